From an optimization exercise on the open Yosys and OpenROAD flow, aimed at a short achievable clock period and few clock cycles; shortcuts taken in it are not production practice.
Where RTL was checked, it was by simulation tests only, not by an equivalence proof against the original.
Order is by start time. A run may have started before the one above it ended, and the first run may already hold edits.
The series may have gaps, and a smaller design here may also do less where the tests do not look.
The RTL of runs 2 to 6 was laid out without a check of its function.
The flow treats the clock pin as an ideal source, which a real chip does not have.
Power is estimated from default activity; no workload was simulated.

<file path="design/flow/run.sh">
#!/bin/bash
# synth_recipe.tcl (not shown) runs the flow's synth.tcl, then flattens the netlist and writes it again
# the make line also repeats each setting of config.mk as NAME=value (left out here)
make -C /OpenROAD-flow-scripts/flow DESIGN_CONFIG=/design/flow/config.mk WORK_HOME=/design/flow/orfs CLKGATE_MAP_FILE= SYNTH_SCRIPT=/design/flow/synth_recipe.tcl finish
</file>
<file path="design/flow/config.mk">
export PLATFORM = sky130hd
export DESIGN_NAME = icache_top
export DESIGN_NICKNAME = icache_top
export VERILOG_FILES = /design/flow/design.v
export SDC_FILE = /design/flow/constraint.sdc
export NUM_CORES = 4
export LEC_CHECK = 0
export CAP_MARGIN = 20
export CORE_MARGIN = 2
export CORE_UTILIZATION = 45
export PLACE_DENSITY = 0.6
export SLEW_MARGIN = 20
</file>
<file path="design/flow/constraint.sdc">
create_clock -name core_clock -period 6.0 [get_ports {clk_i}]
set_input_delay 1.2000 -clock core_clock [delete_from_list [all_inputs] [get_ports {clk_i}]]
set_output_delay 1.2000 -clock core_clock [all_outputs]
set_load 0.01 [all_outputs]
</file>
<file path="design/flow/design.v">
package icache_pkg;
  localparam int unsigned ICACHE_OFF_W = $clog2(4);
  localparam int unsigned ICACHE_IDX_W = $clog2(16);
  localparam int unsigned ICACHE_TAG_W = 32 - ICACHE_IDX_W - ICACHE_OFF_W - 2;
  typedef union packed {
    logic [32-1:0] raw;
    struct packed {
      logic [ICACHE_TAG_W-1:0] tag;
      logic [ICACHE_IDX_W-1:0] index;
      logic [ICACHE_OFF_W-1:0] offset;
      logic [1:0]              byte_off;
    } fields;
  } icache_addr_u;
  typedef enum logic [1:0] {
    LOOKUP,
    RESPOND,
    REFILL,
    ALLOCATE
  } icache_state_e;
endpackage
`timescale 1ns/1ps
module icache_top (
  input  logic                      clk_i,
  input  logic                      rst_ni,
  input  logic                      flush_i,
  input  logic                      if_req_i,
  input  logic [32-1:0] if_addr_i,
  output logic                      if_ack_o,
  output logic [31:0]               if_data_o,
  output logic                      m_arvalid_o,
  output logic [32-1:0] m_araddr_o,
  input  logic                      m_arready_i,
  input  logic                      m_rvalid_i,
  input  logic [31:0]               m_rdata_i,
  output logic                      m_rready_o
);
  logic [29:0] addr;
  assign addr = if_addr_i[31:2];
  logic [31:0] mem_q [64];
  logic [23:0] tag_q [16];
  logic [15:0] lval_q;    
  logic [63:0] wval_q;    
  logic [29:0] p_q;       
  logic [29:0] n_q;       
  logic [31:0] d_q;       
  logic        ok_q;      
  logic        mode_q;    
  logic [29:0] last_q;    
  logic [29:0] lb_q;      
  logic [29:0] le_q;      
  logic        lv_q;      
  logic [5:0]  fq_iw_q   [8];
  logic [7:0]  fq_live_q;
  logic [2:0]  hd_q;
  logic [3:0]  cnt_q;
  logic        arv_q;
  logic [27:0] ar_line_q;
  logic [1:0]  ar_w_q;
  logic [2:0]  eng_cnt_q;   
  logic        eng_live_q;
  logic        lineok_p, lineok_n;
  assign lineok_p = lval_q[p_q[5:2]] && (tag_q[p_q[5:2]] == p_q[29:6]);
  assign lineok_n = lval_q[n_q[5:2]] && (tag_q[n_q[5:2]] == n_q[29:6]);
  logic [5:0]  head_iw;
  logic        head_live;
  logic        beat, beat_live;
  assign head_iw   = fq_iw_q[hd_q];
  assign head_live = fq_live_q[hd_q];
  assign m_rready_o = (cnt_q != 4'd0);
  assign beat      = m_rvalid_i && m_rready_o;
  assign beat_live = beat && head_live;
  logic        fwd_p, fwd_n;
  assign fwd_p = beat_live && (head_iw == p_q[5:0]) && lineok_p;
  assign fwd_n = beat_live && (head_iw == n_q[5:0]);
  logic [31:0] d_n;
  logic        ok_n;
  assign d_n  = fwd_n ? m_rdata_i : mem_q[n_q[5:0]];
  assign ok_n = lineok_n && (wval_q[n_q[5:0]] || fwd_n);
  logic [29:0] pred_n;
  assign pred_n = (lv_q && (n_q == le_q)) ? lb_q : n_q + 30'd1;
  logic match, ack, miss_new;
  assign match    = (addr == p_q);
  assign ack      = if_req_i && match && !mode_q && (ok_q || fwd_p);
  assign miss_new = if_req_i && !match;
  assign if_ack_o  = ack;
  assign if_data_o = ok_q ? d_q : m_rdata_i;
  logic start, arfire;
  assign start  = if_req_i && match && !lineok_p && (eng_cnt_q == 3'd0) && (cnt_q != 4'd8);
  assign m_arvalid_o = arv_q || start;
  assign m_araddr_o  = arv_q ? {ar_line_q, ar_w_q, 2'b00} : {p_q, 2'b00};
  assign arfire = m_arvalid_o && m_arready_i;
  logic [3:0] cnt_n;
  assign cnt_n = cnt_q + {3'd0, arfire} - {3'd0, beat};
  logic [2:0] eng_cnt_n;
  always_comb begin
    eng_cnt_n = eng_cnt_q;
    if (start) eng_cnt_n = 3'd4;
    if (arfire) eng_cnt_n = eng_cnt_n - 3'd1;
  end
  always_ff @(posedge clk_i or negedge rst_ni) begin
    if (!rst_ni) begin
      arv_q      <= 1'b0;
      ar_line_q  <= '0;
      ar_w_q     <= '0;
      eng_cnt_q  <= '0;
      eng_live_q <= 1'b0;
    end else begin
      eng_cnt_q <= eng_cnt_n;
      arv_q     <= (eng_cnt_n != 3'd0) && (cnt_n != 4'd8);
      if (start) begin
        ar_line_q  <= p_q[29:2];
        ar_w_q     <= arfire ? p_q[1:0] + 2'd1 : p_q[1:0];
        eng_live_q <= 1'b1;
      end else if (arfire) begin
        ar_w_q <= ar_w_q + 2'd1;
      end
      if (flush_i) eng_live_q <= 1'b0;
    end
  end
  always_ff @(posedge clk_i or negedge rst_ni) begin
    if (!rst_ni) begin
      hd_q      <= '0;
      cnt_q     <= '0;
      fq_live_q <= '0;
    end else begin
      cnt_q <= cnt_n;
      if (beat) hd_q <= hd_q + 3'd1;
      for (int i = 0; i < 8; i++) begin
        if (flush_i || (start && fq_iw_q[i][5:2] == p_q[5:2])) fq_live_q[i] <= 1'b0;
      end
      if (arfire) begin
        fq_live_q[hd_q + cnt_q[2:0]] <= (start || eng_live_q) && !flush_i;
      end
    end
  end
  always_ff @(posedge clk_i) begin
    if (arfire) fq_iw_q[hd_q + cnt_q[2:0]] <= m_araddr_o[7:2];
  end
  always_ff @(posedge clk_i or negedge rst_ni) begin
    if (!rst_ni) begin
      lval_q <= '0;
      wval_q <= '0;
    end else begin
      if (beat_live && !flush_i && !(start && head_iw[5:2] == p_q[5:2])) begin
        wval_q[head_iw] <= 1'b1;
      end
      if (start) begin
        lval_q[p_q[5:2]]        <= 1'b1;
        wval_q[p_q[5:2]*4 +: 4] <= 4'b0000;
      end
      if (flush_i) lval_q <= '0;
    end
  end
  always_ff @(posedge clk_i) begin
    if (start) tag_q[p_q[5:2]] <= p_q[29:6];
    if (beat_live) mem_q[head_iw] <= m_rdata_i;
  end
  always_ff @(posedge clk_i or negedge rst_ni) begin
    if (!rst_ni) begin
      p_q    <= '0;
      n_q    <= '0;
      ok_q   <= 1'b0;
      mode_q <= 1'b0;
      last_q <= '0;
      lb_q   <= '0;
      le_q   <= '0;
      lv_q   <= 1'b0;
    end else begin
      if (ack) begin
        p_q    <= n_q;
        n_q    <= pred_n;
        ok_q   <= ok_n;
        last_q <= p_q;
      end else if (miss_new) begin
        p_q    <= addr;
        n_q    <= addr;
        ok_q   <= 1'b0;
        mode_q <= 1'b1;
        if (addr == lb_q) begin
          le_q <= last_q;
          lv_q <= 1'b1;
        end else begin
          lb_q <= addr;
          lv_q <= 1'b0;
        end
      end else if (mode_q) begin
        n_q    <= pred_n;
        ok_q   <= ok_n;
        mode_q <= 1'b0;
      end else if (fwd_p) begin
        ok_q <= 1'b1;
      end
      if (flush_i) ok_q <= 1'b0;
    end
  end
  always_ff @(posedge clk_i) begin
    if (ack || (mode_q && !miss_new)) begin
      d_q <= d_n;
    end else if (fwd_p) begin
      d_q <= m_rdata_i;
    end
  end
endmodule
</file>
==> results of run 1 <==
## power groups by stage
stage                     Sequential [uW]  Combinational (uW)  Clock [uW]
after floorplan                     21900                3750           0
after global placement              22100                5620           0
after detailed placement            22100                5670           0
after CTS                           21700                5740       18400
after global routing                21700                6120       19100
final                               21700                5770       18000
## layout make-up
class | instances | area, um2
clock buffers | 395 | 8280
clock inverters | 148 | 1200
repair buffers | 444 | 4280
inverters | 41 | 160
multi-input cells | 2424 | 32100
fillers | 20016 | 123000
well taps | 3384 | 4230
diodes | 6 | 15.0
flip-flops and latches | 2795 | 82600
## cells in the final DEF, fill, tap and decap left out, types with 25 or more instances in the layout
| cell type | Yosys | final |
|---|---|---|
| sky130_fd_sc_hd__buf_4 | 21 | 252 |
| sky130_fd_sc_hd__clkbuf_1 | 211 | 73 |
| sky130_fd_sc_hd__xor2_1 | 94 | 94 |
| sky130_fd_sc_hd__nand4_1 | 36 | 36 |
| sky130_fd_sc_hd__a31oi_1 | 90 | 90 |
| sky130_fd_sc_hd__mux2i_1 | 117 | 116 |
| sky130_fd_sc_hd__buf_12 | 0 | 53 |
| sky130_fd_sc_hd__o21ai_0 | 57 | 54 |
| sky130_fd_sc_hd__inv_1 | 36 | 35 |
| sky130_fd_sc_hd__a21oi_1 | 80 | 78 |
| sky130_fd_sc_hd__clkinv_1 | 4 | 65 |
| sky130_fd_sc_hd__nor4_1 | 27 | 25 |
| sky130_fd_sc_hd__nand3_1 | 50 | 50 |
| sky130_fd_sc_hd__nor2_1 | 183 | 104 |
| sky130_fd_sc_hd__mux4_2 | 888 | 888 |
| sky130_fd_sc_hd__xnor2_1 | 118 | 115 |
| sky130_fd_sc_hd__buf_2 | 57 | 31 |
| sky130_fd_sc_hd__dfrtp_1 | 283 | 269 |
| sky130_fd_sc_hd__a221o_1 | 38 | 38 |
| sky130_fd_sc_hd__clkdlybuf4s50_1 | 0 | 98 |
| sky130_fd_sc_hd__clkinv_2 | 0 | 48 |
| sky130_fd_sc_hd__and3_1 | 54 | 54 |
| sky130_fd_sc_hd__nor2_4 | 0 | 76 |
| sky130_fd_sc_hd__mux2_2 | 205 | 205 |
| sky130_fd_sc_hd__nor3_1 | 34 | 27 |
| sky130_fd_sc_hd__edfxtp_1 | 2512 | 2512 |
| sky130_fd_sc_hd__nand2_1 | 98 | 97 |
| sky130_fd_sc_hd__clkbuf_16 | 0 | 318 |
## metal layers
| metal | routed length, um | up-vias | global-route usage |
|---|---|---|---|
| li1 | - | 24289 | - |
| met1 | 125000 | 31826 | 0.317 |
| met2 | 149000 | 2247 | 0.380 |
| met3 | 19600 | 502 | 0.0377 |
| met4 | 8860 | 2 | 0.0643 |
| met5 | 20 | - | 0 |
## final timing paths
path,endpoint,slack (ps),cells past startpoint
worst min register to register,le_q[29],450,1
min in group core_clock,le_q[29],450,1
worst min-delay path,ar_line_q[13],310,1
worst max register to register,arv_q,1210,19
worst max-delay path,m_arvalid_o,200,11
max in group asynchronous,wval_q[4],4340,2
## state kept, by name, summed over array words and instances, names as in the netlist
signal      count
mem_q        2048
tag_q         384
wval_q         64
fq_iw_q        48
d_q            32
last_q         30
lb_q           30
le_q           30
n_q            30
p_q            30
ar_line_q      28
lval_q         16
fq_live_q       8
cnt_q           4
eng_cnt_q       3
hd_q            3
ar_w_q          2
arv_q           1
eng_live_q      1
lv_q            1
mode_q          1
ok_q            1
## cells by family after synthesis
kind of cell	count (synthesis)
AOI/OAI and AO/OA	389
xor gates and xnor gates	212
adders and majority gates	22
buffers and inverters	414
DFF	2795
muxes	1232
other	1
and+or+nand+nor	567
## stage by stage
stage | hold slack [ps] | setup WS, ps | cells | area, um2
after global placement | 470 | 279 | 9076 | 123000
final | 313 | 201 | 9637 | 133000
after global routing | 350 | 5.54 | 9633 | 133000
after detailed placement | 488 | 291 | 9076 | 123000
after floorplan | 457 | 1080 | 5633 | 116000
after CTS | 333 | 74.0 | 9628 | 133000
## repair_timing
action	4_1_cts	5_1_grt
gates resized for setup	21	8
pin swaps	0	1
setup buffers	9	2
hold buffers	0	0
endpoints found under the setup margin	2	1
cloned	0	1
==> results.txt, run 1 <==
The run finished with no timing, DRC or antenna violations. The mean instance size in the synthesized netlist came out at 20.5 um2. The worst setup path is captured at a primary output. By area, the combinational part of the netlist is dominated by multiplexers.

The number of hold violations in the final report came out at 0. The via count of the first global-routing pass came to 60.2k. The adder-cell share of the synthesized area came out at 0.00251.

The vertical extent of the die is 511 um. The relative slew slack is 0.235. The number of antenna violations at the first check in global routing is 15.

After detailed routing, the number of vias per cell comes to 6.11. The share of total power dissipated in combinational logic is 0.127. The routed layout has 58.9k vias. The total grt overflow is 0. STA classifies the critical path startpoint as a flop. In this run the static leakage power is 0.0433 uW. The detailed router's first-iteration violation count came out at 6280. The overall global routing resource usage came out at 0.230.

In the synthesized netlist the dominant register cell turns out to be sky130_fd_sc_hd__edfxtp_1. The number of endpoints failing setup at the final stage is 0. The worst hold-check path type is input port to async pin. The area of the core region is 256000 um2. The global-route wire length before repair came out at 436000 um.

The final standard cell utilization of the core came out at 0.518. For this run, the slowest stage of the critical path takes 620 ps. The area of the die came out at 261000 um2. The TritonCTS clock tree is done. Among the stages of the critical path, the cell type that occurs most often is sky130_fd_sc_hd__nand2b_1.

The peak supply drop is 0.329 mV. Of the post-synthesis cell area, the dominant cell type holds 0.652. By instance count, the leading cell after synthesis is sky130_fd_sc_hd__edfxtp_1. In this run, synthesis produced a sequential element count of 2795.

The clock slew at the register clock pins of the worst setup and hold paths is 60 ps. The net count reported at finish came out at 6111. The sequential share of the synthesized area is 0.713. The setup clock skew after layout is 85.3 ps. In this run the power density over the cells is 343 nW/um2. The category of the critical setup timing path is flop to primary output. Along the worst path, the maximum fanout reaches 25. Entering global routing, the biggest net connects 115 pins. The proportion of register bits with asynchronous set or reset after synthesis came out at 0.101. The total length of routed wires is 302000 um. The number of synthesized flops with an enable pin is 2512. In this run the number of H-tree levels came out at 5. The worst register-to-register path begins at p_q[2]. The clock latency on the worst-skew pair came out at 950 ps. The number of buffers on the longest clock path is 4. Pin placement for this block handled 137 I/O pins. The post-detailed-route count of antenna-violating nets is 0. Sorting the synthesized cells by how often they occur yields sky130_fd_sc_hd__edfxtp_1 (2512), sky130_fd_sc_hd__mux4_2 (888), sky130_fd_sc_hd__dfrtp_1 (283). The floorplan has 186 rows.

The clock sink count came out at 2795. The number of buffer and inverter instances along the worst setup path is 3. Summed over all instances, the cell type with the most area after synthesis is sky130_fd_sc_hd__edfxtp_1. Of the total power, the clock network draws 0.396. By area the synthesized netlist is led by sky130_fd_sc_hd__edfxtp_1 (65%), sky130_fd_sc_hd__mux4_2 (17%), sky130_fd_sc_hd__dfrtp_1 (6.1%).

The synthesis warning total is 1. In this run the horizontal extent of the chip is 511 um. The synthesized-area fraction occupied by xor and xnor cells is 0.0160.

The data required time of the critical path came out at 4800 ps. The distinct cell type count of the synthesized netlist came out at 86. The share of final-layout standard cells stronger than drive strength 1 is 0.318. The multiplexer share of the synthesized area is 0.205. Clock tree synthesis inserted a total of 313 buffers.

For this run, the detailed router's first-pass iteration total came to 6. The synthesized-area fraction occupied by ao, oa, aoi and oai cells is 0.0232. At the end of routability-driven placement, the weighted congestion stood at 0.886.

The layout overhead on the synthesized area came out at 14.8%. The HPWL after detailed placement is 179000 um. The total negative slack for setup checks is 0 ps. The start point of the critical path is p_q[2]. The internal power came out at 34300 uW. The post-route DRC violation count came out at 0.

Port buffering added 132 buffers. The part of the total power dissipated in sequential elements came out at 0.477. The max-cap check violation count is 0. In this design, the largest share of critical-path delay is due to buffers and inverters. Setup repair after global routing left no endpoint under its margin.

The transition time at the pin with the least slew margin came out at 1140 ps. The synthesized area is 116000 um2. For this configuration, the core starts out at a cell density of 0.452. The switching power share of the total is 0.247. Synthesis produced a netlist whose cell count is 5632.

The buffer cell driving the clock tree root is sky130_fd_sc_hd__clkbuf_16. The signal on the critical path passes through buf_8, mux4_2, mux2i_1, xor2_1, a31oi_1, nand2b_1, nor4_4, buf_4, a21o_1, nand2b_1, clkdlybuf4s50_1. Data arrives at the worst endpoint at 4600 ps. Derived from the worst setup path, the maximum achievable clock frequency is 0.172 GHz. The completed layout was analyzed and its total power is 45500 uW. The number of max-slew violations in the final report is 0. The wire length per cell came out at 31.4 um. On the critical path, the stage with the largest delay is an instance of sky130_fd_sc_hd__dfrtp_4.

The analysis attributes to net switching a power of 11300 uW. The area fraction in and, or, nand and nor cells after synthesis is 0.0244. The clock period could shrink to 5800 ps.

Of the available clock period, the critical path in the final layout requires 0.966.
Testbench counts, summed over its fixed seeds: cycles 29,311.
==> run 2, diff against run 1 <==
--- a/design/flow/design.v
+++ b/design/flow/design.v
@@ -45,13 +45,14 @@
   logic [31:0] d_q;       
   logic        ok_q;      
-  logic        mode_q;    
+  logic        lok_q;     
+  logic        need_q;    
   logic [29:0] last_q;    
   logic [29:0] lb_q;      
   logic [29:0] le_q;      
   logic        lv_q;      
-  logic [5:0]  fq_iw_q   [8];
+  logic [5:0]  fq_iw_q   [8];   
   logic [7:0]  fq_live_q;
-  logic [2:0]  hd_q;
   logic [3:0]  cnt_q;
+  logic        rdy_q;          
   logic        arv_q;
   logic [27:0] ar_line_q;
@@ -59,17 +60,16 @@
   logic [2:0]  eng_cnt_q;   
   logic        eng_live_q;
-  logic        lineok_p, lineok_n;
-  assign lineok_p = lval_q[p_q[5:2]] && (tag_q[p_q[5:2]] == p_q[29:6]);
+  logic        lineok_n;
   assign lineok_n = lval_q[n_q[5:2]] && (tag_q[n_q[5:2]] == n_q[29:6]);
   logic [5:0]  head_iw;
   logic        head_live;
   logic        beat, beat_live;
-  assign head_iw   = fq_iw_q[hd_q];
-  assign head_live = fq_live_q[hd_q];
-  assign m_rready_o = (cnt_q != 4'd0);
+  assign head_iw   = fq_iw_q[0];
+  assign head_live = fq_live_q[0];
+  assign m_rready_o = rdy_q;
   assign beat      = m_rvalid_i && m_rready_o;
   assign beat_live = beat && head_live;
   logic        fwd_p, fwd_n;
-  assign fwd_p = beat_live && (head_iw == p_q[5:0]) && lineok_p;
+  assign fwd_p = beat_live && (head_iw == p_q[5:0]) && lok_q;
   assign fwd_n = beat_live && (head_iw == n_q[5:0]);
   logic [31:0] d_n;
@@ -77,14 +77,27 @@
   assign d_n  = fwd_n ? m_rdata_i : mem_q[n_q[5:0]];
   assign ok_n = lineok_n && (wval_q[n_q[5:0]] || fwd_n);
+  logic        lineok_a, fwd_a, ok_a;
+  logic [31:0] d_a;
+  assign lineok_a = lval_q[addr[5:2]] && (tag_q[addr[5:2]] == addr[29:6]);
+  assign fwd_a    = beat_live && (head_iw == addr[5:0]);
+  assign d_a      = fwd_a ? m_rdata_i : mem_q[addr[5:0]];
+  assign ok_a     = lineok_a && (wval_q[addr[5:0]] || fwd_a);
+  logic        lok_nx;
+  always_comb begin
+    if (flush_i)       lok_nx = 1'b0;
+    else if (ack)      lok_nx = lineok_n;
+    else if (miss_new) lok_nx = lineok_a;
+    else               lok_nx = lok_q || start;
+  end
   logic [29:0] pred_n;
   assign pred_n = (lv_q && (n_q == le_q)) ? lb_q : n_q + 30'd1;
   logic match, ack, miss_new;
   assign match    = (addr == p_q);
-  assign ack      = if_req_i && match && !mode_q && (ok_q || fwd_p);
+  assign ack      = if_req_i && match && (ok_q || fwd_p);
   assign miss_new = if_req_i && !match;
   assign if_ack_o  = ack;
   assign if_data_o = ok_q ? d_q : m_rdata_i;
   logic start, arfire;
-  assign start  = if_req_i && match && !lineok_p && (eng_cnt_q == 3'd0) && (cnt_q != 4'd8);
+  assign start  = if_req_i && match && need_q;
   assign m_arvalid_o = arv_q || start;
   assign m_araddr_o  = arv_q ? {ar_line_q, ar_w_q, 2'b00} : {p_q, 2'b00};
@@ -92,4 +105,12 @@
   logic [3:0] cnt_n;
   assign cnt_n = cnt_q + {3'd0, arfire} - {3'd0, beat};
+  logic [2:0] push_at;
+  assign push_at = cnt_q[2:0] - {2'd0, beat};
+  logic [5:0] fq_iw_nx [8];
+  always_comb begin
+    for (int i = 0; i < 8; i++) begin
+      fq_iw_nx[i] = (beat && i < 7) ? fq_iw_q[(i + 1) % 8] : fq_iw_q[i];
+    end
+  end
   logic [2:0] eng_cnt_n;
   always_comb begin
@@ -120,20 +141,24 @@
   always_ff @(posedge clk_i or negedge rst_ni) begin
     if (!rst_ni) begin
-      hd_q      <= '0;
       cnt_q     <= '0;
+      rdy_q     <= 1'b0;
       fq_live_q <= '0;
     end else begin
       cnt_q <= cnt_n;
-      if (beat) hd_q <= hd_q + 3'd1;
+      rdy_q <= (cnt_n != 4'd0);
       for (int i = 0; i < 8; i++) begin
-        if (flush_i || (start && fq_iw_q[i][5:2] == p_q[5:2])) fq_live_q[i] <= 1'b0;
-      end
-      if (arfire) begin
-        fq_live_q[hd_q + cnt_q[2:0]] <= (start || eng_live_q) && !flush_i;
+        logic live;
+        live = (i < 7) ? (beat ? fq_live_q[(i + 1) % 8] : fq_live_q[i]) : (!beat && fq_live_q[7]);
+        if (flush_i || (start && fq_iw_nx[i][5:2] == p_q[5:2])) live = 1'b0;
+        if (arfire && (3'(i) == push_at)) live = (start || eng_live_q) && !flush_i;
+        fq_live_q[i] <= live;
       end
     end
   end
   always_ff @(posedge clk_i) begin
-    if (arfire) fq_iw_q[hd_q + cnt_q[2:0]] <= m_araddr_o[7:2];
+    for (int i = 0; i < 8; i++) begin
+      if (arfire && (3'(i) == push_at)) fq_iw_q[i] <= m_araddr_o[7:2];
+      else if (beat && i < 7) fq_iw_q[i] <= fq_iw_q[(i + 1) % 8];
+    end
   end
   always_ff @(posedge clk_i or negedge rst_ni) begin
@@ -161,5 +186,6 @@
       n_q    <= '0;
       ok_q   <= 1'b0;
-      mode_q <= 1'b0;
+      lok_q  <= 1'b0;
+      need_q <= 1'b0;
       last_q <= '0;
       lb_q   <= '0;
@@ -171,10 +197,11 @@
         n_q    <= pred_n;
         ok_q   <= ok_n;
+        lok_q  <= lineok_n;
         last_q <= p_q;
       end else if (miss_new) begin
         p_q    <= addr;
-        n_q    <= addr;
-        ok_q   <= 1'b0;
-        mode_q <= 1'b1;
+        n_q    <= addr + 30'd1;
+        ok_q   <= ok_a;
+        lok_q  <= lineok_a;
         if (addr == lb_q) begin
           le_q <= last_q;
@@ -184,17 +211,20 @@
           lv_q <= 1'b0;
         end
-      end else if (mode_q) begin
-        n_q    <= pred_n;
-        ok_q   <= ok_n;
-        mode_q <= 1'b0;
-      end else if (fwd_p) begin
-        ok_q <= 1'b1;
-      end
-      if (flush_i) ok_q <= 1'b0;
+      end else begin
+        if (fwd_p) ok_q <= 1'b1;
+        if (start) lok_q <= 1'b1;
+      end
+      if (flush_i) begin
+        ok_q  <= 1'b0;
+        lok_q <= 1'b0;
+      end
+      need_q <= !lok_nx && (eng_cnt_n == 3'd0) && (cnt_n != 4'd8);
     end
   end
   always_ff @(posedge clk_i) begin
-    if (ack || (mode_q && !miss_new)) begin
+    if (ack) begin
       d_q <= d_n;
+    end else if (miss_new) begin
+      d_q <= d_a;
     end else if (fwd_p) begin
       d_q <= m_rdata_i;
--- a/design/flow/config.mk
+++ b/design/flow/config.mk
@@ -6,7 +6,9 @@
 export NUM_CORES = 4
 export LEC_CHECK = 0
+export ABC_CLOCK_PERIOD_IN_PS = 3500
 export CAP_MARGIN = 20
 export CORE_MARGIN = 2
 export CORE_UTILIZATION = 45
 export PLACE_DENSITY = 0.6
+export SETUP_SLACK_MARGIN = 2.5
 export SLEW_MARGIN = 20
==> run 2 against run 1 <==
Effect of this change:
- still clean
- synthesized cell count up 23%
- clock power up 4%
- sequential cell count down 1
- critical path type is now input port to primary output
- highest routed layer unchanged
==> results.txt, run 2 <==
The number of detailed-route iterations in the first pass was 6 (unchanged). The area of the core region is 293000 um2 (+14%). The transition time at the pin with the least slew margin is 1220 ps (+80.8 ps). The share of final-layout standard cells stronger than drive strength 1 is 0.390 (+0.0722). Relative to the synthesized area, the layout overhead comes to 15.6%. The post-route DRC violation count was 0 (unchanged). The library cell used most frequently in the layout, excluding fill and tap cells, is sky130_fd_sc_hd__edfxtp_1. The number of buffer and inverter instances along the worst setup path is 3 (unchanged). The TritonCTS clock tree is done. The data arrival time of the critical path came out at 3070 ps (-1530 ps).

Setup repair after global routing could not meet its margin everywhere. The vertical extent of the die is 547 um (+6.9%). The count of pins on the block boundary is 137 (unchanged).

The number of antenna violations at the first check in global routing came out at 15 (unchanged). The post-layout worst setup margin is 1730 ps (+1530 ps). The launch instance of the worst register-to-register path is p_q[1]. The distinct cell type count of the synthesized netlist is 77 (-10%). The number of input and output port buffers inserted came to 132 (unchanged).

The synthesized area is 132000 um2 (+14%). The total number of vias came out at 76.9k (+31%). The critical path goes through dlygate4sd2_1, xnor2_2, nand4_1, nor4_4, buf_4, and4_4, or2_4, buf_6. The initial core utilization is 0.452 (about the same). The placer congestion estimate is 0.920 (+3.8%). The largest net degree at the start of global routing is 123 (+7.0%). Among all cell types in the netlist, the one instantiated most often is sky130_fd_sc_hd__edfxtp_1. The setup path with the least slack is of type input port to primary output.

The flip-flop count of the largest register, all copies and words added came to 2048 (unchanged). The buffer cell driving the clock tree root is sky130_fd_sc_hd__clkbuf_16. The worst-case setup slack after placement came to 415 ps (+125 ps). The post-synthesis register bit count is 2794 (-0.036%). The wire length per cell is 38.1 um (+21%).

The horizontal die dimension is 547 um (+6.9%). The via count of the first global-routing pass came out at 77.6k (+29%). STA classifies the critical path startpoint as an input port. The register-to-register path setup slack is 2000 ps (+790 ps). The net count reported at finish came to 7365 (+21%).

The logic depth of the worst register-to-register path came out at 18 (-1). The biggest area contributor in the post-synthesis netlist is sky130_fd_sc_hd__edfxtp_1. The commonest cells after synthesis are sky130_fd_sc_hd__edfxtp_1 (2484), sky130_fd_sc_hd__mux4_2 (1531), sky130_fd_sc_hd__clkbuf_1 (353). The largest individual stage delay along the critical path comes from the cell sky130_fd_sc_hd__nor4_4.

The total negative slack for setup checks is 0 ps (unchanged). The area of the die is 299000 um2 (+14%). The final period utilization is 0.712 (-0.255). The hold buffer count at cts is 0 (unchanged). The max-cap check violation count is 0 (unchanged).

The clock latency on the worst-skew pair is 940 ps (about the same). The sequential share of the synthesized area came out at 0.621 (-0.0925). The post-layout minimum cycle time came out at 4270 ps (-1530 ps). The number of buffers on the longest clock path is 4 (unchanged). The clock sink count came out at 2794 (-0.036%). The number of cells produced by synthesis is 6922 (+23%).

The data required time of the critical path came out at 4800 ps (about the same). The leakage power total came out at 0.0505 uW (+17%). The nature of the critical path endpoint is a primary output. The post-detailed-route count of antenna-violating nets came out at 0 (unchanged). For this run, the leading register cell type out of synthesis is sky130_fd_sc_hd__edfxtp_1.

The total length of routed wires is 436000 um (+44%). The worst stage delay on the critical path is 420 ps (-200 ps). The global-route wire length before repair is 607000 um (+39%).

The area fraction of the dominant cell type after synthesis came out at 0.563 (-0.0888). The number of synthesized flops with an enable pin came out at 2484 (-1.1%). The clock slew at the register clock pins of the worst setup and hold paths came out at 60 ps (about the same). The final standard cell utilization of the core is 0.522 (+0.00357). The peak supply drop was 0.227 mV (-31%). The number of max-slew violations in the final report is 0 (unchanged). The destination of the worst register-to-register timing path is rdy_q. The half-perimeter wire length after placement is 241000 um (+35%). The critical path starts at if_addr_i[17]. The number of rows created at floorplan is 199 (+7.0%). By area the synthesized netlist is led by sky130_fd_sc_hd__edfxtp_1 (56%), sky130_fd_sc_hd__mux4_2 (26%), sky130_fd_sc_hd__dfrtp_1 (5.3%). The clock buffer count from CTS is 312 (-0.32%).

The detailed router's first-iteration violation count is 10.6k (+68%). The proportion of register bits with asynchronous set or reset after synthesis came to 0.101 (-0.000322). The cell family contributing the most delay on the critical path is simple AND/OR/NAND/NOR gates. The library cells used most frequently in the layout, excluding fill and tap cells, are sky130_fd_sc_hd__edfxtp_1 (2484), sky130_fd_sc_hd__mux4_2 (1531), sky130_fd_sc_hd__clkbuf_16 (323), sky130_fd_sc_hd__nand2_1 (291), sky130_fd_sc_hd__buf_4 (289). The worst hold-check path type is input port to async pin.

The per-cell via count in the routed design came out at 6.71 (+9.9%). The worst-path maximum fanout came out at 3 (-88%). The overall global routing resource usage was 0.289 (+0.0593). The highest achievable clock rate came out at 0.234 GHz (+36%). The mean instance size in the synthesized netlist was 19.1 um2 (-6.9%). The total grt overflow came out at 0 (unchanged).

The setup clock skew after layout is 72.2 ps (-13.1 ps). The relative slew slack is 0.187 (-0.0481). Counting flops per register, the top entry is mem_q. The power density over the cells came to 305 nW/um2 (-11%).

The deepest level of the CTS H-tree came to 5 (unchanged). The number of endpoints failing setup at the final stage is 0 (unchanged). The synthesis warning total is 3 (+2).

The run finished with no timing, DRC or antenna violations. The number of hold violations in the final report is 0 (unchanged).
## run 2: changes by cell type after synthesis, sizes merged, moves of 42 or more
cell and change:
nand2 +203, nor2 +129, mux2i +70, a31oi -49
mux4 +643, clkbuf +144, mux2 -43, buf +42
## run 2: stage by stage
step / total power, uW / instance area (um2) / std cells / hold slack, ps
after floorplan: 25800 / 133000 / 6923 / 440
after global placement: 27800 / 140000 / 10733 / 455
after detailed placement: 27800 / 140000 / 10733 / 460
after CTS: 46700 / 152000 / 11419 / 242
after global routing: 47900 / 153000 / 11450 / 283
final: 46600 / 153000 / 11452 / 265
## run 2: routing by layer
| layer | routed length, um | track usage |
|---|---|---|
| met5 | 34 | 0 |
| met4 | 16700 | 0.0993 |
| met3 | 44200 | 0.0603 |
| met2 | 208000 | 0.457 |
| met1 | 167000 | 0.401 |
## run 2: repair_timing
| action | in CTS | in global routing |
|---|---|---|
| gates cloned | 7 | 3 |
| endpoints found under the hold margin | 0 | 0 |
| setup buffers | 113 | 25 |
| endpoints found under the setup margin | 1095 | 659 |
| resized for setup | 502 | 177 |
| pin swaps | 33 | 21 |
## run 2: power by group
| group | switching [uW] | internal (uW) |
|---|---|---|
| clock network | 8010 | 10700 |
| logic | 3430 | 2720 |
| registers | 301 | 21400 |
## run 2: area by class of cell
cell class	instances	area, um2
fillers	23210	140000
clock inverters	155	1400
diodes	5	12.5
multi-input cells	3517	49200
well taps	3919	4900
inverters	53	235
clock buffers	411	8430
repair buffers	598	6640
flip-flops and latches	2794	82300
## run 2: worst max path at each step
stage                              to  slack, ps  cells after the start
after CTS                 m_arvalid_o       1750                      7
after floorplan                 rdy_q       1950                     17
after global placement         need_q        460                     14
after global routing      m_arvalid_o       1740                      8
after detailed placement       need_q        420                     13
final                     m_arvalid_o       1730                      8
## run 2: logic make-up (layout without fill, tap and decap cells)
| kind of cell | after synthesis | after routing | share of synthesized area |
|---|---|---|---|
| AO/OA/AOI/OAI | 445 | 445 | 0.0221 |
| XOR/XNOR | 242 | 242 | 0.0160 |
| adder cells (fa/ha/maj) | 19 | 19 | 0.00185 |
| buffers and inverters | 612 | 1217 | 0.0189 |
| flip-flops | 2794 | 2794 | 0.621 |
| multiplexers | 1902 | 1902 | 0.290 |
| other | 1 | 7 | 0.0000283 |
| AND/OR/NAND/NOR | 907 | 907 | 0.0306 |
## run 2: worst reg2reg max path, cell delays in order (launching register included)
cell                      delay, ps
sky130_fd_sc_hd__dfrtp_2        500
sky130_fd_sc_hd__xnor2_2        270
sky130_fd_sc_hd__nand4_1        170
sky130_fd_sc_hd__nor4_4         420
sky130_fd_sc_hd__buf_4          200
sky130_fd_sc_hd__and4_4         300
sky130_fd_sc_hd__buf_4          140
sky130_fd_sc_hd__buf_6           80
sky130_fd_sc_hd__buf_6          110
sky130_fd_sc_hd__o21a_4         150
sky130_fd_sc_hd__inv_6           50
sky130_fd_sc_hd__ha_4           250
sky130_fd_sc_hd__inv_2           40
sky130_fd_sc_hd__ha_4           150
sky130_fd_sc_hd__a21o_1         160
sky130_fd_sc_hd__a21oi_2        160
sky130_fd_sc_hd__xnor2_2        140
sky130_fd_sc_hd__inv_1           70
sky130_fd_sc_hd__or4_1          520
==> run 3, diff against run 2 <==
==> design/flow/flow/run.sh (new file) <==
#!/bin/bash
# Standard ORFS layout, with the delay cells kept out of the port buffers and
# timing repair (plain buffers are faster for the I/O paths).
set -euo pipefail
export DONT_USE_CELLS="sky130_fd_sc_hd__clkdlybuf4s15_1 sky130_fd_sc_hd__clkdlybuf4s15_2 sky130_fd_sc_hd__clkdlybuf4s18_1 sky130_fd_sc_hd__clkdlybuf4s18_2 sky130_fd_sc_hd__clkdlybuf4s25_1 sky130_fd_sc_hd__clkdlybuf4s25_2 sky130_fd_sc_hd__clkdlybuf4s50_1 sky130_fd_sc_hd__clkdlybuf4s50_2 sky130_fd_sc_hd__dlygate4sd1_1 sky130_fd_sc_hd__dlygate4sd2_1 sky130_fd_sc_hd__dlygate4sd3_1 sky130_fd_sc_hd__dlymetal6s2s_1 sky130_fd_sc_hd__dlymetal6s4s_1 sky130_fd_sc_hd__dlymetal6s6s_1"
export BUFFER_PORTS_ARGS="-buffer_cell sky130_fd_sc_hd__buf_4"
bash standard.sh > standard.log 2>&1
==> design/flow/standard.sh (new file) <==
#!/bin/bash
# synth_recipe.tcl (not shown) runs the flow's synth.tcl, then flattens the netlist and writes it again
# the make line also repeats each setting of config.mk as NAME=value (left out here)
make -C /OpenROAD-flow-scripts/flow DESIGN_CONFIG=/design/flow/config.mk WORK_HOME=/design/flow/orfs CLKGATE_MAP_FILE= SYNTH_SCRIPT=/design/flow/synth_recipe.tcl "${@:-finish}"
removed: design/flow/run.sh
==> run 3 against run 2 <==
Effect of this change:
- design area rose by 0.24%
- sequential share of layout area fell by 0.12 points
- largest power group unchanged
- routed wire length rose by 0.94%
- via count rose by 0.96%
- register-to-register slack improved by 270 ps
- still clean on timing, DRC and antenna
==> results.txt, run 3 <==
The placer congestion estimate is 0.921 (+0.13%). The tree is rooted in a sky130_fd_sc_hd__clkbuf_16. The part of the total power dissipated in sequential elements is 0.462 (-0.004). The synthesized area came out at 132000 um2 (unchanged). The post-route DRC violation count came to 0 (unchanged). The net count reported at finish came out at 7351 (-0.19%). STA classifies the critical path endpoint as a primary output.

The leakage power total is 0.0507 uW (+0.32%). The data arrival time of the critical path came out at 2890 ps (-180 ps). The hold buffer count at cts is 0 (unchanged).

The largest register by flop count is mem_q. The synthesis warning total was 3 (unchanged). The largest total area in the synthesized netlist belongs to sky130_fd_sc_hd__edfxtp_1.

Setup repair after global routing could not meet its margin everywhere. The max-cap check violation count is 0 (unchanged). The sequential share of the synthesized area came out at 0.621 (unchanged). The worst setup path is of the flop to primary output kind. Among all cell types in the netlist, the one instantiated most often is sky130_fd_sc_hd__edfxtp_1. In the layout the commonest cells are sky130_fd_sc_hd__edfxtp_1 (2484), sky130_fd_sc_hd__mux4_2 (1531), sky130_fd_sc_hd__buf_4 (359), sky130_fd_sc_hd__clkbuf_16 (328), sky130_fd_sc_hd__nand2_1 (295). The critical path starts at p_q[2]. The internal power is 35200 uW (+0.84%).

The power density over the cells is 306 nW/um2 (+0.46%). The total negative slack for setup checks came to 0 ps (unchanged). The data required time of the critical path was 4800 ps (about the same). The final standard cell count with taps included and fillers excluded is 11.4k (-0.17%). The distinct cell type count of the synthesized netlist came to 77 (unchanged). The worst-path maximum fanout came out at 3 (unchanged). The number of buffers on the longest clock path is 4 (unchanged).

The horizontal die dimension is 547 um (unchanged). The area fraction in and, or, nand and nor cells after synthesis is 0.0306 (unchanged). The setup clock skew after layout is 65.7 ps (-6.54 ps). The wire length per cell is 38.5 um (+1.1%). The post-synthesis register bit count came out at 2794 (unchanged). The deepest level of the CTS H-tree came out at 5 (unchanged). The register-to-register path setup slack came out at 2270 ps (+270 ps). The synthesized-area fraction occupied by xor and xnor cells came out at 0.0160 (unchanged). The switching component of the power came out at 11800 uW (+0.32%). The layout overhead on the synthesized area came out at 15.8%. The number of cells produced by synthesis is 6922 (unchanged). The initial core utilization is 0.452 (unchanged). The library cell used most frequently in the layout, excluding fill and tap cells, is sky130_fd_sc_hd__edfxtp_1. The number of hold violations in the final report is 0 (unchanged).

In this run the worst hold path is classified as input port to async pin. In this design, the largest share of critical-path delay is due to simple AND/OR/NAND/NOR gates. The flip-flop count of the largest register, all copies and words added is 2048 (unchanged). The final period utilization came out at 0.682 (-0.0296). The number of antenna violations at the first check in global routing is 17 (+2). The placed cell count is 10.7k (-0.41%). The relative slew slack came out at 0.202 (+0.0150).

The peak supply drop is 0.270 mV (+19%). The number of buffer and inverter instances along the worst setup path is 3 (unchanged). The global-route wire length before repair is 611000 um (+0.68%). The area fraction of the dominant cell type after synthesis is 0.563 (unchanged). The overall global routing resource usage came out at 0.291 (+0.00185). The worst stage delay on the critical path is 540 ps (+120 ps). Ranked by total cell area, the synthesized netlist is headed by sky130_fd_sc_hd__edfxtp_1 (56%), sky130_fd_sc_hd__mux4_2 (26%), sky130_fd_sc_hd__dfrtp_1 (5.3%). The worst-case setup slack after placement is 949 ps (+534 ps). The tightest hold margin is 309 ps (+44.4 ps).

The number of endpoints failing setup at the final stage came to 0 (unchanged). For this run, the leading register cell type out of synthesis is sky130_fd_sc_hd__edfxtp_1. The half-perimeter wire length after placement came out at 250000 um (+3.7%).

The number of input and output port buffers inserted is 132 (unchanged). The number of synthesized flops with an enable pin is 2484 (unchanged). The post-detailed-route count of antenna-violating nets is 0 (unchanged). The synthesized-area fraction occupied by ao, oa, aoi and oai cells was 0.0221 (unchanged).

The per-cell via count in the routed design is 6.79 (+1.1%). The total number of vias is 77.6k (+0.96%). The area of the die is 299000 um2 (unchanged). The multiplexer share of the synthesized area is 0.290 (unchanged). The number of rows created at floorplan came out at 199 (unchanged). The vertical extent of the die is 547 um (unchanged). The slowest stage of the critical path is the sky130_fd_sc_hd__dfrtp_4 cell.

TritonCTS built the clock tree. The adder-cell share of the synthesized area was 0.00185 (unchanged). The clock slew at the register clock pins of the worst setup and hold paths was 60 ps (about the same). The clock latency on the worst-skew pair is 950 ps (about the same). The mean instance size in the synthesized netlist is 19.1 um2 (unchanged). The main combinational cell family by area after synthesis is multiplexers.

The run finished with no timing, DRC or antenna violations. The clock buffer count from CTS came to 313 (+0.32%). The detailed router's first-iteration violation count is 10.5k (-0.53%). The via count of the first global-routing pass came out at 77.7k (+0.075%). The total grt overflow came to 0 (unchanged). The worst setup path is launched from a flop. The total length of routed wires is 440000 um (+0.94%). The worst register-to-register path begins at n_q[2]. The clock sink count came out at 2794 (unchanged). The share of final-layout standard cells stronger than drive strength 1 is 0.390 (+0.000632). The post-layout minimum cycle time is 4090 ps (-178 ps).

The largest net degree at the start of global routing is 117 (-4.9%). The post-layout worst setup margin came out at 1910 ps (+178 ps). The count of pins on the block boundary is 137 (unchanged).

Ranked by instance count, the synthesized netlist is headed by sky130_fd_sc_hd__edfxtp_1 (2484), sky130_fd_sc_hd__mux4_2 (1531), sky130_fd_sc_hd__clkbuf_1 (353). The proportion of register bits with asynchronous set or reset after synthesis is 0.101 (unchanged). The area of the core region is 293000 um2 (unchanged).

The number of detailed-route iterations in the first pass is 9 (+3). The transition time at the pin with the least slew margin is 1190 ps (-33.4 ps). The combinational group share of total power is 0.134 (+0.002). The switching power share of the total is 0.251 (-0.000955).

The clock group share of total power came out at 0.403 (about the same). The highest achievable clock rate came out at 0.244 GHz (+4.3%). Walking the worst path, the cells encountered are xnor2_2, nand4_1, nor4_2, buf_4, and4_4, buf_12, or2_4, buf_6. The number of max-slew violations in the final report is 0 (unchanged).
## run 3: area by class of cell
cell class	count	area [um2]
Tap cell	3919	4900
Fill cell	23118	140000
Inverter	53	239
Clock buffer	387	8230
Antenna cell	10	25.0
Sequential cell	2794	82300
Clock inverter	169	1680
Multi-Input combinational cell	3517	49100
Timing Repair Buffer	583	6980
## run 3: final timing paths
path | to | cells after the start
max in group asynchronous | p_q[22] | 2
min reg2reg | last_q[9] | 2
max | m_arvalid_o | 8
min | ar_line_q[22] | 1
max reg2reg | need_q | 12
min in group core_clock | last_q[9] | 2
## run 3: routing by layer
layer | routed length [um] | vias to the layer above | global-route usage | part of all wire
li1 | - | 29904 | - | -
met1 | 166000 | 42323 | 0.396 | 0.38
met2 | 212000 | 4493 | 0.468 | 0.48
met3 | 41700 | 903 | 0.0525 | 0.095
met4 | 20700 | 6 | 0.117 | 0.047
met5 | 34 | - | 0 | 0.000077
## run 3: repair_timing
action | 4_1_cts | 5_1_grt
pin swaps | 21 | 27
gates resized for setup | 195 | 115
setup buffers | 84 | 63
gates cloned | 19 | 11
endpoints found under the setup margin | 1014 | 428
## run 3: worst register-to-register path: stages (launching register included)
cell and delay [ps]:
sky130_fd_sc_hd__dfrtp_4 440, sky130_fd_sc_hd__buf_4 180, sky130_fd_sc_hd__buf_12 170, sky130_fd_sc_hd__buf_16 200
sky130_fd_sc_hd__mux2i_4 300, sky130_fd_sc_hd__a221o_1 200, sky130_fd_sc_hd__nor2_1 40, sky130_fd_sc_hd__or4_1 530
sky130_fd_sc_hd__a222oi_1 400, sky130_fd_sc_hd__nand4_1 130, sky130_fd_sc_hd__or4_4 600, sky130_fd_sc_hd__a22oi_2 300
sky130_fd_sc_hd__a211oi_1 110
## run 3: cell families after synthesis
family                     count (synthesis)
DFF                                     2794
xor gates and xnor gates                 242
muxes                                   1902
other                                      1
buffers and inverters                    612
AOI/OAI and AO/OA                        445
adders and majority gates                 19
and+or+nand+nor                          907
## run 3: power by group through the flow
| stage | registers [uW] | logic, uW | clock network [uW] |
|---|---|---|---|
| 2_1_floorplan | 21900 | 3870 | 0 |
| 3_3_place_gp | 22200 | 5580 | 0 |
| 3_5_place_dp | 22200 | 5630 | 0 |
| 4_1_cts | 21700 | 6050 | 19100 |
| 5_1_grt | 21700 | 6610 | 19900 |
| 6_report | 21700 | 6310 | 18900 |
## run 3: stage by stage
stage | power [uW] | instance area [um2] | util
floorplan | 25800 | 133000 | -
global placement | 27800 | 140000 | 0.477
detailed placement | 27800 | 140000 | 0.477
CTS | 46900 | 152000 | 0.519
global route | 48300 | 153000 | 0.523
finish | 47000 | 153000 | 0.523
==> run 4, diff against run 3 <==
==> design/flow/config.mk (replaced) <==
export PLATFORM = sky130hd
export DESIGN_NAME = icache_top
export DESIGN_NICKNAME = icache_top
export VERILOG_FILES = /design/flow/design.v
export SDC_FILE = /design/flow/constraint.sdc
export NUM_CORES = 4
export LEC_CHECK = 0
export ABC_CLOCK_PERIOD_IN_PS = 1500
export CAP_MARGIN = 20
export CORE_MARGIN = 2
export CORE_UTILIZATION = 55
export PLACE_DENSITY = 0.65
export SETUP_SLACK_MARGIN = 2.8
export SLEW_MARGIN = 20
export TNS_END_PERCENT = 20
==> run 4 against run 3 <==
Effect of this change:
- clock skew shrank 12 ps
- routed wire length is 1.1% lower
- worst hold slack better by 36 ps
- non-clock buffer count rose by 6
- critical path depth did not move
- count of clock-buffer cells in the layout up 10
- total power fell by 1.5%
- die area shrank 18%
- utilization increased by 11 points
- design area fell by 0.63%
- sequential power about the same
- critical path type is now input port to primary output
- largest power group unchanged
==> results.txt, run 4 <==
The run finished with no timing, DRC or antenna violations. The initial core utilization came to 0.552 (+0.100). The number of hold violations in the final report came to 0 (unchanged). The worst stage delay on the critical path is 380 ps (-160 ps). The total negative slack for setup checks came to 0 ps (unchanged). The placer congestion estimate came out at 0.937 (+1.7%). The power density over the cells came out at 303 nW/um2 (-0.90%). The number of synthesized flops with an enable pin came out at 2484 (unchanged).

The post-synthesis register bit count is 2794 (unchanged). The placed cell count came out at 9919 (-7.2%). In this run the clock root is driven by a sky130_fd_sc_hd__clkbuf_16. The number of antenna violations at the first check in global routing is 19 (+2).

The flip-flop count of the largest register, all copies and words added is 2048 (unchanged). The vertical extent of the die is 495 um (-9.5%). The met2 usage in global routing was 0.533 (+0.0654).

The critical path is of the input port to primary output type. The final period utilization is 0.700 (+0.0177). The total grt overflow is 0 (unchanged).

The nature of the critical path endpoint is a primary output. In the synthesized netlist the dominant register cell turns out to be sky130_fd_sc_hd__edfxtp_1. The proportion of register bits with asynchronous set or reset after synthesis is 0.101 (unchanged).

In the layout the commonest cells are sky130_fd_sc_hd__edfxtp_1 (2484), sky130_fd_sc_hd__mux4_2 (1531), sky130_fd_sc_hd__clkbuf_16 (358), sky130_fd_sc_hd__buf_4 (339), sky130_fd_sc_hd__nand2_1 (291). The area of the die is 245000 um2 (-18%). The worst-path maximum fanout is 8 (+5). mem_q holds more flip-flops than any other register. The per-cell via count in the routed design came to 7.35 (+8.2%). The global-route wire length before repair came to 589000 um (-3.7%). The detailed router's first-iteration violation count came out at 12.2k (+16%).

The distinct cell type count of the synthesized netlist came out at 77 (unchanged). The sequential share of the synthesized area is 0.621 (unchanged). The synthesized area is 132000 um2 (unchanged). The data arrival time of the critical path is 3000 ps (+110 ps). The most common cell after layout, fill and taps aside is sky130_fd_sc_hd__edfxtp_1. The total length of routed wires is 435000 um (-1.1%).

The peak supply drop came out at 0.254 mV (-5.9%). The number of endpoints failing setup at the final stage is 0 (unchanged). The max-cap check violation count came to 0 (unchanged). The hold buffer count at cts was 0 (unchanged). The clock buffer count from CTS came to 312 (-0.32%).

The synthesis warning total is 3 (unchanged). The met1 track demand over resource is 0.490 (+0.0940). The horizontal die dimension came out at 495 um (-9.5%). The total number of vias came out at 78.4k (+0.94%). Setup repair after global routing could not meet its margin everywhere. The kind of start point of the critical path is an input port. Yosys attributes the largest share of cell area to sky130_fd_sc_hd__edfxtp_1 (56%), sky130_fd_sc_hd__mux4_2 (26%), sky130_fd_sc_hd__dfrtp_1 (5.3%). The deepest level of the CTS H-tree is 5 (unchanged). The area of the core region came out at 240000 um2 (-18%). The share of final-layout standard cells stronger than drive strength 1 is 0.392 (+0.00194). TritonCTS built the clock tree. The post-layout minimum cycle time came out at 4200 ps (+106 ps).

The net count reported at finish came out at 7356 (+0.068%). The commonest cells after synthesis are sky130_fd_sc_hd__edfxtp_1 (2484), sky130_fd_sc_hd__mux4_2 (1531), sky130_fd_sc_hd__clkbuf_1 (353). The largest net degree at the start of global routing came out at 131 (+12%). The number of buffer and inverter instances along the worst setup path came to 3 (unchanged). The final standard cell count with taps included and fillers excluded is 10.7k (-6.7%).

The number of max-slew violations in the final report is 0 (unchanged). The tightest hold margin was 345 ps (+35.8 ps). The count of pins on the block boundary is 137 (unchanged). In this run the most used layer during global routing was met2. The area fraction of the dominant cell type after synthesis came out at 0.563 (unchanged).

The wire length per cell came to 40.8 um (+6.0%). The critical path goes through buf_4, xnor2_2, nand4_1, nor4_4, and4_4, buf_12, or2_4, buf_6. The mean instance size in the synthesized netlist is 19.1 um2 (unchanged). The number of detailed-route iterations in the first pass was 6 (-3). The leakage power total is 0.0507 uW (about the same). The number of input and output port buffers inserted is 132 (unchanged).

The largest individual stage delay along the critical path comes from the cell sky130_fd_sc_hd__nor4_4. The met3 track utilization from global routing came out at 0.0763 (+0.0238). The highest achievable clock rate is 0.238 GHz (-2.5%). The via count of the first global-routing pass is 76.8k (-1.1%).

The layout overhead on the synthesized area came out at 15.1%. The clock slew at the register clock pins of the worst setup and hold paths came out at 60 ps (about the same). The category of cells accounting for the largest share of critical-path delay is simple AND/OR/NAND/NOR gates. The transition time at the pin with the least slew margin came out at 1220 ps (+36.7 ps).

The number of cells produced by synthesis is 6922 (unchanged). The setup clock skew after layout came to 53.2 ps (-12.5 ps). The number of rows created at floorplan is 180 (-9.5%). The biggest area contributor in the post-synthesis netlist is sky130_fd_sc_hd__edfxtp_1. The relative slew slack came out at 0.185 (-0.0172). The tightest min-delay check is of the input port to async pin type. The post-detailed-route count of antenna-violating nets came out at 0 (unchanged). The cell with the most instances after synthesis is sky130_fd_sc_hd__edfxtp_1. The clock latency on the worst-skew pair is 990 ps (+40 ps).

The half-perimeter wire length after placement is 236000 um (-5.5%). The number of buffers on the longest clock path came out at 4 (unchanged). The overall global routing resource usage came out at 0.346 (+0.0551).

The post-route DRC violation count was 0 (unchanged). The clock sink count came out at 2794 (unchanged). The data required time of the critical path was 4800 ps (about the same).
-- run 4: changes by cell type in the layout (fill, tap and decap cells not counted), sizes merged --
cell,delta
buf,-14
clkbuf,+36
clkinv,-28
bufbuf,-6
inv,-1
bufinv,-10
clkinvlp,-4
diode,-4
-- run 4: through the flow --
step | power, uW | util | area (um2) | setup WS [ps]
4_1_cts | 45900 | 0.624 | 150000 | 1860
6_report | 46200 | 0.635 | 152000 | 1800
2_1_floorplan | 25800 | - | 134000 | 1950
3_5_place_dp | 27700 | 0.577 | 139000 | 630
5_1_grt | 47400 | 0.635 | 152000 | 1780
3_3_place_gp | 27600 | 0.577 | 139000 | 703
-- run 4: path summary, 6_finish.rpt --
path,slack [ps],start,cells past startpoint,endpoint
worst max register to register,2110,p_q[14],16,rdy_q
worst max-delay path,1800,if_addr_i[16],8,m_arvalid_o
worst min-delay path,340,rst_ni,1,lb_q[23]
worst min register to register,470,last_q[7],2,last_q[7]
max in group asynchronous,4540,rst_ni,2,ok_q
min in group core_clock,470,last_q[7],2,last_q[7]
-- run 4: what timing repair did --
item | in CTS | in global routing
hold endpoints to repair | 0 | 0
pin swaps | 15 | 28
setup buffers | 77 | 87
cloned | 12 | 43
resized for setup | 182 | 193
endpoints found under the setup margin | 1793 | 1948
-- run 4: cell type report --
cell class / instances / area, um2
diodes: 6 / 15.0
clock buffers: 397 / 8300
clock inverters: 126 / 1070
fillers: 16341 / 87600
inverters: 53 / 223
multi-input cells: 3517 / 49200
flip-flops and latches: 2794 / 82300
well taps: 3185 / 3990
repair buffers: 589 / 7390
-- run 4: kinds of logic (layout without fill, tap and decap cells) --
group,count (synthesis),in the layout,share of synthesized area
multiplexers,1902,1902,0.290
flip-flops,2794,2794,0.621
AND/OR/NAND/NOR,907,907,0.0306
adder cells (fa/ha/maj),19,19,0.00185
AO/OA/AOI/OAI,445,445,0.0221
other,1,8,0.0000283
buffers and inverters,612,1165,0.0189
XOR/XNOR,242,242,0.0160
-- run 4: report_power, final --
group	internal [uW]	switching, uW
clock	10500	7630
sequential	21400	272
combinational	2860	3580
-- run 4: metal layers --
layer	up-vias	part of all wire
met3	936	0.12
met5	-	0.00016
li1	29868	-
met4	12	0.043
met1	42125	0.36
met2	5414	0.47
==> run 5, diff against run 4 <==
--- a/design/flow/design.v
+++ b/design/flow/design.v
@@ -61,5 +61,9 @@
   logic        eng_live_q;
   logic        lineok_n;
-  assign lineok_n = lval_q[n_q[5:2]] && (tag_q[n_q[5:2]] == n_q[29:6]);
+  logic [15:0] eq_n;
+  always_comb begin
+    for (int i = 0; i < 16; i++) eq_n[i] = lval_q[i] && (tag_q[i] == n_q[29:6]);
+  end
+  assign lineok_n = eq_n[n_q[5:2]];
   logic [5:0]  head_iw;
   logic        head_live;
@@ -103,6 +107,8 @@
   assign m_araddr_o  = arv_q ? {ar_line_q, ar_w_q, 2'b00} : {p_q, 2'b00};
   assign arfire = m_arvalid_o && m_arready_i;
-  logic [3:0] cnt_n;
-  assign cnt_n = cnt_q + {3'd0, arfire} - {3'd0, beat};
+  logic [3:0] cnt_nn, cnt_nf, cnt_n;
+  assign cnt_nn = cnt_q - {3'd0, beat};
+  assign cnt_nf = cnt_q + 4'd1 - {3'd0, beat};
+  assign cnt_n  = arfire ? cnt_nf : cnt_nn;
   logic [2:0] push_at;
   assign push_at = cnt_q[2:0] - {2'd0, beat};
@@ -119,4 +125,12 @@
     if (arfire) eng_cnt_n = eng_cnt_n - 3'd1;
   end
+  logic       fire_ns;    
+  logic [2:0] eng_ns;
+  logic       arv_ns, arv_n, engz_ns;
+  assign fire_ns = arv_q && m_arready_i;
+  assign eng_ns  = fire_ns ? eng_cnt_q - 3'd1 : eng_cnt_q;
+  assign engz_ns = (eng_ns == 3'd0);
+  assign arv_ns  = !engz_ns;
+  assign arv_n   = start || arv_ns;
   always_ff @(posedge clk_i or negedge rst_ni) begin
     if (!rst_ni) begin
@@ -128,5 +142,5 @@
     end else begin
       eng_cnt_q <= eng_cnt_n;
-      arv_q     <= (eng_cnt_n != 3'd0) && (cnt_n != 4'd8);
+      arv_q     <= arv_n;
       if (start) begin
         ar_line_q  <= p_q[29:2];
@@ -146,5 +160,5 @@
     end else begin
       cnt_q <= cnt_n;
-      rdy_q <= (cnt_n != 4'd0);
+      rdy_q <= arfire || (cnt_nn != 4'd0);
       for (int i = 0; i < 8; i++) begin
         logic live;
@@ -219,5 +233,5 @@
         lok_q <= 1'b0;
       end
-      need_q <= !lok_nx && (eng_cnt_n == 3'd0) && (cnt_n != 4'd8);
+      need_q <= !start && !lok_nx && engz_ns;
     end
   end
==> design/flow/flow/run.sh (replaced) <==
#!/bin/bash
# Standard ORFS layout, with the delay cells kept out of the port buffers and
# timing repair (plain buffers are faster for the I/O paths), and the fetch
# request pins placed together.
set -euo pipefail
export DONT_USE_CELLS="sky130_fd_sc_hd__clkdlybuf4s15_1 sky130_fd_sc_hd__clkdlybuf4s15_2 sky130_fd_sc_hd__clkdlybuf4s18_1 sky130_fd_sc_hd__clkdlybuf4s18_2 sky130_fd_sc_hd__clkdlybuf4s25_1 sky130_fd_sc_hd__clkdlybuf4s25_2 sky130_fd_sc_hd__clkdlybuf4s50_1 sky130_fd_sc_hd__clkdlybuf4s50_2 sky130_fd_sc_hd__dlygate4sd1_1 sky130_fd_sc_hd__dlygate4sd2_1 sky130_fd_sc_hd__dlygate4sd3_1 sky130_fd_sc_hd__dlymetal6s2s_1 sky130_fd_sc_hd__dlymetal6s4s_1 sky130_fd_sc_hd__dlymetal6s6s_1"
export BUFFER_PORTS_ARGS="-buffer_cell sky130_fd_sc_hd__buf_4"
export PRE_IO_PLACEMENT_TCL="$PWD/flow/pins.tcl"
bash standard.sh > standard.log 2>&1
==> design/flow/flow/pins.tcl (new file) <==
# The fetch request, its address and the signals that depend on it in the
# same cycle sit together on one edge, so the address compare stays short.
set_io_pin_constraint -pin_names {if_req_i if_addr_i[*] if_ack_o m_arvalid_o m_rvalid_i m_arready_i} -region left:150-400
==> design/flow/config.mk (replaced) <==
export PLATFORM = sky130hd
export DESIGN_NAME = icache_top
export DESIGN_NICKNAME = icache_top
export VERILOG_FILES = /design/flow/design.v
export SDC_FILE = /design/flow/constraint.sdc
export NUM_CORES = 4
export LEC_CHECK = 0
export ABC_CLOCK_PERIOD_IN_PS = 3500
export CAP_MARGIN = 20
export CORE_MARGIN = 2
export CORE_UTILIZATION = 45
export PLACE_DENSITY = 0.6
export SETUP_SLACK_MARGIN = 2.5
export SLEW_MARGIN = 20
==> run 5 against run 4 <==
Effect of this change:
- still clean
- global-route usage down 3.9 points
- utilization shrank 12 points
- combinational power fell by 3.9%
- clock skew grew 15 ps
- sequential share of layout area shrank 0.11 points
- die area up 23%
- first-iteration DRC count shrank 3.7%
- design area increased by 0.16%
- critical endpoint unchanged
==> results.txt, run 5 <==
The sequential share of the synthesized area is 0.614 (-0.00632). The half-perimeter wire length after placement came out at 268000 um (+14%). The leakage power total came out at 0.0494 uW (-2.6%).

The destination of the worst register-to-register timing path is tag_q[11][8]. The number of synthesized flops with an enable pin is 2484 (unchanged). sky130_fd_sc_hd__edfxtp_1 is the most common cell in the netlist. The count of pins on the block boundary is 137 (unchanged). The final period utilization is 0.679 (-0.0206). The library cell occupying the most area in the post-synthesis netlist is sky130_fd_sc_hd__edfxtp_1.

The number of hold violations in the final report came out at 0 (unchanged). The setup clock skew after layout is 68.7 ps (+15.5 ps). The detailed router's first-iteration violation count is 11.7k (-3.7%). The synthesized area came out at 134000 um2 (+1.0%). The placer congestion estimate came out at 0.973 (+3.8%).

The distinct cell type count of the synthesized netlist is 81 (+5.2%). The proportion of register bits with asynchronous set or reset after synthesis is 0.101 (unchanged). After synthesis, the most frequently instantiated cells are sky130_fd_sc_hd__edfxtp_1 (2484), sky130_fd_sc_hd__mux4_2 (1441), sky130_fd_sc_hd__xnor2_1 (403). The post-layout worst setup margin is 1920 ps (+123 ps). The synthesis warning total is 3 (unchanged). The per-cell via count in the routed design came out at 6.87 (-6.5%). The data required time of the critical path is 4800 ps (about the same).

The largest register by flop count is mem_q. The area fraction of the dominant cell type after synthesis was 0.557 (-0.00573). The area of the core region came out at 296000 um2 (+23%).

The max-cap check violation count was 0 (unchanged). The highest achievable clock rate is 0.245 GHz (+3.0%). The vertical extent of the die came out at 549 um (+11%).

The post-detailed-route count of antenna-violating nets came to 0 (unchanged). For this design, the slowest cell found on the critical path is sky130_fd_sc_hd__nor4_4. The transition time at the pin with the least slew margin is 1190 ps (-33.2 ps).

The signal on the critical path passes through buf_16, xnor2_1, nand4_1, nor4_4, nand4_1, buf_12, nand2b_4, buf_6. The via count of the first global-routing pass came to 78.9k (+2.8%). The total length of routed wires is 467000 um (+7.2%). The number of cells produced by synthesis came out at 7117 (+2.8%). The clock sink count came out at 2794 (unchanged).

Yosys attributes the largest share of cell area to sky130_fd_sc_hd__edfxtp_1 (56%), sky130_fd_sc_hd__mux4_2 (24%), sky130_fd_sc_hd__dfrtp_1 (5.3%). The total number of vias is 79.4k (+1.3%). The fill cell total of the finished layout came out at 23.7k (+45%). The clock latency on the worst-skew pair came out at 940 ps (-50 ps). The total grt overflow is 0 (unchanged). The run finished with no timing, DRC or antenna violations. The layout overhead on the synthesized area came out at 14.1%. The nature of the critical path endpoint is a primary output. The area occupied by multi-input gates came to 50100 um2 (+1.8%).

The number of antenna violations at the first check in global routing came out at 42 (+23). The placed cell count came to 10.9k (+9.8%). The total power came out at 46500 uW (+0.53%).

The final standard cell count with taps included and fillers excluded is 11.6k (+8.3%). The relative slew slack came out at 0.207 (+0.0221). The share of final-layout standard cells stronger than drive strength 1 came out at 0.356 (-0.0365). The overall global routing resource usage is 0.307 (-0.0390). The worst-path maximum fanout is 12 (+4). The peak supply drop came to 0.217 mV (-15%). The largest net degree at the start of global routing came to 124 (-5.3%). The post-synthesis register bit count is 2794 (unchanged). The total negative slack for setup checks is 0 ps (unchanged). The mean instance size in the synthesized netlist is 18.8 um2 (-1.7%). The data arrival time of the critical path is 2880 ps (-120 ps).

The initial core utilization is 0.452 (-0.100). The number of input and output port buffers inserted is 132 (unchanged). Setup repair after global routing could not meet its margin everywhere.

The worst-case setup slack after placement came out at 1080 ps (+453 ps). The register-to-register path setup slack is 2260 ps (+150 ps). The clock buffer count from CTS is 307 (-1.6%).

The logic depth of the worst register-to-register path came out at 8 (-8). Leaving out fill and tap cells, the most frequent cells in the layout are sky130_fd_sc_hd__edfxtp_1 (2484), sky130_fd_sc_hd__mux4_2 (1441), sky130_fd_sc_hd__xnor2_1 (391), sky130_fd_sc_hd__clkbuf_16 (318), sky130_fd_sc_hd__buf_4 (302). The flip-flop count of the largest register, all copies and words added is 2048 (unchanged).

The deepest level of the CTS H-tree is 5 (unchanged). The post-route DRC violation count was 0 (unchanged). The global-route wire length before repair came out at 641000 um (+8.8%). The worst hold path belongs to the class input port to async pin. The worst register-to-register path begins at p_q[29]. The number of buffers on the longest clock path came out at 4 (unchanged). The power density over the cells is 304 nW/um2 (+0.37%).

The number of endpoints failing setup at the final stage was 0 (unchanged). The number of max-slew violations in the final report came out at 0 (unchanged). The critical path is of the input port to primary output type. The number of detailed-route iterations in the first pass is 5 (-1). Among the stages of the critical path, the cell type that occurs most often is sky130_fd_sc_hd__nand4_1. The most used flip-flop cell after synthesis is sky130_fd_sc_hd__edfxtp_1. The root buffer cell chosen for the clock tree is sky130_fd_sc_hd__clkbuf_16. The tightest hold margin is 421 ps (+75.9 ps).

The horizontal die dimension came out at 549 um (+11%). The post-layout minimum cycle time came to 4080 ps (-123 ps). TritonCTS built the clock tree. The register area is 82300 um2 (about the same). The worst stage delay on the critical path was 330 ps (-50 ps). The number of rows created at floorplan is 200 (+11%). The kind of start point of the critical path is an input port.

The area of the die came out at 302000 um2 (+23%). The net count reported at finish came out at 7453 (+1.3%). The wire length per cell came out at 40.4 um (-1.1%). The most common cell after layout, fill and taps aside is sky130_fd_sc_hd__edfxtp_1. The clock slew at the register clock pins of the worst setup and hold paths is 60 ps (about the same).
-- run 5: worst max path at each step --
stage,startpoint,to,slack [ps],depth (start not counted)
after floorplan,m_rvalid_i,mem_q[25][0],2210,4
after global placement,if_addr_i[4],tag_q[2][7],1100,8
after CTS,p_q[3],m_arvalid_o,1950,7
after detailed placement,if_addr_i[4],tag_q[2][7],1080,8
after global routing,if_addr_i[2],m_arvalid_o,1830,8
final,if_addr_i[3],m_arvalid_o,1920,8
-- run 5: stage by stage --
stage                      util  instance area (um2)
after floorplan               -               135000
after global placement    0.476               141000
after detailed placement  0.476               141000
after CTS                 0.514               152000
after global routing      0.515               153000
final                     0.515               153000
-- run 5: area by class of cell --
cell class / instances / area share
antenna: 13 / 0.000213
clock buffer: 401 / 0.0544
clock inverter: 148 / 0.00859
inverter: 44 / 0.00113
multi-input combinational: 3734 / 0.328
sequential: 2794 / 0.539
tap: 3939 / 0.0323
timing repair buffer: 484 / 0.0369
-- run 5: repair_timing --
| item | 4_1_cts | 5_1_grt |
|---|---|---|
| setup buffers | 58 | 18 |
| hold buffers | 0 | 0 |
| pin swaps | 19 | 23 |
| gates resized for setup | 138 | 47 |
| cloned | 12 | 13 |
| setup endpoints to repair | 701 | 472 |
-- run 5: metal layers --
metal	track usage	vias to the layer above	part of all wire
met4	0.121	42	0.045
li1	-	30220	-
met2	0.466	5174	0.46
met3	0.0908	1043	0.12
met5	0	-	0.00076
met1	0.419	42917	0.38
-- run 5: logic make-up (layout without fill, tap and decap cells) --
kind of cell	after synthesis	after routing	share of synthesized area
AO/OA/AOI/OAI	418	418	0.0220
XOR/XNOR	615	615	0.0402
adder cells (fa/ha/maj)	18	18	0.00168
buffers and inverters	605	1077	0.0207
flip-flops	2794	2794	0.614
multiplexers	1766	1766	0.268
other	1	15	0.0000280
AND/OR/NAND/NOR	900	915	0.0327
-- run 5: power breakdown --
| group | total, uW | internal, uW | switching, uW | leakage, uW |
|---|---|---|---|---|
| logic | 6180 | 2600 | 3570 | 0.0184 |
| clock network | 18600 | 10600 | 7940 | 0.00471 |
| registers | 21700 | 21500 | 298 | 0.0263 |
| total | 46500 | 34700 | 11800 | 0.0494 |
-- run 5: worst max-delay path, delay by kind of cell --
| family | cells | cell delay [ps] |
|---|---|---|
| xor gates and xnor gates | 1 | 210 |
| buffers and inverters | 3 | 480 |
| and+or+nand+nor | 4 | 910 |
==> run 6, diff against run 5 <==
==> design/flow/flow/run.sh (replaced) <==
#!/bin/bash
# Standard ORFS layout, with the delay cells kept out of the port buffers and
# timing repair (plain buffers are faster for the I/O paths).
set -euo pipefail
export DONT_USE_CELLS="sky130_fd_sc_hd__clkdlybuf4s15_1 sky130_fd_sc_hd__clkdlybuf4s15_2 sky130_fd_sc_hd__clkdlybuf4s18_1 sky130_fd_sc_hd__clkdlybuf4s18_2 sky130_fd_sc_hd__clkdlybuf4s25_1 sky130_fd_sc_hd__clkdlybuf4s25_2 sky130_fd_sc_hd__clkdlybuf4s50_1 sky130_fd_sc_hd__clkdlybuf4s50_2 sky130_fd_sc_hd__dlygate4sd1_1 sky130_fd_sc_hd__dlygate4sd2_1 sky130_fd_sc_hd__dlygate4sd3_1 sky130_fd_sc_hd__dlymetal6s2s_1 sky130_fd_sc_hd__dlymetal6s4s_1 sky130_fd_sc_hd__dlymetal6s6s_1"
export BUFFER_PORTS_ARGS="-buffer_cell sky130_fd_sc_hd__buf_4"
bash standard.sh > standard.log 2>&1
removed: design/flow/flow/pins.tcl
==> run 6 against run 5 <==
Effect of this change:
- first-iteration DRC count is 1.5% higher
- setup slack better by 73 ps
- utilization is 0.074 points lower
- global-route usage is 0.16 points higher
- clock power is 2% lower
- critical path depth stayed put
- combinational power is 1% higher
- via count is 0.12% higher
- register-to-register slack better by 40 ps
- clock skew is 25 ps higher
- sequential share of layout area is 0.079 points higher
- design area is 0.14% lower
==> results.txt, run 6 <==
The global-route wire length before repair is 642000 um (+0.22%). The number of endpoints failing setup at the final stage came out at 0 (unchanged). The per-cell via count in the routed design is 6.87 (about the same). The internal power is 34400 uW (-0.72%).

The setup clock skew after layout came to 93.4 ps (+24.8 ps). The launch instance of the worst register-to-register path is n_q[6]. The logic depth of the worst register-to-register path is 9 (+1).

The layout overhead on the synthesized area is 13.9%. The hold buffer count at cts is 0 (unchanged). The area of the die came out at 302000 um2 (unchanged). The combinational group share of total power came out at 0.135 (+0.002).

The power density over the cells came out at 303 nW/um2 (-0.42%). The post-layout minimum cycle time is 4000 ps (-72.9 ps). The register-to-register path setup slack came out at 2300 ps (+40 ps). The number of cells produced by synthesis came to 7117 (unchanged). The total number of vias came out at 79.5k (+0.12%).

The part of the total power dissipated in sequential elements came out at 0.471 (+0.003). By area the synthesized netlist is led by sky130_fd_sc_hd__edfxtp_1 (56%), sky130_fd_sc_hd__mux4_2 (24%), sky130_fd_sc_hd__dfrtp_1 (5.3%). Setup repair after global routing could not meet its margin everywhere. In this run the clock root is driven by a sky130_fd_sc_hd__clkbuf_16. The post-synthesis register bit count is 2794 (unchanged). The largest net degree at the start of global routing is 127 (+2.4%). The worst setup path is of the input port to primary output kind. The highest achievable clock rate came out at 0.250 GHz (+1.8%). The sequential share of the synthesized area came out at 0.614 (unchanged).

The proportion of register bits with asynchronous set or reset after synthesis came out at 0.101 (unchanged). The area occupied by multi-input gates is 49900 um2 (-0.44%). The clock latency on the worst-skew pair came out at 900 ps (-40 ps). The switching component of the power came out at 11800 uW (-0.10%). The number of buffers on the longest clock path came out at 4 (unchanged). The clock buffer count from CTS is 308 (+0.33%). The peak supply drop is 0.250 mV (+15%). The register area came out at 82300 um2 (about the same). The initial core utilization came out at 0.452 (unchanged). The most common cell after layout, fill and taps aside is sky130_fd_sc_hd__edfxtp_1. The total length of routed wires is 470000 um (+0.71%). The area of the core region is 296000 um2 (unchanged).

The number of detailed-route iterations in the first pass is 5 (unchanged). Leaving out fill and tap cells, the most frequent cells in the layout are sky130_fd_sc_hd__edfxtp_1 (2484), sky130_fd_sc_hd__mux4_2 (1441), sky130_fd_sc_hd__xnor2_1 (392), sky130_fd_sc_hd__buf_4 (357), sky130_fd_sc_hd__clkbuf_16 (318). The total negative slack for setup checks came out at 0 ps (unchanged). The fill cell total of the finished layout is 23.7k (-0.23%). The area fraction of the dominant cell type after synthesis came out at 0.557 (unchanged).

The clock sink count came out at 2794 (unchanged). The data arrival time of the critical path was 2800 ps (-80 ps). The number of hold violations in the final report is 0 (unchanged). The mean instance size in the synthesized netlist is 18.8 um2 (unchanged). TritonCTS built the clock tree. The detailed router's first-iteration violation count is 11.9k (+1.5%). The deepest level of the CTS H-tree came out at 5 (unchanged).

The half-perimeter wire length after placement is 269000 um (about the same). The endpoint identified for the worst register-to-register timing path is lok_q. STA classifies the critical path endpoint as a primary output. The post-detailed-route count of antenna-violating nets is 0 (unchanged). The count of pins on the block boundary came out at 137 (unchanged). The share of final-layout standard cells stronger than drive strength 1 came out at 0.358 (+0.00170). The switching power share of the total came to 0.255 (+0.00117). The transition time at the pin with the least slew margin is 1210 ps (+22.0 ps). The relative slew slack came to 0.193 (-0.0147). The post-route DRC violation count came out at 0 (unchanged). The clock slew at the register clock pins of the worst setup and hold paths came to 60 ps (about the same).

The wire length per cell came out at 40.6 um (+0.56%). The overall global routing resource usage came to 0.309 (+0.00157). The standard cell area after detailed placement came out at 141000 um2 (about the same). The vertical extent of the die came out at 549 um (unchanged). The total grt overflow is 0 (unchanged).

Summed over all instances, the cell type with the most area after synthesis is sky130_fd_sc_hd__edfxtp_1. The final non-filler cell area is 153000 um2 (-0.14%). The flip-flop count of the largest register, all copies and words added came to 2048 (unchanged). The leakage power total came out at 0.0495 uW (+0.11%). The distinct cell type count of the synthesized netlist came out at 81 (unchanged). The total power came to 46200 uW (-0.56%). The data required time of the critical path is 4800 ps (about the same). The via count of the first global-routing pass is 78.8k (-0.19%). The horizontal die dimension came out at 549 um (unchanged). More flip-flops sit in one register than any other, and that register is mem_q.

In this run the worst hold path is classified as input port to async pin. The most common cell in the synthesized netlist is sky130_fd_sc_hd__edfxtp_1. The tightest hold margin is 300 ps (-121 ps). The max-cap check violation count is 0 (unchanged). The synthesized area came out at 134000 um2 (unchanged). The number of rows created at floorplan came out at 200 (unchanged). The placer congestion estimate is 0.956 (-1.7%).

The net count reported at finish came to 7474 (+0.28%). The final period utilization is 0.667 (-0.0121). The run finished with no timing, DRC or antenna violations. Sorting the synthesized cells by how often they occur yields sky130_fd_sc_hd__edfxtp_1 (2484), sky130_fd_sc_hd__mux4_2 (1441), sky130_fd_sc_hd__xnor2_1 (403). The dominant register cell in the synthesized netlist is sky130_fd_sc_hd__edfxtp_1.

The synthesis warning total is 3 (unchanged). The number of max-slew violations in the final report came out at 0 (unchanged). The number of antenna violations at the first check in global routing came to 29 (-31%). The number of synthesized flops with an enable pin came out at 2484 (unchanged). The number of input and output port buffers inserted came out at 132 (unchanged).

The worst-path maximum fanout is 9 (-3). STA classifies the critical path startpoint as an input port. The clock group share of total power came out at 0.394 (-0.005).
==> run 6: cell counts after synthesis <==
Identical to the previous run, type by type.
==> run 6: routing by layer <==
metal / track usage / share of wire / up-vias
li1: - / - / 30208
met1: 0.420 / 0.37 / 43081
met2: 0.481 / 0.47 / 5125
met3: 0.0602 / 0.10 / 1061
met4: 0.148 / 0.055 / 14
met5: 0 / 0.00016 / -
==> run 6: area by class of cell <==
class / instances / share of cell area
clock buffer: 389 / 0.0533
clock inverter: 157 / 0.00836
antenna: 13 / 0.000213
timing repair buffer: 519 / 0.0384
multi-input combinational: 3719 / 0.327
inverter: 44 / 0.00113
tap: 3939 / 0.0323
sequential: 2794 / 0.539
==> run 6: power by group through the flow <==
stage               combinational, uW  clock, uW  sequential [uW]
finish                           6240      18200            21800
global route                     6510      19100            21800
CTS                              6090      18400            21800
detailed placement               5870          0            22200
global placement                 5820          0            22200
floorplan                        3950          0            22000
==> run 6: cells by family (layout without fill, tap and decap cells) <==
group,Yosys count,after routing,synth area share
flops,2794,2794,0.614
mux,1766,1766,0.268
simple gates,900,900,0.0327
xor+xnor,615,615,0.0402
buf+inv,605,1109,0.0207
compound gates,418,418,0.0220
fa+ha+maj,18,18,0.00168
other cells,1,15,0.0000280
==> run 6: how the worst max path moves through the flow <==
stage	startpoint	to	slack (ps)	cells after the start
detailed placement	if_addr_i[31]	n_q[9]	1150	10
finish	if_addr_i[26]	m_arvalid_o	2000	8
CTS	p_q[5]	m_arvalid_o	2020	7
global placement	if_addr_i[31]	n_q[9]	1160	10
global route	if_addr_i[10]	m_arvalid_o	1860	8
floorplan	m_rvalid_i	mem_q[25][0]	2210	4
==> run 6: metrics by stage <==
| step | util | setup slack, ps | instances |
|---|---|---|---|
| finish | 0.515 | 2000 | 11574 |
| global route | 0.515 | 1860 | 11567 |
| CTS | 0.513 | 2020 | 11524 |
| detailed placement | 0.476 | 1150 | 10931 |
| global placement | 0.476 | 1160 | 10927 |
| floorplan | - | 2210 | 7118 |
==> run 6: critical path, cell delays in order <==
cell and delay [ps]:
sky130_fd_sc_hd__buf_6 200, sky130_fd_sc_hd__xnor2_2 140, sky130_fd_sc_hd__nand4_1 200, sky130_fd_sc_hd__nor4_4 370
sky130_fd_sc_hd__buf_4 200, sky130_fd_sc_hd__nand4_1 240, sky130_fd_sc_hd__nand2b_4 150, sky130_fd_sc_hd__buf_6 100
==> run 6: what timing repair did <==
item,in CTS,in global routing
pin swaps,8,8
setup buffers,32,29
gates resized for setup,127,44
hold endpoints to repair,0,0
setup endpoints to repair,714,155
gates cloned,15,7
==> run 7, diff against run 6 <==
--- a/design/flow/design.v
+++ b/design/flow/design.v
@@ -47,4 +47,5 @@
   logic        lok_q;     
   logic        need_q;    
+  logic        byp_q;     
   logic [29:0] last_q;    
   logic [29:0] lb_q;      
@@ -75,5 +76,5 @@
   assign beat_live = beat && head_live;
   logic        fwd_p, fwd_n;
-  assign fwd_p = beat_live && (head_iw == p_q[5:0]) && lok_q;
+  assign fwd_p = m_rvalid_i && byp_q;
   assign fwd_n = beat_live && (head_iw == n_q[5:0]);
   logic [31:0] d_n;
@@ -161,12 +162,16 @@
       cnt_q <= cnt_n;
       rdy_q <= arfire || (cnt_nn != 4'd0);
-      for (int i = 0; i < 8; i++) begin
-        logic live;
-        live = (i < 7) ? (beat ? fq_live_q[(i + 1) % 8] : fq_live_q[i]) : (!beat && fq_live_q[7]);
-        if (flush_i || (start && fq_iw_nx[i][5:2] == p_q[5:2])) live = 1'b0;
-        if (arfire && (3'(i) == push_at)) live = (start || eng_live_q) && !flush_i;
-        fq_live_q[i] <= live;
-      end
-    end
+      fq_live_q <= fq_live_nx;
+    end
+  end
+  logic [7:0] fq_live_nx;
+  logic [5:0] iw0_nx;
+  always_comb begin
+    for (int i = 0; i < 8; i++) begin
+      fq_live_nx[i] = (i < 7) ? (beat ? fq_live_q[(i + 1) % 8] : fq_live_q[i]) : (!beat && fq_live_q[7]);
+      if (flush_i || (start && fq_iw_nx[i][5:2] == p_q[5:2])) fq_live_nx[i] = 1'b0;
+      if (arfire && (3'(i) == push_at)) fq_live_nx[i] = (start || eng_live_q) && !flush_i;
+    end
+    iw0_nx = (arfire && push_at == 3'd0) ? m_araddr_o[7:2] : fq_iw_nx[0];
   end
   always_ff @(posedge clk_i) begin
@@ -202,4 +207,5 @@
       lok_q  <= 1'b0;
       need_q <= 1'b0;
+      byp_q  <= 1'b0;
       last_q <= '0;
       lb_q   <= '0;
@@ -234,4 +240,7 @@
       end
       need_q <= !start && !lok_nx && engz_ns;
+      byp_q  <= ack      ? fq_live_nx[0] && (iw0_nx == n_q[5:0]) && lineok_n :
+                miss_new ? fq_live_nx[0] && (iw0_nx == addr[5:0]) && lineok_a :
+                           fq_live_nx[0] && (iw0_nx == p_q[5:0]) && (lok_q || start) && !flush_i;
     end
   end
==> run 7 against run 6 <==
Effect of this change:
- highest routed layer unchanged
- critical path depth did not move
- still clean on timing, DRC and antenna
- count of clock-buffer cells in the layout shrank 2
- routed wire length is 3.3% lower
==> results.txt, run 7 <==
On the critical path the largest part of the delay comes from buffers and inverters. Among all flip-flop cells after synthesis, the most frequent one is sky130_fd_sc_hd__edfxtp_1. The fill cell total of the finished layout came to 23.2k (-1.8%). The logic depth of the worst register-to-register path came out at 11 (+2).

The number of input and output port buffers inserted was 132 (unchanged). The wire length per cell is 39.1 um (-3.6%). The synthesis warning total is 3 (unchanged). The register area came to 82300 um2 (about the same). The flip-flop count of the largest register, all copies and words added is 2048 (unchanged). The data arrival time of the critical path is 2910 ps (+110 ps). The vertical extent of the die is 548 um (-0.33%). In this run the critical register-to-register path is launched from n_q[13]. The global-route wire length before repair came out at 627000 um (-2.4%). The slowest stage of the critical path is the sky130_fd_sc_hd__inv_1 cell. The number of hold violations in the final report is 0 (unchanged). The max-cap check violation count came out at 0 (unchanged).

The synthesized area came out at 133000 um2 (-0.67%). The register-to-register path setup slack is 2330 ps (+30 ps). The number of max-slew violations in the final report is 0 (unchanged). The library cells used most frequently in the layout, excluding fill and tap cells, are sky130_fd_sc_hd__edfxtp_1 (2482), sky130_fd_sc_hd__mux4_2 (1482), sky130_fd_sc_hd__buf_4 (413), sky130_fd_sc_hd__xnor2_1 (382), sky130_fd_sc_hd__clkbuf_16 (318). The clock latency on the worst-skew pair is 930 ps (+30 ps). The data required time of the critical path came to 4800 ps (about the same).

The worst stage delay on the critical path came out at 390 ps (+20 ps). The worst-path maximum fanout came to 8 (-1). The area occupied by multi-input gates came to 49800 um2 (about the same). The leakage power total is 0.0497 uW (+0.42%). The placer congestion estimate came out at 0.951 (-0.60%). The initial core utilization was 0.452 (+0.000751). The total grt overflow is 0 (unchanged).

The overall global routing resource usage came out at 0.301 (-0.00805). The clock buffer count from CTS is 308 (unchanged). The area of the die came out at 300000 um2 (-0.67%).

The net count reported at finish is 7532 (+0.78%). The transition time at the pin with the least slew margin is 1060 ps (-148 ps). The count of pins on the block boundary came out at 137 (unchanged).

The sequential share of the synthesized area came out at 0.618 (+0.00419). The post-detailed-route count of antenna-violating nets came out at 0 (unchanged). The area fraction of the dominant cell type after synthesis was 0.561 (+0.00331). The distinct cell type count of the synthesized netlist is 63 (-22%). The final non-filler cell area is 153000 um2 (+0.34%). The mean instance size in the synthesized netlist is 18.7 um2 (-0.48%). The largest net degree at the start of global routing was 151 (+19%).

The number of antenna violations at the first check in global routing came out at 18 (-38%). The number of synthesized flops with an enable pin was 2482 (-0.081%). The flow ran to the end and the layout has no timing, DRC or antenna violations. The clock sink count is 2795 (+0.036%). The post-layout minimum cycle time is 4110 ps (+106 ps). The deepest level of the CTS H-tree came out at 5 (unchanged).

The proportion of register bits with asynchronous set or reset after synthesis is 0.101 (+0.000322). Leaving out fill and tap cells, the most frequent cell in the layout is sky130_fd_sc_hd__edfxtp_1. The detailed router's first-iteration violation count came out at 11.0k (-7.5%). Ranked by total cell area, the synthesized netlist is headed by sky130_fd_sc_hd__edfxtp_1 (56%), sky130_fd_sc_hd__mux4_2 (25%), sky130_fd_sc_hd__dfrtp_1 (5.3%). The clock slew at the register clock pins of the worst setup and hold paths came out at 60 ps (about the same). More flip-flops sit in one register than any other, and that register is mem_q.

The peak supply drop came out at 0.274 mV (+9.5%). The cell sitting at the root of the clock tree is a sky130_fd_sc_hd__clkbuf_16. The per-cell via count in the routed design came to 6.78 (-1.3%). The highest achievable clock rate came out at 0.243 GHz (-2.6%). Setup repair after global routing could not meet its margin everywhere. The number of buffers on the longest clock path is 4 (unchanged).

The number of cells produced by synthesis came out at 7103 (-0.20%). The number of buffer and inverter instances along the worst setup path was 4 (+1). TritonCTS built the clock tree. The destination of the worst register-to-register timing path is byp_q. The number of endpoints failing setup at the final stage was 0 (unchanged). The final period utilization was 0.685 (+0.0177).

The most common cell in the synthesized netlist is sky130_fd_sc_hd__edfxtp_1. The via count of the first global-routing pass is 79.0k (+0.26%). Among the stages of the critical path, the cell type that occurs most often is sky130_fd_sc_hd__buf_6.

The power density over the cells is 307 nW/um2 (+1.3%). The commonest cells after synthesis are sky130_fd_sc_hd__edfxtp_1 (2482), sky130_fd_sc_hd__mux4_2 (1480), sky130_fd_sc_hd__xnor2_1 (388). The area of the core region was 294000 um2 (-0.84%). The post-route DRC violation count came out at 0 (unchanged).

The nature of the critical path endpoint is a primary output. The setup clock skew after layout was 53.6 ps (-39.9 ps). The synthesized design spends more area on one cell type than any other, namely sky130_fd_sc_hd__edfxtp_1. The relative slew slack came to 0.290 (+0.0970). The post-synthesis register bit count came out at 2795 (+0.036%). The tightest hold margin is 246 ps (-54.1 ps).

The number of rows created at floorplan came out at 199 (-0.50%). The total number of vias was 78.8k (-0.92%). The number of detailed-route iterations in the first pass is 8 (+3).

The half-perimeter wire length after placement was 262000 um (-2.3%). The category of the critical setup timing path is input port to primary output. The layout overhead on the synthesized area is 15.1%. The path class of the tightest hold or removal check is input port to async pin. The total length of routed wires was 454000 um (-3.3%). The horizontal die dimension is 548 um (-0.33%). The signal on the critical path passes through buf_4, inv_1, o2111ai_1, nor3_1, nand4_1, nor2_4, buf_6, buf_6. The standard cell area after detailed placement is 141000 um2 (-0.39%). The kind of start point of the critical path is an input port.

The share of final-layout standard cells stronger than drive strength 1 is 0.369 (+0.0112). The total negative slack for setup checks came out at 0 ps (unchanged).
## run 7: worst reg2reg max path: stages (launching register included)
cell and delay [ps]:
sky130_fd_sc_hd__dfrtp_4 610, sky130_fd_sc_hd__buf_4 290, sky130_fd_sc_hd__xor2_1 200, sky130_fd_sc_hd__nor4_1 510, sky130_fd_sc_hd__nand4_1 190, sky130_fd_sc_hd__nor4_1 260, sky130_fd_sc_hd__nor3_1 120, sky130_fd_sc_hd__nor4_2 540
sky130_fd_sc_hd__a221oi_2 210, sky130_fd_sc_hd__nor4_1 360, sky130_fd_sc_hd__a41oi_1 160, sky130_fd_sc_hd__a211oi_2 170
## run 7: worst max-delay path by stage
stage / end / startpoint / depth (start not counted)
after floorplan: byp_q / m_rvalid_i / 17
after global placement: ok_q / if_addr_i[4] / 11
after detailed placement: d_q[14] / if_addr_i[4] / 10
after CTS: if_ack_o / p_q[28] / 8
after global routing: if_ack_o / p_q[14] / 8
final: if_ack_o / if_addr_i[8] / 8
## run 7: cells by family (layout without fill, tap and decap cells)
family                     after synthesis  in the layout  synth area share
DFF                                   2795           2795             0.618
muxes                                 1701           1701             0.269
and+or+nand+nor                        952            965            0.0340
xor gates and xnor gates               616            616            0.0406
buffers and inverters                  601           1175            0.0178
AOI/OAI and AO/OA                      419            419            0.0187
adders and majority gates               18             18           0.00169
other                                    1             10         0.0000282
## run 7: area by class of cell
cell class                      instances  share of cell area
Clock buffer                          387              0.0534
Clock inverter                        170             0.00974
Antenna cell                            8            0.000131
Tap cell                             3919              0.0320
Timing Repair Buffer                  575              0.0402
Sequential cell                      2795               0.538
Inverter                               43             0.00124
Multi-Input combinational cell       3721               0.326
## run 7: through the flow
step                worst slack (ps)  cells   util  total power, uW
floorplan                       1790   7104      -            26300
global placement                 927  10916  0.478            28400
detailed placement               881  10917  0.478            28500
CTS                             1810  11576  0.519            47100
global route                    1850  11613  0.521            48200
finish                          1890  11618  0.521            47000
## run 7: power breakdown
group,leakage [uW],internal [uW],switching [uW]
sequential,0.0263,21500,401
combinational,0.0186,2850,3680
clock,0.00471,10500,8010
## run 7: metal layers
| layer | vias to the layer above | GRT usage | share of wire |
|---|---|---|---|
| met4 | 9 | 0.134 | 0.051 |
| met1 | 42704 | 0.406 | 0.37 |
| met2 | 4819 | 0.467 | 0.47 |
| met5 | - | 0.00253 | 0.00035 |
| li1 | 30212 | - | - |
| met3 | 1012 | 0.0715 | 0.11 |
## run 7: what timing repair did
action | in CTS | in global routing
gates resized for setup | 186 | 59
pin swaps | 30 | 10
hold buffers | 0 | 0
cloned | 26 | 5
endpoints found under the setup margin | 921 | 446
setup buffers | 76 | 29
Testbench counts for the RTL of run 7, summed over its fixed seeds: cycles 29,144.
==> run 8, diff against run 7 <==
--- a/design/flow/config.mk
+++ b/design/flow/config.mk
@@ -6,5 +6,5 @@
 export NUM_CORES = 4
 export LEC_CHECK = 0
-export ABC_CLOCK_PERIOD_IN_PS = 3500
+export ABC_CLOCK_PERIOD_IN_PS = 1500
 export CAP_MARGIN = 20
 export CORE_MARGIN = 2
==> run 8 against run 7 <==
Effect of this change:
- still clean
- setup slack stayed put
- first-iteration DRC count unchanged
- global-route usage stayed put
- combinational power barely moved
- fmax stayed put
- count of clock-buffer cells in the layout did not move
- critical path type unchanged
==> results.txt, run 8 <==
The worst stage delay on the critical path came to 390 ps (about the same). The number of input and output port buffers inserted came out at 132 (unchanged). The area of the core region came out at 294000 um2 (unchanged). The distinct cell type count of the synthesized netlist is 63 (unchanged). The number of detailed-route iterations in the first pass came out at 8 (unchanged).

The layout overhead on the synthesized area was 15.1% (unchanged). The number of synthesized flops with an enable pin is 2482 (unchanged). The number of hold violations in the final report is 0 (unchanged). The max-cap check violation count came out at 0 (unchanged). The detailed router's first-iteration violation count is 11.0k (unchanged).

The total number of vias is 78.8k (unchanged). The initial core utilization came to 0.452 (unchanged). The critical path is of the input port to primary output type. The half-perimeter wire length after placement is 262000 um (unchanged). The overall global routing resource usage came out at 0.301 (unchanged). The wire length per cell is 39.1 um (unchanged). The dominant register cell in the synthesized netlist is sky130_fd_sc_hd__edfxtp_1. The post-detailed-route count of antenna-violating nets is 0 (unchanged). The vertical extent of the die came out at 548 um (unchanged). The total grt overflow was 0 (unchanged). The clock sink count is 2795 (unchanged). The clock buffer count from CTS came out at 308 (unchanged).

The mean instance size in the synthesized netlist is 18.7 um2 (unchanged). The number of antenna violations at the first check in global routing is 18 (unchanged). The global-route wire length before repair is 627000 um (unchanged).

The relative slew slack is 0.290 (unchanged). The hold buffer count at cts is 0 (unchanged). The total power came out at 47000 uW (unchanged).

The total length of routed wires is 454000 um (unchanged). The sequential share of the synthesized area came out at 0.618 (unchanged). The worst setup path is launched from an input port. The number of cells produced by synthesis is 7103 (unchanged).

The number of buffer and inverter instances along the worst setup path was 4 (unchanged). The synthesized area was 133000 um2 (unchanged). The area fraction of the dominant cell type after synthesis came out at 0.561 (unchanged). The area of the die is 300000 um2 (unchanged). Among the stages of the critical path, the cell type that occurs most often is sky130_fd_sc_hd__buf_6. The transition time at the pin with the least slew margin is 1060 ps (unchanged).

TritonCTS built the clock tree. The total negative slack for setup checks came out at 0 ps (unchanged). The net count reported at finish is 7532 (unchanged).

The deepest level of the CTS H-tree was 5 (unchanged). The number of endpoints failing setup at the final stage is 0 (unchanged). The cell with the most instances after synthesis is sky130_fd_sc_hd__edfxtp_1. The leakage power total is 0.0497 uW (unchanged). The number of rows created at floorplan came out at 199 (unchanged).

The register area came out at 82300 um2 (unchanged). The count of pins on the block boundary is 137 (unchanged). The data arrival time of the critical path came to 2910 ps (about the same). Leaving out fill and tap cells, the most frequent cell in the layout is sky130_fd_sc_hd__edfxtp_1. Leaving out fill and tap cells, the most frequent cells in the layout are sky130_fd_sc_hd__edfxtp_1 (2482), sky130_fd_sc_hd__mux4_2 (1482), sky130_fd_sc_hd__buf_4 (413), sky130_fd_sc_hd__xnor2_1 (382), sky130_fd_sc_hd__clkbuf_16 (318). The peak supply drop came to 0.274 mV (unchanged).

The via count of the first global-routing pass is 79.0k (unchanged). The number of buffers on the longest clock path came out at 4 (unchanged). The share of final-layout standard cells stronger than drive strength 1 is 0.369 (unchanged).

The proportion of register bits with asynchronous set or reset after synthesis is 0.101 (unchanged). The per-cell via count in the routed design came out at 6.78 (unchanged). The clock slew at the register clock pins of the worst setup and hold paths is 60 ps (about the same). The post-route DRC violation count came to 0 (unchanged).

The clock latency on the worst-skew pair came out at 930 ps (about the same). By count the netlist is led by sky130_fd_sc_hd__edfxtp_1 (2482), sky130_fd_sc_hd__mux4_2 (1480), sky130_fd_sc_hd__xnor2_1 (388). The worst hold-check path type is input port to async pin. Traced cell by cell, the critical path runs through buf_4, inv_1, o2111ai_1, nor3_1, nand4_1, nor2_4, buf_6, buf_6.

The library cell occupying the most area in the post-synthesis netlist is sky130_fd_sc_hd__edfxtp_1. The area occupied by multi-input gates is 49800 um2 (unchanged). The run finished with no timing, DRC or antenna violations. The final period utilization is 0.685 (unchanged). The flip-flop count of the largest register, all copies and words added was 2048 (unchanged).

The data required time of the critical path came to 4800 ps (about the same). The horizontal die dimension came to 548 um (unchanged). The highest achievable clock rate is 0.243 GHz (unchanged). In this run the clock root is driven by a sky130_fd_sc_hd__clkbuf_16. The largest net degree at the start of global routing came out at 151 (unchanged). STA classifies the critical path endpoint as a primary output. Setup repair after global routing could not meet its margin everywhere. Ranked by total cell area, the synthesized netlist is headed by sky130_fd_sc_hd__edfxtp_1 (56%), sky130_fd_sc_hd__mux4_2 (25%), sky130_fd_sc_hd__dfrtp_1 (5.3%).

The power density over the cells is 307 nW/um2 (unchanged). The largest register by flop count is mem_q. The setup clock skew after layout was 53.6 ps (unchanged).

The fill cell total of the finished layout is 23.2k (unchanged). The number of max-slew violations in the final report is 0 (unchanged). The post-layout minimum cycle time is 4110 ps (unchanged).

The synthesis warning total came out at 3 (unchanged). The slowest stage of the critical path is the sky130_fd_sc_hd__inv_1 cell. The placer congestion estimate came out at 0.951 (unchanged). The worst-path maximum fanout came to 8 (unchanged). The post-synthesis register bit count is 2795 (unchanged). Grouping stages by cell kind, the critical path spends the most delay in buffers and inverters.
run 8: cell counts after synthesis:
No cell type changed its count.
run 8: layer usage:
| metal | vias up | track usage | part of all wire |
|---|---|---|---|
| li1 | 30212 | - | - |
| met1 | 42704 | 0.406 | 0.37 |
| met2 | 4819 | 0.467 | 0.47 |
| met3 | 1012 | 0.0715 | 0.11 |
| met4 | 9 | 0.134 | 0.051 |
| met5 | - | 0.00253 | 0.00035 |
run 8: cell type report:
cell class                      instances  area share
Multi-Input combinational cell       3721       0.326
Timing Repair Buffer                  575      0.0402
Tap cell                             3919      0.0320
Clock buffer                          387      0.0534
Clock inverter                        170     0.00974
Sequential cell                      2795       0.538
Antenna cell                            8    0.000131
Inverter                               43     0.00124
run 8: cell families (layout without fill, tap and decap cells):
logic type,after synthesis,count (layout),synth area share
adders and majority gates,18,18,0.00169
AOI/OAI and AO/OA,419,419,0.0187
DFF,2795,2795,0.618
buffers and inverters,601,1175,0.0178
other,1,10,0.0000282
muxes,1701,1701,0.269
xor gates and xnor gates,616,616,0.0406
and+or+nand+nor,952,965,0.0340
run 8: final timing paths:
path	from	to	slack, ps	cells after the start
worst max-delay path	if_addr_i[8]	if_ack_o	1890	8
worst min-delay path	rst_ni	le_q[21]	250	1
worst max register to register	n_q[13]	byp_q	2330	11
worst min register to register	ar_line_q[12]	ar_line_q[12]	460	2
max in group asynchronous	rst_ni	lval_q[5]	4360	2
min in group core_clock	ar_line_q[12]	ar_line_q[12]	460	2
run 8: worst reg2reg max path: stages, from the launching register on:
cell                       delay [ps]
sky130_fd_sc_hd__dfrtp_4          610
sky130_fd_sc_hd__buf_4            290
sky130_fd_sc_hd__xor2_1           200
sky130_fd_sc_hd__nor4_1           510
sky130_fd_sc_hd__nand4_1          190
sky130_fd_sc_hd__nor4_1           260
sky130_fd_sc_hd__nor3_1           120
sky130_fd_sc_hd__nor4_2           540
sky130_fd_sc_hd__a221oi_2         210
sky130_fd_sc_hd__nor4_1           360
sky130_fd_sc_hd__a41oi_1          160
sky130_fd_sc_hd__a211oi_2         170
run 8: through the flow:
| step | area [um2] | std cells | hold WS (ps) | worst slack (ps) | utilization |
|---|---|---|---|---|---|
| finish | 153000 | 11618 | 246 | 1890 | 0.521 |
| global route | 153000 | 11613 | 314 | 1850 | 0.521 |
| CTS | 152000 | 11576 | 283 | 1810 | 0.519 |
| detailed placement | 141000 | 10917 | 453 | 881 | 0.478 |
| global placement | 141000 | 10916 | 450 | 927 | 0.478 |
| floorplan | 134000 | 7104 | 433 | 1790 | - |
run 8: what timing repair did:
action                                  CTS  global route
pin swaps                                30            10
resized for setup                       186            59
setup buffers                            76            29
cloned                                   26             5
endpoints found under the setup margin  921           446
run 8: where the power goes:
group,switching [uW],leakage (uW),internal [uW]
Sequential,401,0.0263,21500
Clock,8010,0.00471,10500
Combinational,3680,0.0186,2850
==> run 9, diff against run 8 <==
--- a/design/flow/design.v
+++ b/design/flow/design.v
@@ -42,4 +42,5 @@
   logic [63:0] wval_q;    
   logic [29:0] p_q;       
+  logic [29:0] pn_q;      
   logic [29:0] n_q;       
   logic [31:0] d_q;       
@@ -101,9 +102,11 @@
   assign ack      = if_req_i && match && (ok_q || fwd_p);
   assign miss_new = if_req_i && !match;
-  assign if_ack_o  = ack;
+  logic match_o;
+  assign match_o  = (addr == ~pn_q);
+  assign if_ack_o = if_req_i && match_o && (ok_q || fwd_p);
   assign if_data_o = ok_q ? d_q : m_rdata_i;
   logic start, arfire;
   assign start  = if_req_i && match && need_q;
-  assign m_arvalid_o = arv_q || start;
+  assign m_arvalid_o = arv_q || (if_req_i && match_o && need_q);
   assign m_araddr_o  = arv_q ? {ar_line_q, ar_w_q, 2'b00} : {p_q, 2'b00};
   assign arfire = m_arvalid_o && m_arready_i;
@@ -203,4 +206,5 @@
     if (!rst_ni) begin
       p_q    <= '0;
+      pn_q   <= '1;
       n_q    <= '0;
       ok_q   <= 1'b0;
@@ -215,4 +219,5 @@
       if (ack) begin
         p_q    <= n_q;
+        pn_q   <= ~n_q;
         n_q    <= pred_n;
         ok_q   <= ok_n;
@@ -221,4 +226,5 @@
       end else if (miss_new) begin
         p_q    <= addr;
+        pn_q   <= ~addr;
         n_q    <= addr + 30'd1;
         ok_q   <= ok_a;
--- a/design/flow/config.mk
+++ b/design/flow/config.mk
@@ -6,5 +6,5 @@
 export NUM_CORES = 4
 export LEC_CHECK = 0
-export ABC_CLOCK_PERIOD_IN_PS = 1500
+export ABC_CLOCK_PERIOD_IN_PS = 3500
 export CAP_MARGIN = 20
 export CORE_MARGIN = 2
==> run 9 against run 8 <==
Effect of this change:
- largest power group unchanged
- synthesized cell count increased by 1.7%
- count of clock-buffer cells in the layout is 26 higher
- sequential power about the same
- sequential cell count increased by 30
- register-to-register slack improved by 200 ps
- largest cell class unchanged
==> results.txt, run 9 <==
The flow ran to the end and the layout has no timing, DRC or antenna violations. The transition time at the pin with the least slew margin is 1170 ps (+106 ps). The total number of vias is 79.5k (+0.91%).

The register-to-register path setup slack came out at 2530 ps (+200 ps). The post-layout minimum cycle time came to 3860 ps (-251 ps). The worst setup path is captured at a primary output. The clock latency on the worst-skew pair came out at 920 ps (about the same). The destination of the worst register-to-register timing path is n_q[22]. The total length of routed wires is 460000 um (+1.2%). The start point of the critical path is if_addr_i[3]. The number of max-slew violations in the final report came out at 0 (unchanged).

The wire length per cell is 39.3 um (+0.44%). The sequential share of the synthesized area came to 0.616 (-0.00259). TritonCTS built the clock tree. In the post-synthesis netlist, the cell with the most instances is sky130_fd_sc_hd__edfxtp_1.

The dominant register cell in the synthesized netlist is sky130_fd_sc_hd__edfxtp_1. The deepest level of the CTS H-tree is 5 (unchanged). Setup repair after global routing could not meet its margin everywhere. The buffer cell driving the clock tree root is sky130_fd_sc_hd__clkbuf_16. The synthesis warning total is 3 (unchanged). The proportion of register bits with asynchronous set or reset after synthesis came out at 0.111 (+0.00954). The worst-path maximum fanout is 28 (+20).

The distinct cell type count of the synthesized netlist came to 82 (+30%). The half-perimeter wire length after placement is 265000 um (+1.0%). The category of the critical setup timing path is input port to primary output. The placer congestion estimate came to 0.928 (-2.3%). The net count reported at finish came to 7595 (+0.84%). The total power came out at 47600 uW (+1.4%). The share of final-layout standard cells stronger than drive strength 1 is 0.365 (-0.00423). The clock slew at the register clock pins of the worst setup and hold paths is 60 ps (about the same). The area of the die came out at 304000 um2 (+1.4%).

The final non-filler cell area came to 155000 um2 (+1.2%). The data arrival time of the critical path came out at 2660 ps (-250 ps). The horizontal die dimension came out at 551 um (+0.68%).

The top cell types in the final layout, fill and taps aside, are sky130_fd_sc_hd__edfxtp_1 (2482), sky130_fd_sc_hd__mux4_2 (1478), sky130_fd_sc_hd__buf_4 (347), sky130_fd_sc_hd__xnor2_1 (328), sky130_fd_sc_hd__clkbuf_16 (322). The detailed router's first-iteration violation count came out at 11.3k (+2.4%). The global-route wire length before repair came out at 635000 um (+1.3%). The standard cell area after detailed placement came to 142000 um2 (+1.2%).

The most critical setup path has its endpoint at m_arvalid_o. The number of cells produced by synthesis was 7225 (+1.7%). Leaving out fill and tap cells, the most frequent cell in the layout is sky130_fd_sc_hd__edfxtp_1.

The post-detailed-route count of antenna-violating nets came to 0 (unchanged). The number of buffers on the longest clock path came out at 4 (unchanged). The max-cap check violation count was 0 (unchanged). The commonest cells after synthesis are sky130_fd_sc_hd__edfxtp_1 (2482), sky130_fd_sc_hd__mux4_2 (1478), sky130_fd_sc_hd__xnor2_1 (336). The fill cell total of the finished layout came out at 23.5k (+1.1%). The launch instance of the worst register-to-register path is n_q[1]. The logic depth of the worst register-to-register path came out at 10 (-1).

The count of pins on the block boundary is 137 (unchanged). The number of endpoints failing setup at the final stage came out at 0 (unchanged). The worst-case setup slack after placement is 995 ps (+114 ps). The post-synthesis register bit count is 2825 (+1.1%). The clock buffer count from CTS is 313 (+1.6%).

The area occupied by multi-input gates came out at 50700 um2 (+1.7%). The synthesized area came to 135000 um2 (+1.4%). The flip-flop count of the largest register, all copies and words added came out at 2048 (unchanged). The setup clock skew after layout came out at 43.7 ps (-9.83 ps). The data required time of the critical path was 4800 ps (about the same).

Sorting the synthesized cells by area gives the leading types as sky130_fd_sc_hd__edfxtp_1 (55%), sky130_fd_sc_hd__mux4_2 (25%), sky130_fd_sc_hd__dfrtp_1 (5.3%). The min-delay analysis places its worst path in the category input port to async pin. The final period utilization came to 0.643 (-0.0419).

The total negative slack for setup checks was 0 ps (unchanged). The layout overhead on the synthesized area is 14.9%. The register area came out at 83100 um2 (+0.96%). The post-layout worst setup margin came out at 2140 ps (+251 ps). The number of input and output port buffers inserted came out at 132 (unchanged).

The number of synthesized flops with an enable pin is 2482 (unchanged). The per-cell via count in the routed design came out at 6.79 (+0.16%). The kind of start point of the critical path is an input port. The final standard cell utilization of the core is 0.520 (-0.000556). The largest net degree at the start of global routing came to 132 (-13%). The area of the core region came out at 298000 um2 (+1.3%). The power density over the cells was 308 nW/um2 (+0.24%).

The area fraction of the dominant cell type after synthesis came to 0.553 (-0.00765). The mean instance size in the synthesized netlist is 18.7 um2 (-0.33%). The number of hold violations in the final report came out at 0 (unchanged). The overall global routing resource usage was 0.302 (+0.00143).

The relative slew slack was 0.220 (-0.0692). The vertical extent of the die came out at 551 um (+0.68%). The peak supply drop was 0.237 mV (-14%).

The number of antenna violations at the first check in global routing came out at 25 (+7). The leakage power total is 0.0506 uW (+1.8%). The number of detailed-route iterations in the first pass is 5 (-3). The biggest area contributor in the post-synthesis netlist is sky130_fd_sc_hd__edfxtp_1.

The number of rows created at floorplan came out at 200 (+0.50%). The via count of the first global-routing pass is 79.4k (+0.52%). The clock sink count is 2825 (+1.1%).

The post-route DRC violation count came out at 0 (unchanged). The total grt overflow is 0 (unchanged). The highest achievable clock rate came to 0.259 GHz (+6.5%). mem_q holds more flip-flops than any other register.

The initial core utilization is 0.453 (+0.000511).
-- run 9: cell types whose count changed in the layout (fill, tap and decap cells not counted), sizes merged, moves of 10 or more --
| cell | change |
|---|---|
| buf | -37 |
| dfstp | +30 |
| o21a | +31 |
| and3 | -13 |
| nand2 | +36 |
| xnor2 | -52 |
| o21ai | -37 |
| nor2b | -11 |
| clkbuf | +27 |
| xor2 | +87 |
| nand2b | -10 |
| clkinv | -13 |
| mux2i | +35 |
| a21oi | -43 |
-- run 9: final cells by class --
class                   count  area share
clock inverters           156      0.0108
diodes                      6   0.0000970
well taps                3939      0.0318
multi-input cells        3790       0.327
repair buffers            533      0.0375
clock buffers             413      0.0545
inverters                  44     0.00120
flip-flops and latches   2825       0.537
-- run 9: metrics by stage --
step                      instances  hold WS, ps
after detailed placement      11036          453
after global routing          11704          239
after CTS                     11650          431
after floorplan                7226          433
after global placement        11036          451
final                         11706          225
-- run 9: logic make-up after synthesis --
kind of cell / share of synthesized area
DFF: 0.616
muxes: 0.269
and+or+nand+nor: 0.0338
xor gates and xnor gates: 0.0424
buffers and inverters: 0.0190
AOI/OAI and AO/OA: 0.0187
adders and majority gates: 0.00167
other: 0.0000278
-- run 9: report_power, final --
part | total, uW | internal (uW) | switching (uW)
registers | 22100 | 21700 | 380
clock network | 19300 | 11100 | 8190
logic | 6280 | 2690 | 3590
total | 47600 | 35500 | 12200
-- run 9: worst min-delay path by stage --
| stage | startpoint | endpoint | cells after the start |
|---|---|---|---|
| 2_1_floorplan | last_q[0] | last_q[0] | 2 |
| 3_3_place_gp | last_q[28] | last_q[28] | 2 |
| 3_5_place_dp | last_q[15] | last_q[15] | 2 |
| 4_1_cts | rst_ni | le_q[6] | 1 |
| 5_1_grt | rst_ni | p_q[27] | 1 |
| 6_report | rst_ni | eng_cnt_q[0] | 1 |
-- run 9: timing repair --
| item | 4_1_cts | 5_1_grt |
|---|---|---|
| resized for setup | 185 | 114 |
| hold buffers | 0 | 0 |
| endpoints found under the hold margin | 0 | 0 |
| cloned | 11 | 3 |
| setup endpoints to repair | 917 | 741 |
| setup buffers | 34 | 46 |
| pin swaps | 11 | 14 |
-- run 9: critical path: stages --
cell and delay (ps):
sky130_fd_sc_hd__buf_8 270, sky130_fd_sc_hd__xor2_2 340, sky130_fd_sc_hd__nand4_1 160, sky130_fd_sc_hd__nor2_2 300, sky130_fd_sc_hd__a41oi_2 180, sky130_fd_sc_hd__inv_1 90, sky130_fd_sc_hd__buf_4 120
-- run 9: per-layer routing --
metal	vias up	GRT usage	routed length (um)
li1	30496	-	-
met4	12	0.130	23100
met5	-	0	77
met3	976	0.0633	49200
met1	43054	0.420	175000
met2	4938	0.464	213000
Testbench counts for the RTL of run 9, summed over its fixed seeds: cycles 29,144.
==> run 10, diff against run 9 <==
--- a/design/flow/design.v
+++ b/design/flow/design.v
@@ -49,4 +49,5 @@
   logic        need_q;    
   logic        byp_q;     
+  logic        mode_q;    
   logic [29:0] last_q;    
   logic [29:0] lb_q;      
@@ -83,15 +84,11 @@
   assign d_n  = fwd_n ? m_rdata_i : mem_q[n_q[5:0]];
   assign ok_n = lineok_n && (wval_q[n_q[5:0]] || fwd_n);
-  logic        lineok_a, fwd_a, ok_a;
-  logic [31:0] d_a;
-  assign lineok_a = lval_q[addr[5:2]] && (tag_q[addr[5:2]] == addr[29:6]);
-  assign fwd_a    = beat_live && (head_iw == addr[5:0]);
-  assign d_a      = fwd_a ? m_rdata_i : mem_q[addr[5:0]];
-  assign ok_a     = lineok_a && (wval_q[addr[5:0]] || fwd_a);
+  logic sel_n;
+  assign sel_n = ack || (mode_q && !miss_new);
   logic        lok_nx;
   always_comb begin
     if (flush_i)       lok_nx = 1'b0;
-    else if (ack)      lok_nx = lineok_n;
-    else if (miss_new) lok_nx = lineok_a;
+    else if (sel_n)    lok_nx = lineok_n;
+    else if (miss_new) lok_nx = 1'b0;
     else               lok_nx = lok_q || start;
   end
@@ -100,9 +97,9 @@
   logic match, ack, miss_new;
   assign match    = (addr == p_q);
-  assign ack      = if_req_i && match && (ok_q || fwd_p);
+  assign ack      = if_req_i && match && !mode_q && (ok_q || fwd_p);
   assign miss_new = if_req_i && !match;
   logic match_o;
   assign match_o  = (addr == ~pn_q);
-  assign if_ack_o = if_req_i && match_o && (ok_q || fwd_p);
+  assign if_ack_o = if_req_i && match_o && !mode_q && (ok_q || fwd_p);
   assign if_data_o = ok_q ? d_q : m_rdata_i;
   logic start, arfire;
@@ -212,4 +209,5 @@
       need_q <= 1'b0;
       byp_q  <= 1'b0;
+      mode_q <= 1'b0;
       last_q <= '0;
       lb_q   <= '0;
@@ -227,7 +225,8 @@
         p_q    <= addr;
         pn_q   <= ~addr;
-        n_q    <= addr + 30'd1;
-        ok_q   <= ok_a;
-        lok_q  <= lineok_a;
+        n_q    <= addr;
+        ok_q   <= 1'b0;
+        lok_q  <= 1'b0;
+        mode_q <= 1'b1;
         if (addr == lb_q) begin
           le_q <= last_q;
@@ -237,4 +236,9 @@
           lv_q <= 1'b0;
         end
+      end else if (mode_q) begin
+        n_q    <= pred_n;
+        ok_q   <= ok_n;
+        lok_q  <= lineok_n;
+        mode_q <= 1'b0;
       end else begin
         if (fwd_p) ok_q <= 1'b1;
@@ -245,15 +249,13 @@
         lok_q <= 1'b0;
       end
-      need_q <= !start && !lok_nx && engz_ns;
-      byp_q  <= ack      ? fq_live_nx[0] && (iw0_nx == n_q[5:0]) && lineok_n :
-                miss_new ? fq_live_nx[0] && (iw0_nx == addr[5:0]) && lineok_a :
+      need_q <= !start && !miss_new && !lok_nx && engz_ns;
+      byp_q  <= sel_n    ? fq_live_nx[0] && (iw0_nx == n_q[5:0]) && lineok_n :
+                miss_new ? 1'b0 :
                            fq_live_nx[0] && (iw0_nx == p_q[5:0]) && (lok_q || start) && !flush_i;
     end
   end
   always_ff @(posedge clk_i) begin
-    if (ack) begin
+    if (sel_n) begin
       d_q <= d_n;
-    end else if (miss_new) begin
-      d_q <= d_a;
     end else if (fwd_p) begin
       d_q <= m_rdata_i;
==> run 10 against run 9 <==
Effect of this change:
- still clean
- global-route usage is 5.7 points lower
- setup slack worse by 200 ps
- design area is 15% lower
- routed wire length is 31% lower
- critical endpoint unchanged
- highest routed layer unchanged
==> results.txt, run 10 <==
The distinct cell type count of the synthesized netlist was 70 (-15%). The max-cap check violation count came to 0 (unchanged). The number of buffers on the longest clock path came out at 4 (unchanged). STA classifies the critical path endpoint as a primary output. The initial core utilization was 0.451 (-0.00154).

After synthesis, the largest family of logic cells by area is multiplexers. The total power is 45000 uW (-5.4%). The worst-case setup slack after placement is 903 ps (-92.7 ps). The number of input and output port buffers inserted came out at 132 (unchanged). The fill cell total of the finished layout came out at 20.1k (-15%). The deepest level of the CTS H-tree came to 5 (unchanged). The setup clock skew after layout came to 88.1 ps (+44.4 ps).

Setup repair after global routing could not meet its margin everywhere. The slowest stage of the critical path is the sky130_fd_sc_hd__dfstp_2 cell. The post-layout worst setup margin came out at 1940 ps (-199 ps). The post-route DRC violation count came out at 0 (unchanged). The number of endpoints failing setup at the final stage was 0 (unchanged).

The commonest cells after synthesis are sky130_fd_sc_hd__edfxtp_1 (2482), sky130_fd_sc_hd__mux4_2 (693), sky130_fd_sc_hd__xor2_1 (344). The total length of routed wires came to 318000 um (-31%). The wire length per cell was 32.1 um (-18%).

The synthesis warning total was 3 (unchanged). The post-synthesis register bit count is 2826 (+0.035%). The number of rows created at floorplan was 185 (-7.5%). In the layout the commonest cells are sky130_fd_sc_hd__edfxtp_1 (2482), sky130_fd_sc_hd__mux4_2 (693), sky130_fd_sc_hd__xor2_1 (339), sky130_fd_sc_hd__buf_4 (332), sky130_fd_sc_hd__clkbuf_16 (322). The highest achievable clock rate is 0.247 GHz (-4.9%). The clock buffer count from CTS was 313 (unchanged). The per-cell via count in the routed design is 6.06 (-11%). The mean instance size in the synthesized netlist is 19.2 um2 (+3.0%). The data arrival time of the critical path is 2860 ps (+200 ps). The hold buffer count at cts came out at 0 (unchanged). The overall global routing resource usage came to 0.245 (-0.0573). The worst-path maximum fanout is 2 (-93%).

sky130_fd_sc_hd__edfxtp_1 takes more of the synthesized area than any other cell. The number of antenna violations at the first check in global routing came out at 30 (+20%). The logic depth of the worst register-to-register path is 9 (-1). The clock sink count was 2826 (+0.035%). Following the worst setup path forward leads to its endpoint at m_arvalid_o. The most critical setup path has its startpoint at pn_q[22]. The number of synthesized flops with an enable pin is 2482 (unchanged). The clock slew at the register clock pins of the worst setup and hold paths is 60 ps (about the same). The register-to-register path setup slack came out at 2490 ps (-40 ps).

The detailed router's first-iteration violation count came out at 7415 (-34%). The global-route wire length before repair is 448000 um (-29%). The layout overhead on the synthesized area came out at 14.8% (about the same).

The net count reported at finish came out at 6389 (-16%). In this run the critical register-to-register path is launched from p_q[15]. The final non-filler cell area came to 131000 um2 (-15%). The number of buffer and inverter instances along the worst setup path came out at 2 (-1). The transition time at the pin with the least slew margin is 1100 ps (-68.7 ps). The clock latency on the worst-skew pair is 950 ps (+30 ps).

In the post-synthesis netlist, the cell with the most instances is sky130_fd_sc_hd__edfxtp_1. The half-perimeter wire length after placement came out at 180000 um (-32%). The area of the core region was 253000 um2 (-15%). The peak supply drop is 0.317 mV (+34%). The placer congestion estimate came to 0.857 (-7.7%). The number of detailed-route iterations in the first pass came out at 5 (unchanged). The signal on the critical path passes through xor2_1, nand2_1, nor4_4, buf_4, nand2_4, o21bai_4, buf_6. The number of cells produced by synthesis came out at 5956 (-18%). The path length in cells of the critical path is 7 (unchanged).

The destination of the worst register-to-register timing path is d_q[11]. The horizontal die dimension is 508 um (-7.8%). TritonCTS built the clock tree. The worst setup path is of the flop to primary output kind. The path class of the tightest hold or removal check is input port to async pin. The standard cell area after detailed placement came to 121000 um2 (-15%). The worst stage delay on the critical path came out at 540 ps (+200 ps).

The final period utilization is 0.676 (+0.0332). In this run the clock root is driven by a sky130_fd_sc_hd__clkbuf_16. The number of hold violations in the final report came out at 0 (unchanged). The synthesized-area fraction occupied by ao, oa, aoi and oai cells came out at 0.0175 (-0.00117).

The post-layout minimum cycle time came to 4060 ps (+199 ps). The multiplexer share of the synthesized area is 0.159 (-0.110). The synthesized area is 114000 um2 (-15%).

The total grt overflow came to 0 (unchanged). The total number of vias came out at 60.0k (-25%). The power density over the cells is 343 nW/um2 (+11%). In this design, the largest share of critical-path delay is due to flip-flops. The area occupied by multi-input gates came out at 30900 um2 (-39%). The library cell used most frequently in the layout, excluding fill and tap cells, is sky130_fd_sc_hd__edfxtp_1. The final standard cell utilization of the core came out at 0.518 (-0.00222).

Counting flops per register, the top entry is mem_q. The run finished with no timing, DRC or antenna violations. The relative slew slack is 0.265 (+0.0440).

The count of pins on the block boundary came out at 137 (unchanged). The synthesized-area fraction occupied by xor and xnor cells came to 0.0448 (+0.00242). The total negative slack for setup checks came out at 0 ps (unchanged). The area fraction in and, or, nand and nor cells after synthesis was 0.0362 (+0.00241). The register area is 83100 um2 (about the same). The via count of the first global-routing pass is 59.4k (-25%). The area of the die was 258000 um2 (-15%).

The flip-flop count of the largest register, all copies and words added is 2048 (unchanged). The vertical extent of the die is 508 um (-7.8%). The area fraction of the dominant cell type after synthesis is 0.651 (+0.0984). The post-detailed-route count of antenna-violating nets came to 0 (unchanged). The sequential share of the synthesized area is 0.726 (+0.110).

The number of max-slew violations in the final report is 0 (unchanged). The adder-cell share of the synthesized area is 0.00186 (+0.000188). The leakage power total is 0.0435 uW (-14%). By area the synthesized netlist is led by sky130_fd_sc_hd__edfxtp_1 (65%), sky130_fd_sc_hd__mux4_2 (14%), sky130_fd_sc_hd__dfrtp_1 (6.2%). The dominant register cell in the synthesized netlist is sky130_fd_sc_hd__edfxtp_1. The data required time of the critical path came out at 4800 ps (about the same). The largest net degree at the start of global routing came out at 123 (-6.8%). The proportion of register bits with asynchronous set or reset after synthesis came out at 0.111 (+0.000315). The share of final-layout standard cells stronger than drive strength 1 came out at 0.285 (-0.0796). STA classifies the critical path startpoint as a flop.
-- run 10: logic make-up after synthesis --
| kind of cell | Yosys count |
|---|---|
| xor+xnor | 585 |
| flops | 2826 |
| fa+ha+maj | 17 |
| buf+inv | 399 |
| mux | 929 |
| simple gates | 873 |
| compound gates | 326 |
| other cells | 1 |
-- run 10: metal layers --
layer | track usage | vias to the layer above | wire, um | part of all wire
met1 | 0.361 | 32456 | 134000 | 0.42
met5 | 0 | - | 32 | 0.00010
met3 | 0.0387 | 475 | 25300 | 0.080
li1 | - | 24438 | - | -
met4 | 0.0696 | 6 | 8960 | 0.028
met2 | 0.379 | 2623 | 150000 | 0.47
-- run 10: how the worst min path moves through the flow --
stage / to / cells after the start / slack (ps)
2_1_floorplan: ar_line_q[27] / 2 / 440
3_3_place_gp: pn_q[19] / 2 / 450
3_5_place_dp: pn_q[12] / 2 / 460
4_1_cts: ar_line_q[24] / 1 / 360
5_1_grt: ar_line_q[24] / 1 / 410
6_report: ar_line_q[24] / 1 / 370
-- run 10: area by class of cell --
| cell class | instances | share of cell area |
|---|---|---|
| repair buffers | 395 | 0.0270 |
| well taps | 3366 | 0.0321 |
| inverters | 32 | 0.00101 |
| clock buffers | 399 | 0.0642 |
| clock inverters | 136 | 0.00778 |
| multi-input cells | 2734 | 0.235 |
| diodes | 9 | 0.000172 |
| flip-flops and latches | 2826 | 0.633 |
-- run 10: what timing repair did --
action / CTS / global route
setup buffers: 27 / 6
cloned: 2 / 2
resized for setup: 50 / 41
pin swaps: 11 / 6
setup endpoints to repair: 697 / 59
-- run 10: power by group --
group,leakage (uW),internal [uW],switching (uW)
sequential,0.0266,21700,338
clock,0.00463,10500,7550
combinational,0.0122,2020,2990
-- run 10: per-stage QoR --
step,hold WS (ps),cells
2_1_floorplan,440,5957
4_1_cts,364,9880
6_report,372,9897
3_5_place_dp,456,9316
5_1_grt,413,9892
3_3_place_gp,453,9316
Testbench counts for the RTL of run 10, summed over its fixed seeds: cycles 29,485.
==> run 11, diff against run 10 <==
--- a/design/flow/design.v
+++ b/design/flow/design.v
@@ -43,4 +43,5 @@
   logic [29:0] p_q;       
   logic [29:0] pn_q;      
+  logic        pv_q;      
   logic [29:0] n_q;       
   logic [31:0] d_q;       
@@ -50,4 +51,5 @@
   logic        byp_q;     
   logic        mode_q;    
+  logic        alloc_q;   
   logic [29:0] last_q;    
   logic [29:0] lb_q;      
@@ -96,10 +98,10 @@
   assign pred_n = (lv_q && (n_q == le_q)) ? lb_q : n_q + 30'd1;
   logic match, ack, miss_new;
-  assign match    = (addr == p_q);
-  assign ack      = if_req_i && match && !mode_q && (ok_q || fwd_p);
+  assign match    = pv_q && (addr == p_q);
+  assign ack      = if_req_i && match && !mode_q && !alloc_q && (ok_q || fwd_p);
   assign miss_new = if_req_i && !match;
   logic match_o;
-  assign match_o  = (addr == ~pn_q);
-  assign if_ack_o = if_req_i && match_o && !mode_q && (ok_q || fwd_p);
+  assign match_o  = pv_q && (addr == ~pn_q);
+  assign if_ack_o = if_req_i && match_o && !mode_q && !alloc_q && (ok_q || fwd_p);
   assign if_data_o = ok_q ? d_q : m_rdata_i;
   logic start, arfire;
@@ -186,16 +188,16 @@
       wval_q <= '0;
     end else begin
+      if (alloc_q) begin
+        lval_q[p_q[5:2]]        <= 1'b1;
+        wval_q[p_q[5:2]*4 +: 4] <= 4'b0000;
+      end
       if (beat_live && !flush_i && !(start && head_iw[5:2] == p_q[5:2])) begin
         wval_q[head_iw] <= 1'b1;
       end
-      if (start) begin
-        lval_q[p_q[5:2]]        <= 1'b1;
-        wval_q[p_q[5:2]*4 +: 4] <= 4'b0000;
-      end
       if (flush_i) lval_q <= '0;
     end
   end
   always_ff @(posedge clk_i) begin
-    if (start) tag_q[p_q[5:2]] <= p_q[29:6];
+    if (alloc_q) tag_q[p_q[5:2]] <= p_q[29:6];
     if (beat_live) mem_q[head_iw] <= m_rdata_i;
   end
@@ -203,5 +205,5 @@
     if (!rst_ni) begin
       p_q    <= '0;
-      pn_q   <= '1;
+      pv_q   <= 1'b0;
       n_q    <= '0;
       ok_q   <= 1'b0;
@@ -210,4 +212,5 @@
       byp_q  <= 1'b0;
       mode_q <= 1'b0;
+      alloc_q <= 1'b0;
       last_q <= '0;
       lb_q   <= '0;
@@ -217,5 +220,4 @@
       if (ack) begin
         p_q    <= n_q;
-        pn_q   <= ~n_q;
         n_q    <= pred_n;
         ok_q   <= ok_n;
@@ -224,5 +226,5 @@
       end else if (miss_new) begin
         p_q    <= addr;
-        pn_q   <= ~addr;
+        pv_q   <= 1'b1;
         n_q    <= addr;
         ok_q   <= 1'b0;
@@ -250,7 +252,15 @@
       end
       need_q <= !start && !miss_new && !lok_nx && engz_ns;
+      alloc_q <= start;
       byp_q  <= sel_n    ? fq_live_nx[0] && (iw0_nx == n_q[5:0]) && lineok_n :
                 miss_new ? 1'b0 :
                            fq_live_nx[0] && (iw0_nx == p_q[5:0]) && (lok_q || start) && !flush_i;
+    end
+  end
+  always_ff @(posedge clk_i) begin
+    if (ack) begin
+      pn_q <= ~n_q;
+    end else if (miss_new) begin
+      pn_q <= ~addr;
     end
   end
==> run 11 against run 10 <==
Effect of this change:
- still clean on timing, DRC and antenna
- cell count fell by 1.5%
- clock power barely moved
- sequential cell count grew 2
- critical path type is now input port to primary output
- largest cell class unchanged
- highest routed layer unchanged
==> results.txt, run 11 <==
The fill cell total of the finished layout came out at 19.9k (-0.91%). The data arrival time of the critical path came out at 2640 ps (-220 ps). The sequential share of the synthesized area was 0.728 (+0.00264). The clock slew at the register clock pins of the worst setup and hold paths came out at 60 ps (about the same).

The peak supply drop came out at 0.270 mV (-15%). The net count reported at finish was 6276 (-1.8%). The total length of routed wires came out at 306000 um (-3.5%). The overall global routing resource usage came out at 0.237 (-0.00801). The most common cell after layout, fill and taps aside is sky130_fd_sc_hd__edfxtp_1.

The count of pins on the block boundary came out at 137 (unchanged). The clock buffer count from CTS came out at 307 (-1.9%). In the post-synthesis netlist, the biggest area contributors are sky130_fd_sc_hd__edfxtp_1 (66%), sky130_fd_sc_hd__mux4_2 (14%), sky130_fd_sc_hd__dfrtp_1 (6.3%). The TritonCTS clock tree is done. The wire length per cell came to 31.4 um (-2.1%). The internal power came to 34600 uW (+1.1%). The via count of the first global-routing pass came to 58.9k (-0.84%). Ranked by flip-flop count, first place goes to mem_q. The flip-flop count of the largest register, all copies and words added came to 2048 (unchanged). The area occupied by multi-input gates came out at 30500 um2 (-1.2%). The area fraction in and, or, nand and nor cells after synthesis came to 0.0310 (-0.00520). STA classifies the critical path startpoint as an input port.

The synthesized-area fraction occupied by ao, oa, aoi and oai cells came out at 0.0152 (-0.00229). The logic depth of the worst register-to-register path was 5 (-4). The layout overhead on the synthesized area is 15.0%. The distinct cell type count of the synthesized netlist came out at 69 (-1.4%). The area fraction of the dominant cell type after synthesis came to 0.660 (+0.00898). The part of the total power dissipated in sequential elements is 0.483 (-0.006). The post-layout minimum cycle time came out at 3840 ps (-216 ps). The synthesis warning total was 3 (unchanged). The combinational group share of total power is 0.126 (+0.015). The max-cap check violation count is 0 (unchanged).

The final standard cell count with taps included and fillers excluded is 9752 (-1.5%). The number of antenna violations at the first check in global routing came out at 20 (-33%). The placer congestion estimate came to 0.830 (-3.1%). Setup repair after global routing could not meet its margin everywhere.

The power density over the cells is 348 nW/um2 (+1.3%). Among all cell types in the netlist, the one instantiated most often is sky130_fd_sc_hd__edfxtp_1. The number of cells produced by synthesis is 5837 (-2.0%). The switching power share of the total is 0.243 (+0.00186). The worst register-to-register path begins at n_q[1].

The number of detailed-route iterations in the first pass is 7 (+2). The number of synthesized flops with an enable pin was 2512 (+1.2%). The hold buffer count at cts was 0 (unchanged).

The number of hold violations in the final report was 0 (unchanged). The synthesized-area fraction occupied by xor and xnor cells was 0.0455 (+0.000765). The global-route wire length before repair is 435000 um (-3.0%).

The library cells used most frequently in the layout, excluding fill and tap cells, are sky130_fd_sc_hd__edfxtp_1 (2512), sky130_fd_sc_hd__mux4_2 (691), sky130_fd_sc_hd__clkbuf_16 (325), sky130_fd_sc_hd__xnor2_1 (303), sky130_fd_sc_hd__buf_4 (302). The register area came out at 83200 um2 (+0.19%). The initial core utilization was 0.454 (+0.00211). The worst register-to-register path ends at d_q[26]. The switching component of the power is 11100 uW (+2.2%). The total grt overflow is 0 (unchanged). The library cell occupying the most area in the post-synthesis netlist is sky130_fd_sc_hd__edfxtp_1.

The post-route DRC violation count is 0 (unchanged). The number of input and output port buffers inserted came out at 132 (unchanged). The category of the critical setup timing path is input port to primary output. The half-perimeter wire length after placement came out at 176000 um (-2.4%). The highest achievable clock rate came to 0.260 GHz (+5.6%). The worst-path maximum fanout is 6 (+4).

The total number of vias came to 58.0k (-3.4%). The leakage power total is 0.0433 uW (-0.32%). The clock sink count is 2828 (+0.071%).

The area of the core region came out at 252000 um2 (-0.63%). The transition time at the pin with the least slew margin is 1140 ps (+38.8 ps). The relative slew slack came out at 0.239 (-0.0259).

After synthesis, the largest family of logic cells by area is multiplexers. The most used flip-flop cell after synthesis is sky130_fd_sc_hd__edfxtp_1. The deepest level of the CTS H-tree came to 5 (unchanged). The number of max-slew violations in the final report is 0 (unchanged).

The adder-cell share of the synthesized area is 0.00186 (+0.00000311). The number of buffers on the longest clock path is 4 (unchanged). The area of the die came to 258000 um2 (-0.16%). The placed cell count is 9170 (-1.6%). The register-to-register path setup slack is 2520 ps (+30 ps). The proportion of register bits with asynchronous set or reset after synthesis came out at 0.101 (-0.00998). The share of final-layout standard cells stronger than drive strength 1 is 0.286 (+0.00114).

The detailed router's first-iteration violation count is 5882 (-21%). The tightest min-delay check is of the input port to async pin type. The post-synthesis register bit count came out at 2828 (+0.071%). The number of rows created at floorplan is 184 (-0.54%). The vertical extent of the die came to 508 um (about the same). The setup clock skew after layout is 57.5 ps (-30.6 ps). The mean instance size in the synthesized netlist came to 19.6 um2 (+1.9%). The per-cell via count in the routed design came to 5.94 (-2.0%). The horizontal die dimension came out at 508 um (about the same).

The total negative slack for setup checks is 0 ps (unchanged). The post-detailed-route count of antenna-violating nets is 0 (unchanged). The tree is rooted in a sky130_fd_sc_hd__clkbuf_16.

The number of endpoints failing setup at the final stage came out at 0 (unchanged). The run finished with no timing, DRC or antenna violations. The multiplexer share of the synthesized area came to 0.163 (+0.00448). The worst setup path is captured at a primary output. The clock group share of total power is 0.392 (-0.008).

The final period utilization came out at 0.640 (-0.0361). Sorting the synthesized cells by how often they occur yields sky130_fd_sc_hd__edfxtp_1 (2512), sky130_fd_sc_hd__mux4_2 (691), sky130_fd_sc_hd__xnor2_1 (305). The clock latency on the worst-skew pair is 930 ps (-20 ps). The largest net degree at the start of global routing is 115 (-6.5%). The data required time of the critical path came out at 4800 ps (about the same). The synthesized area is 114000 um2 (-0.17%).
## run 11: changes by cell type after synthesis, moves of 26 or more
| cell | previous run | this run |
|---|---|---|
| sky130_fd_sc_hd__mux2i_1 | 57 | 86 |
| sky130_fd_sc_hd__nor2_1 | 250 | 170 |
| sky130_fd_sc_hd__mux2_1 | 29 | 0 |
| sky130_fd_sc_hd__edfxtp_1 | 2482 | 2512 |
| sky130_fd_sc_hd__nor4_1 | 104 | 72 |
| sky130_fd_sc_hd__o22ai_1 | 46 | 10 |
| sky130_fd_sc_hd__dfstp_2 | 30 | 0 |
| sky130_fd_sc_hd__xnor2_1 | 241 | 305 |
| sky130_fd_sc_hd__o21ai_0 | 51 | 163 |
| sky130_fd_sc_hd__a21oi_1 | 105 | 64 |
| sky130_fd_sc_hd__o21a_1 | 28 | 2 |
| sky130_fd_sc_hd__nand2_1 | 267 | 221 |
| sky130_fd_sc_hd__mux2_2 | 150 | 200 |
| sky130_fd_sc_hd__xor2_1 | 344 | 289 |
## run 11: area by class of cell
| cell class | count | area share |
|---|---|---|
| clock inverters | 107 | 0.00635 |
| well taps | 3348 | 0.0319 |
| repair buffers | 394 | 0.0299 |
| flip-flops and latches | 2828 | 0.634 |
| clock buffers | 411 | 0.0648 |
| inverters | 30 | 0.00102 |
| diodes | 6 | 0.000114 |
| multi-input cells | 2628 | 0.232 |
## run 11: kinds of logic after synthesis
group / after synthesis
other: 1
buffers and inverters: 385
AND/OR/NAND/NOR: 732
AO/OA/AOI/OAI: 303
multiplexers: 977
adder cells (fa/ha/maj): 17
flip-flops: 2828
XOR/XNOR: 594
## run 11: per-layer routing
| metal | global-route usage | share of wire | vias up |
|---|---|---|---|
| met5 | 0 | 0.000088 | - |
| li1 | - | - | 24058 |
| met1 | 0.318 | 0.40 | 31254 |
| met3 | 0.0373 | 0.067 | 492 |
| met2 | 0.401 | 0.50 | 2149 |
| met4 | 0.0679 | 0.029 | 4 |
## run 11: stage by stage
stage / util / setup WS, ps / hold slack, ps / power [uW] / cell area (um2)
after floorplan: - / 2010 / 444 / 25800 / 115000
after global placement: 0.478 / 873 / 457 / 27900 / 120000
after detailed placement: 0.479 / 897 / 468 / 28000 / 121000
after CTS: 0.520 / 2220 / 366 / 45900 / 131000
after global routing: 0.521 / 2160 / 363 / 47100 / 131000
final: 0.522 / 2160 / 326 / 45700 / 131000
## run 11: power by group through the flow
stage / Sequential (uW) / Clock [uW] / Combinational (uW)
global route: 22100 / 18900 / 6060
finish: 22100 / 17900 / 5730
global placement: 22500 / 0 / 5460
detailed placement: 22500 / 0 / 5530
floorplan: 22300 / 0 / 3540
CTS: 22000 / 18200 / 5670
## run 11: what timing repair did
| item | in CTS | in global routing |
|---|---|---|
| setup endpoints to repair | 361 | 231 |
| pin swaps | 14 | 2 |
| cloned | 9 | 5 |
| resized for setup | 108 | 39 |
| setup buffers | 36 | 7 |
## run 11: critical path, stage by stage
cell,delay (ps)
sky130_fd_sc_hd__buf_12,120
sky130_fd_sc_hd__xor2_1,160
sky130_fd_sc_hd__nand4_1,240
sky130_fd_sc_hd__nor4_4,330
sky130_fd_sc_hd__buf_4,200
sky130_fd_sc_hd__a41oi_4,170
sky130_fd_sc_hd__inv_4,100
sky130_fd_sc_hd__buf_6,100
## run 11: worst max-delay path by stage
| stage | from | to | slack [ps] |
|---|---|---|---|
| floorplan | m_rvalid_i | mem_q[39][0] | 2010 |
| global placement | if_addr_i[4] | d_q[19] | 870 |
| detailed placement | if_addr_i[4] | d_q[19] | 900 |
| CTS | pn_q[6] | m_arvalid_o | 2220 |
| global route | pn_q[6] | m_arvalid_o | 2160 |
| finish | if_addr_i[19] | m_arvalid_o | 2160 |
Testbench counts for the RTL of run 11, summed over its fixed seeds: cycles 29,485.
==> run 12, diff against run 11 <==
--- a/design/flow/design.v
+++ b/design/flow/design.v
@@ -43,4 +43,5 @@
   logic [29:0] p_q;       
   logic [29:0] pn_q;      
+  logic [29:0] pa_q;      
   logic        pv_q;      
   logic [29:0] n_q;       
@@ -107,5 +108,7 @@
   logic start, arfire;
   assign start  = if_req_i && match && need_q;
-  assign m_arvalid_o = arv_q || (if_req_i && match_o && need_q);
+  logic match_a;
+  assign match_a = pv_q && (addr == pa_q);
+  assign m_arvalid_o = arv_q || (if_req_i && match_a && need_q);
   assign m_araddr_o  = arv_q ? {ar_line_q, ar_w_q, 2'b00} : {p_q, 2'b00};
   assign arfire = m_arvalid_o && m_arready_i;
@@ -261,6 +264,8 @@
     if (ack) begin
       pn_q <= ~n_q;
+      pa_q <= n_q;
     end else if (miss_new) begin
       pn_q <= ~addr;
+      pa_q <= addr;
     end
   end
==> run 12 against run 11 <==
Effect of this change:
- clock skew is 43 ps higher
- largest power group unchanged
- sequential cell count rose by 30
- synthesized area increased by 1.2%
- fmax up 2.5%
==> results.txt, run 12 <==
The run finished with no timing, DRC or antenna violations. The layout overhead on the synthesized area came out at 16.0%. The wire length per cell came out at 31.0 um (-1.4%). The most common cell in the synthesized netlist is sky130_fd_sc_hd__edfxtp_1. The mean instance size in the synthesized netlist is 19.4 um2 (-0.68%).

The post-layout worst setup margin came out at 2250 ps (+92.4 ps). The multiplexer share of the synthesized area is 0.162 (-0.00117). The clock slew at the register clock pins of the worst setup and hold paths is 60 ps (about the same).

The half-perimeter wire length after placement is 179000 um (+2.1%). The clock group share of total power came out at 0.392 (about the same). The internal power came out at 35100 uW (+1.6%). The register area came to 84200 um2 (+1.1%). The number of max-slew violations in the final report is 0 (unchanged).

The area of the die is 261000 um2 (+1.2%). The overall global routing resource usage came out at 0.235 (-0.00135). The max-cap check violation count was 0 (unchanged). The synthesized area is 116000 um2 (+1.2%).

The commonest cells after synthesis are sky130_fd_sc_hd__edfxtp_1 (2542), sky130_fd_sc_hd__mux4_2 (691), sky130_fd_sc_hd__xnor2_1 (318). The clock buffer count from CTS came out at 318 (+3.6%). The number of rows created at floorplan came to 186 (+1.1%). The total number of vias is 59.5k (+2.6%). The data required time of the critical path was 4800 ps (about the same).

The transition time at the pin with the least slew margin is 1170 ps (+28.4 ps). The worst-path maximum fanout is 7 (+1). The via count of the first global-routing pass was 60.5k (+2.6%). Counting flops per register, the top entry is mem_q. The total length of routed wires came out at 309000 um (+0.96%).

The clock sink count is 2858 (+1.1%). Setup repair after global routing could not meet its margin everywhere. After synthesis, the cell types taking the most area are sky130_fd_sc_hd__edfxtp_1 (66%), sky130_fd_sc_hd__mux4_2 (13%), sky130_fd_sc_hd__dfrtp_1 (6.2%).

The initial core utilization is 0.451 (-0.00243). The number of cells produced by synthesis is 5947 (+1.9%). After synthesis, the largest family of logic cells by area is multiplexers.

The net count reported at finish came out at 6459 (+2.9%). The data arrival time of the critical path was 2550 ps (-90 ps). The clock latency on the worst-skew pair is 960 ps (+30 ps). The area occupied by multi-input gates is 31200 um2 (+2.3%). The worst setup path is captured at a primary output. The number of synthesized flops with an enable pin is 2542 (+1.2%). The number of buffers on the longest clock path came out at 4 (unchanged). The horizontal die dimension is 511 um (+0.59%).

The synthesis warning total is 3 (unchanged). The switching component of the power is 11600 uW (+4.1%). The area fraction in and, or, nand and nor cells after synthesis came out at 0.0319 (+0.000902). The relative slew slack came out at 0.218 (-0.0206). The fill cell total of the finished layout came out at 20.0k (+0.79%). The leakage power total is 0.0439 uW (+1.4%). The placer congestion estimate was 0.864 (+4.1%). The flip-flop count of the largest register, all copies and words added was 2048 (unchanged). The post-detailed-route count of antenna-violating nets is 0 (unchanged). The proportion of register bits with asynchronous set or reset after synthesis is 0.100 (-0.00106). The total negative slack for setup checks is 0 ps (unchanged). The final period utilization is 0.625 (-0.0154). The per-cell via count in the routed design is 5.95 (+0.15%). The number of detailed-route iterations in the first pass came out at 8 (+1). The peak supply drop is 0.351 mV (+30%). The vertical extent of the die is 511 um (+0.59%). The most used flip-flop cell after synthesis is sky130_fd_sc_hd__edfxtp_1. The number of input and output port buffers inserted came to 132 (unchanged). The combinational group share of total power is 0.129 (+0.003). The post-route DRC violation count came to 0 (unchanged). The library cell occupying the most area in the post-synthesis netlist is sky130_fd_sc_hd__edfxtp_1. The global-route wire length before repair came out at 442000 um (+1.7%). The distinct cell type count of the synthesized netlist came to 65 (-5.8%). The most common cell after layout, fill and taps aside is sky130_fd_sc_hd__edfxtp_1. The share of final-layout standard cells stronger than drive strength 1 was 0.301 (+0.0154).

The sequential share of the synthesized area is 0.727 (-0.000767). The synthesized-area fraction occupied by xor and xnor cells is 0.0467 (+0.00113). The count of pins on the block boundary is 137 (unchanged). The number of hold violations in the final report came out at 0 (unchanged).

The number of endpoints failing setup at the final stage came to 0 (unchanged). The synthesized-area fraction occupied by ao, oa, aoi and oai cells is 0.0157 (+0.000557). The worst setup path is of the input port to primary output kind. The area fraction of the dominant cell type after synthesis came to 0.660 (about the same). The highest achievable clock rate is 0.267 GHz (+2.5%).

The top cell types in the final layout, fill and taps aside, are sky130_fd_sc_hd__edfxtp_1 (2542), sky130_fd_sc_hd__mux4_2 (691), sky130_fd_sc_hd__buf_4 (356), sky130_fd_sc_hd__clkbuf_16 (326), sky130_fd_sc_hd__xnor2_1 (307). The number of antenna violations at the first check in global routing is 21 (+5.0%). The buffer cell driving the clock tree root is sky130_fd_sc_hd__clkbuf_16. The area of the core region came out at 256000 um2 (+1.7%).

The hold buffer count at cts came out at 0 (unchanged). The power density over the cells is 348 nW/um2 (+0.15%). The detailed router's first-iteration violation count was 6869 (+17%). The part of the total power dissipated in sequential elements was 0.479 (-0.004). STA classifies the critical path startpoint as an input port. The setup clock skew after layout came out at 100 ps (+42.6 ps). The post-layout minimum cycle time came out at 3750 ps (-92.4 ps). The register-to-register path setup slack came out at 2430 ps (-90 ps). The worst-case setup slack after placement came out at 994 ps (+96.1 ps). The deepest level of the CTS H-tree came to 5 (unchanged). The adder-cell share of the synthesized area came out at 0.00184 (-0.0000219). In this run the worst hold path is classified as input port to async pin. The TritonCTS clock tree is done. The post-synthesis register bit count is 2858 (+1.1%). The largest net degree at the start of global routing came out at 129 (+12%).

The total grt overflow is 0 (unchanged). The switching power share of the total is 0.248 (+0.00450).
run 12: cell count changes after synthesis, moves of 15 or more:
| cell | previous run | this run |
|---|---|---|
| sky130_fd_sc_hd__buf_1 | 43 | 94 |
| sky130_fd_sc_hd__a22oi_1 | 15 | 0 |
| sky130_fd_sc_hd__nand2_1 | 221 | 189 |
| sky130_fd_sc_hd__nor2_1 | 170 | 189 |
| sky130_fd_sc_hd__a221o_1 | 0 | 19 |
| sky130_fd_sc_hd__o21ai_0 | 163 | 124 |
| sky130_fd_sc_hd__edfxtp_1 | 2512 | 2542 |
| sky130_fd_sc_hd__buf_2 | 117 | 16 |
| sky130_fd_sc_hd__clkbuf_1 | 178 | 243 |
| sky130_fd_sc_hd__a21oi_1 | 64 | 87 |
| sky130_fd_sc_hd__inv_1 | 24 | 55 |
run 12: path summary, 6_finish.rpt:
check / startpoint / end / cells past startpoint
min in group core_clock: wval_q[60] / wval_q[60] / 2
setup reg to reg: p_q[22] / d_q[16] / 12
max in group asynchronous: rst_ni / ar_line_q[22] / 2
hold / removal: rst_ni / ar_line_q[24] / 1
setup / recovery: if_addr_i[20] / if_ack_o / 7
hold reg to reg: wval_q[60] / wval_q[60] / 2
run 12: per-layer routing:
layer  track usage  vias to the layer above  share of wire
li1              -                    24625              -
met1         0.327                    32027           0.41
met2         0.385                     2301           0.49
met3        0.0422                      505          0.072
met4        0.0627                        4          0.028
met5             0                        -       0.000074
run 12: layout make-up:
| class | instances | share of cell area |
|---|---|---|
| Sequential cell | 2858 | 0.628 |
| Inverter | 61 | 0.00183 |
| Antenna cell | 5 | 0.0000933 |
| Clock buffer | 410 | 0.0640 |
| Multi-Input combinational cell | 2674 | 0.233 |
| Tap cell | 3384 | 0.0316 |
| Timing Repair Buffer | 459 | 0.0340 |
| Clock inverter | 139 | 0.00791 |
run 12: power by group through the flow:
stage	clock, uW	sequential [uW]	combinational [uW]
detailed placement	0	22800	5720
global route	19300	22400	6390
CTS	18600	22400	5920
floorplan	0	22600	3700
finish	18300	22400	6040
global placement	0	22800	5660
run 12: through the flow:
step	hold slack, ps	cell area (um2)	std cells	power (uW)	util
2_1_floorplan	439	116000	5948	26300	-
3_3_place_gp	456	122000	9333	28500	0.477
3_5_place_dp	465	122000	9334	28500	0.478
4_1_cts	342	133000	9952	46900	0.521
5_1_grt	392	134000	9987	48100	0.523
6_report	324	134000	9990	46700	0.523
run 12: critical path, cell delays in order:
cell                      delay (ps)
sky130_fd_sc_hd__buf_4           160
sky130_fd_sc_hd__xor2_2          210
sky130_fd_sc_hd__nand4_1         170
sky130_fd_sc_hd__nor4_4          310
sky130_fd_sc_hd__nand2_1         120
sky130_fd_sc_hd__nor4_2          180
sky130_fd_sc_hd__buf_4           170
run 12: repair_timing:
item / 4_1_cts / 5_1_grt
setup buffers: 56 / 28
pin swaps: 17 / 9
resized for setup: 137 / 60
cloned: 13 / 3
setup endpoints to repair: 555 / 385
run 12: logic make-up after synthesis:
group,count (synthesis)
xor+xnor,616
flops,2858
fa+ha+maj,17
buf+inv,420
simple gates,750
mux,984
other cells,1
compound gates,301
Testbench counts for the RTL of run 12, summed over its fixed seeds: cycles 29,485.
==> run 13, diff against run 12 <==
==> design/flow/flow/run.sh (replaced) <==
#!/bin/bash
# Standard ORFS layout, with the delay cells kept out of the port buffers and
# timing repair (plain buffers are faster for the I/O paths), and without the
# slow 4-input NOR/OR cells.
set -euo pipefail
export DONT_USE_CELLS="sky130_fd_sc_hd__clkdlybuf4s15_1 sky130_fd_sc_hd__clkdlybuf4s15_2 sky130_fd_sc_hd__clkdlybuf4s18_1 sky130_fd_sc_hd__clkdlybuf4s18_2 sky130_fd_sc_hd__clkdlybuf4s25_1 sky130_fd_sc_hd__clkdlybuf4s25_2 sky130_fd_sc_hd__clkdlybuf4s50_1 sky130_fd_sc_hd__clkdlybuf4s50_2 sky130_fd_sc_hd__dlygate4sd1_1 sky130_fd_sc_hd__dlygate4sd2_1 sky130_fd_sc_hd__dlygate4sd3_1 sky130_fd_sc_hd__dlymetal6s2s_1 sky130_fd_sc_hd__dlymetal6s4s_1 sky130_fd_sc_hd__dlymetal6s6s_1 sky130_fd_sc_hd__nor4_1 sky130_fd_sc_hd__nor4_2 sky130_fd_sc_hd__nor4_4 sky130_fd_sc_hd__nor4b_1 sky130_fd_sc_hd__nor4b_2 sky130_fd_sc_hd__nor4b_4 sky130_fd_sc_hd__nor4bb_1 sky130_fd_sc_hd__nor4bb_2 sky130_fd_sc_hd__nor4bb_4 sky130_fd_sc_hd__or4_1 sky130_fd_sc_hd__or4_2 sky130_fd_sc_hd__or4_4 sky130_fd_sc_hd__or4b_1 sky130_fd_sc_hd__or4b_2 sky130_fd_sc_hd__or4b_4 sky130_fd_sc_hd__or4bb_1 sky130_fd_sc_hd__or4bb_2 sky130_fd_sc_hd__or4bb_4"
export BUFFER_PORTS_ARGS="-buffer_cell sky130_fd_sc_hd__buf_4"
bash standard.sh > standard.log 2>&1
==> run 13 against run 12 <==
Effect of this change:
- critical endpoint unchanged
- cell count did not move
- count of clock-buffer cells in the layout stayed put
- largest cell class unchanged
- non-clock buffer count is the same
- first-iteration DRC count unchanged
- sequential power about the same
==> results.txt, run 13 <==
The number of max-slew violations in the final report came to 0 (unchanged). The post-synthesis register bit count came out at 2858 (unchanged). The largest net degree at the start of global routing came to 129 (unchanged). The proportion of register bits with asynchronous set or reset after synthesis was 0.100 (unchanged). The register with the most flip-flops in the final layout is mem_q. Leaving out fill and tap cells, the most frequent cells in the layout are sky130_fd_sc_hd__edfxtp_1 (2542), sky130_fd_sc_hd__mux4_2 (691), sky130_fd_sc_hd__buf_4 (356), sky130_fd_sc_hd__clkbuf_16 (326), sky130_fd_sc_hd__xnor2_1 (307). The leakage power total came out at 0.0439 uW (unchanged).

STA classifies the critical path endpoint as a primary output. The net count reported at finish is 6459 (unchanged). Yosys instantiated no cell more often than sky130_fd_sc_hd__edfxtp_1.

The clock latency on the worst-skew pair was 960 ps (about the same). The clock group share of total power is 0.392 (about the same). The setup clock skew after layout was 100 ps (unchanged). The worst setup path is launched from an input port.

The peak supply drop is 0.351 mV (unchanged). CTS placed an instance of sky130_fd_sc_hd__clkbuf_16 at the clock tree root. The library cell used most frequently in the layout, excluding fill and tap cells, is sky130_fd_sc_hd__edfxtp_1. In this run the critical register-to-register path is captured at d_q[16]. The post-layout minimum cycle time came out at 3750 ps (unchanged).

The register area came out at 84200 um2 (unchanged). The total length of routed wires is 309000 um (unchanged). The overall global routing resource usage came out at 0.235 (unchanged). The area of the die was 261000 um2 (unchanged). The switching component of the power came out at 11600 uW (unchanged). The part of the total power dissipated in sequential elements came to 0.479 (about the same). The worst hold path belongs to the class input port to async pin.

The highest achievable clock rate was 0.267 GHz (unchanged). The vertical extent of the die is 511 um (unchanged). The clock slew at the register clock pins of the worst setup and hold paths is 60 ps (about the same). The logic depth of the worst register-to-register path is 12 (unchanged).

The power density over the cells is 348 nW/um2 (unchanged). The data required time of the critical path came out at 4800 ps (about the same). Setup repair after global routing could not meet its margin everywhere. The number of buffers on the longest clock path came to 4 (unchanged). The sequential share of the synthesized area came out at 0.727 (unchanged). The via count of the first global-routing pass is 60.5k (unchanged).

The fill cell total of the finished layout came out at 20.0k (unchanged). The distinct cell type count of the synthesized netlist came out at 65 (unchanged). The worst stage delay on the critical path is 310 ps (about the same). The count of pins on the block boundary came out at 137 (unchanged). The relative slew slack came out at 0.218 (unchanged). The detailed router's first-iteration violation count was 6869 (unchanged). The global-route wire length before repair came out at 442000 um (unchanged).

The post-detailed-route count of antenna-violating nets came out at 0 (unchanged). The number of cells produced by synthesis is 5947 (unchanged). The total negative slack for setup checks is 0 ps (unchanged). The number of input and output port buffers inserted came to 132 (unchanged). The category of the critical setup timing path is input port to primary output. The per-cell via count in the routed design came out at 5.95 (unchanged). The number of synthesized flops with an enable pin is 2542 (unchanged). The total power came out at 46700 uW (unchanged). The area occupied by multi-input gates is 31200 um2 (unchanged). The transition time at the pin with the least slew margin came to 1170 ps (unchanged). The area of the core region is 256000 um2 (unchanged). The total grt overflow is 0 (unchanged). The run finished with no timing, DRC or antenna violations. The kind of cell with the highest combined delay along the critical path is simple AND/OR/NAND/NOR gates. The deepest level of the CTS H-tree came out at 5 (unchanged). The number of rows created at floorplan came out at 186 (unchanged). The horizontal die dimension is 511 um (unchanged). The number of buffer and inverter instances along the worst setup path came to 2 (unchanged).

The number of detailed-route iterations in the first pass came out at 8 (unchanged). The post-route DRC violation count was 0 (unchanged). The switching power share of the total came out at 0.248 (unchanged).

The worst-path maximum fanout came to 7 (unchanged). In the synthesized netlist the dominant register cell turns out to be sky130_fd_sc_hd__edfxtp_1. The clock buffer count from CTS came out at 318 (unchanged).

The placer congestion estimate is 0.864 (unchanged). The layout overhead on the synthesized area is 16.0% (unchanged). The half-perimeter wire length after placement came out at 179000 um (unchanged).

TritonCTS built the clock tree. The largest total area in the synthesized netlist belongs to sky130_fd_sc_hd__edfxtp_1. The initial core utilization is 0.451 (unchanged). The number of hold violations in the final report came out at 0 (unchanged). The area fraction of the dominant cell type after synthesis came to 0.660 (unchanged).

Traced cell by cell, the critical path runs through buf_4, xor2_2, nand4_1, nor4_4, nand2_1, nor4_2, buf_4. By instance count, the cell type seen most on the critical path is sky130_fd_sc_hd__buf_4. The synthesis warning total was 3 (unchanged). The combinational group share of total power is 0.129 (about the same). The clock sink count came out at 2858 (unchanged). The share of final-layout standard cells stronger than drive strength 1 is 0.301 (unchanged). The total number of vias is 59.5k (unchanged). The worst register-to-register path begins at p_q[22]. The final period utilization came out at 0.625 (unchanged).

The number of antenna violations at the first check in global routing is 21 (unchanged). Ranked by total cell area, the synthesized netlist is headed by sky130_fd_sc_hd__edfxtp_1 (66%), sky130_fd_sc_hd__mux4_2 (13%), sky130_fd_sc_hd__dfrtp_1 (6.2%). The number of endpoints failing setup at the final stage is 0 (unchanged).

The max-cap check violation count came out at 0 (unchanged). The data arrival time of the critical path came to 2550 ps (about the same). The wire length per cell came out at 31.0 um (unchanged).

The slowest stage of the critical path is the sky130_fd_sc_hd__nor4_4 cell. The register-to-register path setup slack is 2430 ps (about the same). The synthesized area is 116000 um2 (unchanged). The commonest cells after synthesis are sky130_fd_sc_hd__edfxtp_1 (2542), sky130_fd_sc_hd__mux4_2 (691), sky130_fd_sc_hd__xnor2_1 (318). The internal power came out at 35100 uW (unchanged). The flip-flop count of the largest register, all copies and words added is 2048 (unchanged).

The mean instance size in the synthesized netlist is 19.4 um2 (unchanged). The hold buffer count at cts was 0 (unchanged).
[run 13: cell counts after synthesis]
No cell type changed its count.
[run 13: repair_timing]
action,in CTS,in global routing
resized for setup,137,60
pin swaps,17,9
gates cloned,13,3
endpoints found under the setup margin,555,385
setup buffers,56,28
[run 13: per-layer routing]
layer | up-vias | routed length (um) | global-route usage
li1 | 24625 | - | -
met1 | 32027 | 128000 | 0.327
met2 | 2301 | 151000 | 0.385
met3 | 505 | 22200 | 0.0422
met4 | 4 | 8600 | 0.0627
met5 | - | 23 | 0
[run 13: logic make-up (layout without fill, tap and decap cells)]
kind of cell	Yosys count	after routing	synth area share
xor+xnor	616	616	0.0467
buf+inv	420	1069	0.0141
compound gates	301	302	0.0157
other cells	1	7	0.0000324
fa+ha+maj	17	17	0.00184
mux	984	984	0.162
simple gates	750	753	0.0319
flops	2858	2858	0.727
[run 13: area by class of cell]
| type | count | share of cell area |
|---|---|---|
| antenna | 5 | 0.0000933 |
| clock buffer | 410 | 0.0640 |
| clock inverter | 139 | 0.00791 |
| inverter | 61 | 0.00183 |
| multi-input combinational | 2674 | 0.233 |
| sequential | 2858 | 0.628 |
| tap | 3384 | 0.0316 |
| timing repair buffer | 459 | 0.0340 |
[run 13: how the worst max path moves through the flow]
| stage | startpoint | to | cells past startpoint |
|---|---|---|---|
| floorplan | if_addr_i[29] | d_q[11] | 11 |
| global route | if_addr_i[7] | if_ack_o | 7 |
| detailed placement | if_addr_i[29] | d_q[28] | 12 |
| CTS | m_rvalid_i | if_ack_o | 7 |
| global placement | if_addr_i[29] | d_q[24] | 12 |
| finish | if_addr_i[20] | if_ack_o | 7 |
[run 13: power by group through the flow]
stage	clock network, uW	logic, uW	registers, uW
floorplan	0	3700	22600
CTS	18600	5920	22400
detailed placement	0	5720	22800
global placement	0	5660	22800
global route	19300	6390	22400
finish	18300	6040	22400
[run 13: metrics by stage]
stage               hold WS (ps)  instances   util  area [um2]  setup slack, ps
floorplan                    439       5948      -      116000             1970
CTS                          342       9952  0.521      133000             2200
finish                       324       9990  0.523      134000             2250
global route                 392       9987  0.523      134000             2220
global placement             456       9333  0.477      122000             1010
detailed placement           465       9334  0.478      122000              994
==> run 14, diff against run 13 <==
--- a/design/flow/design.v
+++ b/design/flow/design.v
@@ -48,4 +48,5 @@
   logic [31:0] d_q;       
   logic        ok_q;      
+  logic        oks1_q, oks2_q, oks3_q;    
   logic        lok_q;     
   logic        need_q;    
@@ -105,5 +106,24 @@
   assign match_o  = pv_q && (addr == ~pn_q);
   assign if_ack_o = if_req_i && match_o && !mode_q && !alloc_q && (ok_q || fwd_p);
-  assign if_data_o = ok_q ? d_q : m_rdata_i;
+  assign if_data_o[7:0]   = ok_q    ? d_q[7:0]   : m_rdata_i[7:0];
+  assign if_data_o[15:8]  = !oks1_q ? d_q[15:8]  : m_rdata_i[15:8];
+  assign if_data_o[23:16] = oks2_q  ? d_q[23:16] : m_rdata_i[23:16];
+  assign if_data_o[31:24] = !oks3_q ? d_q[31:24] : m_rdata_i[31:24];
+  logic ok_nx;
+  always_comb begin
+    if (flush_i)       ok_nx = 1'b0;
+    else if (ack)      ok_nx = ok_n;
+    else if (miss_new) ok_nx = 1'b0;
+    else if (mode_q)   ok_nx = ok_n;
+    else               ok_nx = ok_q || fwd_p;
+  end
+  always_ff @(posedge clk_i or negedge rst_ni) begin
+    if (!rst_ni) oks1_q <= 1'b1;
+    else         oks1_q <= !ok_nx;
+  end
+  always_ff @(posedge clk_i) begin
+    oks2_q <= ok_nx;
+    oks3_q <= !ok_nx;
+  end
   logic start, arfire;
   assign start  = if_req_i && match && need_q;
==> design/flow/flow/run.sh (replaced) <==
#!/bin/bash
# Standard ORFS layout, with plain buffers on the ports (faster than the delay
# cells buffer_ports picks by default).
set -euo pipefail
export BUFFER_PORTS_ARGS="-buffer_cell sky130_fd_sc_hd__buf_4"
bash standard.sh > standard.log 2>&1
==> run 14 against run 13 <==
Effect of this change:
- still clean on timing, DRC and antenna
- setup slack worse by 330 ps
- combinational power is 14% lower
- cell count is 0.86% higher
- critical path depth stayed put
- design area is 0.15% lower
- global-route usage is 0.16 points higher
- fmax is 8.1% lower
- clock power is 2% higher
- synthesized area is 0.12% higher
- critical endpoint unchanged
- largest cell class unchanged
- largest power group unchanged
- highest routed layer unchanged
==> results.txt, run 14 <==
Setup repair after global routing could not meet its margin everywhere. The amount of wire on met3 after detailed routing was 21900 um (-1.4%). The share of final-layout standard cells stronger than drive strength 1 was 0.286 (-0.0157). The setup clock skew after layout came to 117 ps (+17.3 ps). The worst register-to-register path begins at pa_q[24]. The worst-path maximum fanout came out at 7 (unchanged). The number of antenna violations at the first check in global routing is 29 (+38%). The max-cap check violation count came out at 0 (unchanged). The flip-flop count of the largest register, all copies and words added was 2048 (unchanged). The sequential share of the synthesized area is 0.727 (about the same). The peak supply drop is 0.322 mV (-8.3%).

The placed cell count is 9452 (+1.3%). The number of hold violations in the final report is 0 (unchanged). The number of rows created at floorplan is 186 (unchanged). The clock slew at the register clock pins of the worst setup and hold paths was 50 ps (about the same). The standard cell area after detailed placement was 123000 um2 (+0.15%). The wire length per cell came out at 31.0 um (about the same).

The total grt overflow came out at 0 (unchanged). The number of detailed-route iterations in the first pass came out at 8 (unchanged). The overall global routing resource usage was 0.237 (+0.00159). The post-synthesis register bit count is 2861 (+0.10%). In the layout the commonest cells are sky130_fd_sc_hd__edfxtp_1 (2542), sky130_fd_sc_hd__mux4_2 (693), sky130_fd_sc_hd__buf_4 (336), sky130_fd_sc_hd__xor2_1 (331), sky130_fd_sc_hd__clkbuf_16 (322). The clock buffer count from CTS came to 316 (-0.63%). The data arrival time of the critical path came out at 2880 ps (+330 ps).

The number of buffers on the longest clock path came out at 4 (unchanged). Leaving out fill and tap cells, the most frequent cell in the layout is sky130_fd_sc_hd__edfxtp_1. The cell with the most instances after synthesis is sky130_fd_sc_hd__edfxtp_1. The amount of wire on met2 after detailed routing came out at 155000 um (+2.8%). The synthesized area is 116000 um2 (+0.12%). The number of endpoints failing setup at the final stage came out at 0 (unchanged).

The synthesis warning total came out at 3 (unchanged). Compared with the post-synthesis result, the final layout area differs by 15.7%. The via count of the first global-routing pass was 60.3k (-0.18%). The TritonCTS clock tree is done. The proportion of register bits with asynchronous set or reset after synthesis is 0.100 (+0.000245). For this run, the leading register cell type out of synthesis is sky130_fd_sc_hd__edfxtp_1. The area of the core region is 256000 um2 (unchanged). Of all cell types, the one taking the most synthesized area is sky130_fd_sc_hd__edfxtp_1. The largest net degree at the start of global routing is 105 (-19%). The vertical extent of the die is 511 um (about the same). The data required time of the critical path was 4800 ps (about the same). The total length of routed wires is 312000 um (+0.92%).

The clock sink count is 2861 (+0.10%). The clock latency on the worst-skew pair is 980 ps (+20 ps). The hold buffer count at cts came out at 0 (unchanged). The initial core utilization came out at 0.452 (+0.000557). STA classifies the critical path startpoint as an input port. The net count reported at finish was 6541 (+1.3%). The relative slew slack was 0.300 (+0.0821). The count of pins on the block boundary came out at 137 (unchanged).

By area the synthesized netlist is led by sky130_fd_sc_hd__edfxtp_1 (66%), sky130_fd_sc_hd__mux4_2 (13%), sky130_fd_sc_hd__dfrtp_1 (6.2%). The half-perimeter wire length after placement is 187000 um (+4.6%). The number of max-slew violations in the final report is 0 (unchanged). The final non-filler cell area was 134000 um2 (-0.15%). The area of the die is 261000 um2 (+0.12%).

By count the netlist is led by sky130_fd_sc_hd__edfxtp_1 (2542), sky130_fd_sc_hd__mux4_2 (693), sky130_fd_sc_hd__xor2_1 (333). The per-cell via count in the routed design is 5.94 (-0.26%). The final standard cell count with taps included and fillers excluded came out at 10.1k (+0.86%). The run finished with no timing, DRC or antenna violations.

The distinct cell type count of the synthesized netlist came out at 66 (+1.5%). The horizontal die dimension is 511 um (about the same). The placer congestion estimate came out at 0.870 (+0.65%). The post-route DRC violation count came out at 0 (unchanged). The detailed router's first-iteration violation count is 6453 (-6.1%). In this run the top signal layer used is met5. The global-route wire length before repair came to 445000 um (+0.69%). The worst hold-check path type is input port to async pin. The total negative slack for setup checks was 0 ps (unchanged). The deepest level of the CTS H-tree came out at 5 (unchanged). The post-detailed-route count of antenna-violating nets came out at 0 (unchanged). The most critical setup path has its startpoint at if_addr_i[18].

The post-layout minimum cycle time came out at 4080 ps (+331 ps). More flip-flops sit in one register than any other, and that register is mem_q. The critical path in this run is classified as input port to primary output. The number of input and output port buffers inserted is 132 (unchanged). The highest achievable clock rate is 0.245 GHz (-8.1%). The power density over the cells is 346 nW/um2 (-0.74%). The transition time at the pin with the least slew margin is 1050 ps (-121 ps). STA classifies the critical path endpoint as a primary output. The number of synthesized flops with an enable pin is 2542 (unchanged). The leakage power total is 0.0444 uW (+0.96%). The total number of vias came to 59.8k (+0.60%). The root buffer cell chosen for the clock tree is sky130_fd_sc_hd__clkbuf_16. The final period utilization is 0.680 (+0.0552). The number of cells produced by synthesis came out at 6051 (+1.7%). The area fraction of the dominant cell type after synthesis came out at 0.660 (-0.000814).

The routed metal-1 wirelength was 125000 um (-1.9%). The mean instance size in the synthesized netlist was 19.1 um2 (-1.6%).
run 14: changes by cell type after synthesis, moves of 25 or more:
cell and change:
sky130_fd_sc_hd__nand2_1 +112, sky130_fd_sc_hd__buf_2 +103, sky130_fd_sc_hd__clkbuf_1 -57, sky130_fd_sc_hd__buf_1 -48, sky130_fd_sc_hd__xnor2_1 -44, sky130_fd_sc_hd__a21oi_1 +39
sky130_fd_sc_hd__mux2_2 -37, sky130_fd_sc_hd__xor2_1 +35, sky130_fd_sc_hd__nor2_1 +25
run 14: worst paths after layout:
| path | endpoint | slack, ps | cells after the start |
|---|---|---|---|
| max | if_ack_o | 1920 | 7 |
| min | cnt_q[0] | 310 | 1 |
| max reg2reg | byp_q | 2080 | 25 |
| min reg2reg | ar_line_q[8] | 470 | 2 |
| max in group asynchronous | n_q[19] | 4460 | 2 |
| min in group core_clock | ar_line_q[8] | 470 | 2 |
run 14: worst max-delay path: stages:
cell	delay, ps
sky130_fd_sc_hd__buf_6	120
sky130_fd_sc_hd__xor2_1	150
sky130_fd_sc_hd__nand4_1	260
sky130_fd_sc_hd__nor4_2	380
sky130_fd_sc_hd__nand4_1	260
sky130_fd_sc_hd__nor4_4	300
sky130_fd_sc_hd__buf_4	190
run 14: cell type report:
cell class / count / area [um2]
fill: 20249 / 122000
sequential: 2861 / 84200
multi-input combinational: 2769 / 30800
clock buffer: 388 / 8270
timing repair buffer: 443 / 4460
tap: 3384 / 4230
clock inverter: 164 / 1570
inverter: 63 / 267
antenna: 4 / 10.0
run 14: kinds of logic after synthesis:
kind of cell    count (synthesis)  synth area share
compound gates                357            0.0177
xor+xnor                      607            0.0459
fa+ha+maj                      17           0.00184
buf+inv                       422            0.0153
flops                        2861             0.727
mux                           939             0.158
other cells                     1         0.0000324
simple gates                  847            0.0341
run 14: timing repair:
| item | in CTS | in global routing |
|---|---|---|
| gates cloned | 5 | 5 |
| pin swaps | 10 | 11 |
| setup buffers | 40 | 15 |
| endpoints found under the setup margin | 397 | 142 |
| gates resized for setup | 108 | 40 |
run 14: power by group:
part	leakage (uW)	switching [uW]	internal, uW	total, uW
registers	0.0266	350	22000	22400
logic	0.0130	3110	2110	5220
clock network	0.00482	7660	11000	18700
total	0.0444	11100	35200	46300
run 14: metal layers:
layer / up-vias / track usage
met4: 8 / 0.0736
met5: - / 0
met1: 32137 / 0.321
li1: 24882 / -
met2: 2282 / 0.392
met3: 510 / 0.0417
run 14: metrics by stage:
step	utilization	setup WS, ps	hold slack [ps]	power, uW
6_report	0.522	1920	310	46300
5_1_grt	0.522	1890	353	47700
4_1_cts	0.521	1890	290	46500
3_5_place_dp	0.478	1180	459	27800
3_3_place_gp	0.478	1220	445	27700
2_1_floorplan	-	1990	433	25800
Testbench counts for the RTL of run 14, summed over its fixed seeds: cycles 29,485.
==> run 15, diff against run 14 <==
==> design/flow/flow/run.sh (replaced) <==
#!/bin/bash
# Standard ORFS layout, with plain buffers on the ports (faster than the delay
# cells buffer_ports picks by default), and the slow 4-input NOR/OR cells
# added to the platform's don't-use list.
set -euo pipefail
export BUFFER_PORTS_ARGS="-buffer_cell sky130_fd_sc_hd__buf_4"
DU="sky130_fd_sc_hd__probe_p_8 sky130_fd_sc_hd__probec_p_8 sky130_fd_sc_hd__lpflow_bleeder_1 sky130_fd_sc_hd__lpflow_clkbufkapwr_1 sky130_fd_sc_hd__lpflow_clkbufkapwr_16 sky130_fd_sc_hd__lpflow_clkbufkapwr_2 sky130_fd_sc_hd__lpflow_clkbufkapwr_4 sky130_fd_sc_hd__lpflow_clkbufkapwr_8 sky130_fd_sc_hd__lpflow_clkinvkapwr_1 sky130_fd_sc_hd__lpflow_clkinvkapwr_16 sky130_fd_sc_hd__lpflow_clkinvkapwr_2 sky130_fd_sc_hd__lpflow_clkinvkapwr_4 sky130_fd_sc_hd__lpflow_clkinvkapwr_8 sky130_fd_sc_hd__lpflow_decapkapwr_12 sky130_fd_sc_hd__lpflow_decapkapwr_3 sky130_fd_sc_hd__lpflow_decapkapwr_4 sky130_fd_sc_hd__lpflow_decapkapwr_6 sky130_fd_sc_hd__lpflow_decapkapwr_8 sky130_fd_sc_hd__lpflow_inputiso0n_1 sky130_fd_sc_hd__lpflow_inputiso0p_1 sky130_fd_sc_hd__lpflow_inputiso1n_1 sky130_fd_sc_hd__lpflow_inputiso1p_1 sky130_fd_sc_hd__lpflow_inputisolatch_1 sky130_fd_sc_hd__lpflow_isobufsrc_1 sky130_fd_sc_hd__lpflow_isobufsrc_16 sky130_fd_sc_hd__lpflow_isobufsrc_2 sky130_fd_sc_hd__lpflow_isobufsrc_4 sky130_fd_sc_hd__lpflow_isobufsrc_8 sky130_fd_sc_hd__lpflow_isobufsrckapwr_16 sky130_fd_sc_hd__lpflow_lsbuf_lh_hl_isowell_tap_1 sky130_fd_sc_hd__lpflow_lsbuf_lh_hl_isowell_tap_2 sky130_fd_sc_hd__lpflow_lsbuf_lh_hl_isowell_tap_4 sky130_fd_sc_hd__lpflow_lsbuf_lh_isowell_4 sky130_fd_sc_hd__lpflow_lsbuf_lh_isowell_tap_1 sky130_fd_sc_hd__lpflow_lsbuf_lh_isowell_tap_2 sky130_fd_sc_hd__lpflow_lsbuf_lh_isowell_tap_4 "
for c in nor4 nor4b nor4bb or4 or4b or4bb; do for s in 1 2 4; do DU="$DU sky130_fd_sc_hd__${c}_${s}"; done; done
bash standard.sh "DONT_USE_CELLS=$DU" finish > standard.log 2>&1
==> run 15 against run 14 <==
Effect of this change:
- design area about the same
- critical path depth shrank 1
- clock skew increased by 4.6 ps
- die area rose by 0.26%
- sequential share of layout area about the same
==> results.txt, run 15 <==
The flow ran to the end and the layout has no timing, DRC or antenna violations. The share of final-layout standard cells stronger than drive strength 1 came out at 0.291 (+0.00535). The per-cell via count in the routed design came out at 6.06 (+2.1%).

Setup repair after global routing could not meet its margin everywhere. The max-cap check violation count is 0 (unchanged). More flip-flops sit in one register than any other, and that register is mem_q. The signal on the critical path passes through buf_12, xnor2_2, nand4_1, nor3_2, a41o_4, buf_6. The clock group share of total power came out at 0.404 (about the same). The total negative slack for setup checks came out at 0 ps (unchanged). sky130_fd_sc_hd__edfxtp_1 takes more of the synthesized area than any other cell. The total length of routed wires was 335000 um (+7.2%). TritonCTS built the clock tree.

After synthesis, the cell types taking the most area are sky130_fd_sc_hd__edfxtp_1 (66%), sky130_fd_sc_hd__mux4_2 (13%), sky130_fd_sc_hd__dfrtp_1 (6.2%). The post-layout minimum cycle time is 3780 ps (-299 ps). The data required time of the critical path is 4800 ps (about the same). The vertical extent of the die came out at 512 um (+0.13%). The data arrival time of the critical path was 2580 ps (-300 ps).

The worst register-to-register path begins at n_q[1]. The count of pins on the block boundary is 137 (unchanged). After synthesis, the most frequently instantiated cells are sky130_fd_sc_hd__edfxtp_1 (2542), sky130_fd_sc_hd__mux4_2 (693), sky130_fd_sc_hd__xnor2_1 (550). The number of hold violations in the final report is 0 (unchanged).

The total grt overflow is 0 (unchanged). The internal power came out at 34900 uW (-0.69%). The overall global routing resource usage is 0.254 (+0.0173).

The worst stage delay on the critical path is 360 ps (-20 ps). The detailed router's first-iteration violation count is 7633 (+18%). Leaving out fill and tap cells, the most frequent cell in the layout is sky130_fd_sc_hd__edfxtp_1. The net count reported at finish came to 6500 (-0.63%). The combinational group share of total power is 0.110 (-0.003).

The total power was 46000 uW (-0.59%). The worst setup path is captured at a primary output. The number of cells produced by synthesis came out at 6022 (-0.48%). The most critical setup path has its startpoint at if_addr_i[15].

The half-perimeter wire length after placement came to 194000 um (+3.8%). The distinct cell type count of the synthesized netlist is 68 (+3.0%). The number of max-slew violations in the final report is 0 (unchanged). After synthesis, the largest family of logic cells by area is multiplexers. The post-route DRC violation count is 0 (unchanged). The number of synthesized flops with an enable pin is 2542 (unchanged). The area fraction in and, or, nand and nor cells after synthesis came out at 0.0330 (-0.00112). The power density over the cells was 344 nW/um2 (-0.49%). The peak supply drop came out at 0.273 mV (-15%). The highest achievable clock rate came to 0.265 GHz (+7.9%). The category of the critical setup timing path is input port to primary output. The clock sink count came out at 2861 (unchanged). The area of the core region is 257000 um2 (+0.18%). The sequential share of the synthesized area is 0.725 (-0.00190).

The logic depth of the worst register-to-register path came out at 6 (-76%). The largest net degree at the start of global routing is 135 (+29%). The switching component of the power is 11100 uW (-0.27%).

The via count of the first global-routing pass is 60.7k (+0.66%). The total number of vias came out at 60.9k (+1.8%). The post-synthesis register bit count came out at 2861 (unchanged).

The synthesized-area fraction occupied by ao, oa, aoi and oai cells came out at 0.0164 (-0.00125). The synthesized area was 116000 um2 (+0.26%). Clock tree synthesis selected as its root buffer the cell sky130_fd_sc_hd__clkbuf_16. For this run, the leading register cell type out of synthesis is sky130_fd_sc_hd__edfxtp_1. The deepest level of the CTS H-tree is 5 (unchanged). The worst hold path belongs to the class input port to async pin. The number of antenna violations at the first check in global routing came out at 21 (-28%). The transition time at the pin with the least slew margin is 1120 ps (+68.2 ps). The clock slew at the register clock pins of the worst setup and hold paths came out at 50 ps (about the same). The final period utilization is 0.630 (-0.0499). The fill cell total of the finished layout came out at 20.2k (-0.23%).

The global-route wire length before repair came out at 471000 um (+5.7%). By instance count, the leading cell after synthesis is sky130_fd_sc_hd__edfxtp_1. The number of input and output port buffers inserted came out at 132 (unchanged). The horizontal die dimension came out at 512 um (+0.13%).

The adder-cell share of the synthesized area was 0.00183 (-0.00000480). The register-to-register path setup slack came to 2530 ps (+450 ps). The area of the die came to 262000 um2 (+0.26%). The area fraction of the dominant cell type after synthesis is 0.658 (-0.00172). The hold buffer count at cts is 0 (unchanged). The placer congestion estimate is 0.866 (-0.45%). The part of the total power dissipated in sequential elements was 0.486 (+0.003). The proportion of register bits with asynchronous set or reset after synthesis came to 0.100 (unchanged). The wire length per cell is 33.3 um (+7.5%). The synthesized-area fraction occupied by xor and xnor cells came out at 0.0459 (-0.0000552). The layout overhead on the synthesized area is 15.2%. The relative slew slack came to 0.255 (-0.0455). The leakage power total came to 0.0435 uW (-2.0%).

The number of rows created at floorplan is 186 (unchanged). The mean instance size in the synthesized netlist came out at 19.3 um2 (+0.74%). The post-detailed-route count of antenna-violating nets came to 0 (unchanged). STA classifies the critical path startpoint as an input port. The tightest hold margin is 424 ps (+114 ps). The number of endpoints failing setup at the final stage is 0 (unchanged).

The switching power share of the total is 0.241 (+0.000774). The worst-path maximum fanout is 2 (-5). The clock buffer count from CTS came to 307 (-2.8%). The largest individual stage delay along the critical path comes from the cell sky130_fd_sc_hd__nand4_1. The initial core utilization came out at 0.452 (about the same). The number of buffers on the longest clock path was 4 (unchanged).

The flip-flop count of the largest register, all copies and words added was 2048 (unchanged). The synthesis warning total came out at 3 (unchanged). The worst register-to-register path ends at d_q[5]. The top cell types in the final layout, fill and taps aside, are sky130_fd_sc_hd__edfxtp_1 (2542), sky130_fd_sc_hd__mux4_2 (693), sky130_fd_sc_hd__xnor2_1 (541), sky130_fd_sc_hd__buf_4 (341), sky130_fd_sc_hd__clkbuf_16 (318). The number of detailed-route iterations in the first pass was 6 (-2). The clock latency on the worst-skew pair is 920 ps (-60 ps). The setup clock skew after layout came out at 122 ps (+4.62 ps). The multiplexer share of the synthesized area was 0.161 (+0.00314).
==> run 15: cell types whose count changed after synthesis, moves of 9 or more <==
cell                       before  now
sky130_fd_sc_hd__buf_2        119  132
sky130_fd_sc_hd__and4_1         3   24
sky130_fd_sc_hd__nand2_1      301  239
sky130_fd_sc_hd__clkbuf_1     186  146
sky130_fd_sc_hd__o21ai_0      128  118
sky130_fd_sc_hd__nand4_1       87  129
sky130_fd_sc_hd__nor4_1        70    0
sky130_fd_sc_hd__nor2_1       214  246
sky130_fd_sc_hd__or4_1          9    0
sky130_fd_sc_hd__xor2_1       333   56
sky130_fd_sc_hd__buf_6          1   12
sky130_fd_sc_hd__xnor2_1      274  550
sky130_fd_sc_hd__mux2_2       175  208
sky130_fd_sc_hd__buf_4          7   22
==> run 15: power by group through the flow <==
stage	clock network [uW]	registers (uW)	logic (uW)
finish	18600	22400	5050
global route	19600	22400	5350
CTS	18900	22400	5050
detailed placement	0	22800	4950
global placement	0	22800	4890
floorplan	0	22600	3230
==> run 15: cell type report <==
class	count	area [um2]	share of cell area
Antenna cell	14	35.0	0.000262
Clock buffer	378	8310	0.0621
Clock inverter	169	1500	0.0112
Inverter	62	278	0.00208
Multi-Input combinational cell	2743	30900	0.231
Sequential cell	2861	84200	0.630
Tap cell	3384	4230	0.0317
Timing Repair Buffer	438	4300	0.0321
==> run 15: worst max path at each step <==
stage                  endpoint  slack (ps)  cells after the start
floorplan                 byp_q        1970                     18
global placement        le_q[6]        1300                     12
detailed placement      d_q[21]        1330                      9
CTS                 m_arvalid_o        2180                      5
global route        m_arvalid_o        2170                      5
finish              m_arvalid_o        2220                      6
==> run 15: cell families (layout without fill, tap and decap cells) <==
logic type	count (synthesis)	after routing
compound gates	332	332
xor+xnor	607	607
fa+ha+maj	17	17
buf+inv	419	1047
flops	2861	2861
mux	976	976
other cells	1	16
simple gates	809	809
==> run 15: worst max-delay path: cells and delay by family <==
kind	cells	cell delay, ps
AOI/OAI and AO/OA	1	340
and+or+nand+nor	2	660
buffers and inverters	2	240
xor gates and xnor gates	1	130
==> run 15: metal layers <==
layer,vias up,global-route usage,wire length [um]
met4,6,0.0872,12700
met5,-,0,80
li1,24712,-,-
met1,33052,0.349,134000
met2,2613,0.415,164000
met3,525,0.0408,24300
==> run 15: stage by stage <==
| stage | util | area, um2 | cells | setup WS [ps] |
|---|---|---|---|---|
| 5_1_grt | 0.521 | 134000 | 10043 | 2170 |
| 3_5_place_dp | 0.478 | 123000 | 9414 | 1330 |
| 6_report | 0.521 | 134000 | 10049 | 2220 |
| 2_1_floorplan | - | 116000 | 6023 | 1970 |
| 3_3_place_gp | 0.477 | 123000 | 9413 | 1300 |
| 4_1_cts | 0.520 | 133000 | 10019 | 2180 |
==> run 15: timing repair <==
item / in CTS / in global routing
cloned: 1 / 1
pin swaps: 18 / 10
gates resized for setup: 87 / 37
setup buffers: 57 / 15
setup endpoints to repair: 536 / 140
==> run 16, diff against run 15 <==
==> design/flow/flow/run.sh (replaced) <==
#!/bin/bash
# Standard ORFS layout, with plain buffers on the ports (faster than the delay
# cells buffer_ports picks by default), and the slow 4-input NOR/OR cells
# added to the platform's don't-use list; after CTS a second timing repair
# works on the worst endpoints only.
set -euo pipefail
export BUFFER_PORTS_ARGS="-buffer_cell sky130_fd_sc_hd__buf_4"
export POST_CTS_TCL="$PWD/flow/post_cts.tcl"
DU="sky130_fd_sc_hd__probe_p_8 sky130_fd_sc_hd__probec_p_8 sky130_fd_sc_hd__lpflow_bleeder_1 sky130_fd_sc_hd__lpflow_clkbufkapwr_1 sky130_fd_sc_hd__lpflow_clkbufkapwr_16 sky130_fd_sc_hd__lpflow_clkbufkapwr_2 sky130_fd_sc_hd__lpflow_clkbufkapwr_4 sky130_fd_sc_hd__lpflow_clkbufkapwr_8 sky130_fd_sc_hd__lpflow_clkinvkapwr_1 sky130_fd_sc_hd__lpflow_clkinvkapwr_16 sky130_fd_sc_hd__lpflow_clkinvkapwr_2 sky130_fd_sc_hd__lpflow_clkinvkapwr_4 sky130_fd_sc_hd__lpflow_clkinvkapwr_8 sky130_fd_sc_hd__lpflow_decapkapwr_12 sky130_fd_sc_hd__lpflow_decapkapwr_3 sky130_fd_sc_hd__lpflow_decapkapwr_4 sky130_fd_sc_hd__lpflow_decapkapwr_6 sky130_fd_sc_hd__lpflow_decapkapwr_8 sky130_fd_sc_hd__lpflow_inputiso0n_1 sky130_fd_sc_hd__lpflow_inputiso0p_1 sky130_fd_sc_hd__lpflow_inputiso1n_1 sky130_fd_sc_hd__lpflow_inputiso1p_1 sky130_fd_sc_hd__lpflow_inputisolatch_1 sky130_fd_sc_hd__lpflow_isobufsrc_1 sky130_fd_sc_hd__lpflow_isobufsrc_16 sky130_fd_sc_hd__lpflow_isobufsrc_2 sky130_fd_sc_hd__lpflow_isobufsrc_4 sky130_fd_sc_hd__lpflow_isobufsrc_8 sky130_fd_sc_hd__lpflow_isobufsrckapwr_16 sky130_fd_sc_hd__lpflow_lsbuf_lh_hl_isowell_tap_1 sky130_fd_sc_hd__lpflow_lsbuf_lh_hl_isowell_tap_2 sky130_fd_sc_hd__lpflow_lsbuf_lh_hl_isowell_tap_4 sky130_fd_sc_hd__lpflow_lsbuf_lh_isowell_4 sky130_fd_sc_hd__lpflow_lsbuf_lh_isowell_tap_1 sky130_fd_sc_hd__lpflow_lsbuf_lh_isowell_tap_2 sky130_fd_sc_hd__lpflow_lsbuf_lh_isowell_tap_4 "
for c in nor4 nor4b nor4bb or4 or4b or4bb; do for s in 1 2 4; do DU="$DU sky130_fd_sc_hd__${c}_${s}"; done; done
bash standard.sh "DONT_USE_CELLS=$DU" finish > standard.log 2>&1
==> design/flow/flow/post_cts.tcl (new file) <==
# A second timing repair after CTS that works only on the worst endpoints
# (the fetch port's same-cycle outputs), then legalizes again.
repair_timing -setup -setup_margin 3.0 -repair_tns 0 -verbose
detailed_placement
check_placement -verbose
==> run 16 against run 15 <==
Effect of this change:
- utilization barely moved
- critical path depth unchanged
- sequential cell count unchanged
- via count hardly changed
- global-route usage about the same
- routed wire length is essentially flat
- die area unchanged
- sequential share of layout area about the same
- synthesized area unchanged
- cell count hardly changed
- largest cell class unchanged
- design area barely moved
==> results.txt, run 16 <==
The run finished with no timing, DRC or antenna violations. The most common cell after layout, fill and taps aside is sky130_fd_sc_hd__edfxtp_1. The leakage power total is 0.0435 uW (about the same). The max-cap check violation count is 0 (unchanged).

The overall global routing resource usage was 0.254 (about the same). The clock group share of total power came to 0.404 (about the same). The half-perimeter wire length after placement is 194000 um (unchanged). The synthesized design spends more area on one cell type than any other, namely sky130_fd_sc_hd__edfxtp_1.

By area the synthesized netlist is led by sky130_fd_sc_hd__edfxtp_1 (66%), sky130_fd_sc_hd__mux4_2 (13%), sky130_fd_sc_hd__dfrtp_1 (6.2%). The vertical extent of the die came out at 512 um (unchanged). The synthesized area came out at 116000 um2 (unchanged). The total length of routed wires was 335000 um (about the same). The setup clock skew after layout is 122 ps (+0.120 ps).

The number of hold violations in the final report came out at 0 (unchanged). The largest net degree at the start of global routing was 135 (unchanged). The synthesized-area fraction occupied by ao, oa, aoi and oai cells came out at 0.0164 (unchanged). The area fraction in and, or, nand and nor cells after synthesis is 0.0330 (unchanged). The clock latency on the worst-skew pair came out at 920 ps (about the same). The data required time of the critical path was 4800 ps (about the same). The initial core utilization is 0.452 (unchanged). The worst-path maximum fanout came out at 2 (unchanged). The post-route DRC violation count is 0 (unchanged). The post-synthesis register bit count came out at 2861 (unchanged). The total number of vias came out at 60.9k (+0.0066%).

The net count reported at finish came to 6500 (unchanged). The proportion of register bits with asynchronous set or reset after synthesis came out at 0.100 (unchanged). The critical path in this run is classified as input port to primary output. The placer congestion estimate is 0.866 (unchanged). The detailed router's first-iteration violation count is 7671 (+0.50%). The highest achievable clock rate came out at 0.264 GHz (-0.38%). After synthesis, the largest family of logic cells by area is multiplexers. Ranked by flip-flop count, first place goes to mem_q.

The via count of the first global-routing pass is 60.8k (+0.0099%). The amount of wire on met3 after detailed routing is 24800 um (+2.4%). The relative slew slack came out at 0.254 (about the same).

The final non-filler cell area came out at 134000 um2 (about the same). The wire length per cell was 33.3 um (about the same). The clock sink count is 2861 (unchanged). The worst hold-check path type is input port to async pin. The final period utilization is 0.632 (+0.00240).

The total negative slack for setup checks came out at 0 ps (unchanged). The flip-flop count of the largest register, all copies and words added came out at 2048 (unchanged). The area fraction of the dominant cell type after synthesis came out at 0.658 (unchanged). The number of max-slew violations in the final report is 0 (unchanged).

The amount of wire on met2 after detailed routing is 164000 um (about the same). The placed cell count is 9414 (unchanged). Setup repair after global routing could not meet its margin everywhere. The per-cell via count in the routed design was 6.06 (about the same).

The mean instance size in the synthesized netlist came out at 19.3 um2 (unchanged). The peak supply drop is 0.272 mV (-0.35%). STA classifies the critical path endpoint as a primary output. Leaving out fill and tap cells, the most frequent cells in the layout are sky130_fd_sc_hd__edfxtp_1 (2542), sky130_fd_sc_hd__mux4_2 (693), sky130_fd_sc_hd__xnor2_1 (541), sky130_fd_sc_hd__buf_4 (341), sky130_fd_sc_hd__clkbuf_16 (318). The area of the core region came out at 257000 um2 (unchanged). The transition time at the pin with the least slew margin came to 1120 ps (+0.373 ps). The switching power share of the total came out at 0.241 (about the same). The switching component of the power came out at 11100 uW (about the same).

The combinational group share of total power was 0.110 (about the same). The area of the die was 262000 um2 (unchanged). The global-route wire length before repair came out at 471000 um (about the same). The post-detailed-route count of antenna-violating nets is 0 (unchanged).

The number of rows created at floorplan came out at 186 (unchanged). The most common cell in the synthesized netlist is sky130_fd_sc_hd__edfxtp_1. The post-layout minimum cycle time is 3790 ps (+14.4 ps). The sequential share of the synthesized area came to 0.725 (unchanged).

The clock slew at the register clock pins of the worst setup and hold paths was 50 ps (about the same). The tightest hold margin is 436 ps (+11.9 ps). The standard cell area after detailed placement is 123000 um2 (unchanged). The part of the total power dissipated in sequential elements is 0.486 (about the same). TritonCTS built the clock tree. The number of cells produced by synthesis was 6022 (unchanged). The layout overhead on the synthesized area was 15.2% (about the same).

The number of synthesized flops with an enable pin is 2542 (unchanged). The number of endpoints failing setup at the final stage is 0 (unchanged). The top routing layer in use is met5.

Among all flip-flop cells after synthesis, the most frequent one is sky130_fd_sc_hd__edfxtp_1. The distinct cell type count of the synthesized netlist came out at 68 (unchanged). The internal power is 34900 uW (about the same). The synthesis warning total is 3 (unchanged).

The number of input and output port buffers inserted came out at 132 (unchanged). The adder-cell share of the synthesized area is 0.00183 (unchanged). The final standard cell count with taps included and fillers excluded came to 10.0k (-0.010%).

The number of detailed-route iterations in the first pass came to 6 (unchanged). The worst setup path is launched from an input port. The horizontal die dimension was 512 um (unchanged). The final standard cell utilization of the core is 0.521 (about the same). The data arrival time of the critical path came out at 2590 ps (about the same). The share of final-layout standard cells stronger than drive strength 1 came out at 0.291 (unchanged). After synthesis, the most frequently instantiated cells are sky130_fd_sc_hd__edfxtp_1 (2542), sky130_fd_sc_hd__mux4_2 (693), sky130_fd_sc_hd__xnor2_1 (550).

The total grt overflow is 0 (unchanged). The multiplexer share of the synthesized area was 0.161 (unchanged). The number of antenna violations at the first check in global routing came out at 21 (unchanged). The power density over the cells is 344 nW/um2 (about the same). The synthesized-area fraction occupied by xor and xnor cells came to 0.0459 (unchanged). The count of pins on the block boundary came to 137 (unchanged).

The routed metal-1 wirelength is 134000 um (-0.15%).
## run 16: cell counts after synthesis
Identical to the previous run, type by type.
## run 16: critical path, stage by stage
cell	delay, ps
sky130_fd_sc_hd__buf_12	100
sky130_fd_sc_hd__xnor2_2	130
sky130_fd_sc_hd__nand4_1	360
sky130_fd_sc_hd__nor3_2	300
sky130_fd_sc_hd__a41o_4	340
sky130_fd_sc_hd__buf_6	140
## run 16: worst paths after layout
kind,startpoint,slack (ps),end,depth (start not counted)
worst max-delay path,if_addr_i[15],2210,m_arvalid_o,6
worst min-delay path,rst_ni,440,le_q[9],1
worst max register to register,n_q[1],2510,d_q[5],6
worst min register to register,wval_q[59],480,wval_q[59],2
max in group asynchronous,rst_ni,4260,eng_cnt_q[1],2
min in group core_clock,wval_q[59],480,wval_q[59],2
## run 16: kinds of logic after synthesis
logic type / after synthesis
xor gates and xnor gates: 607
AOI/OAI and AO/OA: 332
buffers and inverters: 419
DFF: 2861
and+or+nand+nor: 809
adders and majority gates: 17
other: 1
muxes: 976
## run 16: metrics by stage
| step | setup WS, ps | total power, uW |
|---|---|---|
| floorplan | 1970 | 25800 |
| global placement | 1300 | 27700 |
| detailed placement | 1330 | 27700 |
| global route | 2150 | 47400 |
| finish | 2210 | 46000 |
## run 16: cell type report
type                            count  area [um2]
Multi-Input combinational cell   2743       30900
Inverter                           62         278
Fill cell                       20201      123000
Clock inverter                    169        1500
Tap cell                         3384        4230
Sequential cell                  2861       84200
Antenna cell                       13        32.5
Timing Repair Buffer              438        4300
Clock buffer                      378        8310
## run 16: metal layers
layer,track usage,vias up
li1,-,24707
met1,0.349,33031
met2,0.415,2642
met3,0.0408,528
met4,0.0872,4
met5,0,-
## run 16: power by group through the flow
stage / combinational, uW / clock, uW / sequential, uW
after detailed placement: 4950 / 0 / 22800
final: 5060 / 18600 / 22400
after floorplan: 3230 / 0 / 22600
after global placement: 4890 / 0 / 22800
after global routing: 5350 / 19600 / 22400
==> run 17, diff against run 16 <==
--- a/design/flow/design.v
+++ b/design/flow/design.v
@@ -48,5 +48,4 @@
   logic [31:0] d_q;       
   logic        ok_q;      
-  logic        oks1_q, oks2_q, oks3_q;    
   logic        lok_q;     
   logic        need_q;    
@@ -106,24 +105,5 @@
   assign match_o  = pv_q && (addr == ~pn_q);
   assign if_ack_o = if_req_i && match_o && !mode_q && !alloc_q && (ok_q || fwd_p);
-  assign if_data_o[7:0]   = ok_q    ? d_q[7:0]   : m_rdata_i[7:0];
-  assign if_data_o[15:8]  = !oks1_q ? d_q[15:8]  : m_rdata_i[15:8];
-  assign if_data_o[23:16] = oks2_q  ? d_q[23:16] : m_rdata_i[23:16];
-  assign if_data_o[31:24] = !oks3_q ? d_q[31:24] : m_rdata_i[31:24];
-  logic ok_nx;
-  always_comb begin
-    if (flush_i)       ok_nx = 1'b0;
-    else if (ack)      ok_nx = ok_n;
-    else if (miss_new) ok_nx = 1'b0;
-    else if (mode_q)   ok_nx = ok_n;
-    else               ok_nx = ok_q || fwd_p;
-  end
-  always_ff @(posedge clk_i or negedge rst_ni) begin
-    if (!rst_ni) oks1_q <= 1'b1;
-    else         oks1_q <= !ok_nx;
-  end
-  always_ff @(posedge clk_i) begin
-    oks2_q <= ok_nx;
-    oks3_q <= !ok_nx;
-  end
+  assign if_data_o = ok_q ? d_q : m_rdata_i;
   logic start, arfire;
   assign start  = if_req_i && match && need_q;
==> run 17 against run 16 <==
Effect of this change:
- still clean
- cell count rose by 0.79%
- sequential cell count down 3
- synthesized cell count rose by 1.6%
- combinational power rose by 14%
- non-clock buffer count down 7
==> results.txt, run 17 <==
The setup clock skew after layout came out at 85.4 ps (-36.7 ps). The number of input and output port buffers inserted came to 132 (unchanged). Counting flops per register, the top entry is mem_q. The sequential share of the synthesized area is 0.726 (about the same). The count of pins on the block boundary came out at 137 (unchanged). The area of the core region came out at 256000 um2 (about the same). The switching power share of the total came to 0.245 (+0.00366). The number of synthesized flops with an enable pin came out at 2542 (unchanged). The flip-flop count of the largest register, all copies and words added came out at 2048 (unchanged). The post-detailed-route count of antenna-violating nets is 0 (unchanged). The via count of the first global-routing pass came out at 61.0k (+0.48%). The dominant register cell in the synthesized netlist is sky130_fd_sc_hd__edfxtp_1. The cell with the most instances after synthesis is sky130_fd_sc_hd__edfxtp_1. The initial core utilization came out at 0.452 (about the same). The amount of wire on met3 after detailed routing is 22500 um (-9.4%). The synthesized area was 116000 um2 (-0.18%). The post-route DRC violation count is 0 (unchanged). By area the synthesized netlist is led by sky130_fd_sc_hd__edfxtp_1 (66%), sky130_fd_sc_hd__mux4_2 (13%), sky130_fd_sc_hd__dfrtp_1 (6.2%). The overall global routing resource usage was 0.247 (-0.00734). The worst register-to-register path ends at need_q. The number of max-slew violations in the final report is 0 (unchanged). The number of endpoints failing setup at the final stage is 0 (unchanged). The placer congestion estimate was 0.846 (-2.3%). The power density over the cells is 351 nW/um2 (+2.0%).

TritonCTS built the clock tree. In the layout the commonest cells are sky130_fd_sc_hd__edfxtp_1 (2542), sky130_fd_sc_hd__mux4_2 (690), sky130_fd_sc_hd__xnor2_1 (547), sky130_fd_sc_hd__buf_4 (346), sky130_fd_sc_hd__nand2_1 (345). The logic depth of the worst register-to-register path was 10 (+4). The post-synthesis register bit count was 2858 (-0.10%). The number of hold violations in the final report is 0 (unchanged). The number of rows created at floorplan is 186 (unchanged). The largest net degree at the start of global routing is 178 (+32%). The worst-case setup slack after placement came out at 1270 ps (-58.7 ps).

The amount of wire on met2 after detailed routing is 164000 um (about the same). The net count reported at finish came out at 6588 (+1.4%). The vertical extent of the die was 511 um (about the same). The per-cell via count in the routed design is 5.99 (-1.2%). The transition time at the pin with the least slew margin came out at 1140 ps (+25.5 ps).

The peak supply drop is 0.313 mV (+15%). The distinct cell type count of the synthesized netlist came out at 65 (-4.4%). The switching component of the power came out at 11500 uW (+3.3%).

The clock sink count is 2858 (-0.10%). The total number of vias came to 60.6k (-0.46%). STA classifies the critical path endpoint as a primary output.

The post-layout worst setup margin came out at 2230 ps (+26.2 ps). The data arrival time of the critical path is 2570 ps (-20 ps). The total negative slack for setup checks is 0 ps (unchanged). The final standard cell utilization of the core came out at 0.520 (-0.000537). Setup repair after global routing could not meet its margin everywhere. The wire length per cell is 32.1 um (-3.7%). The worst-path maximum fanout came out at 3 (+1). The data required time of the critical path is 4800 ps (about the same). The leakage power total is 0.0434 uW (-0.29%). The library cell used most frequently in the layout, excluding fill and tap cells, is sky130_fd_sc_hd__edfxtp_1. The area of the die is 261000 um2 (-0.18%). The number of cells produced by synthesis is 6116 (+1.6%). By startpoint and endpoint, the worst setup path is classified as input port to primary output. The detailed router's first-iteration violation count came out at 6845 (-11%).

The relative slew slack is 0.236 (-0.0186). The max-cap check violation count was 0 (unchanged). The mean instance size in the synthesized netlist was 18.9 um2 (-1.7%). The number of detailed-route iterations in the first pass is 6 (unchanged). The layout overhead on the synthesized area came out at 15.2% (about the same). The post-layout minimum cycle time is 3770 ps (-26.2 ps). The clock group share of total power was 0.398 (-0.006).

In this run the top signal layer used is met5. The share of final-layout standard cells stronger than drive strength 1 came out at 0.267 (-0.0236). The total power came to 46800 uW (+1.8%). The worst hold-check path type is input port to async pin. The area fraction of the dominant cell type after synthesis was 0.659 (+0.00117). The final period utilization came out at 0.628 (-0.00436). The register-to-register path setup slack is 2550 ps (+40 ps). The number of antenna violations at the first check in global routing came to 13 (-38%). The flow ran to the end and the layout has no timing, DRC or antenna violations. STA classifies the critical path startpoint as an input port. The highest achievable clock rate is 0.265 GHz (+0.69%).

The commonest cells after synthesis are sky130_fd_sc_hd__edfxtp_1 (2542), sky130_fd_sc_hd__mux4_2 (690), sky130_fd_sc_hd__xnor2_1 (551). The worst register-to-register path begins at n_q[23]. The total grt overflow came out at 0 (unchanged). The horizontal die dimension was 511 um (about the same).

The routed metal-1 wirelength is 128000 um (-4.4%). The half-perimeter wire length after placement is 183000 um (-5.7%). The global-route wire length before repair came to 459000 um (-2.6%). The clock latency on the worst-skew pair came out at 960 ps (+40 ps). The proportion of register bits with asynchronous set or reset after synthesis came out at 0.100 (-0.000245). The synthesis warning total is 3 (unchanged). The combinational group share of total power was 0.123 (+0.013). The internal power was 35400 uW (+1.3%). The total length of routed wires is 325000 um (-2.9%). The biggest area contributor in the post-synthesis netlist is sky130_fd_sc_hd__edfxtp_1. The part of the total power dissipated in sequential elements is 0.479 (-0.007). The clock slew at the register clock pins of the worst setup and hold paths came out at 60 ps (about the same).
run 17: worst max-delay path by stage:
stage,end,cells after the start,start,slack [ps]
floorplan,byp_q,17,m_rvalid_i,2010
finish,if_ack_o,10,if_req_i,2230
detailed placement,d_q[19],10,if_addr_i[12],1270
global route,if_ack_o,8,mode_q,2130
global placement,d_q[1],10,if_addr_i[12],1270
run 17: logic make-up (layout without fill, tap and decap cells):
kind of cell	Yosys count	after routing	share of synthesized area
xor gates and xnor gates	614	614	0.0464
AOI/OAI and AO/OA	340	340	0.0174
adders and majority gates	17	17	0.00184
muxes	905	905	0.154
and+or+nand+nor	953	954	0.0381
other	1	7	0.0000324
buffers and inverters	428	1048	0.0158
DFF	2858	2858	0.726
run 17: final cells by class:
cell class | instances | area [um2]
antenna | 5 | 12.5
clock buffer | 397 | 8500
clock inverter | 157 | 1360
fill | 20354 | 123000
inverter | 63 | 267
multi-input combinational | 2832 | 30800
sequential | 2858 | 84100
tap | 3384 | 4230
timing repair buffer | 431 | 4130
run 17: worst max-delay path: stages:
cell and delay [ps]:
sky130_fd_sc_hd__buf_6 120, sky130_fd_sc_hd__inv_8 40, sky130_fd_sc_hd__or3_4 380, sky130_fd_sc_hd__nor2_4 120, sky130_fd_sc_hd__buf_12 120, sky130_fd_sc_hd__nand4_1 100, sky130_fd_sc_hd__nor3_2 150, sky130_fd_sc_hd__nand3_1 110
sky130_fd_sc_hd__nor2_2 100, sky130_fd_sc_hd__buf_4 130
run 17: metrics by stage:
step / std cells / hold slack, ps / area, um2
global route: 10126 / 248 / 133000
floorplan: 6117 / 439 / 116000
finish: 10127 / 230 / 133000
detailed placement: 9507 / 456 / 123000
global placement: 9505 / 453 / 122000
run 17: power by group through the flow:
stage / Clock, uW / Combinational [uW] / Sequential (uW)
finish: 18700 / 5750 / 22400
global route: 19700 / 6080 / 22400
detailed placement: 0 / 5580 / 22900
global placement: 0 / 5520 / 22900
floorplan: 0 / 3670 / 22600
run 17: routing by layer:
layer | GRT usage | vias up
met5 | 0 | -
met3 | 0.0401 | 561
met4 | 0.0763 | 4
met1 | 0.328 | 32613
li1 | - | 25000
met2 | 0.418 | 2455
Testbench counts for the RTL of run 17, summed over its fixed seeds: cycles 29,485.
==> run 18, diff against run 17 <==
--- a/design/flow/design.v
+++ b/design/flow/design.v
@@ -67,4 +67,6 @@
   logic        eng_live_q;
   logic        lineok_n;
+  logic        lineok_a;
+  assign lineok_a = lval_q[addr[5:2]] && (tag_q[addr[5:2]] == addr[29:6]);
   logic [15:0] eq_n;
   always_comb begin
@@ -92,5 +94,5 @@
   always_comb begin
     if (flush_i)       lok_nx = 1'b0;
-    else if (sel_n)    lok_nx = lineok_n;
+    else if (sel_n)    lok_nx = lineok_n || start;
     else if (miss_new) lok_nx = 1'b0;
     else               lok_nx = lok_q || start;
@@ -244,5 +246,5 @@
         n_q    <= pred_n;
         ok_q   <= ok_n;
-        lok_q  <= lineok_n;
+        lok_q  <= lineok_n || start;
         mode_q <= 1'b0;
       end else begin
@@ -254,7 +256,7 @@
         lok_q <= 1'b0;
       end
-      need_q <= !start && !miss_new && !lok_nx && engz_ns;
+      need_q <= miss_new ? !lineok_a && engz_ns : !start && !lok_nx && engz_ns;
       alloc_q <= start;
-      byp_q  <= sel_n    ? fq_live_nx[0] && (iw0_nx == n_q[5:0]) && lineok_n :
+      byp_q  <= sel_n    ? fq_live_nx[0] && (iw0_nx == n_q[5:0]) && (lineok_n || start) :
                 miss_new ? 1'b0 :
                            fq_live_nx[0] && (iw0_nx == p_q[5:0]) && (lok_q || start) && !flush_i;
==> design/flow/flow/run.sh (replaced) <==
#!/bin/bash
# Standard ORFS layout, with the delay cells kept out of the port buffers and
# timing repair (plain buffers are faster for the I/O paths).
set -euo pipefail
export DONT_USE_CELLS="sky130_fd_sc_hd__clkdlybuf4s15_1 sky130_fd_sc_hd__clkdlybuf4s15_2 sky130_fd_sc_hd__clkdlybuf4s18_1 sky130_fd_sc_hd__clkdlybuf4s18_2 sky130_fd_sc_hd__clkdlybuf4s25_1 sky130_fd_sc_hd__clkdlybuf4s25_2 sky130_fd_sc_hd__clkdlybuf4s50_1 sky130_fd_sc_hd__clkdlybuf4s50_2 sky130_fd_sc_hd__dlygate4sd1_1 sky130_fd_sc_hd__dlygate4sd2_1 sky130_fd_sc_hd__dlygate4sd3_1 sky130_fd_sc_hd__dlymetal6s2s_1 sky130_fd_sc_hd__dlymetal6s4s_1 sky130_fd_sc_hd__dlymetal6s6s_1"
export BUFFER_PORTS_ARGS="-buffer_cell sky130_fd_sc_hd__buf_4"
bash standard.sh > standard.log 2>&1
removed: design/flow/flow/post_cts.tcl
==> run 18 against run 17 <==
Effect of this change:
- still clean on timing, DRC and antenna
- total power decreased by 1.6%
- via count increased by 3.2%
- global-route usage increased by 0.42 points
- setup slack got worse by 82 ps
- critical endpoint is now m_arvalid_o
- largest cell class unchanged
- largest power group unchanged
==> results.txt, run 18 <==
The run finished with no timing, DRC or antenna violations. The number of rows created at floorplan is 188 (+1.1%). The vertical extent of the die came out at 518 um (+1.2%). The proportion of register bits with asynchronous set or reset after synthesis was 0.100 (unchanged). The clock buffer count from CTS came out at 316. sky130_fd_sc_hd__edfxtp_1 takes more of the synthesized area than any other cell.

The number of cells produced by synthesis came out at 6163 (+0.77%). The most critical setup path has its startpoint at if_addr_i[12]. The dominant register cell in the synthesized netlist is sky130_fd_sc_hd__edfxtp_1. The worst-path maximum fanout is 8 (+5).

The layout overhead on the synthesized area came out at 15.5%. The max-cap check violation count is 0 (unchanged). The nature of the critical path endpoint is a primary output.

The setup clock skew after layout came to 69.8 ps (-15.6 ps). The share of final-layout standard cells stronger than drive strength 1 came out at 0.303 (+0.0354). The number of antenna violations at the first check in global routing came out at 16 (+3). The sequential share of the synthesized area came to 0.709 (-0.0173). In the layout the commonest cells are sky130_fd_sc_hd__edfxtp_1 (2542), sky130_fd_sc_hd__mux4_2 (816), sky130_fd_sc_hd__clkbuf_16 (324), sky130_fd_sc_hd__buf_4 (313), sky130_fd_sc_hd__xnor2_1 (305). The clock slew at the register clock pins of the worst setup and hold paths is 60 ps (about the same). The leakage power total came out at 0.0450 uW (+3.8%).

The register with the most flip-flops in the final layout is mem_q. The per-cell via count in the routed design came out at 6.09 (+1.7%). The category of the critical setup timing path is input port to primary output. The distinct cell type count of the synthesized netlist came out at 61 (-6.2%). The number of max-slew violations in the final report came out at 0 (unchanged).

The horizontal die dimension came out at 518 um (+1.2%). The startpoint identified for the worst register-to-register timing path is n_q[16]. After synthesis, the most frequently instantiated cells are sky130_fd_sc_hd__edfxtp_1 (2542), sky130_fd_sc_hd__mux4_2 (816), sky130_fd_sc_hd__xor2_1 (319). The total grt overflow came out at 0 (unchanged). The via count of the first global-routing pass came out at 62.5k (+2.4%). The fill cell total of the finished layout is 20.8k (+2.1%).

The total length of routed wires is 341000 um (+4.7%). The standard cell area after detailed placement was 125000 um2 (+2.4%). STA classifies the critical path startpoint as an input port. The area of the die came out at 268000 um2 (+2.4%). The initial core utilization came out at 0.452 (+0.000781). The final period utilization came out at 0.642 (+0.0137). The total negative slack for setup checks came out at 0 ps (unchanged). TritonCTS built the clock tree. The count of pins on the block boundary is 137 (unchanged). The wire length per cell is 33.2 um (+3.2%). Setup repair after global routing could not meet its margin everywhere. The mean instance size in the synthesized netlist was 19.3 um2 (+1.7%). The data arrival time of the critical path is 2650 ps (+80 ps). The highest achievable clock rate was 0.260 GHz (-2.1%). The power density over the cells is 336 nW/um2 (-4.1%). The post-synthesis register bit count is 2858 (unchanged). The largest net degree at the start of global routing is 97 (-46%).

Leaving out fill and tap cells, the most frequent cell in the layout is sky130_fd_sc_hd__edfxtp_1. The relative slew slack came out at 0.283 (+0.0472). The synthesized area came to 119000 um2 (+2.4%). Counting along the longest clock path gives a buffer depth of 4.

The detailed router's first-iteration violation count is 8074 (+18%). The worst hold path belongs to the class input port to async pin. The number of detailed-route iterations in the first pass is 7 (+1). The clock sink count is 2858 (unchanged). The data required time of the critical path is 4800 ps (about the same). The number of synthesized flops with an enable pin came to 2542 (unchanged). The cell with the most instances after synthesis is sky130_fd_sc_hd__edfxtp_1. The number of endpoints failing setup at the final stage came out at 0 (unchanged).

The total number of vias is 62.6k (+3.2%). The post-layout minimum cycle time came out at 3850 ps (+82.2 ps). The net count reported at finish came out at 6602 (+0.21%).

The peak supply drop is 0.317 mV (+1.5%). The clock latency on the worst-skew pair came out at 870 ps (-90 ps). The area fraction of the dominant cell type after synthesis came to 0.643 (-0.0157). The post-detailed-route count of antenna-violating nets came out at 0 (unchanged).

The global-route wire length before repair came out at 479000 um (+4.3%). The transition time at the pin with the least slew margin came out at 1080 ps (-65.8 ps). The deepest level of the CTS H-tree is 5. The area of the core region is 262000 um2 (+2.3%). The post-route DRC violation count came out at 0 (unchanged). The tightest hold margin came to 387 ps (+157 ps). The half-perimeter wire length after placement is 202000 um (+10%).

The synthesis warning total is 3 (unchanged). The final non-filler cell area came to 137000 um2 (+2.6%). The flip-flop count of the largest register, all copies and words added came out at 2048 (unchanged). The tree is rooted in a sky130_fd_sc_hd__clkbuf_16. The number of hold violations in the final report is 0 (unchanged). By area the synthesized netlist is led by sky130_fd_sc_hd__edfxtp_1 (64%), sky130_fd_sc_hd__mux4_2 (15%), sky130_fd_sc_hd__dfrtp_1 (6.0%).

The number of input and output port buffers inserted is 132 (unchanged). The placer congestion estimate came out at 0.933 (+10%). The overall global routing resource usage is 0.251 (+0.00423).
## run 18: cell types whose count changed after synthesis, moves of 54 or more
cell	before	now
sky130_fd_sc_hd__mux4_2	690	816
sky130_fd_sc_hd__mux2_2	90	196
sky130_fd_sc_hd__nor4_1	0	83
sky130_fd_sc_hd__o21ai_0	10	99
sky130_fd_sc_hd__nand2_1	353	194
sky130_fd_sc_hd__o21ai_1	119	1
sky130_fd_sc_hd__xor2_1	63	319
sky130_fd_sc_hd__nand4_1	158	98
sky130_fd_sc_hd__xnor2_1	551	312
sky130_fd_sc_hd__mux2_1	59	5
## run 18: area by class of cell
| type | count | area (um2) | area share |
|---|---|---|---|
| timing repair buffer | 426 | 4450 | 0.0324 |
| antenna | 6 | 15.0 | 0.000110 |
| clock buffer | 403 | 8420 | 0.0615 |
| inverter | 91 | 368 | 0.00268 |
| multi-input combinational | 2822 | 33900 | 0.248 |
| clock inverter | 156 | 1280 | 0.00935 |
| sequential | 2858 | 84100 | 0.614 |
| tap | 3515 | 4400 | 0.0321 |
## run 18: metal layers
metal / part of all wire / vias to the layer above / wire, um / track usage
li1: - / 25414 / - / -
met1: 0.41 / 33928 / 140000 / 0.357
met2: 0.49 / 2732 / 166000 / 0.405
met3: 0.073 / 499 / 24800 / 0.0362
met4: 0.030 / 2 / 10300 / 0.0759
met5: 0.000038 / - / 13 / 0
## run 18: through the flow
stage / std cells / util / worst slack [ps] / total power [uW]
after detailed placement: 9644 / 0.478 / 1310 / 27700
final: 10277 / 0.522 / 2150 / 46100
after floorplan: 6164 / - / 2090 / 25800
after CTS: 10255 / 0.521 / 2100 / 46300
after global placement: 9644 / 0.478 / 1320 / 27700
after global routing: 10275 / 0.522 / 2120 / 47400
## run 18: cell families after synthesis
family                     share of synthesized area
AOI/OAI and AO/OA                             0.0155
xor gates and xnor gates                      0.0466
adders and majority gates                    0.00179
buffers and inverters                         0.0163
DFF                                            0.709
muxes                                          0.180
other                                      0.0000316
and+or+nand+nor                               0.0308
## run 18: final timing paths
path | slack [ps] | depth (start not counted) | end
max in group asynchronous | 4260 | 2 | p_q[15]
min | 390 | 1 | n_q[28]
min in group core_clock | 470 | 2 | ar_line_q[10]
max | 2150 | 8 | m_arvalid_o
max reg2reg | 2470 | 11 | need_q
min reg2reg | 470 | 2 | ar_line_q[10]
## run 18: critical path, cell delays in order
cell	delay, ps
sky130_fd_sc_hd__buf_4	180
sky130_fd_sc_hd__xor2_1	200
sky130_fd_sc_hd__nor4_4	320
sky130_fd_sc_hd__nand4_1	150
sky130_fd_sc_hd__buf_6	180
sky130_fd_sc_hd__or2_4	250
sky130_fd_sc_hd__nand2b_4	70
sky130_fd_sc_hd__buf_6	90
## run 18: report_power, final
| group | leakage, uW | total [uW] | internal (uW) | switching, uW |
|---|---|---|---|---|
| sequential | 0.0265 | 22300 | 22000 | 341 |
| combinational | 0.0137 | 5220 | 2190 | 3030 |
| clock | 0.00476 | 18500 | 10600 | 7910 |
| total | 0.0450 | 46100 | 34800 | 11300 |
## run 18: what timing repair did
action / in CTS / in global routing
setup buffers: 43 / 14
gates resized for setup: 142 / 44
pin swaps: 16 / 14
endpoints found under the setup margin: 1087 / 222
hold buffers: 0 / 0
gates cloned: 9 / 2
Testbench counts for the RTL of run 18, summed over its fixed seeds: cycles 29,311.
==> run 19, diff against run 18 <==
==> design/flow/flow/run.sh (replaced) <==
#!/bin/bash
# Standard ORFS layout, with plain buffers on the ports (faster than the delay
# cells buffer_ports picks by default), and the slow 4-input NOR/OR cells
# added to the platform's don't-use list.
set -euo pipefail
export BUFFER_PORTS_ARGS="-buffer_cell sky130_fd_sc_hd__buf_4"
DU="sky130_fd_sc_hd__probe_p_8 sky130_fd_sc_hd__probec_p_8 sky130_fd_sc_hd__lpflow_bleeder_1 sky130_fd_sc_hd__lpflow_clkbufkapwr_1 sky130_fd_sc_hd__lpflow_clkbufkapwr_16 sky130_fd_sc_hd__lpflow_clkbufkapwr_2 sky130_fd_sc_hd__lpflow_clkbufkapwr_4 sky130_fd_sc_hd__lpflow_clkbufkapwr_8 sky130_fd_sc_hd__lpflow_clkinvkapwr_1 sky130_fd_sc_hd__lpflow_clkinvkapwr_16 sky130_fd_sc_hd__lpflow_clkinvkapwr_2 sky130_fd_sc_hd__lpflow_clkinvkapwr_4 sky130_fd_sc_hd__lpflow_clkinvkapwr_8 sky130_fd_sc_hd__lpflow_decapkapwr_12 sky130_fd_sc_hd__lpflow_decapkapwr_3 sky130_fd_sc_hd__lpflow_decapkapwr_4 sky130_fd_sc_hd__lpflow_decapkapwr_6 sky130_fd_sc_hd__lpflow_decapkapwr_8 sky130_fd_sc_hd__lpflow_inputiso0n_1 sky130_fd_sc_hd__lpflow_inputiso0p_1 sky130_fd_sc_hd__lpflow_inputiso1n_1 sky130_fd_sc_hd__lpflow_inputiso1p_1 sky130_fd_sc_hd__lpflow_inputisolatch_1 sky130_fd_sc_hd__lpflow_isobufsrc_1 sky130_fd_sc_hd__lpflow_isobufsrc_16 sky130_fd_sc_hd__lpflow_isobufsrc_2 sky130_fd_sc_hd__lpflow_isobufsrc_4 sky130_fd_sc_hd__lpflow_isobufsrc_8 sky130_fd_sc_hd__lpflow_isobufsrckapwr_16 sky130_fd_sc_hd__lpflow_lsbuf_lh_hl_isowell_tap_1 sky130_fd_sc_hd__lpflow_lsbuf_lh_hl_isowell_tap_2 sky130_fd_sc_hd__lpflow_lsbuf_lh_hl_isowell_tap_4 sky130_fd_sc_hd__lpflow_lsbuf_lh_isowell_4 sky130_fd_sc_hd__lpflow_lsbuf_lh_isowell_tap_1 sky130_fd_sc_hd__lpflow_lsbuf_lh_isowell_tap_2 sky130_fd_sc_hd__lpflow_lsbuf_lh_isowell_tap_4 "
for c in nor4 nor4b nor4bb or4 or4b or4bb; do for s in 1 2 4; do DU="$DU sky130_fd_sc_hd__${c}_${s}"; done; done
bash standard.sh "DONT_USE_CELLS=$DU" finish > standard.log 2>&1
==> run 19 against run 18 <==
Effect of this change:
- setup slack gained 150 ps
- first-iteration DRC count grew 6.4%
- utilization shrank 0.27 points
- global-route usage shrank 0.080 points
- clock skew grew 23 ps
- largest cell class unchanged
==> results.txt, run 19 <==
The tightest hold margin is 365 ps (-22.2 ps). The clock sink count came out at 2858 (unchanged). The setup clock skew after layout is 92.6 ps (+22.8 ps). The final non-filler cell area came to 136000 um2 (-0.42%). The total number of vias is 62.8k (+0.33%). The proportion of register bits with asynchronous set or reset after synthesis came out at 0.100 (unchanged).

The post-synthesis register bit count was 2858 (unchanged). The vertical extent of the die is 518 um (about the same). The detailed router's first-iteration violation count came out at 8594 (+6.4%). The deepest level of the CTS H-tree was 5 (unchanged). The number of hold violations in the final report was 0 (unchanged). The most common cell in the synthesized netlist is sky130_fd_sc_hd__edfxtp_1. The logic depth of the worst register-to-register path came out at 7 (-4). The number of synthesized flops with an enable pin is 2542 (unchanged). The transition time at the pin with the least slew margin was 1200 ps (+129 ps). The buffer cell driving the clock tree root is sky130_fd_sc_hd__clkbuf_16.

The number of rows created at floorplan was 188 (unchanged). The peak supply drop came out at 0.316 mV (-0.45%). The fill cell total of the finished layout came out at 20.9k (+0.75%).

The register area is 84100 um2 (about the same). The hold buffer count at cts came out at 0 (unchanged). The worst-path maximum fanout came to 8 (unchanged).

The final period utilization was 0.616 (-0.0256). The initial core utilization came out at 0.453 (+0.000491). The number of buffers on the longest clock path was 4 (unchanged). The data arrival time of the critical path was 2500 ps (-150 ps). The number of cells produced by synthesis was 6193 (+0.49%).

The area fraction of the dominant cell type after synthesis came out at 0.642 (-0.00127). In this run the critical register-to-register path is captured at d_q[23]. The via count of the first global-routing pass came out at 62.9k (+0.60%). The relative slew slack came out at 0.194 (-0.0888). The max-cap check violation count came to 0 (unchanged). The final standard cell utilization of the core is 0.520 (-0.00267). The total length of routed wires is 340000 um (-0.29%).

The data required time of the critical path was 4800 ps (about the same). The leakage power total is 0.0438 uW (-2.6%). The overall global routing resource usage is 0.250 (-0.000804). The path class of the tightest hold or removal check is input port to async pin. The clock latency on the worst-skew pair is 890 ps (+20 ps). The synthesized area was 119000 um2 (+0.20%). The commonest cells after synthesis are sky130_fd_sc_hd__edfxtp_1 (2542), sky130_fd_sc_hd__mux4_2 (816), sky130_fd_sc_hd__xnor2_1 (580).

For this run, the leading register cell type out of synthesis is sky130_fd_sc_hd__edfxtp_1. The count of pins on the block boundary is 137 (unchanged). The wire length per cell came out at 33.1 um (-0.32%). The total grt overflow is 0 (unchanged).

Sorting the synthesized cells by area gives the leading types as sky130_fd_sc_hd__edfxtp_1 (64%), sky130_fd_sc_hd__mux4_2 (15%), sky130_fd_sc_hd__dfrtp_1 (6.0%). The total power is 46000 uW (-0.14%). The horizontal die dimension is 518 um (about the same). The power density over the cells came out at 337 nW/um2 (+0.28%). The clock buffer count from CTS is 308 (-2.5%). TritonCTS built the clock tree.

The area of the core region came out at 263000 um2 (about the same). The area occupied by multi-input gates is 33800 um2 (-0.27%). The standard cell area after detailed placement is 126000 um2 (about the same). The number of detailed-route iterations in the first pass came out at 8 (+1). Setup repair after global routing could not meet its margin everywhere.

In the layout the commonest cells are sky130_fd_sc_hd__edfxtp_1 (2542), sky130_fd_sc_hd__mux4_2 (816), sky130_fd_sc_hd__xnor2_1 (571), sky130_fd_sc_hd__clkbuf_16 (319), sky130_fd_sc_hd__buf_4 (299). The half-perimeter wire length after placement was 205000 um (+1.4%). The launch instance of the worst register-to-register path is n_q[0]. The number of endpoints failing setup at the final stage came out at 0 (unchanged). The share of final-layout standard cells stronger than drive strength 1 came out at 0.297 (-0.00548). The most critical setup path has its startpoint at if_addr_i[14]. More flip-flops sit in one register than any other, and that register is mem_q. The total negative slack for setup checks was 0 ps (unchanged). The area of the die is 268000 um2 (+0.20%). The number of input and output port buffers inserted is 132 (unchanged).

The worst setup path is captured at a primary output. The highest achievable clock rate is 0.270 GHz (+4.2%). The number of max-slew violations in the final report came out at 0 (unchanged). The category of the critical setup timing path is input port to primary output.

The number of antenna violations at the first check in global routing came out at 35 (+19). The most common cell after layout, fill and taps aside is sky130_fd_sc_hd__edfxtp_1. The clock slew at the register clock pins of the worst setup and hold paths came out at 60 ps (about the same). From synthesis to final layout, the design area changed by 14.7%.

The placer congestion estimate came out at 0.926 (-0.77%). The net count reported at finish came out at 6616 (+0.21%). Summed over all instances, the cell type with the most area after synthesis is sky130_fd_sc_hd__edfxtp_1. The synthesis warning total is 3 (unchanged).

The post-route DRC violation count is 0 (unchanged). The flip-flop count of the largest register, all copies and words added was 2048 (unchanged). The sequential share of the synthesized area was 0.707 (-0.00140). STA classifies the critical path startpoint as an input port. The distinct cell type count of the synthesized netlist came out at 60 (-1.6%). The run finished with no timing, DRC or antenna violations.

The global-route wire length before repair came out at 479000 um (+0.13%). The mean instance size in the synthesized netlist came out at 19.2 um2 (-0.29%). The post-detailed-route count of antenna-violating nets is 0 (unchanged). The largest net degree at the start of global routing came out at 142 (+46%). The post-layout minimum cycle time was 3700 ps (-154 ps).

The register-to-register path setup slack is 2580 ps (+110 ps). In this run the worst setup path terminates at m_arvalid_o. The per-cell via count in the routed design came out at 6.11 (+0.30%).
==> run 19: cells by family after synthesis <==
family | Yosys count | synth area share
buffers and inverters | 445 | 0.0161
DFF | 2858 | 0.707
xor gates and xnor gates | 632 | 0.0466
AOI/OAI and AO/OA | 324 | 0.0153
adders and majority gates | 17 | 0.00179
muxes | 1097 | 0.180
and+or+nand+nor | 819 | 0.0327
other | 1 | 0.0000315
==> run 19: final cells by class <==
type | instances | share of cell area
Antenna cell | 9 | 0.000165
Clock buffer | 387 | 0.0604
Clock inverter | 150 | 0.00865
Inverter | 58 | 0.00175
Multi-Input combinational cell | 2893 | 0.248
Sequential cell | 2858 | 0.617
Tap cell | 3515 | 0.0322
Timing Repair Buffer | 410 | 0.0321
==> run 19: worst min path at each step <==
stage | from | end | slack [ps] | cells past startpoint
global route | rst_ni | ar_line_q[25] | 400 | 1
floorplan | ar_line_q[10] | ar_line_q[10] | 430 | 2
global placement | ar_line_q[27] | ar_line_q[27] | 450 | 2
detailed placement | ar_line_q[27] | ar_line_q[27] | 450 | 2
CTS | rst_ni | n_q[28] | 360 | 1
finish | rst_ni | ar_line_q[24] | 370 | 1
==> run 19: where the power goes <==
part,total [uW],switching (uW),internal (uW)
sequential,22400,385,22000
combinational,5580,3270,2310
clock,18000,7710,10300
total,46000,11400,34700
==> run 19: worst max-delay path: stages <==
cell	delay, ps
sky130_fd_sc_hd__buf_4	240
sky130_fd_sc_hd__xnor2_1	140
sky130_fd_sc_hd__and4_1	230
sky130_fd_sc_hd__nand4_1	100
sky130_fd_sc_hd__buf_6	150
sky130_fd_sc_hd__or2_4	260
sky130_fd_sc_hd__nand2_4	60
sky130_fd_sc_hd__buf_6	100
==> run 19: per-stage QoR <==
stage,instances,setup WS (ps)
after CTS,10256,2310
final,10280,2300
after global placement,9684,1330
after global routing,10276,2280
after floorplan,6194,2070
after detailed placement,9684,1330
==> run 19: what timing repair did <==
action                     CTS  global route
pin swaps                   15             8
gates cloned                 9             3
resized for setup          108            48
setup endpoints to repair  282           247
setup buffers               26            12
==> run 19: per-layer routing <==
metal	GRT usage	routed length [um]	vias up
li1	-	-	25443
met1	0.360	140000	33945
met2	0.395	162000	2852
met3	0.0465	28500	535
met4	0.0676	9430	6
met5	0	34	-

-- static timing again, ports no longer ideal --
Ports are ideal in the flow. The routed layouts listed here were re-timed in OpenROAD. Step 1 sets driving cells, clkbuf_16 on the clock port and buf_2 on the other inputs (assumed; they add their load-dependent delay and slew). Step 2 also shifts input and output timing later by t, the mid clock arrival at the registers, as if the neighbouring blocks saw the same clock. Three values: no drivers, after step 1, after step 2; two values: the first two.
run	shift t [ns]	slack for setup (ns)	hold slack, ns	worst data-port slew with drivers (ns)
run 1	1.000	0.201 / 0.105 / 0.222	0.313 / 0.266 / 0.452	0.12
run 2	1.014	1.730 / 1.533 / 0.861	0.265 / 0.219 / 0.473	0.28
run 3	1.020	1.908 / 1.742 / 1.246	0.309 / 0.256 / 0.472	0.33
run 4	1.045	1.802 / 1.628 / 0.981	0.345 / 0.322 / 0.470	0.30
run 5	1.019	1.925 / 1.496 / 0.980	0.421 / 0.359 / 0.470	0.51
run 6	0.966	1.998 / 1.847 / 1.262	0.300 / 0.245 / 0.470	0.41
run 7	1.013	1.892 / 1.696 / 1.288	0.246 / 0.192 / 0.463	0.30
run 8	1.013	1.892 / 1.696 / 1.288	0.246 / 0.192 / 0.463	0.30
run 9	1.004	2.143 / 1.967 / 1.267	0.225 / 0.175 / 0.465	0.38
run 10	1.014	1.943 / 1.843 / 1.559	0.372 / 0.321 / 0.466	0.29
run 11	1.003	2.160 / 2.108 / 1.608	0.326 / 0.278 / 0.478	0.26
run 12	1.008	2.252 / 2.216 / 1.486	0.324 / 0.274 / 0.476	0.14
run 13	1.008	2.252 / 2.216 / 1.486	0.324 / 0.274 / 0.476	0.14
run 14	1.005	1.921 / 1.815 / 1.047	0.310 / 0.275 / 0.470	0.16
run 15	0.954	2.220 / 2.155 / 1.589	0.424 / 0.382 / 0.473	0.34
run 16	0.956	2.205 / 2.141 / 1.580	0.436 / 0.393 / 0.478	0.33
run 17	1.016	2.232 / 2.144 / 1.802	0.230 / 0.183 / 0.466	0.27
run 18	0.944	2.149 / 2.086 / 1.357	0.387 / 0.390 / 0.466	0.26
run 19	0.938	2.303 / 2.002 / 1.562	0.365 / 0.322 / 0.468	0.39
After both steps every run listed still meets setup and hold. For run 5, which loses most, drivers alone change the setup slack by -0.429 ns; drivers and shift together by -0.945 ns.
